Context: an optimization exercise on an open-source flow, tuned for small area. The choices shown serve that exercise and are no tape-out recipe.
At most, simulation tests tie the RTL to the original design; equivalence was not proved.
Order is by start time. A run may have started before the one above it ended, and the first run may already hold edits.
The series may have gaps, and a smaller design here may also do less where the tests do not look.
Only the layout flow was run in runs 2 and 3; the RTL was not checked for function there.
Power and IR drop assume default switching activity.

==> constraint.sdc <==
create_clock -name core_clock -period 7.5 [get_ports {clk}]
set_input_delay 1.5000 -clock core_clock [delete_from_list [all_inputs] [get_ports {clk}]]
set_output_delay 1.5000 -clock core_clock [all_outputs]
set_load 0.01 [all_outputs]
==> design.v <==
package exu_pkg;
   localparam int GHR_SIZE_DEF = 8;
   typedef logic [31:0] data_t;                  
   typedef logic [31:1] pc_t;                    
   typedef logic [12:1] brimm_t;                 
   typedef logic [7:0]  btb_index_t;             
   typedef logic [4:0]  btb_tag_t;               
   typedef enum logic [4:0] {
      OP_ADD  = 5'd0,
      OP_SUB  = 5'd1,
      OP_AND  = 5'd2,
      OP_OR   = 5'd3,
      OP_XOR  = 5'd4,
      OP_SLT  = 5'd5,
      OP_SLTU = 5'd6,
      OP_SLL  = 5'd7,
      OP_SRL  = 5'd8,
      OP_SRA  = 5'd9,
      OP_BEQ  = 5'd10,
      OP_BNE  = 5'd11,
      OP_BLT  = 5'd12,
      OP_BGE  = 5'd13,
      OP_BLTU = 5'd14,
      OP_BGEU = 5'd15,
      OP_JAL  = 5'd16
   } alu_op_e;
   typedef struct packed {
      logic    valid;                            
      alu_op_e op;
   } alu_pkt_t;
   typedef struct packed {
      logic       valid;                         
      logic       ataken;                        
      logic       misp;                          
      logic       way;                           
      logic [1:0] hist;                          
   } predict_pkt_t;
   typedef struct packed {
      logic x_result;                            
      logic r_result;                            
      logic load_result;                         
   } bypass_t;
endpackage
module exu_operand_sel (
   input  exu_pkg::bypass_t   i_bypass1,         
   input  exu_pkg::bypass_t   i_bypass2,         
   input  exu_pkg::data_t     i_result_x,        
   input  exu_pkg::data_t     i_result_r,        
   input  exu_pkg::data_t     i_load_result,     
   input  exu_pkg::data_t     i_gpr_rs1,
   input  exu_pkg::data_t     i_gpr_rs2,
   input  logic               i_rs1_en,          
   input  logic               i_rs2_en,          
   input  logic               i_select_pc,       
   input  exu_pkg::data_t     i_immed,
   input  exu_pkg::pc_t       i_pc_d,
   output exu_pkg::data_t     o_rs1,
   output exu_pkg::data_t     o_rs2
);
   exu_pkg::data_t bypass_data1;
   exu_pkg::data_t bypass_data2;
   assign bypass_data1 = ({32{i_bypass1.x_result}}    & i_result_x) |
                         ({32{i_bypass1.r_result}}    & i_result_r) |
                         ({32{i_bypass1.load_result}} & i_load_result);
   assign bypass_data2 = ({32{i_bypass2.x_result}}    & i_result_x) |
                         ({32{i_bypass2.r_result}}    & i_result_r) |
                         ({32{i_bypass2.load_result}} & i_load_result);
   always_comb begin
      if (|i_bypass1) begin
         o_rs1 = bypass_data1;
      end else if (i_select_pc) begin
         o_rs1 = {i_pc_d, 1'b0};                 
      end else if (i_rs1_en) begin
         o_rs1 = i_gpr_rs1;
      end else begin
         o_rs1 = '0;
      end
   end
   always_comb begin
      if (|i_bypass2) begin
         o_rs2 = bypass_data2;
      end else if (i_rs2_en) begin
         o_rs2 = i_gpr_rs2;
      end else begin
         o_rs2 = i_immed;                        
      end
   end
endmodule
module exu_alu (
   input  logic                   clk,
   input  logic                   i_rst,
   input  logic                   i_x_en,              
   input  exu_pkg::alu_pkt_t      i_ap,
   input  exu_pkg::data_t         i_rs1,
   input  exu_pkg::data_t         i_rs2,
   input  exu_pkg::pc_t           i_pc_d,
   input  exu_pkg::brimm_t        i_brimm,
   input  exu_pkg::predict_pkt_t  i_predict_d,
   input  logic                   i_flush_lower,       
   input  exu_pkg::pc_t           i_flush_path_lower,
   output exu_pkg::data_t         o_result_x,
   output exu_pkg::pc_t           o_pc_x,
   output exu_pkg::predict_pkt_t  o_predict_x,         
   output logic                   o_valid_x,
   output logic                   o_flush_upper_x,     
   output logic                   o_flush_final,
   output exu_pkg::pc_t           o_flush_path_final
);
   exu_pkg::alu_pkt_t      ap_x;
   exu_pkg::data_t         a_x;
   exu_pkg::data_t         b_x;
   exu_pkg::brimm_t        brimm_x;
   exu_pkg::predict_pkt_t  pp_x;
   logic                   valid_x;
   logic                   is_cond;
   logic                   cond_met;
   logic                   is_jal;
   logic                   actual_taken;
   logic                   misp;
   exu_pkg::pc_t           flush_path_upper;
   always_ff @(posedge clk) begin
      if (i_rst) begin
         valid_x <= 1'b0;
      end else if (i_x_en) begin
         valid_x <= i_ap.valid & ~i_flush_lower;
      end else if (i_flush_lower) begin
         valid_x <= 1'b0;                        
      end
   end
   always_ff @(posedge clk) begin
      if (i_x_en) begin
         ap_x    <= i_ap;
         a_x     <= i_rs1;
         b_x     <= i_rs2;
         o_pc_x  <= i_pc_d;
         brimm_x <= i_brimm;
         pp_x    <= i_predict_d;
      end
   end
   always_comb begin
      case (ap_x.op)
         exu_pkg::OP_ADD:  o_result_x = a_x + b_x;
         exu_pkg::OP_SUB:  o_result_x = a_x - b_x;
         exu_pkg::OP_AND:  o_result_x = a_x & b_x;
         exu_pkg::OP_OR:   o_result_x = a_x | b_x;
         exu_pkg::OP_XOR:  o_result_x = a_x ^ b_x;
         exu_pkg::OP_SLT:  o_result_x = {31'b0, $signed(a_x) < $signed(b_x)};
         exu_pkg::OP_SLTU: o_result_x = {31'b0, a_x < b_x};
         exu_pkg::OP_SLL:  o_result_x = a_x << b_x[4:0];
         exu_pkg::OP_SRL:  o_result_x = a_x >> b_x[4:0];
         exu_pkg::OP_SRA:  o_result_x = $signed(a_x) >>> b_x[4:0];
         exu_pkg::OP_JAL:  o_result_x = {o_pc_x, 1'b0} + 32'd4;    
         default:          o_result_x = '0;      
      endcase
   end
   always_comb begin
      is_cond = 1'b1;
      case (ap_x.op)
         exu_pkg::OP_BEQ:  cond_met = (a_x == b_x);
         exu_pkg::OP_BNE:  cond_met = (a_x != b_x);
         exu_pkg::OP_BLT:  cond_met = $signed(a_x) < $signed(b_x);
         exu_pkg::OP_BGE:  cond_met = $signed(a_x) >= $signed(b_x);
         exu_pkg::OP_BLTU: cond_met = a_x < b_x;
         exu_pkg::OP_BGEU: cond_met = a_x >= b_x;
         default: begin
            is_cond  = 1'b0;
            cond_met = 1'b0;
         end
      endcase
   end
   assign is_jal       = (ap_x.op == exu_pkg::OP_JAL);
   assign actual_taken = valid_x & ((is_cond & cond_met) | is_jal);
   assign misp = valid_x & (is_cond | is_jal) &
                 (pp_x.valid ? (pp_x.ataken != actual_taken) : actual_taken);
   assign flush_path_upper = actual_taken ? o_pc_x + {{19{brimm_x[12]}}, brimm_x}
                                          : o_pc_x + 31'd2;
   always_comb begin
      o_predict_x        = pp_x;
      o_predict_x.valid  = valid_x & (pp_x.valid | is_cond | is_jal);
      o_predict_x.ataken = actual_taken;
      o_predict_x.misp   = misp;
   end
   assign o_valid_x          = valid_x;
   assign o_flush_upper_x    = misp;
   assign o_flush_final      = i_flush_lower | misp;
   assign o_flush_path_final = i_flush_lower ? i_flush_path_lower : flush_path_upper;
endmodule
module exu_ghr #(
   parameter int GHR_SIZE = exu_pkg::GHR_SIZE_DEF
) (
   input  logic                   clk,
   input  logic                   i_rst,
   input  logic                   i_x_en,
   input  logic                   i_r_en,
   input  exu_pkg::predict_pkt_t  i_predict_d,      
   input  exu_pkg::predict_pkt_t  i_predict_x,      
   input  logic                   i_valid_x,
   input  logic                   i_flush_final,
   output logic [GHR_SIZE-1:0]    o_ghr_d,
   output logic [GHR_SIZE-1:0]    o_ghr_x
);
   logic [GHR_SIZE-1:0] ghr_d_ns;
   logic [GHR_SIZE-1:0] ghr_x_ns;
   logic                shift_d;
   logic                shift_x;
   assign shift_d = i_x_en & i_predict_d.valid;               
   assign shift_x = i_r_en & i_valid_x & i_predict_x.valid;   
   assign ghr_x_ns = shift_x ? {o_ghr_x[GHR_SIZE-2:0], i_predict_x.ataken} : o_ghr_x;
   always_comb begin
      if (i_flush_final) begin
         ghr_d_ns = ghr_x_ns;                    
      end else if (shift_d) begin
         ghr_d_ns = {o_ghr_d[GHR_SIZE-2:0], i_predict_d.ataken};
      end else begin
         ghr_d_ns = o_ghr_d;
      end
   end
   always_ff @(posedge clk) begin
      if (i_rst) begin
         o_ghr_d <= '0;
         o_ghr_x <= '0;
      end else begin
         o_ghr_d <= ghr_d_ns;
         o_ghr_x <= ghr_x_ns;
      end
   end
endmodule
module exu_branch_pipe #(
   parameter int GHR_SIZE = exu_pkg::GHR_SIZE_DEF
) (
   input  logic                   clk,
   input  logic                   i_rst,
   input  logic                   i_x_en,
   input  logic                   i_r_en,
   input  exu_pkg::btb_index_t    i_index_d,
   input  exu_pkg::btb_tag_t      i_btag_d,
   input  exu_pkg::predict_pkt_t  i_predict_x,         
   input  logic                   i_valid_x,
   input  logic                   i_flush_upper_x,
   input  logic [GHR_SIZE-1:0]    i_ghr_x,
   input  exu_pkg::pc_t           i_flush_path_final,
   input  exu_pkg::pc_t           i_pc_x,
   output exu_pkg::predict_pkt_t  o_mp_pkt,
   output exu_pkg::btb_index_t    o_mp_index,
   output exu_pkg::btb_tag_t      o_mp_btag,
   output logic [GHR_SIZE-1:0]    o_mp_fghr,
   output logic                   o_br_valid_r,
   output logic                   o_br_mp_r,
   output logic                   o_br_way_r,
   output logic [1:0]             o_br_hist_r,
   output exu_pkg::btb_index_t    o_br_index_r,
   output exu_pkg::pc_t           o_npc_r
);
   exu_pkg::btb_index_t    index_x;
   exu_pkg::btb_tag_t      btag_x;
   exu_pkg::predict_pkt_t  pp_r;
   exu_pkg::pc_t           npc_x;
   always_ff @(posedge clk) begin
      if (i_x_en) begin
         index_x <= i_index_d;
         btag_x  <= i_btag_d;
      end
   end
   assign npc_x = i_flush_upper_x ? i_flush_path_final : i_pc_x + 31'd2;
   always_ff @(posedge clk) begin
      if (i_rst) begin
         o_br_valid_r <= 1'b0;
      end else if (i_r_en) begin
         o_br_valid_r <= i_valid_x & i_predict_x.valid;
      end
   end
   always_ff @(posedge clk) begin
      if (i_r_en) begin
         pp_r         <= i_predict_x;
         o_br_index_r <= index_x;
         o_npc_r      <= npc_x;
      end
   end
   assign o_br_mp_r   = o_br_valid_r & pp_r.misp;
   assign o_br_way_r  = pp_r.way;
   assign o_br_hist_r = {2{o_br_valid_r}} & pp_r.hist;
   assign o_mp_pkt   = i_flush_upper_x ? i_predict_x : '0;
   assign o_mp_index = i_flush_upper_x ? index_x     : '0;
   assign o_mp_btag  = i_flush_upper_x ? btag_x      : '0;
   assign o_mp_fghr  = i_flush_upper_x ? i_ghr_x     : '0;
endmodule
module exu_top #(
   parameter int GHR_SIZE = exu_pkg::GHR_SIZE_DEF
) (
   input  logic                   clk,
   input  logic                   i_rst,
   input  logic                   i_x_en,              
   input  logic                   i_r_en,              
   input  exu_pkg::alu_pkt_t      i_ap,
   input  exu_pkg::bypass_t       i_bypass1,
   input  exu_pkg::bypass_t       i_bypass2,
   input  exu_pkg::data_t         i_result_r,
   input  exu_pkg::data_t         i_load_result,
   input  exu_pkg::data_t         i_gpr_rs1,
   input  exu_pkg::data_t         i_gpr_rs2,
   input  logic                   i_rs1_en,
   input  logic                   i_rs2_en,
   input  logic                   i_select_pc,
   input  exu_pkg::data_t         i_immed,
   input  exu_pkg::pc_t           i_pc_d,
   input  exu_pkg::brimm_t        i_brimm,
   input  exu_pkg::predict_pkt_t  i_predict_d,
   input  exu_pkg::btb_index_t    i_index_d,
   input  exu_pkg::btb_tag_t      i_btag_d,
   input  logic                   i_flush_lower,
   input  exu_pkg::pc_t           i_flush_path_lower,
   output exu_pkg::data_t         o_result_x,
   output exu_pkg::pc_t           o_pc_x,
   output logic                   o_flush_final,
   output exu_pkg::pc_t           o_flush_path_final,
   output logic [GHR_SIZE-1:0]    o_ghr_d,             
   output exu_pkg::predict_pkt_t  o_mp_pkt,
   output exu_pkg::btb_index_t    o_mp_index,
   output exu_pkg::btb_tag_t      o_mp_btag,
   output logic [GHR_SIZE-1:0]    o_mp_fghr,
   output logic                   o_br_valid_r,
   output logic                   o_br_mp_r,
   output logic                   o_br_way_r,
   output logic [1:0]             o_br_hist_r,
   output exu_pkg::btb_index_t    o_br_index_r,
   output exu_pkg::pc_t           o_npc_r
);
   exu_pkg::data_t         rs1_d;
   exu_pkg::data_t         rs2_d;
   exu_pkg::predict_pkt_t  predict_x;
   logic                   valid_x;
   logic                   flush_upper_x;
   logic [GHR_SIZE-1:0]    ghr_x;
   exu_operand_sel u_operand_sel (
      .i_bypass1     (i_bypass1),
      .i_bypass2     (i_bypass2),
      .i_result_x    (o_result_x),
      .i_result_r    (i_result_r),
      .i_load_result (i_load_result),
      .i_gpr_rs1     (i_gpr_rs1),
      .i_gpr_rs2     (i_gpr_rs2),
      .i_rs1_en      (i_rs1_en),
      .i_rs2_en      (i_rs2_en),
      .i_select_pc   (i_select_pc),
      .i_immed       (i_immed),
      .i_pc_d        (i_pc_d),
      .o_rs1         (rs1_d),
      .o_rs2         (rs2_d)
   );
   exu_alu u_alu (
      .clk                (clk),
      .i_rst              (i_rst),
      .i_x_en             (i_x_en),
      .i_ap               (i_ap),
      .i_rs1              (rs1_d),
      .i_rs2              (rs2_d),
      .i_pc_d             (i_pc_d),
      .i_brimm            (i_brimm),
      .i_predict_d        (i_predict_d),
      .i_flush_lower      (i_flush_lower),
      .i_flush_path_lower (i_flush_path_lower),
      .o_result_x         (o_result_x),
      .o_pc_x             (o_pc_x),
      .o_predict_x        (predict_x),
      .o_valid_x          (valid_x),
      .o_flush_upper_x    (flush_upper_x),
      .o_flush_final      (o_flush_final),
      .o_flush_path_final (o_flush_path_final)
   );
   exu_ghr #(
      .GHR_SIZE (GHR_SIZE)
   ) u_ghr (
      .clk           (clk),
      .i_rst         (i_rst),
      .i_x_en        (i_x_en),
      .i_r_en        (i_r_en),
      .i_predict_d   (i_predict_d),
      .i_predict_x   (predict_x),
      .i_valid_x     (valid_x),
      .i_flush_final (o_flush_final),
      .o_ghr_d       (o_ghr_d),
      .o_ghr_x       (ghr_x)
   );
   exu_branch_pipe #(
      .GHR_SIZE (GHR_SIZE)
   ) u_branch_pipe (
      .clk                (clk),
      .i_rst              (i_rst),
      .i_x_en             (i_x_en),
      .i_r_en             (i_r_en),
      .i_index_d          (i_index_d),
      .i_btag_d           (i_btag_d),
      .i_predict_x        (predict_x),
      .i_valid_x          (valid_x),
      .i_flush_upper_x    (flush_upper_x),
      .i_ghr_x            (ghr_x),
      .i_flush_path_final (o_flush_path_final),
      .i_pc_x             (o_pc_x),
      .o_mp_pkt           (o_mp_pkt),
      .o_mp_index         (o_mp_index),
      .o_mp_btag          (o_mp_btag),
      .o_mp_fghr          (o_mp_fghr),
      .o_br_valid_r       (o_br_valid_r),
      .o_br_mp_r          (o_br_mp_r),
      .o_br_way_r         (o_br_way_r),
      .o_br_hist_r        (o_br_hist_r),
      .o_br_index_r       (o_br_index_r),
      .o_npc_r            (o_npc_r)
   );
endmodule
==> config.mk <==
export PLATFORM = sky130hd
export DESIGN_NAME = exu_top
export DESIGN_NICKNAME = exu_top
export VERILOG_FILES = /design/flow/design.v
export SDC_FILE = /design/flow/constraint.sdc
export NUM_CORES = 4
export LEC_CHECK = 0
export CAP_MARGIN = 20
export CORE_MARGIN = 2
export CORE_UTILIZATION = 35
export SETUP_SLACK_MARGIN = 0.25
export SLEW_MARGIN = 20
==> run.sh <==
#!/bin/bash
# synth_recipe.tcl (not shown) runs the flow's synth.tcl, then flattens the netlist and writes it again
# the make line also repeats each setting of config.mk as NAME=value (left out here)
make -C /OpenROAD-flow-scripts/flow DESIGN_CONFIG=/design/flow/config.mk WORK_HOME=/design/flow/orfs CLKGATE_MAP_FILE= SYNTH_SCRIPT=/design/flow/synth_recipe.tcl finish
==> impl_metrics.xml, run 1 <==
<?xml version="1.0" encoding="UTF-8"?>
<metrics>
  <group name="status">
    <metric name="run_status" unit="">timing/DRC/antenna clean</metric>
  </group>
  <group name="synth">
    <metric name="yosysSeqAreaShare" unit="%">26.97</metric>
    <metric name="synth_edf_count" unit="">173</metric>
    <metric name="dominant_combinational_cell_family_by_area_after_synthesis" unit="">compound AO/OA/AOI/OAI gates</metric>
    <metric name="avgSynthCellArea" unit="sq um">8.401</metric>
    <metric name="async_reset_ff_share" unit="%">0</metric>
    <metric name="number_of_synthesized_register_bits" unit="">191</metric>
    <metric name="synth-compound-area-share" unit="%">31.01</metric>
    <metric name="postSynthCellCount" unit="">2452</metric>
    <metric name="yosys-mux-area-fraction" unit="%">9.870</metric>
    <metric name="share_of_synthesized_cell_area_in_full_adder_half_adder_and_majority_cells" unit="%">8.066</metric>
    <metric name="netlist_area" unit="sq um">20600</metric>
    <metric name="netlist-cell-type-count" unit="">89</metric>
    <metric name="yosys.area_share.xor_xnor" unit="%">2.551</metric>
    <metric name="yosysWarnings" unit="">4</metric>
    <metric name="yosys.area_share.simple" unit="%">15.55</metric>
    <metric name="postSynthNetCount" unit="">2856</metric>
    <metric name="postSynth.topFlopCell" unit="">sky130_fd_sc_hd__edfxtp_1</metric>
  </group>
  <group name="cts">
    <metric name="cts.path.max_buffers" unit="">2</metric>
    <metric name="htree_levels" unit="">4</metric>
    <metric name="clkSinkCount" unit="">191</metric>
    <metric name="cts-buffers-inserted" unit="">17</metric>
    <metric name="cts.clk_slew.worst_paths" unit="ns">0.10</metric>
    <metric name="clk_latency_worst_skew_pair" unit="ns">0.53</metric>
    <metric name="post_cts.repair.setup_buffers" unit="">0</metric>
    <metric name="clockRootBuffer" unit="">sky130_fd_sc_hd__clkbuf_16</metric>
    <metric name="clock_tree_from_tritoncts" unit="">built</metric>
    <metric name="ctsHoldBuffers" unit="">0</metric>
    <metric name="cts.repair.resized" unit="">0</metric>
  </group>
  <group name="sta">
    <metric name="aggregate_negative_setup_slack" unit="ns">0</metric>
    <metric name="drv_slew" unit="">0</metric>
    <metric name="timing.slew.headroom" unit="%">18.30</metric>
    <metric name="min_period_over_period" unit="%">94.96</metric>
    <metric name="report.final.hold_viol_count" unit="">0</metric>
    <metric name="timing.final.crit_period" unit="ns">7.122</metric>
    <metric name="clock.fmax" unit="GHz">0.1404</metric>
    <metric name="grt_setup_unrepaired" unit="">false</metric>
    <metric name="worstMarginPinSlew" unit="ns">1.216</metric>
    <metric name="final-setup-viol-count" unit="">0</metric>
    <metric name="fin_hold_ws" unit="ns">0.4455</metric>
    <metric name="finalClockSkew" unit="ns">0.03093</metric>
  </group>
  <group name="power_and_ir_drop">
    <metric name="power_switching_share" unit="%">43.92</metric>
    <metric name="p_int" unit="mW">2.671</metric>
    <metric name="worst_ir_drop_vdd" unit="mV">0.1842</metric>
    <metric name="clkPwrFrac" unit="%">21.6</metric>
    <metric name="power_leakage" unit="nW">10.14</metric>
    <metric name="fin_total_pwr" unit="mW">4.762</metric>
    <metric name="power_density" unit="nW/um^2">179.7</metric>
    <metric name="power.share.combinational" unit="%">49.1</metric>
    <metric name="power.switching" unit="mW">2.092</metric>
    <metric name="sequentialPowerShare" unit="%">29.4</metric>
  </group>
  <group name="routing">
    <metric name="drc_errors" unit="">0</metric>
    <metric name="detailedRoute.firstPassIterationCount" unit="">8</metric>
    <metric name="post_drt_via_cell_ratio" unit="">6.403</metric>
    <metric name="drtIter0Drc" unit="">3265</metric>
    <metric name="route.final.wire_length" unit="um">105900</metric>
    <metric name="detailroute.via_count" unit="">22920</metric>
    <metric name="drt_antenna_net_count" unit="">0</metric>
    <metric name="wire_per_inst" unit="um">29.59</metric>
  </group>
  <group name="min_path">
    <metric name="worst_hold_path_type" unit="">flip-flop to flip-flop</metric>
  </group>
  <group name="placement">
    <metric name="placedInstanceArea" unit="sq um">25830</metric>
    <metric name="dp.final_hpwl" unit="um">84710</metric>
    <metric name="place.port_buffers" unit="">445</metric>
    <metric name="gp_routability_congestion" unit="">1.058</metric>
  </group>
  <group name="setup_path">
    <metric name="path_max_fanout" unit="">24</metric>
    <metric name="worst_path_dominant_cell_family" unit="">compound AO/OA/AOI/OAI gates</metric>
    <metric name="cp.required" unit="ns">6.00</metric>
    <metric name="crit_path_launch_type" unit="">flip-flop</metric>
    <metric name="critical_path.max_stage_delay" unit="ns">0.71</metric>
    <metric name="critical_path_s_slowest_cell" unit="">sky130_fd_sc_hd__edfxtp_1</metric>
    <metric name="worst-setup-path-type" unit="">flip-flop to output pin</metric>
    <metric name="critical_path.n_buffers_inverters" unit="">4</metric>
    <metric name="path_cells" unit="">inv_1 &gt; ha_1 &gt; nor3_1 &gt; o21ai_0 &gt; a311oi_1 &gt; o31ai_1 &gt; buf_4 &gt; or2_2 &gt; and4_1 &gt; o21ai_2 &gt; buf_12 &gt; nand2_1 &gt; a31oi_1 &gt; clkdlybuf4s50_1</metric>
    <metric name="cp_data_arrival_time" unit="ns">5.62</metric>
    <metric name="worstSetupEndpointType" unit="">output pin</metric>
  </group>
  <group name="grt">
    <metric name="grt_antenna_before_repair" unit="">3</metric>
    <metric name="grt_first_pass_wirelength" unit="um">149400</metric>
    <metric name="grt_pass1_vias" unit="">21070</metric>
    <metric name="globalRoute.totalOverflow" unit="">0</metric>
    <metric name="grt_start_max_net_pins" unit="">69</metric>
    <metric name="global_route.usage.total" unit="%">33.83</metric>
  </group>
  <group name="job">
    <metric name="max-cap-violations" unit="">0</metric>
  </group>
  <group name="floorplanning">
    <metric name="dieArea" unit="sq um">60810</metric>
    <metric name="dieHeight" unit="um">246.6</metric>
    <metric name="ioPinCount" unit="">447</metric>
    <metric name="core_area" unit="sq um">57920</metric>
    <metric name="die_width" unit="um">246.6</metric>
    <metric name="floorplan.initialDensity" unit="%">35.57</metric>
    <metric name="placement_rows" unit="">88</metric>
  </group>
  <group name="final_layout">
    <metric name="finalCoreUtilization" unit="%">45.77</metric>
    <metric name="drive_gt1_share" unit="%">7.646</metric>
    <metric name="synthToLayoutAreaGrowth" unit="%">28.68</metric>
    <metric name="design_area" unit="sq um">26510</metric>
    <metric name="final_nets" unit="">3203</metric>
  </group>
</metrics>
[placed cells by master (no fill, tap or decap), types with 10 or more instances in the layout]
master                            synthesis  final
sky130_fd_sc_hd__and3_1                  14     14
sky130_fd_sc_hd__xnor2_1                 42     42
sky130_fd_sc_hd__a21oi_1                212    212
sky130_fd_sc_hd__a221oi_1                48     48
sky130_fd_sc_hd__a211oi_1                51     50
sky130_fd_sc_hd__a222oi_1                28     28
sky130_fd_sc_hd__edfxtp_1               173    173
sky130_fd_sc_hd__nand2b_1                17     17
sky130_fd_sc_hd__inv_1                  121    121
sky130_fd_sc_hd__nand2_1                178    176
sky130_fd_sc_hd__mux2i_1                 94     94
sky130_fd_sc_hd__a22oi_1                 62     62
sky130_fd_sc_hd__o31ai_1                 22     22
sky130_fd_sc_hd__clkdlybuf4s50_1          0    441
sky130_fd_sc_hd__a221o_1                 18     18
sky130_fd_sc_hd__o221ai_1                25     25
sky130_fd_sc_hd__o211ai_1                39     39
sky130_fd_sc_hd__clkbuf_16                0     17
sky130_fd_sc_hd__ha_1                   128    128
sky130_fd_sc_hd__xor2_1                  18     18
sky130_fd_sc_hd__a21o_1                  54     54
sky130_fd_sc_hd__buf_4                    3     69
sky130_fd_sc_hd__a31oi_1                 21     21
sky130_fd_sc_hd__o22ai_1                 30     30
sky130_fd_sc_hd__nor2b_1                 32     31
sky130_fd_sc_hd__mux2_2                  17     17
sky130_fd_sc_hd__nor2_1                 214    211
sky130_fd_sc_hd__o21bai_1                18     18
sky130_fd_sc_hd__or2_2                   10     10
sky130_fd_sc_hd__or3_1                   15     15
sky130_fd_sc_hd__o21a_1                  16     16
sky130_fd_sc_hd__nor3_1                  43     41
sky130_fd_sc_hd__nand3_1                 49     48
sky130_fd_sc_hd__mux4_2                  40     40
sky130_fd_sc_hd__nand4_1                 20     20
sky130_fd_sc_hd__and2_1                  42     42
sky130_fd_sc_hd__o21ai_0                169    169
sky130_fd_sc_hd__dfxtp_1                 18     18
[power groups by stage]
stage	combinational, mW	sequential (mW)	clock [mW]
after CTS	2.28	1.39	1.05
after detailed placement	2.26	1.41	0
after global placement	2.26	1.41	0
after floorplan	1.28	1.37	0
after global routing	2.47	1.40	1.09
final	2.34	1.40	1.03
[flip-flops by register name (all words and copies together) (netlist names), 8 cells and up]
signal	cells
u_branch_pipe.o_br_index_r	8
u_branch_pipe.o_npc_r	31
u_ghr.o_ghr_x	8
u_alu.b_x	32
u_branch_pipe.index_x	8
u_ghr.o_ghr_d	8
u_alu.o_pc_x	31
u_alu.a_x	32
u_alu.brimm_x	12
[per-layer routing]
metal	GRT usage (%)	wire (um)
met5	0	13
met4	13.98	4763
met3	7.277	11100
met2	50.83	46250
met1	46.80	43800
[worst register-to-register path, stage by stage, from the launching register on]
cell and delay [ns]:
sky130_fd_sc_hd__edfxtp_1 0.71, sky130_fd_sc_hd__inv_1 0.09, sky130_fd_sc_hd__ha_1 0.43, sky130_fd_sc_hd__nor3_1 0.50
sky130_fd_sc_hd__o21ai_0 0.23, sky130_fd_sc_hd__a311oi_1 0.66, sky130_fd_sc_hd__o31ai_1 0.19, sky130_fd_sc_hd__buf_4 0.21
sky130_fd_sc_hd__nand4_1 0.11, sky130_fd_sc_hd__nand4_2 0.30, sky130_fd_sc_hd__o21ai_1 0.27, sky130_fd_sc_hd__nand3b_1 0.14
sky130_fd_sc_hd__inv_2 0.40, sky130_fd_sc_hd__buf_4 0.35, sky130_fd_sc_hd__nand2_2 0.32, sky130_fd_sc_hd__a221o_1 0.49
[synthesized netlist by cell type (8+ instances only)]
library cell | number | share of area [%]
sky130_fd_sc_hd__a2111oi_0 | 8 | 0.34
sky130_fd_sc_hd__a211oi_1 | 51 | 1.9
sky130_fd_sc_hd__a21o_1 | 54 | 2.0
sky130_fd_sc_hd__a21oi_1 | 212 | 5.2
sky130_fd_sc_hd__a221o_1 | 18 | 0.87
sky130_fd_sc_hd__a221oi_1 | 48 | 2.0
sky130_fd_sc_hd__a222oi_1 | 28 | 1.4
sky130_fd_sc_hd__a22oi_1 | 62 | 2.3
sky130_fd_sc_hd__a31o_2 | 8 | 0.34
sky130_fd_sc_hd__a31oi_1 | 21 | 0.64
sky130_fd_sc_hd__and2_1 | 42 | 1.3
sky130_fd_sc_hd__and3_1 | 14 | 0.43
sky130_fd_sc_hd__buf_1 | 18 | 0.33
sky130_fd_sc_hd__buf_2 | 19 | 0.46
sky130_fd_sc_hd__clkbuf_1 | 146 | 2.7
sky130_fd_sc_hd__dfxtp_1 | 18 | 1.7
sky130_fd_sc_hd__edfxtp_1 | 173 | 25
sky130_fd_sc_hd__ha_1 | 128 | 7.8
sky130_fd_sc_hd__inv_1 | 121 | 2.2
sky130_fd_sc_hd__mux2_2 | 17 | 0.93
sky130_fd_sc_hd__mux2i_1 | 94 | 4.6
sky130_fd_sc_hd__mux4_2 | 40 | 4.4
sky130_fd_sc_hd__nand2_1 | 178 | 3.2
sky130_fd_sc_hd__nand2b_1 | 17 | 0.52
sky130_fd_sc_hd__nand3_1 | 49 | 1.2
sky130_fd_sc_hd__nand4_1 | 20 | 0.61
sky130_fd_sc_hd__nor2_1 | 214 | 3.9
sky130_fd_sc_hd__nor2b_1 | 32 | 0.97
sky130_fd_sc_hd__nor3_1 | 43 | 1.0
sky130_fd_sc_hd__nor4_1 | 9 | 0.27
sky130_fd_sc_hd__o211a_1 | 9 | 0.44
sky130_fd_sc_hd__o211ai_1 | 39 | 1.4
sky130_fd_sc_hd__o21a_1 | 16 | 0.58
sky130_fd_sc_hd__o21ai_0 | 169 | 4.1
sky130_fd_sc_hd__o21bai_1 | 18 | 0.66
sky130_fd_sc_hd__o221ai_1 | 25 | 1.1
sky130_fd_sc_hd__o22ai_1 | 30 | 0.91
sky130_fd_sc_hd__o31ai_1 | 22 | 0.80
sky130_fd_sc_hd__or2_2 | 10 | 0.30
sky130_fd_sc_hd__or3_1 | 15 | 0.46
sky130_fd_sc_hd__xnor2_1 | 42 | 1.8
sky130_fd_sc_hd__xor2_1 | 18 | 0.77
[through the flow]
step | setup slack (ns) | std cells
2_1_floorplan | 1.577 | 2452
3_3_place_gp | 1.126 | 3545
3_5_place_dp | 1.070 | 3545
4_1_cts | 0.4956 | 3577
5_1_grt | 0.2561 | 3577
6_report | 0.3783 | 3580
[cells by family after synthesis]
family | Yosys count
compound gates | 930
simple gates | 674
buf+inv | 315
flops | 191
mux | 151
fa+ha+maj | 131
xor+xnor | 60
[worst paths after layout]
kind                       startpoint                             to  slack [ns]  depth (start not counted)
min          u_branch_pipe.index_x[4]  u_branch_pipe.o_br_index_r[4]        0.45                          0
max reg2reg             u_alu.a_x[12]       u_branch_pipe.o_npc_r[8]        1.85                         15
min reg2reg  u_branch_pipe.index_x[4]  u_branch_pipe.o_br_index_r[4]        0.45                          0
max                     u_alu.a_x[12]         o_flush_path_final[28]        0.38                         14
[cell type report]
class                   instances  area, sq um
multi-input cells            1946        13860
diodes                          3        7.507
well taps                     765        957.2
inverters                     127        476.7
clock inverters                15        227.7
repair buffers                516         4999
flip-flops and latches        191         5555
clock buffers                  17        425.4
fillers                      5698        31410
==> inputs of run 2 (changes only) <==
--- a/design.v
+++ b/design.v
@@ -42,6 +42,9 @@
    } bypass_t;
 endpackage
 module exu_operand_sel (
+   input  logic               i_x_en,            
+   input  exu_pkg::data_t     i_rs1_x,           
+   input  exu_pkg::data_t     i_rs2_x,           
    input  exu_pkg::bypass_t   i_bypass1,         
    input  exu_pkg::bypass_t   i_bypass2,         
    input  exu_pkg::data_t     i_result_x,        
@@ -54,37 +57,33 @@
    input  logic               i_select_pc,       
    input  exu_pkg::data_t     i_immed,
    input  exu_pkg::pc_t       i_pc_d,
-   output exu_pkg::data_t     o_rs1,
+   output exu_pkg::data_t     o_rs1,             
    output exu_pkg::data_t     o_rs2
 );
-   exu_pkg::data_t bypass_data1;
-   exu_pkg::data_t bypass_data2;
-   assign bypass_data1 = ({32{i_bypass1.x_result}}    & i_result_x) |
-                         ({32{i_bypass1.r_result}}    & i_result_r) |
-                         ({32{i_bypass1.load_result}} & i_load_result);
-   assign bypass_data2 = ({32{i_bypass2.x_result}}    & i_result_x) |
-                         ({32{i_bypass2.r_result}}    & i_result_r) |
-                         ({32{i_bypass2.load_result}} & i_load_result);
-   always_comb begin
-      if (|i_bypass1) begin
-         o_rs1 = bypass_data1;
-      end else if (i_select_pc) begin
-         o_rs1 = {i_pc_d, 1'b0};                 
-      end else if (i_rs1_en) begin
-         o_rs1 = i_gpr_rs1;
-      end else begin
-         o_rs1 = '0;
-      end
-   end
-   always_comb begin
-      if (|i_bypass2) begin
-         o_rs2 = bypass_data2;
-      end else if (i_rs2_en) begin
-         o_rs2 = i_gpr_rs2;
-      end else begin
-         o_rs2 = i_immed;                        
-      end
-   end
+   logic h, s1x, s1r, s1l, s1p, s1g, s2x, s2r, s2l, s2g, s2i;
+   assign h   = ~i_x_en;
+   assign s1x = i_x_en & i_bypass1.x_result;
+   assign s1r = i_x_en & i_bypass1.r_result;
+   assign s1l = i_x_en & i_bypass1.load_result;
+   assign s1p = i_x_en & ~|i_bypass1 & i_select_pc;
+   assign s1g = i_x_en & ~|i_bypass1 & ~i_select_pc & i_rs1_en;
+   assign s2x = i_x_en & i_bypass2.x_result;
+   assign s2r = i_x_en & i_bypass2.r_result;
+   assign s2l = i_x_en & i_bypass2.load_result;
+   assign s2g = i_x_en & ~|i_bypass2 & i_rs2_en;
+   assign s2i = i_x_en & ~|i_bypass2 & ~i_rs2_en;
+   assign o_rs1 = ({32{h}}   & i_rs1_x)       |
+                  ({32{s1x}} & i_result_x)    |
+                  ({32{s1r}} & i_result_r)    |
+                  ({32{s1l}} & i_load_result) |
+                  ({32{s1p}} & {i_pc_d, 1'b0}) |
+                  ({32{s1g}} & i_gpr_rs1);
+   assign o_rs2 = ({32{h}}   & i_rs2_x)       |
+                  ({32{s2x}} & i_result_x)    |
+                  ({32{s2r}} & i_result_r)    |
+                  ({32{s2l}} & i_load_result) |
+                  ({32{s2g}} & i_gpr_rs2)     |
+                  ({32{s2i}} & i_immed);
 endmodule
 module exu_alu (
    input  logic                   clk,
@@ -100,24 +99,21 @@
    input  exu_pkg::pc_t           i_flush_path_lower,
    output exu_pkg::data_t         o_result_x,
    output exu_pkg::pc_t           o_pc_x,
+   output exu_pkg::data_t         o_a_x,
+   output exu_pkg::data_t         o_b_x,
+   output exu_pkg::pc_t           o_pc2_x,             
    output exu_pkg::predict_pkt_t  o_predict_x,         
    output logic                   o_valid_x,
    output logic                   o_flush_upper_x,     
    output logic                   o_flush_final,
    output exu_pkg::pc_t           o_flush_path_final
 );
-   exu_pkg::alu_pkt_t      ap_x;
+   logic [4:0]             op_x;
    exu_pkg::data_t         a_x;
    exu_pkg::data_t         b_x;
    exu_pkg::brimm_t        brimm_x;
    exu_pkg::predict_pkt_t  pp_x;
    logic                   valid_x;
-   logic                   is_cond;
-   logic                   cond_met;
-   logic                   is_jal;
-   logic                   actual_taken;
-   logic                   misp;
-   exu_pkg::pc_t           flush_path_upper;
    always_ff @(posedge clk) begin
       if (i_rst) begin
          valid_x <= 1'b0;
@@ -128,62 +124,133 @@
       end
    end
    always_ff @(posedge clk) begin
+      a_x <= i_rs1;
+      b_x <= i_rs2;
+   end
+   always_ff @(posedge clk) begin
       if (i_x_en) begin
-         ap_x    <= i_ap;
-         a_x     <= i_rs1;
-         b_x     <= i_rs2;
+         op_x    <= i_ap.op;
          o_pc_x  <= i_pc_d;
          brimm_x <= i_brimm;
          pp_x    <= i_predict_d;
       end
    end
+   logic is_jal, is_cond, is_br, inv;
+   logic op_add, op_and, op_or, op_xor, op_slt, op_sltu, op_sll, op_srl, op_sra;
+   assign is_jal  = op_x[4];
+   assign is_cond = ~op_x[4] & op_x[3] & (op_x[2] | op_x[1]);
+   assign is_br   = is_jal | is_cond;
+   assign op_add  = (op_x[4:1] == 4'd0);                 
+   assign op_and  = (op_x == 5'd2);
+   assign op_or   = (op_x == 5'd3);
+   assign op_xor  = (op_x == 5'd4);
+   assign op_slt  = (op_x == 5'd5);
+   assign op_sltu = (op_x == 5'd6);
+   assign op_sll  = (op_x == 5'd7);
+   assign op_srl  = (op_x == 5'd8);
+   assign op_sra  = (op_x == 5'd9);
+   assign inv     = (op_x == 5'd1) | op_slt | op_sltu | is_cond;
+   exu_pkg::data_t bb, p, g, sum;
+   logic [32:0]    c;
+   assign bb = b_x ^ {32{inv}};
+   assign p  = a_x ^ bb;
+   assign g  = a_x & bb;
+   assign c[0] = inv;
+   for (genvar i = 0; i < 32; i += 2) begin : g_carry
+      assign c[i+1] = g[i] | (p[i] & c[i]);
+      assign c[i+2] = g[i+1] | (p[i+1] & g[i]) | (p[i+1] & p[i] & c[i]);
+   end
+   assign sum = p ^ c[31:0];
+   logic ltu, lt, eq;
+   assign ltu = ~c[32];
+   assign lt  = (a_x[31] ^ b_x[31]) ? a_x[31] : ltu;
+   assign eq  = &p;                                      
+   exu_pkg::data_t a_rev, sh_in, shr, shr_rev;
+   logic           fill;
+   for (genvar i = 0; i < 32; i++) begin : g_rev
+      assign a_rev[i]   = a_x[31-i];
+      assign shr_rev[i] = shr[31-i];
+   end
+   assign sh_in = op_sll ? a_rev : a_x;
+   assign fill  = op_sra & a_x[31];
+   assign shr   = $signed({fill, sh_in}) >>> b_x[4:0];
+   exu_pkg::pc_t pc2;
+   logic [31:2]  ci;
+   logic [8:0]   cb;
+   assign cb[0] = 1'b1;
+   for (genvar j = 0; j < 8; j++) begin : g_inc
+      localparam int B = 2 + 4*j;
+      if (j < 7) begin : g_full
+         assign cb[j+1]  = cb[j] & (&o_pc_x[B+3:B]);
+         assign ci[B+3]  = cb[j] & (&o_pc_x[B+2:B]);
+      end else begin : g_last
+         assign cb[j+1]  = 1'b0;
+      end
+      assign ci[B]   = cb[j];
+      assign ci[B+1] = cb[j] & o_pc_x[B];
+      if (j < 7 || B + 2 <= 31) begin : g_b2
+         assign ci[B+2] = cb[j] & (&o_pc_x[B+1:B]);
+      end
+   end
+   assign pc2 = {o_pc_x[31:2] ^ ci, o_pc_x[1]};
+   assign o_pc2_x = pc2;
    always_comb begin
-      case (ap_x.op)
-         exu_pkg::OP_ADD:  o_result_x = a_x + b_x;
-         exu_pkg::OP_SUB:  o_result_x = a_x - b_x;
-         exu_pkg::OP_AND:  o_result_x = a_x & b_x;
-         exu_pkg::OP_OR:   o_result_x = a_x | b_x;
-         exu_pkg::OP_XOR:  o_result_x = a_x ^ b_x;
-         exu_pkg::OP_SLT:  o_result_x = {31'b0, $signed(a_x) < $signed(b_x)};
-         exu_pkg::OP_SLTU: o_result_x = {31'b0, a_x < b_x};
-         exu_pkg::OP_SLL:  o_result_x = a_x << b_x[4:0];
-         exu_pkg::OP_SRL:  o_result_x = a_x >> b_x[4:0];
-         exu_pkg::OP_SRA:  o_result_x = $signed(a_x) >>> b_x[4:0];
-         exu_pkg::OP_JAL:  o_result_x = {o_pc_x, 1'b0} + 32'd4;    
-         default:          o_result_x = '0;      
-      endcase
+      o_result_x = ({32{op_add}}  & sum)
+                 | ({32{op_and}}  & g)
+                 | ({32{op_or}}   & (p | g))
+                 | ({32{op_xor}}  & p)
+                 | ({32{op_srl | op_sra}} & shr)
+                 | ({32{op_sll}}  & shr_rev)
+                 | ({32{is_jal}}  & {pc2, 1'b0});
+      o_result_x[0] = o_result_x[0] | (op_slt & lt) | (op_sltu & ltu);
    end
+   logic cond_met, t_br, actual_taken, misp;
    always_comb begin
-      is_cond = 1'b1;
-      case (ap_x.op)
-         exu_pkg::OP_BEQ:  cond_met = (a_x == b_x);
-         exu_pkg::OP_BNE:  cond_met = (a_x != b_x);
-         exu_pkg::OP_BLT:  cond_met = $signed(a_x) < $signed(b_x);
-         exu_pkg::OP_BGE:  cond_met = $signed(a_x) >= $signed(b_x);
-         exu_pkg::OP_BLTU: cond_met = a_x < b_x;
-         exu_pkg::OP_BGEU: cond_met = a_x >= b_x;
-         default: begin
-            is_cond  = 1'b0;
-            cond_met = 1'b0;
-         end
+      case (op_x[2:1])
+         2'b01:   cond_met = eq;
+         2'b10:   cond_met = lt;
+         default: cond_met = ltu;
       endcase
+      cond_met = cond_met ^ op_x[0];
    end
-   assign is_jal       = (ap_x.op == exu_pkg::OP_JAL);
-   assign actual_taken = valid_x & ((is_cond & cond_met) | is_jal);
-   assign misp = valid_x & (is_cond | is_jal) &
-                 (pp_x.valid ? (pp_x.ataken != actual_taken) : actual_taken);
-   assign flush_path_upper = actual_taken ? o_pc_x + {{19{brimm_x[12]}}, brimm_x}
-                                          : o_pc_x + 31'd2;
+   assign t_br         = is_jal | (is_cond & cond_met);
+   assign actual_taken = valid_x & t_br;
+   assign misp         = valid_x & is_br & (pp_x.valid ? (pp_x.ataken ^ t_br) : t_br);
+   exu_pkg::pc_t target;
+   logic [12:1]  tp, tg;
+   logic [13:1]  tc;
+   logic [31:13] tinc, tdec;
+   logic         up, dn;
+   assign tp = o_pc_x[12:1] ^ brimm_x;
+   assign tg = o_pc_x[12:1] & brimm_x;
+   assign tc[1] = 1'b0;
+   for (genvar k = 1; k < 13; k += 2) begin : g_tlo
+      assign tc[k+1] = tg[k] | (tp[k] & tc[k]);
+      assign tc[k+2] = tg[k+1] | (tp[k+1] & tg[k]) | (tp[k+1] & tp[k] & tc[k]);
+   end
+   assign up = tc[13] & ~brimm_x[12];
+   assign dn = ~tc[13] & brimm_x[12];
+   assign tinc[13] = 1'b1;
+   assign tdec[13] = 1'b1;
+   for (genvar k = 13; k < 31; k++) begin : g_thi
+      assign tinc[k+1] = tinc[k] & o_pc_x[k];
+      assign tdec[k+1] = tdec[k] & ~o_pc_x[k];
+   end
+   assign target = {o_pc_x[31:13] ^ (({19{up}} & tinc) | ({19{dn}} & tdec)),
+                    tp ^ tc[12:1]};
    always_comb begin
       o_predict_x        = pp_x;
-      o_predict_x.valid  = valid_x & (pp_x.valid | is_cond | is_jal);
+      o_predict_x.valid  = valid_x & (pp_x.valid | is_br);
       o_predict_x.ataken = actual_taken;
       o_predict_x.misp   = misp;
    end
+   assign o_a_x              = a_x;
+   assign o_b_x              = b_x;
    assign o_valid_x          = valid_x;
    assign o_flush_upper_x    = misp;
    assign o_flush_final      = i_flush_lower | misp;
-   assign o_flush_path_final = i_flush_lower ? i_flush_path_lower : flush_path_upper;
+   assign o_flush_path_final = i_flush_lower ? i_flush_path_lower :
+                               actual_taken  ? target : pc2;
 endmodule
 module exu_ghr #(
    parameter int GHR_SIZE = exu_pkg::GHR_SIZE_DEF
@@ -239,7 +306,7 @@
    input  logic                   i_flush_upper_x,
    input  logic [GHR_SIZE-1:0]    i_ghr_x,
    input  exu_pkg::pc_t           i_flush_path_final,
-   input  exu_pkg::pc_t           i_pc_x,
+   input  exu_pkg::pc_t           i_pc2_x,             
    output exu_pkg::predict_pkt_t  o_mp_pkt,
    output exu_pkg::btb_index_t    o_mp_index,
    output exu_pkg::btb_tag_t      o_mp_btag,
@@ -261,7 +328,7 @@
          btag_x  <= i_btag_d;
       end
    end
-   assign npc_x = i_flush_upper_x ? i_flush_path_final : i_pc_x + 31'd2;
+   assign npc_x = i_flush_upper_x ? i_flush_path_final : i_pc2_x;
    always_ff @(posedge clk) begin
       if (i_rst) begin
          o_br_valid_r <= 1'b0;
@@ -279,10 +346,10 @@
    assign o_br_mp_r   = o_br_valid_r & pp_r.misp;
    assign o_br_way_r  = pp_r.way;
    assign o_br_hist_r = {2{o_br_valid_r}} & pp_r.hist;
-   assign o_mp_pkt   = i_flush_upper_x ? i_predict_x : '0;
-   assign o_mp_index = i_flush_upper_x ? index_x     : '0;
-   assign o_mp_btag  = i_flush_upper_x ? btag_x      : '0;
-   assign o_mp_fghr  = i_flush_upper_x ? i_ghr_x     : '0;
+   assign o_mp_pkt   = {6{i_flush_upper_x}} & i_predict_x;
+   assign o_mp_index = {8{i_flush_upper_x}} & index_x;
+   assign o_mp_btag  = {5{i_flush_upper_x}} & btag_x;
+   assign o_mp_fghr  = {GHR_SIZE{i_flush_upper_x}} & i_ghr_x;
 endmodule
 module exu_top #(
    parameter int GHR_SIZE = exu_pkg::GHR_SIZE_DEF
@@ -331,7 +398,13 @@
    logic                   valid_x;
    logic                   flush_upper_x;
    logic [GHR_SIZE-1:0]    ghr_x;
+   exu_pkg::pc_t           pc2_x;
+   exu_pkg::data_t         a_x;
+   exu_pkg::data_t         b_x;
    exu_operand_sel u_operand_sel (
+      .i_x_en        (i_x_en),
+      .i_rs1_x       (a_x),
+      .i_rs2_x       (b_x),
       .i_bypass1     (i_bypass1),
       .i_bypass2     (i_bypass2),
       .i_result_x    (o_result_x),
@@ -361,6 +434,9 @@
       .i_flush_path_lower (i_flush_path_lower),
       .o_result_x         (o_result_x),
       .o_pc_x             (o_pc_x),
+      .o_pc2_x            (pc2_x),
+      .o_a_x              (a_x),
+      .o_b_x              (b_x),
       .o_predict_x        (predict_x),
       .o_valid_x          (valid_x),
       .o_flush_upper_x    (flush_upper_x),
@@ -395,7 +471,7 @@
       .i_flush_upper_x    (flush_upper_x),
       .i_ghr_x            (ghr_x),
       .i_flush_path_final (o_flush_path_final),
-      .i_pc_x             (o_pc_x),
+      .i_pc2_x            (pc2_x),
       .o_mp_pkt           (o_mp_pkt),
       .o_mp_index         (o_mp_index),
       .o_mp_btag          (o_mp_btag),
==> flow/run.sh (new file) <==
#!/bin/bash
# Standard layout, with the port buffers made from the smallest buffer
export BUFFER_PORTS_ARGS="-buffer_cell sky130_fd_sc_hd__buf_1"
cp standard.sh standard.sh.txt 2>/dev/null
bash standard.sh > standard.log 2>&1
==> standard.sh (new file) <==
#!/bin/bash
# synth_recipe.tcl (not shown) runs the flow's synth.tcl, then flattens the netlist and writes it again
# the make line also repeats each setting of config.mk as NAME=value (left out here)
make -C /OpenROAD-flow-scripts/flow DESIGN_CONFIG=/design/flow/config.mk WORK_HOME=/design/flow/orfs CLKGATE_MAP_FILE= SYNTH_SCRIPT=/design/flow/synth_recipe.tcl "${@:-finish}"
--- a/config.mk
+++ b/config.mk
@@ -5,6 +5,7 @@
 export SDC_FILE = /design/flow/constraint.sdc
 export NUM_CORES = 4
 export LEC_CHECK = 0
+export ABC_AREA = 1
 export CAP_MARGIN = 20
 export CORE_MARGIN = 2
 export CORE_UTILIZATION = 35
removed: run.sh
==> run 2 against run 1 <==
Net effect: wire length fell by 24%; clock power fell by 4%; clock skew fell by 0.010 ns; clock-buffer cell count stayed put; register-to-register slack worse by 1.7 ns; first-iteration DRC count decreased by 43%; still clean; critical path depth grew 36; largest power group unchanged; sequential cell count did not move.
==> impl_metrics.xml, run 2 <==
<?xml version="1.0" encoding="UTF-8"?>
<metrics>
  <group name="status">
    <metric name="run_status" unit="">timing/DRC/antenna clean</metric>
  </group>
  <group name="routing">
    <metric name="detailedRoute.firstPassIterationCount" unit="">6</metric>
    <metric name="drc_errors" unit="">0</metric>
    <metric name="wire_per_inst" unit="um">23.67</metric>
    <metric name="post_drt_via_cell_ratio" unit="">5.572</metric>
    <metric name="detailroute.via_count" unit="">19060</metric>
    <metric name="route.final.wire_length" unit="um">80970</metric>
    <metric name="drtIter0Drc" unit="">1876</metric>
    <metric name="drt_antenna_net_count" unit="">0</metric>
  </group>
  <group name="power_and_ir_drop">
    <metric name="power_density" unit="nW/um^2">217.6</metric>
    <metric name="worst_ir_drop_vdd" unit="mV">0.1773</metric>
    <metric name="power_leakage" unit="nW">9.345</metric>
  </group>
  <group name="sta">
    <metric name="timing.final.crit_period" unit="ns">7.318</metric>
    <metric name="clock.fmax" unit="GHz">0.1366</metric>
    <metric name="finalClockSkew" unit="ns">0.02051</metric>
    <metric name="fin_hold_ws" unit="ns">0.4717</metric>
    <metric name="min_period_over_period" unit="%">97.58</metric>
    <metric name="grt_setup_unrepaired" unit="">true</metric>
    <metric name="drv_slew" unit="">0</metric>
    <metric name="aggregate_negative_setup_slack" unit="ns">0</metric>
    <metric name="timing.slew.headroom" unit="%">30.44</metric>
    <metric name="report.final.hold_viol_count" unit="">0</metric>
    <metric name="worstMarginPinSlew" unit="ns">1.032</metric>
    <metric name="final-setup-viol-count" unit="">0</metric>
  </group>
  <group name="synth">
    <metric name="yosysTopAreaCell" unit="">sky130_fd_sc_hd__edfxtp_1</metric>
    <metric name="netlist-cell-type-count" unit="">54</metric>
    <metric name="synth_top_cell_area_share" unit="%">20.66</metric>
    <metric name="yosysWarnings" unit="">3</metric>
    <metric name="async_reset_ff_share" unit="%">0</metric>
    <metric name="most_frequent_cells_after_synthesis" unit="">sky130_fd_sc_hd__nand2_1, sky130_fd_sc_hd__inv_1, sky130_fd_sc_hd__o21ai_0, sky130_fd_sc_hd__nor2_1, sky130_fd_sc_hd__edfxtp_1</metric>
    <metric name="number_of_synthesized_register_bits" unit="">191</metric>
    <metric name="synth_edf_count" unit="">109</metric>
    <metric name="yosysSeqAreaShare" unit="%">31.02</metric>
    <metric name="netlist_area" unit="sq um">15840</metric>
    <metric name="yosys.cell_count.top_type" unit="">sky130_fd_sc_hd__nand2_1</metric>
    <metric name="synth_area_leaders" unit="">sky130_fd_sc_hd__edfxtp_1, sky130_fd_sc_hd__nand2_1, sky130_fd_sc_hd__dfxtp_1</metric>
    <metric name="postSynthCellCount" unit="">2256</metric>
    <metric name="postSynthNetCount" unit="">2639</metric>
    <metric name="postSynth.topFlopCell" unit="">sky130_fd_sc_hd__edfxtp_1</metric>
    <metric name="avgSynthCellArea" unit="sq um">7.022</metric>
  </group>
  <group name="floorplanning">
    <metric name="dieHeight" unit="um">216.7</metric>
    <metric name="core_area" unit="sq um">44410</metric>
    <metric name="die_width" unit="um">216.7</metric>
    <metric name="floorplan.initialDensity" unit="%">35.67</metric>
    <metric name="placement_rows" unit="">77</metric>
    <metric name="ioPinCount" unit="">447</metric>
    <metric name="dieArea" unit="sq um">46980</metric>
  </group>
  <group name="setup_path">
    <metric name="critical_path.max_stage_delay" unit="ns">0.45</metric>
    <metric name="r2r_start" unit="">u_alu.op_x[2]</metric>
    <metric name="timing.rr.end" unit="">u_ghr.o_ghr_d[1]</metric>
    <metric name="reg2reg_setup_slack" unit="ns">0.19</metric>
    <metric name="path_max_fanout" unit="">9</metric>
    <metric name="path_common_cell" unit="">sky130_fd_sc_hd__nand2_2</metric>
    <metric name="cp_data_arrival_time" unit="ns">5.82</metric>
    <metric name="worstSetupEndpointType" unit="">output pin</metric>
    <metric name="crit_path_launch_type" unit="">flip-flop</metric>
    <metric name="reg2regPathDepth" unit="">61</metric>
    <metric name="worst-setup-path-type" unit="">flip-flop to output pin</metric>
    <metric name="critical_path_s_slowest_cell" unit="">sky130_fd_sc_hd__edfxtp_1</metric>
    <metric name="cp.required" unit="ns">6.00</metric>
  </group>
  <group name="final_layout">
    <metric name="drive_gt1_share" unit="%">17.93</metric>
    <metric name="stdcell_count" unit="">3420</metric>
    <metric name="final_nets" unit="">3181</metric>
    <metric name="top_regs" unit="">u_alu.a_x (32), u_alu.b_x (32)</metric>
    <metric name="mostFrequentLayoutCells" unit="">sky130_fd_sc_hd__nand2_1, sky130_fd_sc_hd__buf_1, sky130_fd_sc_hd__inv_1</metric>
    <metric name="synthToLayoutAreaGrowth" unit="%">35.51</metric>
    <metric name="design_area" unit="sq um">21470</metric>
    <metric name="most_common_cell_after_layout_fill_and_taps_aside" unit="">sky130_fd_sc_hd__nand2_1</metric>
  </group>
  <group name="placement">
    <metric name="gp_routability_congestion" unit="">0.9842</metric>
    <metric name="post-place-cells" unit="">3229</metric>
    <metric name="place.port_buffers" unit="">445</metric>
    <metric name="dp.final_hpwl" unit="um">60300</metric>
    <metric name="placedInstanceArea" unit="sq um">18200</metric>
  </group>
  <group name="grt">
    <metric name="grt_antenna_before_repair" unit="">15</metric>
    <metric name="grt_start_max_net_pins" unit="">51</metric>
    <metric name="globalRoute.totalOverflow" unit="">0</metric>
    <metric name="global_route.usage.total" unit="%">32.64</metric>
    <metric name="grt_first_pass_wirelength" unit="um">113400</metric>
    <metric name="grt_pass1_vias" unit="">18270</metric>
  </group>
  <group name="min_path">
    <metric name="whs_path_depth" unit="">0</metric>
    <metric name="worst_hold_path_type" unit="">flip-flop to flip-flop</metric>
    <metric name="min_delay_worst_endpoint" unit="">u_branch_pipe.pp_r[0]</metric>
    <metric name="hold_path_startpoint" unit="">u_alu.pp_x[0]</metric>
  </group>
  <group name="cts">
    <metric name="clk_latency_worst_skew_pair" unit="ns">0.53</metric>
    <metric name="ctsHoldBuffers" unit="">0</metric>
    <metric name="clock_tree_from_tritoncts" unit="">built</metric>
    <metric name="clkSinkCount" unit="">191</metric>
    <metric name="htree_levels" unit="">4</metric>
    <metric name="cts-buffers-inserted" unit="">17</metric>
    <metric name="cts.clk_slew.worst_paths" unit="ns">0.09</metric>
    <metric name="cts.path.max_buffers" unit="">2</metric>
    <metric name="clockRootBuffer" unit="">sky130_fd_sc_hd__clkbuf_16</metric>
  </group>
  <group name="job">
    <metric name="max-cap-violations" unit="">0</metric>
  </group>
</metrics>
[run 2: changes by cell type after synthesis, moves of 64 or more]
cell	delta
sky130_fd_sc_hd__a21oi_1	-124
sky130_fd_sc_hd__inv_1	+147
sky130_fd_sc_hd__nor2_1	-82
sky130_fd_sc_hd__edfxtp_1	-64
sky130_fd_sc_hd__nand2_1	+501
sky130_fd_sc_hd__mux2i_1	-83
sky130_fd_sc_hd__dfxtp_1	+64
[run 2: routing by layer]
metal	routed length [um]	up-vias	global-route usage, %
met3	6438	257	6.653
met1	31580	9019	39.42
met4	5524	6	22.05
met2	37370	1086	52.50
li1	-	8688	-
met5	46	-	0
[run 2: critical path: cells and delay by family (launching register included)]
kind | cells | cell delay [ns]
AND/OR/NAND/NOR | 36 | 2.79
buffers and inverters | 9 | 1.15
AO/OA/AOI/OAI | 2 | 0.23
flip-flops | 1 | 0.45
adder cells (fa/ha/maj) | 2 | 0.44
XOR/XNOR | 1 | 0.19
[run 2: worst max path at each step]
| stage | from | end | slack (ns) | cells past startpoint |
|---|---|---|---|---|
| 5_1_grt | u_alu.op_x[2] | o_flush_path_final[8] | -0.13 | 55 |
| 4_1_cts | u_alu.op_x[2] | u_ghr.o_ghr_d[2] | 0.22 | 59 |
| 3_5_place_dp | u_alu.op_x[1] | o_flush_path_final[14] | 0.13 | 50 |
| 2_1_floorplan | u_alu.op_x[2] | o_mp_btag[4] | 1.30 | 55 |
| 6_report | u_alu.op_x[2] | o_flush_path_final[31] | 0.18 | 50 |
| 3_3_place_gp | u_alu.op_x[1] | o_flush_path_final[14] | 0.21 | 50 |
[run 2: kinds of logic after synthesis]
kind of cell               Yosys count  synth area share (%)
muxes                               11                0.6951
AOI/OAI and AO/OA                  505                 19.49
DFF                                191                 31.02
buffers and inverters              401                 10.02
xor gates and xnor gates            76                 4.202
adders and majority gates          110                 9.683
and+or+nand+nor                    962                 24.88
[run 2: metrics by stage]
step,power (mW),setup slack [ns],utilization (%)
global placement,3.172,0.2090,40.97
floorplan,2.484,1.297,-
CTS,4.413,0.2174,44.86
global route,4.911,-0.1332,48.30
finish,4.671,0.1819,48.33
detailed placement,3.188,0.1296,40.97
[run 2: repair_timing]
| action | CTS | global route |
|---|---|---|
| setup buffers | 100 | 31 |
| setup endpoints to repair | 67 | 89 |
| resized for setup | 83 | 373 |
| cloned | 4 | 7 |
| pin swaps | 11 | 61 |
[run 2: final cells by class]
class | instances | area, sq um
Antenna cell | 17 | 42.54
Clock buffer | 17 | 425.4
Clock inverter | 15 | 187.7
Fill cell | 4512 | 22950
Inverter | 279 | 1065
Multi-Input combinational cell | 1666 | 10400
Sequential cell | 191 | 4915
Tap cell | 592 | 740.7
Timing Repair Buffer | 641 | 3664
Timing Repair inverter | 2 | 27.53
[run 2: power breakdown]
group	switching, mW	leakage [nW]	internal (mW)	total [mW]
combinational	1.43	7.30	0.898	2.33
sequential	0.119	1.75	1.23	1.35
clock	0.536	0.293	0.454	0.990
total	2.09	9.34	2.58	4.67
==> inputs of run 3 (changes only) <==
--- a/design.v
+++ b/design.v
@@ -43,6 +43,7 @@
 endpackage
 module exu_operand_sel (
    input  logic               i_x_en,            
+   input  logic               i_inv_d,           
    input  exu_pkg::data_t     i_rs1_x,           
    input  exu_pkg::data_t     i_rs2_x,           
    input  exu_pkg::bypass_t   i_bypass1,         
@@ -78,19 +79,20 @@
                   ({32{s1l}} & i_load_result) |
                   ({32{s1p}} & {i_pc_d, 1'b0}) |
                   ({32{s1g}} & i_gpr_rs1);
-   assign o_rs2 = ({32{h}}   & i_rs2_x)       |
-                  ({32{s2x}} & i_result_x)    |
+   exu_pkg::data_t rs2;
+   assign rs2   = ({32{s2x}} & i_result_x)    |
                   ({32{s2r}} & i_result_r)    |
                   ({32{s2l}} & i_load_result) |
                   ({32{s2g}} & i_gpr_rs2)     |
                   ({32{s2i}} & i_immed);
+   assign o_rs2 = ({32{h}} & i_rs2_x) | ({32{i_x_en}} & (rs2 ^ {32{i_inv_d}}));
 endmodule
 module exu_alu (
    input  logic                   clk,
    input  logic                   i_rst,
    input  logic                   i_x_en,              
    input  exu_pkg::alu_pkt_t      i_ap,
-   input  exu_pkg::data_t         i_rs1,
+   input  exu_pkg::data_t         i_rs1,               
    input  exu_pkg::data_t         i_rs2,
    input  exu_pkg::pc_t           i_pc_d,
    input  exu_pkg::brimm_t        i_brimm,
@@ -101,6 +103,7 @@
    output exu_pkg::pc_t           o_pc_x,
    output exu_pkg::data_t         o_a_x,
    output exu_pkg::data_t         o_b_x,
+   output logic                   o_inv_d,             
    output exu_pkg::pc_t           o_pc2_x,             
    output exu_pkg::predict_pkt_t  o_predict_x,         
    output logic                   o_valid_x,
@@ -109,11 +112,16 @@
    output exu_pkg::pc_t           o_flush_path_final
 );
    logic [4:0]             op_x;
+   logic                   inv_x;
    exu_pkg::data_t         a_x;
-   exu_pkg::data_t         b_x;
+   exu_pkg::data_t         b_x;                        
    exu_pkg::brimm_t        brimm_x;
    exu_pkg::predict_pkt_t  pp_x;
    logic                   valid_x;
+   assign o_inv_d = ~i_ap.op[4] & ((i_ap.op[3] & (i_ap.op[2] | i_ap.op[1])) |
+                                   (i_ap.op[3:0] == 4'd1) |
+                                   (i_ap.op[3:0] == 4'd5) |
+                                   (i_ap.op[3:0] == 4'd6));
    always_ff @(posedge clk) begin
       if (i_rst) begin
          valid_x <= 1'b0;
@@ -130,12 +138,13 @@
    always_ff @(posedge clk) begin
       if (i_x_en) begin
          op_x    <= i_ap.op;
+         inv_x   <= o_inv_d;
          o_pc_x  <= i_pc_d;
          brimm_x <= i_brimm;
          pp_x    <= i_predict_d;
       end
    end
-   logic is_jal, is_cond, is_br, inv;
+   logic is_jal, is_cond, is_br;
    logic op_add, op_and, op_or, op_xor, op_slt, op_sltu, op_sll, op_srl, op_sra;
    assign is_jal  = op_x[4];
    assign is_cond = ~op_x[4] & op_x[3] & (op_x[2] | op_x[1]);
@@ -149,22 +158,27 @@
    assign op_sll  = (op_x == 5'd7);
    assign op_srl  = (op_x == 5'd8);
    assign op_sra  = (op_x == 5'd9);
-   assign inv     = (op_x == 5'd1) | op_slt | op_sltu | is_cond;
-   exu_pkg::data_t bb, p, g, sum;
+   exu_pkg::data_t p, g, sum;
    logic [32:0]    c;
-   assign bb = b_x ^ {32{inv}};
-   assign p  = a_x ^ bb;
-   assign g  = a_x & bb;
-   assign c[0] = inv;
-   for (genvar i = 0; i < 32; i += 2) begin : g_carry
-      assign c[i+1] = g[i] | (p[i] & c[i]);
-      assign c[i+2] = g[i+1] | (p[i+1] & g[i]) | (p[i+1] & p[i] & c[i]);
+   assign p  = a_x ^ b_x;
+   assign g  = a_x & b_x;
+   assign c[0] = inv_x;
+   for (genvar j = 0; j < 32; j += 4) begin : g_carry
+      logic gg, pp;
+      assign gg = g[j+3] | (p[j+3] & g[j+2]) | (p[j+3] & p[j+2] & g[j+1]) |
+                  (p[j+3] & p[j+2] & p[j+1] & g[j]);
+      assign pp = &p[j+3:j];
+      assign c[j+1] = g[j] | (p[j] & c[j]);
+      assign c[j+2] = g[j+1] | (p[j+1] & g[j]) | (p[j+1] & p[j] & c[j]);
+      assign c[j+3] = g[j+2] | (p[j+2] & g[j+1]) | (p[j+2] & p[j+1] & g[j]) |
+                      (p[j+2] & p[j+1] & p[j] & c[j]);
+      assign c[j+4] = gg | (pp & c[j]);
    end
    assign sum = p ^ c[31:0];
    logic ltu, lt, eq;
    assign ltu = ~c[32];
-   assign lt  = (a_x[31] ^ b_x[31]) ? a_x[31] : ltu;
-   assign eq  = &p;                                      
+   assign lt  = p[31] ? ltu : a_x[31];
+   assign eq  = &p;
    exu_pkg::data_t a_rev, sh_in, shr, shr_rev;
    logic           fill;
    for (genvar i = 0; i < 32; i++) begin : g_rev
@@ -175,24 +189,62 @@
    assign fill  = op_sra & a_x[31];
    assign shr   = $signed({fill, sh_in}) >>> b_x[4:0];
    exu_pkg::pc_t pc2;
-   logic [31:2]  ci;
-   logic [8:0]   cb;
-   assign cb[0] = 1'b1;
-   for (genvar j = 0; j < 8; j++) begin : g_inc
-      localparam int B = 2 + 4*j;
-      if (j < 7) begin : g_full
-         assign cb[j+1]  = cb[j] & (&o_pc_x[B+3:B]);
-         assign ci[B+3]  = cb[j] & (&o_pc_x[B+2:B]);
-      end else begin : g_last
-         assign cb[j+1]  = 1'b0;
+   logic [13:2]  ci;                 
+   logic [31:14] q;                  
+   logic [31:13] z;                  
+   logic [3:0]   cib;
+   logic [5:0]   qb, zb;
+   assign cib[0] = 1'b1;
+   for (genvar j = 0; j < 3; j++) begin : g_cib
+      assign cib[j+1] = cib[j] & (&o_pc_x[5+4*j:2+4*j]);
+   end
+   for (genvar k = 2; k <= 13; k++) begin : g_ci
+      localparam int B = 2 + 4*((k-2)/4);
+      if (k == B) begin : g_s
+         assign ci[k] = cib[(k-2)/4];
+      end else begin : g_m
+         assign ci[k] = cib[(k-2)/4] & (&o_pc_x[k-1:B]);
       end
-      assign ci[B]   = cb[j];
-      assign ci[B+1] = cb[j] & o_pc_x[B];
-      if (j < 7 || B + 2 <= 31) begin : g_b2
-         assign ci[B+2] = cb[j] & (&o_pc_x[B+1:B]);
+   end
+   assign qb[0] = 1'b1;
+   assign zb[0] = 1'b1;
+   for (genvar j = 0; j < 5; j++) begin : g_qb
+      assign qb[j+1] = qb[j] & (&o_pc_x[17+4*j < 31 ? 17+4*j : 30 : 14+4*j]);
+      assign zb[j+1] = zb[j] & ~(|o_pc_x[16+4*j < 31 ? 16+4*j : 30 : 13+4*j]);
+   end
+   for (genvar k = 14; k <= 31; k++) begin : g_q
+      localparam int B = 14 + 4*((k-14)/4);
+      if (k == B) begin : g_s
+         assign q[k] = qb[(k-14)/4];
+      end else begin : g_m
+         assign q[k] = qb[(k-14)/4] & (&o_pc_x[k-1:B]);
       end
    end
-   assign pc2 = {o_pc_x[31:2] ^ ci, o_pc_x[1]};
+   for (genvar k = 13; k <= 31; k++) begin : g_z
+      localparam int B = 13 + 4*((k-13)/4);
+      if (k == B) begin : g_s
+         assign z[k] = zb[(k-13)/4];
+      end else begin : g_m
+         assign z[k] = zb[(k-13)/4] & ~(|o_pc_x[k-1:B]);
+      end
+   end
+   logic [31:13] inc2, tflip;        
+   assign inc2 = {{18{ci[13] & o_pc_x[13]}} & q, ci[13]};
+   logic [12:1]  tp, tg, tlo;
+   logic [13:1]  tc;
+   logic         up, dn;
+   assign tp = o_pc_x[12:1] ^ brimm_x;
+   assign tg = o_pc_x[12:1] & brimm_x;
+   assign tc[1] = 1'b0;
+   for (genvar k = 1; k < 13; k += 2) begin : g_tlo
+      assign tc[k+1] = tg[k] | (tp[k] & tc[k]);
+      assign tc[k+2] = tg[k+1] | (tp[k+1] & tg[k]) | (tp[k+1] & tp[k] & tc[k]);
+   end
+   assign tlo = tp ^ tc[12:1];
+   assign up = tc[13] & ~brimm_x[12];
+   assign dn = ~tc[13] & brimm_x[12];
+   assign tflip = ({19{up}} & {{18{o_pc_x[13]}} & q, 1'b1}) | ({19{dn}} & z);
+   assign pc2 = {o_pc_x[31:13] ^ inc2, o_pc_x[12:2] ^ ci[12:2], o_pc_x[1]};
    assign o_pc2_x = pc2;
    always_comb begin
       o_result_x = ({32{op_add}}  & sum)
@@ -216,28 +268,9 @@
    assign t_br         = is_jal | (is_cond & cond_met);
    assign actual_taken = valid_x & t_br;
    assign misp         = valid_x & is_br & (pp_x.valid ? (pp_x.ataken ^ t_br) : t_br);
-   exu_pkg::pc_t target;
-   logic [12:1]  tp, tg;
-   logic [13:1]  tc;
-   logic [31:13] tinc, tdec;
-   logic         up, dn;
-   assign tp = o_pc_x[12:1] ^ brimm_x;
-   assign tg = o_pc_x[12:1] & brimm_x;
-   assign tc[1] = 1'b0;
-   for (genvar k = 1; k < 13; k += 2) begin : g_tlo
-      assign tc[k+1] = tg[k] | (tp[k] & tc[k]);
-      assign tc[k+2] = tg[k+1] | (tp[k+1] & tg[k]) | (tp[k+1] & tp[k] & tc[k]);
-   end
-   assign up = tc[13] & ~brimm_x[12];
-   assign dn = ~tc[13] & brimm_x[12];
-   assign tinc[13] = 1'b1;
-   assign tdec[13] = 1'b1;
-   for (genvar k = 13; k < 31; k++) begin : g_thi
-      assign tinc[k+1] = tinc[k] & o_pc_x[k];
-      assign tdec[k+1] = tdec[k] & ~o_pc_x[k];
-   end
-   assign target = {o_pc_x[31:13] ^ (({19{up}} & tinc) | ({19{dn}} & tdec)),
-                    tp ^ tc[12:1]};
+   exu_pkg::pc_t fpu;
+   assign fpu = {o_pc_x[31:13] ^ (actual_taken ? tflip : inc2),
+                 actual_taken ? tlo : pc2[12:1]};
    always_comb begin
       o_predict_x        = pp_x;
       o_predict_x.valid  = valid_x & (pp_x.valid | is_br);
@@ -249,8 +282,7 @@
    assign o_valid_x          = valid_x;
    assign o_flush_upper_x    = misp;
    assign o_flush_final      = i_flush_lower | misp;
-   assign o_flush_path_final = i_flush_lower ? i_flush_path_lower :
-                               actual_taken  ? target : pc2;
+   assign o_flush_path_final = i_flush_lower ? i_flush_path_lower : fpu;
 endmodule
 module exu_ghr #(
    parameter int GHR_SIZE = exu_pkg::GHR_SIZE_DEF
@@ -305,8 +337,8 @@
    input  logic                   i_valid_x,
    input  logic                   i_flush_upper_x,
    input  logic [GHR_SIZE-1:0]    i_ghr_x,
-   input  exu_pkg::pc_t           i_flush_path_final,
    input  exu_pkg::pc_t           i_pc2_x,             
+   input  exu_pkg::pc_t           i_flush_path_final,
    output exu_pkg::predict_pkt_t  o_mp_pkt,
    output exu_pkg::btb_index_t    o_mp_index,
    output exu_pkg::btb_tag_t      o_mp_btag,
@@ -328,7 +360,15 @@
          btag_x  <= i_btag_d;
       end
    end
-   assign npc_x = i_flush_upper_x ? i_flush_path_final : i_pc2_x;
+   logic ld_f, ld_s;
+   assign ld_f = i_r_en & i_flush_upper_x;
+   assign ld_s = i_r_en & ~i_flush_upper_x;
+   assign npc_x = ({31{~i_r_en}} & o_npc_r)            |
+                  ({31{ld_f}}    & i_flush_path_final) |
+                  ({31{ld_s}}    & i_pc2_x);
+   always_ff @(posedge clk) begin
+      o_npc_r <= npc_x;
+   end
    always_ff @(posedge clk) begin
       if (i_rst) begin
          o_br_valid_r <= 1'b0;
@@ -340,7 +380,6 @@
       if (i_r_en) begin
          pp_r         <= i_predict_x;
          o_br_index_r <= index_x;
-         o_npc_r      <= npc_x;
       end
    end
    assign o_br_mp_r   = o_br_valid_r & pp_r.misp;
@@ -400,9 +439,11 @@
    logic [GHR_SIZE-1:0]    ghr_x;
    exu_pkg::pc_t           pc2_x;
    exu_pkg::data_t         a_x;
+   logic                   inv_d;
    exu_pkg::data_t         b_x;
    exu_operand_sel u_operand_sel (
       .i_x_en        (i_x_en),
+      .i_inv_d       (inv_d),
       .i_rs1_x       (a_x),
       .i_rs2_x       (b_x),
       .i_bypass1     (i_bypass1),
@@ -436,6 +477,7 @@
       .o_pc_x             (o_pc_x),
       .o_pc2_x            (pc2_x),
       .o_a_x              (a_x),
+      .o_inv_d            (inv_d),
       .o_b_x              (b_x),
       .o_predict_x        (predict_x),
       .o_valid_x          (valid_x),
@@ -470,8 +512,8 @@
       .i_valid_x          (valid_x),
       .i_flush_upper_x    (flush_upper_x),
       .i_ghr_x            (ghr_x),
-      .i_flush_path_final (o_flush_path_final),
       .i_pc2_x            (pc2_x),
+      .i_flush_path_final (o_flush_path_final),
       .o_mp_pkt           (o_mp_pkt),
       .o_mp_index         (o_mp_index),
       .o_mp_btag          (o_mp_btag),
==> flow/run.sh (replaced) <==
#!/bin/bash
# Layout flow: the standard flow with
#  - synthesis through flow/synth.tcl (the standard flow's synthesis, final ABC mapping
#    from flow/abc_map.script); registers are mapped exactly as standard
#  - port buffers made from the smallest buffer cell
set -euo pipefail
HERE=$(pwd)
export FLOW_ABC_SCRIPT=$HERE/flow/abc_map.script
export BUFFER_PORTS_ARGS="-buffer_cell sky130_fd_sc_hd__buf_1"
# the make command line standard.sh uses, with our synthesis script
MK=$(grep -o 'make -C .*' standard.sh | head -1)
MK=${MK%\"\$\{@:-finish\}\"}
MK=$(echo "$MK" | sed "s|SYNTH_SCRIPT=[^ ]*|SYNTH_SCRIPT=$HERE/flow/synth.tcl|")
echo "$MK synth" > synth_cmd.txt
eval "$MK synth" > synth.log 2>&1
bash standard.sh > standard.log 2>&1
==> flow/abc_map.script (new file) <==
strash
dch
map -D 3500
topo
stime -c
buffer -c
upsize -c
dnsize -c
==> flow/synth.tcl (new file) <==
# The standard flow's synthesis (synth_recipe.tcl), with ORFS's final ABC mapping
# replaced by the area-recovering script in abc_map.script
proc synth {args} { yosys synth -nofsm -noshare {*}$args }
proc abc {args} {
  set i [lsearch -exact $args -script]
  if { $i >= 0 } {
    lset args [expr {$i + 1}] $::env(FLOW_ABC_SCRIPT)
  }
  yosys abc {*}$args
}
source $::env(SCRIPTS_DIR)/synth.tcl
# left out here: clear keep_hierarchy, flatten, clean up, hide names made inside functions, write 1_2_yosys.v
==> run 3 against run 2 <==
Net effect: critical path type unchanged; cell count decreased by 6.4%; critical path depth decreased by 20; clock power down 1%; die area shrank 0.25%; highest routed layer is now met4; area after synthesis down 0.25%; clock skew increased by 0.0060 ns; cell area down 13%; clock-buffer cell count stayed put.
==> impl_metrics.xml, run 3 <==
<?xml version="1.0" encoding="UTF-8"?>
<metrics>
  <group name="status">
    <metric name="run_status" unit="">timing/DRC/antenna clean</metric>
  </group>
  <group name="setup_path">
    <metric name="reg2regPathDepth" unit="">30</metric>
    <metric name="worstSetupEndpointType" unit="">output pin</metric>
    <metric name="setup.worst_path.end" unit="">o_flush_path_final[14]</metric>
    <metric name="cp_data_arrival_time" unit="ns">5.48</metric>
    <metric name="timing.rr.end" unit="">u_branch_pipe.o_npc_r[12]</metric>
    <metric name="critical_path.max_stage_delay" unit="ns">0.46</metric>
    <metric name="cp.required" unit="ns">6.00</metric>
    <metric name="worst-setup-path-type" unit="">flip-flop to output pin</metric>
    <metric name="reg2reg_setup_slack" unit="ns">2.11</metric>
    <metric name="crit_path_launch_type" unit="">flip-flop</metric>
    <metric name="path_max_fanout" unit="">35</metric>
    <metric name="path_common_cell" unit="">sky130_fd_sc_hd__o21ai_2</metric>
    <metric name="critical_path_s_slowest_cell" unit="">sky130_fd_sc_hd__edfxtp_1</metric>
  </group>
  <group name="sta">
    <metric name="report.final.hold_viol_count" unit="">0</metric>
    <metric name="worstMarginPinSlew" unit="ns">1.251</metric>
    <metric name="timing.final.crit_period" unit="ns">6.980</metric>
    <metric name="grt_setup_unrepaired" unit="">true</metric>
    <metric name="final-setup-viol-count" unit="">0</metric>
    <metric name="aggregate_negative_setup_slack" unit="ns">0</metric>
    <metric name="timing.slew.headroom" unit="%">15.54</metric>
    <metric name="clock.fmax" unit="GHz">0.1433</metric>
    <metric name="min_period_over_period" unit="%">93.07</metric>
    <metric name="finalClockSkew" unit="ns">0.02646</metric>
    <metric name="drv_slew" unit="">0</metric>
    <metric name="fin_hold_ws" unit="ns">0.4540</metric>
  </group>
  <group name="synth">
    <metric name="most_frequent_cells_after_synthesis" unit="">sky130_fd_sc_hd__nand2_1, sky130_fd_sc_hd__inv_1, sky130_fd_sc_hd__nor2_1, sky130_fd_sc_hd__o21ai_0, sky130_fd_sc_hd__a21oi_1</metric>
    <metric name="yosysSeqAreaShare" unit="%">31.36</metric>
    <metric name="synth_edf_count" unit="">111</metric>
    <metric name="postSynthNetCount" unit="">2575</metric>
    <metric name="async_reset_ff_share" unit="%">0</metric>
    <metric name="postSynth.topFlopCell" unit="">sky130_fd_sc_hd__edfxtp_1</metric>
    <metric name="postSynthCellCount" unit="">2202</metric>
    <metric name="netlist_area" unit="sq um">15800</metric>
    <metric name="yosys.cell_count.top_type" unit="">sky130_fd_sc_hd__nand2_1</metric>
    <metric name="yosysWarnings" unit="">3</metric>
    <metric name="number_of_synthesized_register_bits" unit="">192</metric>
    <metric name="avgSynthCellArea" unit="sq um">7.176</metric>
    <metric name="synth_area_leaders" unit="">sky130_fd_sc_hd__edfxtp_1, sky130_fd_sc_hd__nand2_1, sky130_fd_sc_hd__dfxtp_1</metric>
    <metric name="netlist-cell-type-count" unit="">65</metric>
    <metric name="synth_top_cell_area_share" unit="%">21.09</metric>
    <metric name="yosysTopAreaCell" unit="">sky130_fd_sc_hd__edfxtp_1</metric>
  </group>
  <group name="routing">
    <metric name="route.final.wire_length" unit="um">75510</metric>
    <metric name="wire_per_inst" unit="um">23.59</metric>
    <metric name="drt_antenna_net_count" unit="">0</metric>
    <metric name="drtIter0Drc" unit="">1875</metric>
    <metric name="post_drt_via_cell_ratio" unit="">5.585</metric>
    <metric name="drc_errors" unit="">0</metric>
    <metric name="detailroute.via_count" unit="">17880</metric>
    <metric name="detailedRoute.firstPassIterationCount" unit="">6</metric>
  </group>
  <group name="final_layout">
    <metric name="synthToLayoutAreaGrowth" unit="%">18.76</metric>
    <metric name="drive_gt1_share" unit="%">5.178</metric>
    <metric name="finalCoreUtilization" unit="%">42.25</metric>
    <metric name="nFillCells" unit="">4824</metric>
    <metric name="final_nets" unit="">2967</metric>
    <metric name="most_common_cell_after_layout_fill_and_taps_aside" unit="">sky130_fd_sc_hd__nand2_1</metric>
    <metric name="area.sequential" unit="sq um">4955</metric>
    <metric name="mostFrequentLayoutCells" unit="">sky130_fd_sc_hd__nand2_1, sky130_fd_sc_hd__buf_1, sky130_fd_sc_hd__inv_1</metric>
    <metric name="design_area" unit="sq um">18770</metric>
    <metric name="stdcell_count" unit="">3201</metric>
    <metric name="multi_input_area" unit="sq um">9344</metric>
  </group>
  <group name="floorplanning">
    <metric name="die_width" unit="um">216.5</metric>
    <metric name="dieHeight" unit="um">216.5</metric>
    <metric name="dieArea" unit="sq um">46860</metric>
    <metric name="core_area" unit="sq um">44410</metric>
    <metric name="placement_rows" unit="">77</metric>
    <metric name="ioPinCount" unit="">447</metric>
    <metric name="floorplan.initialDensity" unit="%">35.58</metric>
  </group>
  <group name="grt">
    <metric name="global_route.usage.total" unit="%">31.10</metric>
    <metric name="globalRoute.totalOverflow" unit="">0</metric>
    <metric name="grt_start_max_net_pins" unit="">72</metric>
    <metric name="grt_first_pass_wirelength" unit="um">107800</metric>
    <metric name="grt_pass1_vias" unit="">16730</metric>
    <metric name="grt_antenna_before_repair" unit="">4</metric>
  </group>
  <group name="cts">
    <metric name="cts-buffers-inserted" unit="">17</metric>
    <metric name="clock_tree_from_tritoncts" unit="">built</metric>
    <metric name="cts.path.max_buffers" unit="">2</metric>
    <metric name="clockRootBuffer" unit="">sky130_fd_sc_hd__clkbuf_16</metric>
    <metric name="ctsHoldBuffers" unit="">0</metric>
    <metric name="cts.clk_slew.worst_paths" unit="ns">0.08</metric>
    <metric name="clkSinkCount" unit="">192</metric>
    <metric name="htree_levels" unit="">4</metric>
    <metric name="clk_latency_worst_skew_pair" unit="ns">0.50</metric>
  </group>
  <group name="power_and_ir_drop">
    <metric name="worst_ir_drop_vdd" unit="mV">0.1243</metric>
    <metric name="power_leakage" unit="nW">7.679</metric>
    <metric name="power_density" unit="nW/um^2">206.1</metric>
  </group>
  <group name="placement">
    <metric name="gp_routability_congestion" unit="">1.032</metric>
    <metric name="placedInstanceArea" unit="sq um">18030</metric>
    <metric name="post-place-cells" unit="">3160</metric>
    <metric name="place.port_buffers" unit="">445</metric>
    <metric name="dp.final_hpwl" unit="um">61370</metric>
  </group>
  <group name="job">
    <metric name="max-cap-violations" unit="">0</metric>
  </group>
  <group name="min_path">
    <metric name="worst_hold_path_type" unit="">flip-flop to flip-flop</metric>
  </group>
</metrics>
==> run 3: worst min-delay path by stage <==
stage,start,endpoint,slack (ns),depth (start not counted)
after floorplan,u_branch_pipe.index_x[0],u_branch_pipe.o_br_index_r[0],0.43,0
after global routing,u_alu.pp_x[2],u_branch_pipe.pp_r[2],0.46,0
after CTS,u_branch_pipe.index_x[7],u_branch_pipe.o_br_index_r[7],0.45,0
after detailed placement,u_branch_pipe.index_x[7],u_branch_pipe.o_br_index_r[7],0.43,0
after global placement,u_branch_pipe.index_x[7],u_branch_pipe.o_br_index_r[7],0.43,0
final,u_branch_pipe.index_x[6],u_branch_pipe.o_br_index_r[6],0.45,0
==> run 3: cell families after synthesis <==
kind of cell	count (synthesis)	synth area share (%)
adders and majority gates	100	8.583
AOI/OAI and AO/OA	603	24.04
buffers and inverters	393	9.945
xor gates and xnor gates	55	3.096
muxes	8	0.5068
DFF	192	31.36
and+or+nand+nor	851	22.47
==> run 3: power breakdown <==
part | switching (mW) | internal, mW
Clock | 0.518 | 0.458
Combinational | 1.06 | 0.491
Sequential | 0.0970 | 1.24
Total | 1.68 | 2.19
==> run 3: metrics by stage <==
| stage | worst slack (ns) | total power [mW] |
|---|---|---|
| final | 0.5201 | 3.868 |
| after global routing | 0.2119 | 4.069 |
| after CTS | 0.3271 | 3.842 |
| after detailed placement | 0.9101 | 2.861 |
| after global placement | 1.010 | 2.849 |
| after floorplan | 1.403 | 2.243 |
==> run 3: final cells by class <==
| type | instances | area share [%] |
|---|---|---|
| Inverter | 274 | 5.561 |
| Clock inverter | 15 | 1.067 |
| Timing Repair Buffer | 490 | 10.93 |
| Sequential cell | 192 | 26.40 |
| Antenna cell | 2 | 0.02667 |
| Clock buffer | 17 | 2.267 |
| Tap cell | 592 | 3.947 |
| Multi-Input combinational cell | 1619 | 49.79 |
==> run 3: metal layers <==
layer	global-route usage, %	routed length [um]
met1	44.11	34150
met5	0	0
met3	3.832	5963
met4	12.60	2929
met2	47.85	32470
==> run 3: critical path: cells and delay by family, from the launching register on <==
family	cells	cell delay, ns
AOI/OAI and AO/OA	14	2.27
xor gates and xnor gates	1	0.20
adders and majority gates	1	0.26
buffers and inverters	5	0.75
DFF	1	0.46
and+or+nand+nor	9	1.04
==> run 3: timing repair <==
| item | CTS | global route |
|---|---|---|
| setup endpoints to repair | 0 | 7 |
| hold endpoints to repair | 0 | 0 |
| setup buffers | 0 | 5 |
| resized for setup | 0 | 5 |
==> inputs of run 4 (changes only) <==
--- a/design.v
+++ b/design.v
@@ -42,10 +42,7 @@
    } bypass_t;
 endpackage
 module exu_operand_sel (
-   input  logic               i_x_en,            
-   input  logic               i_inv_d,           
-   input  exu_pkg::data_t     i_rs1_x,           
-   input  exu_pkg::data_t     i_rs2_x,           
+   input  logic               i_jal,             
    input  exu_pkg::bypass_t   i_bypass1,         
    input  exu_pkg::bypass_t   i_bypass2,         
    input  exu_pkg::data_t     i_result_x,        
@@ -58,41 +55,38 @@
    input  logic               i_select_pc,       
    input  exu_pkg::data_t     i_immed,
    input  exu_pkg::pc_t       i_pc_d,
-   output exu_pkg::data_t     o_rs1,             
+   output exu_pkg::data_t     o_rs1,
    output exu_pkg::data_t     o_rs2
 );
-   logic h, s1x, s1r, s1l, s1p, s1g, s2x, s2r, s2l, s2g, s2i;
-   assign h   = ~i_x_en;
-   assign s1x = i_x_en & i_bypass1.x_result;
-   assign s1r = i_x_en & i_bypass1.r_result;
-   assign s1l = i_x_en & i_bypass1.load_result;
-   assign s1p = i_x_en & ~|i_bypass1 & i_select_pc;
-   assign s1g = i_x_en & ~|i_bypass1 & ~i_select_pc & i_rs1_en;
-   assign s2x = i_x_en & i_bypass2.x_result;
-   assign s2r = i_x_en & i_bypass2.r_result;
-   assign s2l = i_x_en & i_bypass2.load_result;
-   assign s2g = i_x_en & ~|i_bypass2 & i_rs2_en;
-   assign s2i = i_x_en & ~|i_bypass2 & ~i_rs2_en;
-   assign o_rs1 = ({32{h}}   & i_rs1_x)       |
-                  ({32{s1x}} & i_result_x)    |
+   logic s1x, s1r, s1l, s1p, s1g, s2x, s2r, s2l, s2g, s2i;
+   assign s1x = ~i_jal & i_bypass1.x_result;
+   assign s1r = ~i_jal & i_bypass1.r_result;
+   assign s1l = ~i_jal & i_bypass1.load_result;
+   assign s1p = i_jal | (~|i_bypass1 & i_select_pc);
+   assign s1g = ~i_jal & ~|i_bypass1 & ~i_select_pc & i_rs1_en;
+   assign s2x = ~i_jal & i_bypass2.x_result;
+   assign s2r = ~i_jal & i_bypass2.r_result;
+   assign s2l = ~i_jal & i_bypass2.load_result;
+   assign s2g = ~i_jal & ~|i_bypass2 & i_rs2_en;
+   assign s2i = ~i_jal & ~|i_bypass2 & ~i_rs2_en;
+   assign o_rs1 = ({32{s1x}} & i_result_x)    |
                   ({32{s1r}} & i_result_r)    |
                   ({32{s1l}} & i_load_result) |
                   ({32{s1p}} & {i_pc_d, 1'b0}) |
                   ({32{s1g}} & i_gpr_rs1);
-   exu_pkg::data_t rs2;
-   assign rs2   = ({32{s2x}} & i_result_x)    |
+   assign o_rs2 = ({32{s2x}} & i_result_x)    |
                   ({32{s2r}} & i_result_r)    |
                   ({32{s2l}} & i_load_result) |
                   ({32{s2g}} & i_gpr_rs2)     |
-                  ({32{s2i}} & i_immed);
-   assign o_rs2 = ({32{h}} & i_rs2_x) | ({32{i_x_en}} & (rs2 ^ {32{i_inv_d}}));
+                  ({32{s2i}} & i_immed)       |
+                  {29'd0, i_jal, 2'd0};
 endmodule
 module exu_alu (
    input  logic                   clk,
    input  logic                   i_rst,
    input  logic                   i_x_en,              
    input  exu_pkg::alu_pkt_t      i_ap,
-   input  exu_pkg::data_t         i_rs1,               
+   input  exu_pkg::data_t         i_rs1,
    input  exu_pkg::data_t         i_rs2,
    input  exu_pkg::pc_t           i_pc_d,
    input  exu_pkg::brimm_t        i_brimm,
@@ -101,9 +95,6 @@
    input  exu_pkg::pc_t           i_flush_path_lower,
    output exu_pkg::data_t         o_result_x,
    output exu_pkg::pc_t           o_pc_x,
-   output exu_pkg::data_t         o_a_x,
-   output exu_pkg::data_t         o_b_x,
-   output logic                   o_inv_d,             
    output exu_pkg::pc_t           o_pc2_x,             
    output exu_pkg::predict_pkt_t  o_predict_x,         
    output logic                   o_valid_x,
@@ -111,58 +102,30 @@
    output logic                   o_flush_final,
    output exu_pkg::pc_t           o_flush_path_final
 );
-   logic [4:0]             op_x;
-   logic                   inv_x;
-   exu_pkg::data_t         a_x;
-   exu_pkg::data_t         b_x;                        
-   exu_pkg::brimm_t        brimm_x;
-   exu_pkg::predict_pkt_t  pp_x;
-   logic                   valid_x;
-   assign o_inv_d = ~i_ap.op[4] & ((i_ap.op[3] & (i_ap.op[2] | i_ap.op[1])) |
-                                   (i_ap.op[3:0] == 4'd1) |
-                                   (i_ap.op[3:0] == 4'd5) |
-                                   (i_ap.op[3:0] == 4'd6));
-   always_ff @(posedge clk) begin
-      if (i_rst) begin
-         valid_x <= 1'b0;
-      end else if (i_x_en) begin
-         valid_x <= i_ap.valid & ~i_flush_lower;
-      end else if (i_flush_lower) begin
-         valid_x <= 1'b0;                        
-      end
-   end
-   always_ff @(posedge clk) begin
-      a_x <= i_rs1;
-      b_x <= i_rs2;
-   end
-   always_ff @(posedge clk) begin
-      if (i_x_en) begin
-         op_x    <= i_ap.op;
-         inv_x   <= o_inv_d;
-         o_pc_x  <= i_pc_d;
-         brimm_x <= i_brimm;
-         pp_x    <= i_predict_d;
-      end
-   end
-   logic is_jal, is_cond, is_br;
+   logic [4:0] op;
+   logic is_jal, is_cond, is_br, inv;
    logic op_add, op_and, op_or, op_xor, op_slt, op_sltu, op_sll, op_srl, op_sra;
-   assign is_jal  = op_x[4];
-   assign is_cond = ~op_x[4] & op_x[3] & (op_x[2] | op_x[1]);
+   assign op      = i_ap.op;
+   assign is_jal  = op[4];
+   assign is_cond = ~op[4] & op[3] & (op[2] | op[1]);
    assign is_br   = is_jal | is_cond;
-   assign op_add  = (op_x[4:1] == 4'd0);                 
-   assign op_and  = (op_x == 5'd2);
-   assign op_or   = (op_x == 5'd3);
-   assign op_xor  = (op_x == 5'd4);
-   assign op_slt  = (op_x == 5'd5);
-   assign op_sltu = (op_x == 5'd6);
-   assign op_sll  = (op_x == 5'd7);
-   assign op_srl  = (op_x == 5'd8);
-   assign op_sra  = (op_x == 5'd9);
-   exu_pkg::data_t p, g, sum;
+   assign op_add  = (op[4:1] == 4'd0) | is_jal;          
+   assign op_and  = (op == 5'd2);
+   assign op_or   = (op == 5'd3);
+   assign op_xor  = (op == 5'd4);
+   assign op_slt  = (op == 5'd5);
+   assign op_sltu = (op == 5'd6);
+   assign op_sll  = (op == 5'd7);
+   assign op_srl  = (op == 5'd8);
+   assign op_sra  = (op == 5'd9);
+   assign inv     = (op == 5'd1) | op_slt | op_sltu | is_cond;
+   exu_pkg::data_t a, bb, p, g, sum;
    logic [32:0]    c;
-   assign p  = a_x ^ b_x;
-   assign g  = a_x & b_x;
-   assign c[0] = inv_x;
+   assign a  = i_rs1;
+   assign bb = i_rs2 ^ {32{inv}};
+   assign p  = a ^ bb;
+   assign g  = a & bb;
+   assign c[0] = inv;
    for (genvar j = 0; j < 32; j += 4) begin : g_carry
       logic gg, pp;
       assign gg = g[j+3] | (p[j+3] & g[j+2]) | (p[j+3] & p[j+2] & g[j+1]) |
@@ -177,17 +140,73 @@
    assign sum = p ^ c[31:0];
    logic ltu, lt, eq;
    assign ltu = ~c[32];
-   assign lt  = p[31] ? ltu : a_x[31];
+   assign lt  = p[31] ? ltu : a[31];
    assign eq  = &p;
    exu_pkg::data_t a_rev, sh_in, shr, shr_rev;
    logic           fill;
    for (genvar i = 0; i < 32; i++) begin : g_rev
-      assign a_rev[i]   = a_x[31-i];
+      assign a_rev[i]   = a[31-i];
       assign shr_rev[i] = shr[31-i];
    end
-   assign sh_in = op_sll ? a_rev : a_x;
-   assign fill  = op_sra & a_x[31];
-   assign shr   = $signed({fill, sh_in}) >>> b_x[4:0];
+   assign sh_in = op_sll ? a_rev : a;
+   assign fill  = op_sra & a[31];
+   assign shr   = $signed({fill, sh_in}) >>> i_rs2[4:0];
+   exu_pkg::data_t result_x, result_d;
+   logic           ld_add, ld_and, ld_or, ld_xor, ld_shr, ld_shl, ld_slt, ld_sltu;
+   assign ld_add  = i_x_en & op_add;
+   assign ld_and  = i_x_en & op_and;
+   assign ld_or   = i_x_en & op_or;
+   assign ld_xor  = i_x_en & op_xor;
+   assign ld_shr  = i_x_en & (op_srl | op_sra);
+   assign ld_shl  = i_x_en & op_sll;
+   assign ld_slt  = i_x_en & op_slt;
+   assign ld_sltu = i_x_en & op_sltu;
+   always_comb begin
+      result_d = ({32{~i_x_en}} & result_x)
+               | ({32{ld_add}}  & sum)
+               | ({32{ld_and}}  & g)
+               | ({32{ld_or}}   & (p | g))
+               | ({32{ld_xor}}  & p)
+               | ({32{ld_shr}}  & shr)
+               | ({32{ld_shl}}  & shr_rev);
+      result_d[0] = result_d[0] | (ld_slt & lt) | (ld_sltu & ltu);
+   end
+   logic cond_met, t_br_d;
+   always_comb begin
+      case (op[2:1])
+         2'b01:   cond_met = eq;
+         2'b10:   cond_met = lt;
+         default: cond_met = ltu;
+      endcase
+      cond_met = cond_met ^ op[0];
+   end
+   assign t_br_d = is_jal | (is_cond & cond_met);
+   logic                   t_br_x;               
+   logic                   is_br_x;              
+   exu_pkg::brimm_t        brimm_x;
+   exu_pkg::predict_pkt_t  pp_x;
+   logic                   valid_x;
+   always_ff @(posedge clk) begin
+      if (i_rst) begin
+         valid_x <= 1'b0;
+      end else if (i_x_en) begin
+         valid_x <= i_ap.valid & ~i_flush_lower;
+      end else if (i_flush_lower) begin
+         valid_x <= 1'b0;                        
+      end
+   end
+   always_ff @(posedge clk) begin
+      result_x <= result_d;
+   end
+   always_ff @(posedge clk) begin
+      if (i_x_en) begin
+         t_br_x   <= t_br_d;
+         is_br_x  <= is_br;
+         o_pc_x   <= i_pc_d;
+         brimm_x  <= i_brimm;
+         pp_x     <= i_predict_d;
+      end
+   end
    exu_pkg::pc_t pc2;
    logic [13:2]  ci;                 
    logic [31:14] q;                  
@@ -230,55 +249,36 @@
    end
    logic [31:13] inc2, tflip;        
    assign inc2 = {{18{ci[13] & o_pc_x[13]}} & q, ci[13]};
-   logic [12:1]  tp, tg, tlo;
+   logic [12:1]  addend, tp, tg, fpu_lo;
    logic [13:1]  tc;
-   logic         up, dn;
-   assign tp = o_pc_x[12:1] ^ brimm_x;
-   assign tg = o_pc_x[12:1] & brimm_x;
+   logic         taken_x, up, dn;
+   assign taken_x = valid_x & t_br_x;
+   assign addend = taken_x ? brimm_x : 12'd2;
+   assign tp = o_pc_x[12:1] ^ addend;
+   assign tg = o_pc_x[12:1] & addend;
    assign tc[1] = 1'b0;
    for (genvar k = 1; k < 13; k += 2) begin : g_tlo
       assign tc[k+1] = tg[k] | (tp[k] & tc[k]);
       assign tc[k+2] = tg[k+1] | (tp[k+1] & tg[k]) | (tp[k+1] & tp[k] & tc[k]);
    end
-   assign tlo = tp ^ tc[12:1];
-   assign up = tc[13] & ~brimm_x[12];
-   assign dn = ~tc[13] & brimm_x[12];
+   assign fpu_lo = tp ^ tc[12:1];
+   assign up = tc[13] & ~addend[12];
+   assign dn = ~tc[13] & addend[12];
    assign tflip = ({19{up}} & {{18{o_pc_x[13]}} & q, 1'b1}) | ({19{dn}} & z);
    assign pc2 = {o_pc_x[31:13] ^ inc2, o_pc_x[12:2] ^ ci[12:2], o_pc_x[1]};
    assign o_pc2_x = pc2;
-   always_comb begin
-      o_result_x = ({32{op_add}}  & sum)
-                 | ({32{op_and}}  & g)
-                 | ({32{op_or}}   & (p | g))
-                 | ({32{op_xor}}  & p)
-                 | ({32{op_srl | op_sra}} & shr)
-                 | ({32{op_sll}}  & shr_rev)
-                 | ({32{is_jal}}  & {pc2, 1'b0});
-      o_result_x[0] = o_result_x[0] | (op_slt & lt) | (op_sltu & ltu);
-   end
-   logic cond_met, t_br, actual_taken, misp;
-   always_comb begin
-      case (op_x[2:1])
-         2'b01:   cond_met = eq;
-         2'b10:   cond_met = lt;
-         default: cond_met = ltu;
-      endcase
-      cond_met = cond_met ^ op_x[0];
-   end
-   assign t_br         = is_jal | (is_cond & cond_met);
-   assign actual_taken = valid_x & t_br;
-   assign misp         = valid_x & is_br & (pp_x.valid ? (pp_x.ataken ^ t_br) : t_br);
+   assign o_result_x = result_x;
+   logic actual_taken, misp;
+   assign actual_taken = taken_x;
+   assign misp         = valid_x & is_br_x & (pp_x.valid ? (pp_x.ataken ^ t_br_x) : t_br_x);
    exu_pkg::pc_t fpu;
-   assign fpu = {o_pc_x[31:13] ^ (actual_taken ? tflip : inc2),
-                 actual_taken ? tlo : pc2[12:1]};
+   assign fpu = {o_pc_x[31:13] ^ tflip, fpu_lo};
    always_comb begin
       o_predict_x        = pp_x;
-      o_predict_x.valid  = valid_x & (pp_x.valid | is_br);
+      o_predict_x.valid  = valid_x & (pp_x.valid | is_br_x);
       o_predict_x.ataken = actual_taken;
       o_predict_x.misp   = misp;
    end
-   assign o_a_x              = a_x;
-   assign o_b_x              = b_x;
    assign o_valid_x          = valid_x;
    assign o_flush_upper_x    = misp;
    assign o_flush_final      = i_flush_lower | misp;
@@ -438,14 +438,8 @@
    logic                   flush_upper_x;
    logic [GHR_SIZE-1:0]    ghr_x;
    exu_pkg::pc_t           pc2_x;
-   exu_pkg::data_t         a_x;
-   logic                   inv_d;
-   exu_pkg::data_t         b_x;
    exu_operand_sel u_operand_sel (
-      .i_x_en        (i_x_en),
-      .i_inv_d       (inv_d),
-      .i_rs1_x       (a_x),
-      .i_rs2_x       (b_x),
+      .i_jal         (i_ap.op[4]),        
       .i_bypass1     (i_bypass1),
       .i_bypass2     (i_bypass2),
       .i_result_x    (o_result_x),
@@ -476,9 +470,6 @@
       .o_result_x         (o_result_x),
       .o_pc_x             (o_pc_x),
       .o_pc2_x            (pc2_x),
-      .o_a_x              (a_x),
-      .o_inv_d            (inv_d),
-      .o_b_x              (b_x),
       .o_predict_x        (predict_x),
       .o_valid_x          (valid_x),
       .o_flush_upper_x    (flush_upper_x),
@@ -512,8 +503,8 @@
       .i_valid_x          (valid_x),
       .i_flush_upper_x    (flush_upper_x),
       .i_ghr_x            (ghr_x),
-      .i_pc2_x            (pc2_x),
       .i_flush_path_final (o_flush_path_final),
+      .i_pc2_x            (pc2_x),
       .o_mp_pkt           (o_mp_pkt),
       .o_mp_index         (o_mp_index),
       .o_mp_btag          (o_mp_btag),
--- a/flow/run.sh
+++ b/flow/run.sh
@@ -3,10 +3,13 @@
 #  - synthesis through flow/synth.tcl (the standard flow's synthesis, final ABC mapping
 #    from flow/abc_map.script); registers are mapped exactly as standard
 #  - port buffers made from the smallest buffer cell
+#  - clock tree from clkbuf_8 cells
 set -euo pipefail
 HERE=$(pwd)
 export FLOW_ABC_SCRIPT=$HERE/flow/abc_map.script
 export BUFFER_PORTS_ARGS="-buffer_cell sky130_fd_sc_hd__buf_1"
+# a balanced clock tree of mid-size buffers, without dummy loads
+export CTS_ARGS="-sink_clustering_enable -repair_clock_nets -buf_list sky130_fd_sc_hd__clkbuf_8 -dont_use_dummy_load"
 # the make command line standard.sh uses, with our synthesis script
 MK=$(grep -o 'make -C .*' standard.sh | head -1)
 MK=${MK%\"\$\{@:-finish\}\"}
==> flow/abc_map.script (replaced) <==
&get -n
&st
&dch -f
&nf -p -a -F 8 -A 8
&put
topo
stime -c
buffer -c
upsize -c
dnsize -c
--- a/config.mk
+++ b/config.mk
@@ -6,8 +6,8 @@
 export NUM_CORES = 4
 export LEC_CHECK = 0
 export ABC_AREA = 1
-export CAP_MARGIN = 20
+export CAP_MARGIN = 10
 export CORE_MARGIN = 2
 export CORE_UTILIZATION = 35
-export SETUP_SLACK_MARGIN = 0.25
-export SLEW_MARGIN = 20
+export SETUP_SLACK_MARGIN = 0.1
+export SLEW_MARGIN = 10
==> run 4 against run 3 <==
Net effect: via count fell by 13%; sequential cell count fell by 36; clock power fell by 48%; first-iteration DRC count fell by 0.53%; non-clock buffer count rose by 19; sequential share of layout area fell by 2.7 points; sequential power fell by 6%; combinational power rose by 19%; cell count fell by 18%; hold slack got worse by 0.027 ns; largest power group unchanged.
==> impl_metrics.xml, run 4 <==
<?xml version="1.0" encoding="UTF-8"?>
<metrics>
  <group name="routing">
    <metric name="wl_met3" unit="um">5676</metric>
    <metric name="route.final.wire_length" unit="um">65350</metric>
    <metric name="top_layer" unit="">met5</metric>
    <metric name="drc_errors" unit="">0</metric>
    <metric name="post_drt_via_cell_ratio" unit="">5.951</metric>
    <metric name="detailedRoute.firstPassIterationCount" unit="">12</metric>
    <metric name="drt_antenna_net_count" unit="">0</metric>
    <metric name="drtIter0Drc" unit="">1865</metric>
    <metric name="wire_per_inst" unit="um">25.03</metric>
    <metric name="detailroute.wirelength.met2" unit="um">31430</metric>
    <metric name="detail_route.wirelength.met1" unit="um">26190</metric>
    <metric name="detailroute.via_count" unit="">15540</metric>
  </group>
  <group name="final_layout">
    <metric name="final_nets" unit="">2462</metric>
    <metric name="max_flop_register" unit="">u_alu.result_x</metric>
    <metric name="finalCoreUtilization" unit="%">42.48</metric>
    <metric name="area.sequential" unit="sq um">3875</metric>
    <metric name="most_common_cell_after_layout_fill_and_taps_aside" unit="">sky130_fd_sc_hd__buf_1</metric>
    <metric name="nFillCells" unit="">4106</metric>
    <metric name="design_area" unit="sq um">16380</metric>
    <metric name="synthToLayoutAreaGrowth" unit="%">20.04</metric>
    <metric name="largest_register_ff_count" unit="">32</metric>
    <metric name="mostFrequentLayoutCells" unit="">sky130_fd_sc_hd__buf_1, sky130_fd_sc_hd__nand2_1, sky130_fd_sc_hd__o21ai_0</metric>
    <metric name="multi_input_area" unit="sq um">9056</metric>
    <metric name="drive_gt1_share" unit="%">7.328</metric>
    <metric name="top_regs" unit="">u_alu.result_x (32), u_alu.o_pc_x (31), u_branch_pipe.o_npc_r (31)</metric>
  </group>
  <group name="min_path">
    <metric name="worst_hold_path_type" unit="">flip-flop to flip-flop</metric>
    <metric name="whs_path_depth" unit="">0</metric>
    <metric name="hold_path_startpoint" unit="">u_branch_pipe.index_x[7]</metric>
    <metric name="min_delay_worst_endpoint" unit="">u_branch_pipe.o_br_index_r[7]</metric>
  </group>
  <group name="cts">
    <metric name="clock_tree_from_tritoncts" unit="">built</metric>
    <metric name="ctsHoldBuffers" unit="">0</metric>
    <metric name="clk_latency_worst_skew_pair" unit="ns">0.51</metric>
    <metric name="cts-buffers-inserted" unit="">17</metric>
    <metric name="clockRootBuffer" unit="">sky130_fd_sc_hd__clkbuf_8</metric>
    <metric name="cts.clk_slew.worst_paths" unit="ns">0.11</metric>
    <metric name="htree_levels" unit="">4</metric>
    <metric name="cts.path.max_buffers" unit="">2</metric>
    <metric name="clkSinkCount" unit="">156</metric>
  </group>
  <group name="synth">
    <metric name="most_frequent_cells_after_synthesis" unit="">sky130_fd_sc_hd__nand2_1, sky130_fd_sc_hd__o21ai_0, sky130_fd_sc_hd__a21oi_1, sky130_fd_sc_hd__clkbuf_1, sky130_fd_sc_hd__inv_1</metric>
    <metric name="avgSynthCellArea" unit="sq um">8.070</metric>
    <metric name="netlist-cell-type-count" unit="">62</metric>
    <metric name="synth_top_cell_area_share" unit="%">16.50</metric>
    <metric name="synth_edf_count" unit="">75</metric>
    <metric name="netlist_area" unit="sq um">13650</metric>
    <metric name="async_reset_ff_share" unit="%">0</metric>
    <metric name="postSynthCellCount" unit="">1691</metric>
    <metric name="synth_area_leaders" unit="">sky130_fd_sc_hd__edfxtp_1, sky130_fd_sc_hd__dfxtp_1, sky130_fd_sc_hd__ha_1</metric>
    <metric name="yosysSeqAreaShare" unit="%">28.39</metric>
    <metric name="yosysWarnings" unit="">3</metric>
    <metric name="number_of_synthesized_register_bits" unit="">156</metric>
    <metric name="yosys.cell_count.top_type" unit="">sky130_fd_sc_hd__nand2_1</metric>
    <metric name="postSynthNetCount" unit="">2063</metric>
    <metric name="postSynth.topFlopCell" unit="">sky130_fd_sc_hd__dfxtp_1</metric>
    <metric name="yosysTopAreaCell" unit="">sky130_fd_sc_hd__edfxtp_1</metric>
  </group>
  <group name="sta">
    <metric name="report.final.hold_viol_count" unit="">0</metric>
    <metric name="drv_slew" unit="">0</metric>
    <metric name="min_period_over_period" unit="%">95.15</metric>
    <metric name="fin_hold_ws" unit="ns">0.4275</metric>
    <metric name="aggregate_negative_setup_slack" unit="ns">0</metric>
    <metric name="worstMarginPinSlew" unit="ns">1.103</metric>
    <metric name="timing.slew.headroom" unit="%">26.43</metric>
    <metric name="final-setup-viol-count" unit="">0</metric>
    <metric name="finalClockSkew" unit="ns">0.03804</metric>
    <metric name="grt_setup_unrepaired" unit="">false</metric>
    <metric name="clock.fmax" unit="GHz">0.1401</metric>
    <metric name="timing.final.crit_period" unit="ns">7.136</metric>
  </group>
  <group name="placement">
    <metric name="placedInstanceArea" unit="sq um">15960</metric>
    <metric name="dp.final_hpwl" unit="um">52040</metric>
    <metric name="gp_routability_congestion" unit="">0.9690</metric>
    <metric name="place.port_buffers" unit="">445</metric>
  </group>
  <group name="setup_path">
    <metric name="worstSetupEndpointType" unit="">output pin</metric>
    <metric name="cp.required" unit="ns">6.00</metric>
    <metric name="reg2reg_setup_slack" unit="ns">2.02</metric>
    <metric name="crit_path_launch_type" unit="">flip-flop</metric>
    <metric name="reg2regPathDepth" unit="">27</metric>
    <metric name="r2r_start" unit="">u_alu.t_br_x</metric>
    <metric name="cp_data_arrival_time" unit="ns">5.64</metric>
    <metric name="timing.rr.end" unit="">u_branch_pipe.o_npc_r[31]</metric>
    <metric name="worst-setup-path-type" unit="">flip-flop to output pin</metric>
    <metric name="path_max_fanout" unit="">7</metric>
    <metric name="crit_start" unit="">u_alu.t_br_x</metric>
  </group>
  <group name="grt">
    <metric name="global_route.usage.total" unit="%">30.78</metric>
    <metric name="grt_pass1_vias" unit="">14390</metric>
    <metric name="grt_antenna_before_repair" unit="">8</metric>
    <metric name="grt_start_max_net_pins" unit="">73</metric>
    <metric name="grt_first_pass_wirelength" unit="um">93810</metric>
    <metric name="globalRoute.totalOverflow" unit="">0</metric>
  </group>
  <group name="power_and_ir_drop">
    <metric name="power_density" unit="nW/um^2">220.8</metric>
    <metric name="power_leakage" unit="nW">6.416</metric>
    <metric name="worst_ir_drop_vdd" unit="mV">0.1208</metric>
    <metric name="fin_total_pwr" unit="mW">3.616</metric>
  </group>
  <group name="status">
    <metric name="run_status" unit="">timing/DRC/antenna clean</metric>
  </group>
  <group name="floorplanning">
    <metric name="die_width" unit="um">201.5</metric>
    <metric name="floorplan.initialDensity" unit="%">35.39</metric>
    <metric name="ioPinCount" unit="">447</metric>
    <metric name="placement_rows" unit="">72</metric>
    <metric name="dieArea" unit="sq um">40580</metric>
    <metric name="core_area" unit="sq um">38560</metric>
    <metric name="dieHeight" unit="um">201.5</metric>
  </group>
  <group name="job">
    <metric name="max-cap-violations" unit="">0</metric>
  </group>
</metrics>
run 4: cell count changes in the layout (fill, tap and decap cells not counted), moves of 25 or more:
cell                        change
sky130_fd_sc_hd__mux2i_1       +38
sky130_fd_sc_hd__a22oi_1       -27
sky130_fd_sc_hd__xnor2_1       +46
sky130_fd_sc_hd__o2111ai_1     -25
sky130_fd_sc_hd__nand2_1      -254
sky130_fd_sc_hd__o21ai_1       -26
sky130_fd_sc_hd__edfxtp_1      -36
sky130_fd_sc_hd__and2_1        +32
sky130_fd_sc_hd__nor2_1       -123
sky130_fd_sc_hd__nand3_1       -43
sky130_fd_sc_hd__a22o_1        +25
sky130_fd_sc_hd__a222oi_1      +55
sky130_fd_sc_hd__o21ai_0       -29
sky130_fd_sc_hd__inv_1        -160
run 4: layer usage:
layer	up-vias	track usage, %
li1	7055	-
met1	7474	39.75
met2	892	52.73
met3	110	4.697
met4	6	9.743
met5	-	0
run 4: worst max path at each step:
stage / to / slack, ns / cells after the start
after detailed placement: o_flush_path_final[30] / 0.03 / 26
after global placement: o_flush_path_final[30] / 0.10 / 26
final: o_flush_path_final[31] / 0.36 / 26
after floorplan: o_flush_path_final[30] / 0.34 / 28
after CTS: o_flush_path_final[31] / 0.10 / 26
after global routing: o_flush_path_final[31] / 0.07 / 27
run 4: power by group:
part | internal, mW | switching (mW)
Sequential | 1.03 | 0.221
Clock | 0.200 | 0.307
Combinational | 0.708 | 1.15
Total | 1.94 | 1.67
run 4: layout make-up:
| cell class | count | area share [%] |
|---|---|---|
| antenna | 5 | 0.07639 |
| inverter | 102 | 2.337 |
| sequential | 156 | 23.66 |
| clock buffer | 17 | 1.428 |
| multi-input combinational | 1304 | 55.29 |
| tap | 518 | 3.957 |
| timing repair buffer | 509 | 13.25 |
run 4: kinds of logic (layout without fill, tap and decap cells):
kind of cell | count (synthesis) | in the layout | share of synthesized area [%]
AND/OR/NAND/NOR | 473 | 473 | 15.71
multiplexers | 70 | 70 | 5.355
AO/OA/AOI/OAI | 574 | 574 | 28.63
flip-flops | 156 | 156 | 28.39
buffers and inverters | 231 | 628 | 6.483
other | 0 | 5 | 0
XOR/XNOR | 88 | 88 | 5.648
adder cells (fa/ha/maj) | 99 | 99 | 9.793
run 4: timing repair:
action,in CTS,in global routing
endpoints found under the setup margin,6,5
gates resized for setup,11,16
setup buffers,2,8
pin swaps,1,5
run 4: worst max-delay path, cell delays in order, from the launching register on:
cell and delay, ns:
sky130_fd_sc_hd__edfxtp_1 0.48, sky130_fd_sc_hd__and2_4 0.19, sky130_fd_sc_hd__buf_4 0.15, sky130_fd_sc_hd__nor2b_4 0.15, sky130_fd_sc_hd__fa_2 0.20, sky130_fd_sc_hd__nor2_1 0.06
sky130_fd_sc_hd__a211oi_2 0.20, sky130_fd_sc_hd__o21a_1 0.18, sky130_fd_sc_hd__nor2_1 0.06, sky130_fd_sc_hd__a211oi_2 0.19, sky130_fd_sc_hd__nor2_1 0.10, sky130_fd_sc_hd__a211oi_2 0.22
sky130_fd_sc_hd__o21ai_2 0.09, sky130_fd_sc_hd__inv_1 0.06, sky130_fd_sc_hd__ha_2 0.17, sky130_fd_sc_hd__nand2_2 0.06, sky130_fd_sc_hd__or3_4 0.37, sky130_fd_sc_hd__nor4_4 0.17
sky130_fd_sc_hd__nand2b_1 0.11, sky130_fd_sc_hd__or3_4 0.34, sky130_fd_sc_hd__or3_4 0.35, sky130_fd_sc_hd__or4_4 0.46, sky130_fd_sc_hd__nor4_2 0.15, sky130_fd_sc_hd__a21oi_1 0.08
sky130_fd_sc_hd__xor2_1 0.17, sky130_fd_sc_hd__o21ai_1 0.18, sky130_fd_sc_hd__buf_2 0.18
run 4: through the flow:
step                std cells  setup WS (ns)
detailed placement       2579        0.03148
global route             2609        0.06651
CTS                      2598         0.1025
floorplan                1691         0.3375
global placement         2579         0.1011
finish                   2611         0.3636
==> inputs of run 5 (changes only) <==
--- a/design.v
+++ b/design.v
@@ -119,21 +119,22 @@
    assign op_srl  = (op == 5'd8);
    assign op_sra  = (op == 5'd9);
    assign inv     = (op == 5'd1) | op_slt | op_sltu | is_cond;
-   exu_pkg::data_t a, bb, p, g, sum;
+   exu_pkg::data_t a, bb, p, g, gc, sum;
    logic [32:0]    c;
    assign a  = i_rs1;
    assign bb = i_rs2 ^ {32{inv}};
    assign p  = a ^ bb;
    assign g  = a & bb;
+   assign gc = g & {32{~(op_and | op_or | op_xor)}};
    assign c[0] = inv;
    for (genvar j = 0; j < 32; j += 4) begin : g_carry
       logic gg, pp;
-      assign gg = g[j+3] | (p[j+3] & g[j+2]) | (p[j+3] & p[j+2] & g[j+1]) |
-                  (p[j+3] & p[j+2] & p[j+1] & g[j]);
+      assign gg = gc[j+3] | (p[j+3] & gc[j+2]) | (p[j+3] & p[j+2] & gc[j+1]) |
+                  (p[j+3] & p[j+2] & p[j+1] & gc[j]);
       assign pp = &p[j+3:j];
-      assign c[j+1] = g[j] | (p[j] & c[j]);
-      assign c[j+2] = g[j+1] | (p[j+1] & g[j]) | (p[j+1] & p[j] & c[j]);
-      assign c[j+3] = g[j+2] | (p[j+2] & g[j+1]) | (p[j+2] & p[j+1] & g[j]) |
+      assign c[j+1] = gc[j] | (p[j] & c[j]);
+      assign c[j+2] = gc[j+1] | (p[j+1] & gc[j]) | (p[j+1] & p[j] & c[j]);
+      assign c[j+3] = gc[j+2] | (p[j+2] & gc[j+1]) | (p[j+2] & p[j+1] & gc[j]) |
                       (p[j+2] & p[j+1] & p[j] & c[j]);
       assign c[j+4] = gg | (pp & c[j]);
    end
@@ -152,21 +153,17 @@
    assign fill  = op_sra & a[31];
    assign shr   = $signed({fill, sh_in}) >>> i_rs2[4:0];
    exu_pkg::data_t result_x, result_d;
-   logic           ld_add, ld_and, ld_or, ld_xor, ld_shr, ld_shl, ld_slt, ld_sltu;
-   assign ld_add  = i_x_en & op_add;
-   assign ld_and  = i_x_en & op_and;
-   assign ld_or   = i_x_en & op_or;
-   assign ld_xor  = i_x_en & op_xor;
+   logic           ld_sum, ld_g, ld_shr, ld_shl, ld_slt, ld_sltu;
+   assign ld_sum  = i_x_en & (op_add | op_or | op_xor);
+   assign ld_g    = i_x_en & (op_and | op_or);
    assign ld_shr  = i_x_en & (op_srl | op_sra);
    assign ld_shl  = i_x_en & op_sll;
    assign ld_slt  = i_x_en & op_slt;
    assign ld_sltu = i_x_en & op_sltu;
    always_comb begin
       result_d = ({32{~i_x_en}} & result_x)
-               | ({32{ld_add}}  & sum)
-               | ({32{ld_and}}  & g)
-               | ({32{ld_or}}   & (p | g))
-               | ({32{ld_xor}}  & p)
+               | ({32{ld_sum}}  & sum)
+               | ({32{ld_g}}    & g)
                | ({32{ld_shr}}  & shr)
                | ({32{ld_shl}}  & shr_rev);
       result_d[0] = result_d[0] | (ld_slt & lt) | (ld_sltu & ltu);
@@ -181,8 +178,12 @@
       cond_met = cond_met ^ op[0];
    end
    assign t_br_d = is_jal | (is_cond & cond_met);
+   logic mp_d, pvb_d;
+   assign mp_d  = is_br & (i_predict_d.valid ? (i_predict_d.ataken ^ t_br_d) : t_br_d);
+   assign pvb_d = i_predict_d.valid | is_br;
    logic                   t_br_x;               
-   logic                   is_br_x;              
+   logic                   mp_x;                 
+   logic                   pvb_x;                
    exu_pkg::brimm_t        brimm_x;
    exu_pkg::predict_pkt_t  pp_x;
    logic                   valid_x;
@@ -201,7 +202,8 @@
    always_ff @(posedge clk) begin
       if (i_x_en) begin
          t_br_x   <= t_br_d;
-         is_br_x  <= is_br;
+         mp_x     <= mp_d;
+         pvb_x    <= pvb_d;
          o_pc_x   <= i_pc_d;
          brimm_x  <= i_brimm;
          pp_x     <= i_predict_d;
@@ -270,12 +272,12 @@
    assign o_result_x = result_x;
    logic actual_taken, misp;
    assign actual_taken = taken_x;
-   assign misp         = valid_x & is_br_x & (pp_x.valid ? (pp_x.ataken ^ t_br_x) : t_br_x);
+   assign misp         = valid_x & mp_x;
    exu_pkg::pc_t fpu;
    assign fpu = {o_pc_x[31:13] ^ tflip, fpu_lo};
    always_comb begin
       o_predict_x        = pp_x;
-      o_predict_x.valid  = valid_x & (pp_x.valid | is_br_x);
+      o_predict_x.valid  = valid_x & pvb_x;
       o_predict_x.ataken = actual_taken;
       o_predict_x.misp   = misp;
    end
==> flow/abc_map.script (replaced) <==
&get -n
&st
&dch -f
&nf -p -a -F 8 -A 8
&put
strash
&get -n
&st
&dch -f
&nf -p -a -F 8 -A 8
&put
strash
&get -n
&st
&dch -f
&nf -p -a -F 8 -A 8
&put
topo
stime -c
buffer -c
upsize -c
dnsize -c
==> run 5 against run 4 <==
Net effect: largest power group unchanged; sequential cell count down 1; largest cell class unchanged; first-iteration DRC count up 14%; utilization up 0.59 points; cell count down 8.4%; via count down 7.1%; cell area down 6.9%; clock power down 0.8%; power down 3.2%; highest routed layer unchanged; combinational power down 6%; fmax up 1.1%; die area down 7.9%.
==> impl_metrics.xml, run 5 <==
<?xml version="1.0" encoding="UTF-8"?>
<metrics>
  <group name="power_and_ir_drop">
    <metric name="worst_ir_drop_vdd" unit="mV">0.1159</metric>
    <metric name="power_leakage" unit="nW">6.084</metric>
    <metric name="power_density" unit="nW/um^2">229.7</metric>
  </group>
  <group name="synth">
    <metric name="yosysWarnings" unit="">3</metric>
    <metric name="avgSynthCellArea" unit="sq um">8.305</metric>
    <metric name="synth_top_cell_area_share" unit="%">17.71</metric>
    <metric name="synth_edf_count" unit="">74</metric>
    <metric name="yosysTopAreaCell" unit="">sky130_fd_sc_hd__edfxtp_1</metric>
    <metric name="netlist_area" unit="sq um">12550</metric>
    <metric name="yosysSeqAreaShare" unit="%">30.63</metric>
    <metric name="number_of_synthesized_register_bits" unit="">155</metric>
    <metric name="netlist-cell-type-count" unit="">61</metric>
    <metric name="postSynth.topFlopCell" unit="">sky130_fd_sc_hd__dfxtp_1</metric>
    <metric name="postSynthNetCount" unit="">1852</metric>
    <metric name="postSynthCellCount" unit="">1511</metric>
    <metric name="yosys.cell_count.top_type" unit="">sky130_fd_sc_hd__nand2_1</metric>
    <metric name="most_frequent_cells_after_synthesis" unit="">sky130_fd_sc_hd__nand2_1, sky130_fd_sc_hd__o21ai_0, sky130_fd_sc_hd__a21oi_1, sky130_fd_sc_hd__clkbuf_1, sky130_fd_sc_hd__nor2_1</metric>
    <metric name="async_reset_ff_share" unit="%">0</metric>
    <metric name="synth_area_leaders" unit="">sky130_fd_sc_hd__edfxtp_1, sky130_fd_sc_hd__dfxtp_1, sky130_fd_sc_hd__ha_1</metric>
  </group>
  <group name="cts">
    <metric name="clk_latency_worst_skew_pair" unit="ns">0.50</metric>
    <metric name="cts.clk_slew.worst_paths" unit="ns">0.09</metric>
    <metric name="htree_levels" unit="">4</metric>
    <metric name="clockRootBuffer" unit="">sky130_fd_sc_hd__clkbuf_8</metric>
    <metric name="ctsHoldBuffers" unit="">0</metric>
    <metric name="clock_tree_from_tritoncts" unit="">built</metric>
    <metric name="clkSinkCount" unit="">155</metric>
    <metric name="cts.path.max_buffers" unit="">2</metric>
    <metric name="cts-buffers-inserted" unit="">17</metric>
  </group>
  <group name="final_layout">
    <metric name="nFillCells" unit="">3747</metric>
    <metric name="top_regs" unit="">u_alu.result_x (32), u_alu.o_pc_x (31), u_branch_pipe.o_npc_r (31)</metric>
    <metric name="synthToLayoutAreaGrowth" unit="%">21.51</metric>
    <metric name="drive_gt1_share" unit="%">6.812</metric>
    <metric name="multi_input_area" unit="sq um">8244</metric>
    <metric name="most_common_cell_after_layout_fill_and_taps_aside" unit="">sky130_fd_sc_hd__buf_1</metric>
    <metric name="largest_register_ff_count" unit="">32</metric>
    <metric name="area.sequential" unit="sq um">3844</metric>
    <metric name="max_flop_register" unit="">u_alu.result_x</metric>
    <metric name="final_nets" unit="">2266</metric>
    <metric name="finalCoreUtilization" unit="%">43.08</metric>
    <metric name="mostFrequentLayoutCells" unit="">sky130_fd_sc_hd__buf_1, sky130_fd_sc_hd__nand2_1, sky130_fd_sc_hd__o21ai_0</metric>
  </group>
  <group name="routing">
    <metric name="drc_errors" unit="">0</metric>
    <metric name="route.final.wire_length" unit="um">62190</metric>
    <metric name="drt_antenna_net_count" unit="">0</metric>
    <metric name="drtIter0Drc" unit="">2127</metric>
    <metric name="detailroute.via_count" unit="">14440</metric>
    <metric name="post_drt_via_cell_ratio" unit="">6.039</metric>
    <metric name="detailedRoute.firstPassIterationCount" unit="">11</metric>
    <metric name="wire_per_inst" unit="um">26.01</metric>
  </group>
  <group name="setup_path">
    <metric name="reg2regPathDepth" unit="">20</metric>
    <metric name="crit_start" unit="">u_alu.t_br_x</metric>
    <metric name="critical_path_s_slowest_cell" unit="">sky130_fd_sc_hd__edfxtp_1</metric>
    <metric name="r2r_start" unit="">u_alu.result_x[1]</metric>
    <metric name="cp.required" unit="ns">6.00</metric>
    <metric name="path_max_fanout" unit="">5</metric>
    <metric name="worst-setup-path-type" unit="">flip-flop to output pin</metric>
    <metric name="critical_path.max_stage_delay" unit="ns">0.45</metric>
    <metric name="timing.rr.end" unit="">u_alu.mp_x</metric>
    <metric name="cp_data_arrival_time" unit="ns">5.56</metric>
    <metric name="worstSetupEndpointType" unit="">output pin</metric>
    <metric name="reg2reg_setup_slack" unit="ns">1.97</metric>
    <metric name="crit_path_launch_type" unit="">flip-flop</metric>
    <metric name="setup.worst_path.end" unit="">o_flush_path_final[31]</metric>
  </group>
  <group name="grt">
    <metric name="grt_pass1_vias" unit="">13250</metric>
    <metric name="groute.layer.met2.usage" unit="%">53.06</metric>
    <metric name="global_route.usage.met1" unit="%">40.02</metric>
    <metric name="grt_antenna_before_repair" unit="">9</metric>
    <metric name="grtUsageMet3" unit="%">6.224</metric>
    <metric name="grt_first_pass_wirelength" unit="um">88530</metric>
    <metric name="global_route.usage.total" unit="%">31.57</metric>
    <metric name="globalRoute.totalOverflow" unit="">0</metric>
    <metric name="grt_start_max_net_pins" unit="">62</metric>
    <metric name="grt.busiest_layer" unit="">met2</metric>
  </group>
  <group name="floorplanning">
    <metric name="dieArea" unit="sq um">37380</metric>
    <metric name="floorplan.initialDensity" unit="%">35.45</metric>
    <metric name="dieHeight" unit="um">193.3</metric>
    <metric name="ioPinCount" unit="">447</metric>
    <metric name="core_area" unit="sq um">35400</metric>
    <metric name="placement_rows" unit="">69</metric>
    <metric name="die_width" unit="um">193.3</metric>
  </group>
  <group name="sta">
    <metric name="finalClockSkew" unit="ns">0.04178</metric>
    <metric name="drv_slew" unit="">0</metric>
    <metric name="grt_setup_unrepaired" unit="">false</metric>
    <metric name="final-setup-viol-count" unit="">0</metric>
    <metric name="timing.slew.headroom" unit="%">27.13</metric>
    <metric name="worstMarginPinSlew" unit="ns">1.093</metric>
    <metric name="worst_slack" unit="ns">0.4399</metric>
    <metric name="timing.final.crit_period" unit="ns">7.060</metric>
    <metric name="min_period_over_period" unit="%">94.14</metric>
    <metric name="report.final.hold_viol_count" unit="">0</metric>
    <metric name="clock.fmax" unit="GHz">0.1416</metric>
  </group>
  <group name="placement">
    <metric name="gp_routability_congestion" unit="">1.017</metric>
    <metric name="dp.final_hpwl" unit="um">50360</metric>
    <metric name="place.port_buffers" unit="">445</metric>
    <metric name="placement.setup.worst_slack" unit="ns">-0.07881</metric>
  </group>
  <group name="status">
    <metric name="run_status" unit="">timing/DRC/antenna clean</metric>
  </group>
  <group name="min_path">
    <metric name="worst_hold_path_type" unit="">flip-flop to flip-flop</metric>
  </group>
  <group name="job">
    <metric name="max-cap-violations" unit="">0</metric>
  </group>
</metrics>
run 5: power breakdown:
| part | switching [mW] | internal (mW) |
|---|---|---|
| sequential | 0.240 | 1.03 |
| clock | 0.303 | 0.200 |
| combinational | 1.06 | 0.670 |
| total | 1.60 | 1.90 |
run 5: layer usage:
layer,part of all wire [%],up-vias
met2,48,809
met5,0.066,-
met3,8.7,119
met4,3.7,6
met1,40,6912
li1,-,6594
run 5: cell families (layout without fill, tap and decap cells):
family	after synthesis	in the layout	share of synthesized area, %
AOI/OAI and AO/OA	520	520	28.70
and+or+nand+nor	444	444	16.11
buffers and inverters	157	569	4.776
DFF	155	155	30.63
muxes	85	85	6.920
xor gates and xnor gates	82	82	5.723
adders and majority gates	68	68	7.139
other	0	7	0
run 5: worst min-delay path by stage:
stage	from	endpoint	slack, ns	depth (start not counted)
2_1_floorplan	u_branch_pipe.index_x[0]	u_branch_pipe.o_br_index_r[0]	0.42	0
3_3_place_gp	u_branch_pipe.index_x[0]	u_branch_pipe.o_br_index_r[0]	0.42	0
3_5_place_dp	u_branch_pipe.index_x[3]	u_branch_pipe.o_br_index_r[3]	0.42	0
4_1_cts	u_branch_pipe.index_x[5]	u_branch_pipe.o_br_index_r[5]	0.43	0
5_1_grt	u_branch_pipe.index_x[0]	u_branch_pipe.o_br_index_r[0]	0.45	0
6_report	u_branch_pipe.index_x[5]	u_branch_pipe.o_br_index_r[5]	0.43	0
run 5: critical path, delay by kind of cell (launching register included):
kind / cells / cell delay, ns
buf+inv: 3 / 0.28
simple gates: 15 / 2.51
flops: 1 / 0.45
compound gates: 7 / 1.24
xor+xnor: 1 / 0.16
fa+ha+maj: 2 / 0.44
run 5: stage by stage:
| step | power [mW] | area [sq um] | hold WS (ns) | setup TNS (ns) | cells |
|---|---|---|---|---|---|
| after floorplan | 2.259 | 12550 | 0.4180 | 0 | 1511 |
| after global placement | 2.948 | 14890 | 0.4216 | 0 | 2362 |
| after detailed placement | 2.956 | 14890 | 0.4245 | -0.07881 | 2362 |
| after CTS | 3.459 | 15170 | 0.4313 | 0 | 2381 |
| after global routing | 3.679 | 15240 | 0.4453 | 0 | 2387 |
| final | 3.502 | 15250 | 0.4312 | 0 | 2391 |
run 5: area by class of cell:
| class | count | share of cell area [%] |
|---|---|---|
| inverter | 40 | 0.9847 |
| multi-input combinational | 1199 | 54.07 |
| clock buffer | 17 | 1.535 |
| antenna | 7 | 0.1149 |
| timing repair buffer | 512 | 14.30 |
| sequential | 155 | 25.21 |
| tap | 461 | 3.783 |
run 5: what timing repair did:
action                                  CTS  global route
setup buffers                             2             3
pin swaps                                 2             5
resized for setup                         8            13
endpoints found under the setup margin    7             6
==> inputs of run 6 (changes only) <==
--- a/config.mk
+++ b/config.mk
@@ -8,6 +8,6 @@
 export ABC_AREA = 1
 export CAP_MARGIN = 10
 export CORE_MARGIN = 2
-export CORE_UTILIZATION = 35
+export CORE_UTILIZATION = 42
 export SETUP_SLACK_MARGIN = 0.1
 export SLEW_MARGIN = 10
==> run 6 against run 5 <==
Net effect: power grew 0.88%; critical path depth is 1 lower; clock skew down 0.0040 ns; via count rose by 0.98%; register-to-register slack lost 0.23 ns; sequential cell count did not move; synthesized cell count unchanged; clock power is essentially flat; setup slack gained 0.029 ns; utilization grew 8.3 points; global-route usage grew 7.5 points; largest power group unchanged; highest routed layer unchanged.
==> impl_metrics.xml, run 6 <==
<?xml version="1.0" encoding="UTF-8"?>
<metrics>
  <group name="status">
    <metric name="run_status" unit="">timing/DRC/antenna clean</metric>
  </group>
  <group name="grt">
    <metric name="groute.layer.met2.usage" unit="%">62.40</metric>
    <metric name="grt_first_pass_wirelength" unit="um">89280</metric>
    <metric name="grt_antenna_before_repair" unit="">10</metric>
    <metric name="grtUsageMet3" unit="%">8.033</metric>
    <metric name="global_route.usage.met1" unit="%">51.22</metric>
    <metric name="grt.busiest_layer" unit="">met2</metric>
    <metric name="global_route.usage.total" unit="%">39.03</metric>
    <metric name="grt_pass1_vias" unit="">13470</metric>
    <metric name="grt_start_max_net_pins" unit="">71</metric>
    <metric name="globalRoute.totalOverflow" unit="">0</metric>
  </group>
  <group name="final_layout">
    <metric name="synthToLayoutAreaGrowth" unit="%">20.98</metric>
    <metric name="drive_gt1_share" unit="%">6.715</metric>
    <metric name="largest_register_ff_count" unit="">32</metric>
    <metric name="mostFrequentLayoutCells" unit="">sky130_fd_sc_hd__buf_1, sky130_fd_sc_hd__nand2_1, sky130_fd_sc_hd__o21ai_0</metric>
    <metric name="most_common_cell_after_layout_fill_and_taps_aside" unit="">sky130_fd_sc_hd__buf_1</metric>
    <metric name="final_nets" unit="">2264</metric>
    <metric name="top_regs" unit="">u_alu.result_x (32), u_alu.o_pc_x (31), u_branch_pipe.o_npc_r (31)</metric>
    <metric name="design_area" unit="sq um">15180</metric>
    <metric name="max_flop_register" unit="">u_alu.result_x</metric>
    <metric name="finalCoreUtilization" unit="%">51.36</metric>
  </group>
  <group name="synth">
    <metric name="async_reset_ff_share" unit="%">0</metric>
    <metric name="postSynth.topFlopCell" unit="">sky130_fd_sc_hd__dfxtp_1</metric>
    <metric name="yosysSeqAreaShare" unit="%">30.63</metric>
    <metric name="netlist-cell-type-count" unit="">61</metric>
    <metric name="synth_top_cell_area_share" unit="%">17.71</metric>
    <metric name="yosys.cell_count.top_type" unit="">sky130_fd_sc_hd__nand2_1</metric>
    <metric name="yosysWarnings" unit="">3</metric>
    <metric name="number_of_synthesized_register_bits" unit="">155</metric>
    <metric name="synth_edf_count" unit="">74</metric>
    <metric name="avgSynthCellArea" unit="sq um">8.305</metric>
    <metric name="netlist_area" unit="sq um">12550</metric>
    <metric name="yosysTopAreaCell" unit="">sky130_fd_sc_hd__edfxtp_1</metric>
    <metric name="postSynthCellCount" unit="">1511</metric>
    <metric name="postSynthNetCount" unit="">1852</metric>
    <metric name="synth_area_leaders" unit="">sky130_fd_sc_hd__edfxtp_1, sky130_fd_sc_hd__dfxtp_1, sky130_fd_sc_hd__ha_1</metric>
    <metric name="most_frequent_cells_after_synthesis" unit="">sky130_fd_sc_hd__nand2_1, sky130_fd_sc_hd__o21ai_0, sky130_fd_sc_hd__a21oi_1, sky130_fd_sc_hd__clkbuf_1, sky130_fd_sc_hd__nor2_1</metric>
  </group>
  <group name="placement">
    <metric name="placedInstanceArea" unit="sq um">14830</metric>
    <metric name="placement.setup.worst_slack" unit="ns">-0.008226</metric>
    <metric name="gp_routability_congestion" unit="">1.032</metric>
    <metric name="dp.final_hpwl" unit="um">50080</metric>
    <metric name="place.port_buffers" unit="">445</metric>
  </group>
  <group name="cts">
    <metric name="cts-buffers-inserted" unit="">17</metric>
    <metric name="clockRootBuffer" unit="">sky130_fd_sc_hd__clkbuf_8</metric>
    <metric name="cts.path.max_buffers" unit="">2</metric>
    <metric name="htree_levels" unit="">4</metric>
    <metric name="clkSinkCount" unit="">155</metric>
    <metric name="cts.clk_slew.worst_paths" unit="ns">0.11</metric>
    <metric name="ctsHoldBuffers" unit="">0</metric>
    <metric name="clock_tree_from_tritoncts" unit="">built</metric>
    <metric name="clk_latency_worst_skew_pair" unit="ns">0.49</metric>
  </group>
  <group name="sta">
    <metric name="fin_hold_ws" unit="ns">0.4303</metric>
    <metric name="timing.final.crit_period" unit="ns">7.031</metric>
    <metric name="timing.slew.headroom" unit="%">23.11</metric>
    <metric name="clock.fmax" unit="GHz">0.1422</metric>
    <metric name="drv_slew" unit="">0</metric>
    <metric name="aggregate_negative_setup_slack" unit="ns">0</metric>
    <metric name="grt_setup_unrepaired" unit="">false</metric>
    <metric name="finalClockSkew" unit="ns">0.03782</metric>
    <metric name="worstMarginPinSlew" unit="ns">1.153</metric>
    <metric name="final-setup-viol-count" unit="">0</metric>
    <metric name="min_period_over_period" unit="%">93.75</metric>
    <metric name="report.final.hold_viol_count" unit="">0</metric>
    <metric name="worst_slack" unit="ns">0.4689</metric>
  </group>
  <group name="min_path">
    <metric name="worst_hold_path_type" unit="">flip-flop to flip-flop</metric>
    <metric name="hold_path_startpoint" unit="">u_alu.pp_x[1]</metric>
    <metric name="whs_path_depth" unit="">0</metric>
  </group>
  <group name="setup_path">
    <metric name="crit_path_launch_type" unit="">flip-flop</metric>
    <metric name="worstSetupEndpointType" unit="">output pin</metric>
    <metric name="cp.required" unit="ns">6.00</metric>
    <metric name="critical_path.max_stage_delay" unit="ns">0.47</metric>
    <metric name="cp_data_arrival_time" unit="ns">5.53</metric>
    <metric name="crit_start" unit="">u_alu.t_br_x</metric>
    <metric name="reg2reg_setup_slack" unit="ns">1.74</metric>
    <metric name="reg2regPathDepth" unit="">20</metric>
    <metric name="timing.rr.end" unit="">u_alu.mp_x</metric>
    <metric name="r2r_start" unit="">u_alu.result_x[1]</metric>
    <metric name="worst-setup-path-type" unit="">flip-flop to output pin</metric>
    <metric name="critical_path_s_slowest_cell" unit="">sky130_fd_sc_hd__edfxtp_1</metric>
    <metric name="setup.worst_path.end" unit="">o_flush_path_final[31]</metric>
    <metric name="path_max_fanout" unit="">5</metric>
  </group>
  <group name="floorplanning">
    <metric name="floorplan.initialDensity" unit="%">42.45</metric>
    <metric name="dieHeight" unit="um">176.9</metric>
    <metric name="core_area" unit="sq um">29560</metric>
    <metric name="dieArea" unit="sq um">31280</metric>
    <metric name="ioPinCount" unit="">447</metric>
    <metric name="die_width" unit="um">176.9</metric>
    <metric name="placement_rows" unit="">63</metric>
  </group>
  <group name="routing">
    <metric name="post_drt_via_cell_ratio" unit="">6.296</metric>
    <metric name="drtIter0Drc" unit="">2258</metric>
    <metric name="detailedRoute.firstPassIterationCount" unit="">10</metric>
    <metric name="route.final.wire_length" unit="um">63000</metric>
    <metric name="detailroute.via_count" unit="">14580</metric>
    <metric name="drt_antenna_net_count" unit="">0</metric>
    <metric name="wire_per_inst" unit="um">27.20</metric>
    <metric name="drc_errors" unit="">0</metric>
  </group>
  <group name="power_and_ir_drop">
    <metric name="worst_ir_drop_vdd" unit="mV">0.1636</metric>
    <metric name="power_density" unit="nW/um^2">232.7</metric>
    <metric name="power_leakage" unit="nW">6.078</metric>
  </group>
  <group name="job">
    <metric name="max-cap-violations" unit="">0</metric>
  </group>
</metrics>
-- run 6: cells by family (layout without fill, tap and decap cells) --
| logic type | Yosys count | count (layout) | share of synthesized area [%] |
|---|---|---|---|
| AO/OA/AOI/OAI | 520 | 520 | 28.70 |
| XOR/XNOR | 82 | 82 | 5.723 |
| adder cells (fa/ha/maj) | 68 | 68 | 7.139 |
| buffers and inverters | 157 | 567 | 4.776 |
| flip-flops | 155 | 155 | 30.63 |
| multiplexers | 85 | 85 | 6.920 |
| other | 0 | 5 | 0 |
| AND/OR/NAND/NOR | 444 | 444 | 16.11 |
-- run 6: cell type report --
type                       count  area [sq um]
multi-input combinational   1199          8249
inverter                      40         150.1
antenna                        5         12.51
sequential                   155          3845
tap                          390         488.0
clock buffer                  17         234.0
fill                        3028         14380
timing repair buffer         510          2202
-- run 6: stage by stage --
| stage | instances | power (mW) |
|---|---|---|
| CTS | 2308 | 3.467 |
| global placement | 2289 | 2.966 |
| finish | 2316 | 3.533 |
| global route | 2314 | 3.688 |
| detailed placement | 2289 | 2.965 |
| floorplan | 1511 | 2.259 |
-- run 6: worst max-delay path: cells and delay by family (launching register included) --
family                   cells  cell delay, ns
buffers and inverters        3            0.31
adder cells (fa/ha/maj)      3            0.57
AND/OR/NAND/NOR             13            2.38
flip-flops                   1            0.47
XOR/XNOR                     1            0.16
AO/OA/AOI/OAI                7            1.19
-- run 6: how the worst min path moves through the flow --
| stage | to | slack (ns) |
|---|---|---|
| after floorplan | u_branch_pipe.o_br_index_r[0] | 0.42 |
| after global placement | u_branch_pipe.o_br_index_r[0] | 0.42 |
| after detailed placement | u_branch_pipe.pp_r[1] | 0.43 |
| after CTS | u_branch_pipe.pp_r[1] | 0.43 |
| after global routing | u_branch_pipe.pp_r[1] | 0.45 |
| final | u_branch_pipe.pp_r[1] | 0.43 |
-- run 6: timing repair --
item / CTS / global route
pin swaps: 1 / 4
resized for setup: 9 / 11
setup buffers: 2 / 3
endpoints found under the setup margin: 7 / 6
-- run 6: layer usage --
| layer | wire (um) | share of wire (%) |
|---|---|---|
| met1 | 24870 | 39 |
| met2 | 28860 | 46 |
| met5 | 67 | 0.11 |
| met4 | 2762 | 4.4 |
| met3 | 6444 | 10 |
-- run 6: power breakdown --
group	leakage, nW	switching (mW)	internal (mW)
clock	0.122	0.305	0.200
combinational	4.56	1.08	0.670
sequential	1.40	0.249	1.03
==> inputs of run 7 (changes only) <==
--- a/config.mk
+++ b/config.mk
@@ -8,6 +8,6 @@
 export ABC_AREA = 1
 export CAP_MARGIN = 10
 export CORE_MARGIN = 2
-export CORE_UTILIZATION = 42
-export SETUP_SLACK_MARGIN = 0.1
+export CORE_UTILIZATION = 35
+export SETUP_SLACK_MARGIN = 0.0
 export SLEW_MARGIN = 10
==> run 7 against run 6 <==
Net effect: area after synthesis unchanged; combinational power about the same; setup slack worse by 0.12 ns; still clean on timing, DRC and antenna; die area up 20%; largest power group unchanged; clock skew up 0.0090 ns; register-to-register slack better by 0.23 ns; power down 0.95%; sequential cell count unchanged; sequential power about the same; utilization down 8.3 points; critical path depth up 1; cell count up 3.2%.
==> impl_metrics.xml, run 7 <==
<?xml version="1.0" encoding="UTF-8"?>
<metrics>
  <group name="cts">
    <metric name="cts-buffers-inserted" unit="">17</metric>
    <metric name="clk_latency_worst_skew_pair" unit="ns">0.50</metric>
    <metric name="cts.path.max_buffers" unit="">2</metric>
    <metric name="clock_tree_from_tritoncts" unit="">built</metric>
    <metric name="clkSinkCount" unit="">155</metric>
    <metric name="ctsHoldBuffers" unit="">0</metric>
    <metric name="cts.clk_slew.worst_paths" unit="ns">0.09</metric>
    <metric name="clockRootBuffer" unit="">sky130_fd_sc_hd__clkbuf_8</metric>
    <metric name="htree_levels" unit="">4</metric>
  </group>
  <group name="floorplanning">
    <metric name="core_area" unit="sq um">35400</metric>
    <metric name="die_width" unit="um">193.3</metric>
    <metric name="dieArea" unit="sq um">37380</metric>
    <metric name="placement_rows" unit="">69</metric>
    <metric name="floorplan.initialDensity" unit="%">35.45</metric>
    <metric name="dieHeight" unit="um">193.3</metric>
    <metric name="ioPinCount" unit="">447</metric>
  </group>
  <group name="routing">
    <metric name="route.final.wire_length" unit="um">62080</metric>
    <metric name="drc_errors" unit="">0</metric>
    <metric name="drt_antenna_net_count" unit="">0</metric>
    <metric name="drtIter0Drc" unit="">2096</metric>
    <metric name="detailroute.via_count" unit="">14360</metric>
    <metric name="post_drt_via_cell_ratio" unit="">6.006</metric>
    <metric name="wire_per_inst" unit="um">25.97</metric>
    <metric name="detailedRoute.firstPassIterationCount" unit="">9</metric>
  </group>
  <group name="final_layout">
    <metric name="final_nets" unit="">2265</metric>
    <metric name="drive_gt1_share" unit="%">6.608</metric>
    <metric name="max_flop_register" unit="">u_alu.result_x</metric>
    <metric name="stdcell_count" unit="">2390</metric>
    <metric name="mostFrequentLayoutCells" unit="">sky130_fd_sc_hd__buf_1, sky130_fd_sc_hd__nand2_1, sky130_fd_sc_hd__o21ai_0</metric>
    <metric name="synthToLayoutAreaGrowth" unit="%">21.35</metric>
    <metric name="largest_register_ff_count" unit="">32</metric>
    <metric name="top_regs" unit="">u_alu.result_x (32), u_alu.o_pc_x (31), u_branch_pipe.o_npc_r (31)</metric>
    <metric name="nFillCells" unit="">3750</metric>
    <metric name="most_common_cell_after_layout_fill_and_taps_aside" unit="">sky130_fd_sc_hd__buf_1</metric>
  </group>
  <group name="status">
    <metric name="run_status" unit="">timing/DRC/antenna clean</metric>
  </group>
  <group name="grt">
    <metric name="grt.busiest_layer" unit="">met2</metric>
    <metric name="groute.layer.met2.usage" unit="%">53.06</metric>
    <metric name="grt_start_max_net_pins" unit="">62</metric>
    <metric name="globalRoute.totalOverflow" unit="">0</metric>
    <metric name="grt_first_pass_wirelength" unit="um">88530</metric>
    <metric name="grtUsageMet3" unit="%">6.224</metric>
    <metric name="grt_antenna_before_repair" unit="">9</metric>
    <metric name="global_route.usage.total" unit="%">31.57</metric>
    <metric name="grt_pass1_vias" unit="">13250</metric>
    <metric name="global_route.usage.met1" unit="%">40.02</metric>
  </group>
  <group name="placement">
    <metric name="placement.setup.worst_slack" unit="ns">-0.07881</metric>
    <metric name="place.port_buffers" unit="">445</metric>
    <metric name="post-place-cells" unit="">2362</metric>
    <metric name="gp_routability_congestion" unit="">1.017</metric>
    <metric name="dp.final_hpwl" unit="um">50360</metric>
  </group>
  <group name="power_and_ir_drop">
    <metric name="power_density" unit="nW/um^2">229.8</metric>
    <metric name="power_leakage" unit="nW">6.073</metric>
    <metric name="worst_ir_drop_vdd" unit="mV">0.1158</metric>
  </group>
  <group name="setup_path">
    <metric name="timing.rr.end" unit="">u_alu.mp_x</metric>
    <metric name="worstSetupEndpointType" unit="">output pin</metric>
    <metric name="worst_path_dominant_cell_family" unit="">simple AND/OR/NAND/NOR gates</metric>
    <metric name="crit_path_launch_type" unit="">flip-flop</metric>
    <metric name="r2r_start" unit="">u_alu.result_x[1]</metric>
    <metric name="worst-setup-path-type" unit="">flip-flop to output pin</metric>
    <metric name="reg2regPathDepth" unit="">20</metric>
    <metric name="reg2reg_setup_slack" unit="ns">1.97</metric>
    <metric name="cp.required" unit="ns">6.00</metric>
    <metric name="critical_path.max_stage_delay" unit="ns">0.45</metric>
    <metric name="critical_path_s_slowest_cell" unit="">sky130_fd_sc_hd__edfxtp_1</metric>
    <metric name="cp_data_arrival_time" unit="ns">5.65</metric>
    <metric name="path_max_fanout" unit="">5</metric>
    <metric name="critical_path.n_buffers_inverters" unit="">3</metric>
  </group>
  <group name="synth">
    <metric name="synth_area_leaders" unit="">sky130_fd_sc_hd__edfxtp_1, sky130_fd_sc_hd__dfxtp_1, sky130_fd_sc_hd__ha_1</metric>
    <metric name="netlist-cell-type-count" unit="">61</metric>
    <metric name="synth_top_cell_area_share" unit="%">17.71</metric>
    <metric name="async_reset_ff_share" unit="%">0</metric>
    <metric name="postSynthNetCount" unit="">1852</metric>
    <metric name="most_frequent_cells_after_synthesis" unit="">sky130_fd_sc_hd__nand2_1, sky130_fd_sc_hd__o21ai_0, sky130_fd_sc_hd__a21oi_1, sky130_fd_sc_hd__clkbuf_1, sky130_fd_sc_hd__nor2_1</metric>
    <metric name="avgSynthCellArea" unit="sq um">8.305</metric>
    <metric name="number_of_synthesized_register_bits" unit="">155</metric>
    <metric name="yosysWarnings" unit="">3</metric>
    <metric name="postSynth.topFlopCell" unit="">sky130_fd_sc_hd__dfxtp_1</metric>
    <metric name="netlist_area" unit="sq um">12550</metric>
    <metric name="yosys.cell_count.top_type" unit="">sky130_fd_sc_hd__nand2_1</metric>
    <metric name="yosysSeqAreaShare" unit="%">30.63</metric>
    <metric name="synth_edf_count" unit="">74</metric>
    <metric name="yosysTopAreaCell" unit="">sky130_fd_sc_hd__edfxtp_1</metric>
    <metric name="postSynthCellCount" unit="">1511</metric>
  </group>
  <group name="sta">
    <metric name="finalClockSkew" unit="ns">0.04687</metric>
    <metric name="timing.slew.headroom" unit="%">28.87</metric>
    <metric name="clock.fmax" unit="GHz">0.1399</metric>
    <metric name="worstMarginPinSlew" unit="ns">1.067</metric>
    <metric name="worst_slack" unit="ns">0.3507</metric>
    <metric name="drv_slew" unit="">0</metric>
    <metric name="min_period_over_period" unit="%">95.32</metric>
    <metric name="report.final.hold_viol_count" unit="">0</metric>
    <metric name="final-setup-viol-count" unit="">0</metric>
    <metric name="timing.final.crit_period" unit="ns">7.149</metric>
  </group>
  <group name="job">
    <metric name="max-cap-violations" unit="">0</metric>
  </group>
  <group name="min_path">
    <metric name="worst_hold_path_type" unit="">flip-flop to flip-flop</metric>
    <metric name="min_delay_worst_endpoint" unit="">u_branch_pipe.o_br_index_r[5]</metric>
    <metric name="hold_path_startpoint" unit="">u_branch_pipe.index_x[5]</metric>
    <metric name="whs_path_depth" unit="">0</metric>
  </group>
</metrics>
==> run 7: changes by cell type in the layout (fill, tap and decap cells not counted), moves of 2 or more <==
cell,previous run,this run
sky130_fd_sc_hd__clkbuf_2,1,3
sky130_fd_sc_hd__buf_12,3,0
sky130_fd_sc_hd__diode_2,5,7
sky130_fd_sc_hd__buf_4,62,66
==> run 7: cell families after synthesis <==
family                     Yosys count  share of synthesized area (%)
adders and majority gates           68                          7.139
muxes                               85                          6.920
DFF                                155                          30.63
AOI/OAI and AO/OA                  520                          28.70
xor gates and xnor gates            82                          5.723
and+or+nand+nor                    444                          16.11
buffers and inverters              157                          4.776
==> run 7: worst max path at each step <==
stage                             from                     end  slack, ns  cells after the start
after floorplan           u_alu.t_br_x  o_flush_path_final[31]       0.43                     28
after global placement    u_alu.t_br_x  o_flush_path_final[31]       0.05                     28
after detailed placement  u_alu.t_br_x  o_flush_path_final[31]      -0.08                     28
after CTS                 u_alu.t_br_x  o_flush_path_final[31]       0.02                     28
after global routing      u_alu.t_br_x  o_flush_path_final[31]      -0.04                     28
final                     u_alu.t_br_x  o_flush_path_final[31]       0.35                     28
==> run 7: what timing repair did <==
| item | CTS | global route |
|---|---|---|
| pin swaps | 1 | 3 |
| endpoints found under the setup margin | 6 | 6 |
| endpoints found under the hold margin | 0 | 0 |
| setup buffers | 1 | 3 |
| resized for setup | 8 | 9 |
| cloned | 0 | 0 |
==> run 7: area by class of cell <==
| type | instances | area, sq um | share of cell area, % |
|---|---|---|---|
| Antenna cell | 7 | 17.52 | 0.1150 |
| Clock buffer | 17 | 234.0 | 1.537 |
| Inverter | 40 | 150.1 | 0.9860 |
| Multi-Input combinational cell | 1199 | 8232 | 54.06 |
| Sequential cell | 155 | 3844 | 25.24 |
| Tap cell | 461 | 576.8 | 3.788 |
| Timing Repair Buffer | 511 | 2173 | 14.27 |
==> run 7: through the flow <==
stage | instance area (sq um) | hold slack, ns | TNS, ns | utilization, % | power (mW)
global route | 15220 | 0.4453 | -0.05460 | 42.99 | 3.678
detailed placement | 14890 | 0.4245 | -0.07881 | 42.06 | 2.956
finish | 15230 | 0.4318 | 0 | 43.02 | 3.499
floorplan | 12550 | 0.4180 | 0 | - | 2.259
global placement | 14890 | 0.4216 | 0 | 42.06 | 2.948
CTS | 15160 | 0.4313 | 0 | 42.83 | 3.458
==> run 7: power by group <==
group | internal, mW | switching (mW) | leakage, nW
combinational | 0.671 | 1.06 | 4.55
clock | 0.200 | 0.303 | 0.122
sequential | 1.03 | 0.238 | 1.40
total | 1.90 | 1.60 | 6.07
==> run 7: routing by layer <==
layer  share of wire [%]  vias up
li1                    -     6583
met1                  40     6890
met2                  47      754
met3                 8.8      122
met4                 3.9        6
met5               0.066        -

-- static timing again, ports no longer ideal --
How much do the figures lean on ideal ports? The routed layouts below were timed once more, with nothing changed but the port constraints. Step 1: set_driving_cell puts a clkbuf_16 on clk and a buf_2 on each other input, an assumption about the parent block. Step 2, shift: input delay + t, output delay - t, t = (earliest + latest rising clock arrival at the registers) / 2. This alone moves slack from input paths to output paths. Three values: no drivers, after step 1, after step 2; two values: the first two.
run | t, ns | slack for setup (ns) | pins driven straight from the clock port
run 1 | 0.567 | 0.378 / 0.324 / 0.891 | 1
run 2 | 0.575 | 0.182 / 0.126 / 0.188 | 1
run 3 | 0.540 | 0.520 / 0.462 / 1.002 | 1
run 4 | 0.536 | 0.364 / 0.317 / 0.116 | 1
run 5 | 0.527 | 0.440 / 0.389 / 0.099 | 1
run 6 | 0.514 | 0.469 / 0.421 / -0.060 | 1
run 7 | 0.528 | 0.351 / 0.301 / 0.172 | 1
With both steps, setup timing fails in run 6, where it was met with ideal ports. For run 6, which loses most, drivers alone change the setup slack by -0.048 ns; drivers and shift together by -0.529 ns.
